This design comes from an exercise in tuning for small area, a short achievable clock period and few clock cycles on the open sky130 flow, not from production work.
At most, simulation tests tie the RTL to the original design; equivalence was not proved.
Order is by start time. A run may have started before the one above it ended, and the first run may already hold edits.
Not every run is shown, and edits may drop behaviour that the tests do not exercise.
Only the layout flow was run in runs 4 to 10, 14, 15, 25 and 26; the RTL was not checked for function there.
Power is estimated from default activity; no workload was simulated.

==> flow/config.mk <==
export PLATFORM = sky130hd
export DESIGN_NAME = mem_ctrl_top
export DESIGN_NICKNAME = mem_ctrl_top
export VERILOG_FILES = /design/flow/design.v
export SDC_FILE = /design/flow/constraint.sdc
export NUM_CORES = 4
export LEC_CHECK = 0
export CAP_MARGIN = 20
export CORE_MARGIN = 2
export CORE_UTILIZATION = 40
export SLEW_MARGIN = 20
==> flow/constraint.sdc <==
create_clock -name core_clock -period 5.0 [get_ports {clk}]
set_input_delay 1.0000 -clock core_clock [delete_from_list [all_inputs] [get_ports {clk}]]
set_output_delay 1.0000 -clock core_clock [all_outputs]
set_load 0.01 [all_outputs]
==> flow/design.v <==
`timescale 1ns/1ns
package mem_ctrl_pkg;
    localparam int addr_width = 32;
    localparam int data_width = 32;
    localparam int sb_depth       = 8;
    localparam int sb_index_width = 3;
    typedef logic [addr_width-1:0] addr_t;
    typedef logic [data_width-1:0] word_t;
    typedef logic [7:0]            byte_t;
    typedef enum logic [1:0] {
        size_byte = 2'd0,
        size_half = 2'd1,
        size_word = 2'd2
    } access_size_t;
    typedef enum logic [2:0] {
        op_lb  = 3'd0,
        op_lh  = 3'd1,
        op_lw  = 3'd2,
        op_lbu = 3'd3,
        op_lhu = 3'd4
    } load_op_t;
    typedef struct packed {
        addr_t        addr;
        word_t        data;
        access_size_t size;
    } store_entry_t;
    typedef struct packed {
        logic         write;
        addr_t        addr;
        access_size_t size;
        word_t        data;
    } burst_req_t;
    typedef struct packed {
        logic  write;
        addr_t addr;
        byte_t wdata;
    } ram_bus_t;
endpackage
`timescale 1ns/1ns
module store_buffer (
    input  logic                       clk,
    input  logic                       rst,
    input  logic                       push,
    input  mem_ctrl_pkg::store_entry_t push_entry,
    input  logic                       pop,
    output logic                       head_valid,
    output mem_ctrl_pkg::store_entry_t head_entry,
    output logic                       full
);
    typedef logic [mem_ctrl_pkg::sb_index_width-1:0] sb_index_t;
    logic [2*mem_ctrl_pkg::addr_width+1:0] entries [0:mem_ctrl_pkg::sb_depth-1];
    sb_index_t                               head_ptr;
    sb_index_t                               tail_ptr;
    logic [mem_ctrl_pkg::sb_index_width:0]   count;
    function automatic sb_index_t next_ptr(input sb_index_t ptr);
        if (ptr == sb_index_t'(mem_ctrl_pkg::sb_depth - 1)) begin
            next_ptr = '0;
        end else begin
            next_ptr = ptr + 1'b1;
        end
    endfunction
    always_ff @(posedge clk) begin
        if (rst) begin
            head_ptr <= '0;
            tail_ptr <= '0;
            count    <= '0;
        end else begin
            if (push) begin
                tail_ptr <= next_ptr(tail_ptr);
            end
            if (pop) begin
                head_ptr <= next_ptr(head_ptr);
            end
            case ({push, pop})
                2'b10:   count <= count + 1'b1;
                2'b01:   count <= count - 1'b1;
                default: count <= count;
            endcase
        end
    end
    always_ff @(posedge clk) begin
        if (push) begin
            entries[tail_ptr] <= push_entry;
        end
    end
    assign head_entry = entries[head_ptr];
    assign head_valid = (count != '0);
    assign full       = (count == mem_ctrl_pkg::sb_depth);
endmodule
`timescale 1ns/1ns
module byte_sequencer (
    input  logic                     clk,
    input  logic                     rst,
    input  logic                     burst_start,
    input  mem_ctrl_pkg::burst_req_t burst,
    output logic                     burst_done,
    output mem_ctrl_pkg::word_t      burst_rdata,
    output mem_ctrl_pkg::ram_bus_t   ram,
    input  mem_ctrl_pkg::byte_t      ram_rdata
);
    logic                  wr_q;
    mem_ctrl_pkg::word_t   data_q;
    mem_ctrl_pkg::addr_t   addr_cnt;
    logic [1:0]            idx;
    logic [1:0]            last_idx;
    logic                  busy;
    logic                  bus_active;
    logic [1:0]            bus_lane;
    logic                  bus_last;
    logic                  ret_valid;
    logic [1:0]            ret_lane;
    logic                  ret_last;
    logic                  rd_done;
    mem_ctrl_pkg::word_t   rd_word;
    function automatic logic [1:0] burst_last_index(input mem_ctrl_pkg::access_size_t size);
        case (size)
            mem_ctrl_pkg::size_byte: burst_last_index = 2'd0;
            mem_ctrl_pkg::size_half: burst_last_index = 2'd1;
            default:                 burst_last_index = 2'd3;
        endcase
    endfunction
    always_ff @(posedge clk) begin
        if (rst) begin
            busy       <= 1'b0;
            bus_active <= 1'b0;
            ram.write  <= 1'b0;
        end else if (burst_start) begin
            wr_q       <= burst.write;
            data_q     <= burst.data;
            last_idx   <= burst_last_index(burst.size);
            addr_cnt   <= burst.addr + 1'b1;
            idx        <= 2'd1;
            busy       <= (burst_last_index(burst.size) != 2'd0);
            bus_active <= 1'b1;
            bus_lane   <= 2'd0;
            bus_last   <= (burst_last_index(burst.size) == 2'd0);
            ram.write  <= burst.write;
            ram.addr   <= burst.addr;
            ram.wdata  <= burst.data[7:0];
        end else if (busy) begin
            addr_cnt   <= addr_cnt + 1'b1;
            idx        <= idx + 1'b1;
            busy       <= (idx != last_idx);
            bus_active <= 1'b1;
            bus_lane   <= idx;
            bus_last   <= (idx == last_idx);
            ram.write  <= wr_q;
            ram.addr   <= addr_cnt;
            ram.wdata  <= data_q[8*idx +: 8];
        end else begin
            bus_active <= 1'b0;
            ram.write  <= 1'b0;
        end
    end
    always_ff @(posedge clk) begin
        if (rst) begin
            ret_valid <= 1'b0;
            rd_done   <= 1'b0;
        end else begin
            ret_valid <= bus_active && !ram.write;
            rd_done   <= ret_valid && ret_last;
        end
        ret_lane <= bus_lane;
        ret_last <= bus_last;
    end
    always_ff @(posedge clk) begin
        if (burst_start) begin
            rd_word <= '0;
        end else if (ret_valid) begin
            rd_word[8*ret_lane +: 8] <= ram_rdata;
        end
    end
    assign burst_done  = rd_done || (bus_active && ram.write && bus_last);
    assign burst_rdata = rd_word;
endmodule
`timescale 1ns/1ns
module mem_arbiter (
    input  logic                       clk,
    input  logic                       rst,
    input  logic                       fetch_req,
    input  mem_ctrl_pkg::addr_t        fetch_pc,
    output logic                       fetch_valid,
    output mem_ctrl_pkg::word_t        fetch_inst,
    input  logic                       load_req,
    input  mem_ctrl_pkg::load_op_t     load_op,
    input  mem_ctrl_pkg::addr_t        load_addr,
    output logic                       load_valid,
    output mem_ctrl_pkg::word_t        load_value,
    input  logic                       rollback,
    input  logic                       head_valid,
    input  mem_ctrl_pkg::store_entry_t head_entry,
    output logic                       pop,
    output logic                       burst_start,
    output mem_ctrl_pkg::burst_req_t   burst,
    input  logic                       burst_done,
    input  mem_ctrl_pkg::word_t        burst_rdata
);
    typedef enum logic [1:0] {
        own_idle,
        own_fetch,
        own_load,
        own_store
    } owner_t;
    owner_t                  owner;
    owner_t                  pick;
    logic                    squash;
    logic                    fetch_pend;
    mem_ctrl_pkg::addr_t     fetch_addr_q;
    logic                    load_pend;
    mem_ctrl_pkg::load_op_t  load_op_q;
    mem_ctrl_pkg::addr_t     load_addr_q;
    function automatic mem_ctrl_pkg::access_size_t load_size(input mem_ctrl_pkg::load_op_t op);
        case (op)
            mem_ctrl_pkg::op_lb, mem_ctrl_pkg::op_lbu: load_size = mem_ctrl_pkg::size_byte;
            mem_ctrl_pkg::op_lh, mem_ctrl_pkg::op_lhu: load_size = mem_ctrl_pkg::size_half;
            default:                                   load_size = mem_ctrl_pkg::size_word;
        endcase
    endfunction
    function automatic mem_ctrl_pkg::word_t extend_load(input mem_ctrl_pkg::load_op_t op,
                                                        input mem_ctrl_pkg::word_t raw);
        case (op)
            mem_ctrl_pkg::op_lb:  extend_load = {{24{raw[7]}}, raw[7:0]};
            mem_ctrl_pkg::op_lh:  extend_load = {{16{raw[15]}}, raw[15:0]};
            mem_ctrl_pkg::op_lbu: extend_load = {24'b0, raw[7:0]};
            mem_ctrl_pkg::op_lhu: extend_load = {16'b0, raw[15:0]};
            default:              extend_load = raw;
        endcase
    endfunction
    always_comb begin
        pick = own_idle;
        if (head_valid) begin
            pick = own_store;
        end else if (fetch_pend && !rollback) begin
            pick = own_fetch;
        end else if (load_pend && !rollback) begin
            pick = own_load;
        end
    end
    assign burst_start = (owner == own_idle) && (pick != own_idle);
    assign pop         = burst_start && (pick == own_store);
    always_comb begin
        burst.write = 1'b0;
        burst.data  = '0;
        case (pick)
            own_store: begin
                burst.write = 1'b1;
                burst.addr  = head_entry.addr;
                burst.size  = head_entry.size;
                burst.data  = head_entry.data;
            end
            own_fetch: begin
                burst.addr  = fetch_addr_q;
                burst.size  = mem_ctrl_pkg::size_word;
            end
            default: begin
                burst.addr  = load_addr_q;
                burst.size  = load_size(load_op_q);
            end
        endcase
    end
    always_ff @(posedge clk) begin
        if (rst) begin
            owner       <= own_idle;
            squash      <= 1'b0;
            fetch_pend  <= 1'b0;
            load_pend   <= 1'b0;
            fetch_valid <= 1'b0;
            load_valid  <= 1'b0;
        end else begin
            fetch_valid <= 1'b0;
            load_valid  <= 1'b0;
            if (burst_start && pick == own_fetch) begin
                fetch_pend <= 1'b0;
            end
            if (burst_start && pick == own_load) begin
                load_pend <= 1'b0;
            end
            if (fetch_req) begin
                fetch_pend <= 1'b1;
            end
            if (load_req) begin
                load_pend <= 1'b1;
            end
            if (rollback) begin
                fetch_pend <= 1'b0;
                load_pend  <= 1'b0;
            end
            if (burst_start) begin
                owner  <= pick;
                squash <= 1'b0;
            end else if (burst_done) begin
                owner  <= own_idle;
                squash <= 1'b0;
            end else if (rollback && (owner == own_fetch || owner == own_load)) begin
                squash <= 1'b1;
            end
            if (burst_done && !squash && !rollback) begin
                fetch_valid <= (owner == own_fetch);
                load_valid  <= (owner == own_load);
            end
        end
    end
    always_ff @(posedge clk) begin
        if (fetch_req) begin
            fetch_addr_q <= fetch_pc;
        end
        if (load_req) begin
            load_op_q   <= load_op;
            load_addr_q <= load_addr;
        end
        if (burst_done && owner == own_fetch) begin
            fetch_inst <= burst_rdata;
        end
        if (burst_done && owner == own_load) begin
            load_value <= extend_load(load_op_q, burst_rdata);
        end
    end
endmodule
`timescale 1ns/1ns
module mem_controller (
    input  logic                       clk,
    input  logic                       rst,
    output mem_ctrl_pkg::ram_bus_t     ram,
    input  mem_ctrl_pkg::byte_t        ram_rdata,
    input  logic                       fetch_req,
    input  mem_ctrl_pkg::addr_t        fetch_pc,
    output logic                       fetch_valid,
    output mem_ctrl_pkg::word_t        fetch_inst,
    input  logic                       load_req,
    input  mem_ctrl_pkg::load_op_t     load_op,
    input  mem_ctrl_pkg::addr_t        load_addr,
    output logic                       load_valid,
    output mem_ctrl_pkg::word_t        load_value,
    input  logic                       commit_valid,
    input  mem_ctrl_pkg::store_entry_t commit_store,
    output logic                       buffer_full,
    input  logic                       rollback
);
    logic                       head_valid;
    mem_ctrl_pkg::store_entry_t head_entry;
    logic                       pop;
    logic                       burst_start;
    mem_ctrl_pkg::burst_req_t   burst;
    logic                       burst_done;
    mem_ctrl_pkg::word_t        burst_rdata;
    store_buffer i_store_buffer (
        .clk        (clk),
        .rst        (rst),
        .push       (commit_valid),
        .push_entry (commit_store),
        .pop        (pop),
        .head_valid (head_valid),
        .head_entry (head_entry),
        .full       (buffer_full)
    );
    mem_arbiter i_mem_arbiter (
        .clk         (clk),
        .rst         (rst),
        .fetch_req   (fetch_req),
        .fetch_pc    (fetch_pc),
        .fetch_valid (fetch_valid),
        .fetch_inst  (fetch_inst),
        .load_req    (load_req),
        .load_op     (load_op),
        .load_addr   (load_addr),
        .load_valid  (load_valid),
        .load_value  (load_value),
        .rollback    (rollback),
        .head_valid  (head_valid),
        .head_entry  (head_entry),
        .pop         (pop),
        .burst_start (burst_start),
        .burst       (burst),
        .burst_done  (burst_done),
        .burst_rdata (burst_rdata)
    );
    byte_sequencer i_byte_sequencer (
        .clk         (clk),
        .rst         (rst),
        .burst_start (burst_start),
        .burst       (burst),
        .burst_done  (burst_done),
        .burst_rdata (burst_rdata),
        .ram         (ram),
        .ram_rdata   (ram_rdata)
    );
endmodule
`timescale 1ns/1ns
module mem_ctrl_top (
    input  logic        clk,
    input  logic        rst,
    output logic        ram_write,
    output logic [31:0] ram_addr,
    output logic [7:0]  ram_wdata,
    input  logic [7:0]  ram_rdata,
    input  logic        fetch_req,
    input  logic [31:0] fetch_pc,
    output logic        fetch_valid,
    output logic [31:0] fetch_inst,
    input  logic        load_req,
    input  logic [2:0]  load_op,
    input  logic [31:0] load_addr,
    output logic        load_valid,
    output logic [31:0] load_value,
    input  logic        commit_valid,
    input  logic [31:0] commit_addr,
    input  logic [31:0] commit_data,
    input  logic [1:0]  commit_size,
    output logic        buffer_full,
    input  logic        rollback
);
    mem_ctrl_pkg::ram_bus_t     ram;
    mem_ctrl_pkg::store_entry_t commit_store;
    assign ram_write         = ram.write;
    assign ram_addr          = ram.addr;
    assign ram_wdata         = ram.wdata;
    assign commit_store.addr = commit_addr;
    assign commit_store.data = commit_data;
    assign commit_store.size = mem_ctrl_pkg::access_size_t'(commit_size);
    mem_controller i_mem_controller (
        .clk          (clk),
        .rst          (rst),
        .ram          (ram),
        .ram_rdata    (ram_rdata),
        .fetch_req    (fetch_req),
        .fetch_pc     (fetch_pc),
        .fetch_valid  (fetch_valid),
        .fetch_inst   (fetch_inst),
        .load_req     (load_req),
        .load_op      (mem_ctrl_pkg::load_op_t'(load_op)),
        .load_addr    (load_addr),
        .load_valid   (load_valid),
        .load_value   (load_value),
        .commit_valid (commit_valid),
        .commit_store (commit_store),
        .buffer_full  (buffer_full),
        .rollback     (rollback)
    );
endmodule
==> flow/run.sh <==
#!/bin/bash
# synth_recipe.tcl (not shown) runs the flow's synth.tcl, then flattens the netlist and writes it again
# the make line also repeats each setting of config.mk as NAME=value (left out here)
make -C /OpenROAD-flow-scripts/flow DESIGN_CONFIG=/design/flow/config.mk WORK_HOME=/design/flow/orfs CLKGATE_MAP_FILE= SYNTH_SCRIPT=/design/flow/synth_recipe.tcl finish
==> results of run 1 <==
[worst max-delay path: stages]
cell             delay, ps
clkdlybuf4s50_1        570
nand2b_1               350
o21ai_1                450
a21oi_1                 80
o31ai_1                630
nand4_1                310
or4_1                  660
or4_1                  480
xnor2_1                130
[per-stage QoR]
stage	instance area [µm²]	total power (W)
finish	38800	0.0203
global route	38800	0.0211
CTS	38800	0.0205
detailed placement	36000	0.0141
global placement	36000	0.0140
floorplan	32000	0.0122
[power groups by stage]
stage	registers, W	clock network [W]	logic (W)
after CTS	0.00928	0.00648	0.00470
after detailed placement	0.00941	0	0.00469
after floorplan	0.00913	0	0.00304
after global routing	0.00933	0.00676	0.00506
final	0.00926	0.00635	0.00466
after global placement	0.00942	0	0.00459
[cell usage after synthesis (all sizes together) (2+ instances only)]
cell type	count
a221oi	3
a22o	9
or4	2
mux2	5
a21oi	42
nand2	126
nand2b	12
nor4	3
o22ai	7
o21ai	19
buf	47
and3b	5
ha	15
edfxtp	771
mux2i	107
a22oi	60
a211oi	10
nand3	11
xnor2	27
a31oi	9
or3	3
dfxtp	60
nor2b	11
clkbuf	34
inv	30
a21o	2
o31ai	6
mux4	110
nor2	120
or2	5
nor4b	8
xor2	10
a211o	2
nor3	21
nor3b	4
a2bb2oi	7
and2	6
nand4	5
[path summary, 6_finish.rpt]
check | endpoint | slack, ps
worst max-delay path | i_mem_controller.i_byte_sequencer.addr_cnt[20] | 710
worst min register to register | i_mem_controller.i_byte_sequencer.ret_lane[0] | 340
worst max register to register | i_mem_controller.i_byte_sequencer.addr_cnt[20] | 790
worst min-delay path | i_mem_controller.i_byte_sequencer.ret_lane[0] | 340
[cell families (layout without fill, tap and decap cells)]
logic type | after synthesis | after routing | share of synthesized area [%]
adders and majority gates | 16 | 16 | 0.650
muxes | 222 | 222 | 11.3
other | 0 | 4 | 0
DFF | 831 | 831 | 76.2
AOI/OAI and AO/OA | 187 | 187 | 4.25
buffers and inverters | 111 | 489 | 1.62
and+or+nand+nor | 344 | 344 | 5.00
xor gates and xnor gates | 37 | 37 | 1.01
[registers in the layout, indices dropped and copies added, names as in the netlist, 3 cells and up, named ones only]
signal,cells
i_mem_controller.i_byte_sequencer.addr_cnt,32
i_mem_controller.i_byte_sequencer.data_q,32
i_mem_controller.i_mem_arbiter.fetch_addr_q,32
i_mem_controller.i_byte_sequencer.rd_word,32
i_mem_controller.i_mem_arbiter.fetch_inst,32
i_mem_controller.i_mem_arbiter.load_op_q,3
i_mem_controller.i_mem_arbiter.load_addr_q,32
i_mem_controller.i_store_buffer.tail_ptr,3
i_mem_controller.i_store_buffer.count,4
i_mem_controller.i_store_buffer.entries,528
i_mem_controller.i_byte_sequencer.ram,41
i_mem_controller.i_store_buffer.head_ptr,3
i_mem_controller.i_mem_arbiter.load_value,32
[layout make-up]
cell class | instances | area, µm² | share of cell area (%)
inverters | 30 | 113 | 0.290
repair buffers | 296 | 2960 | 7.63
well taps | 1050 | 1310 | 3.39
multi-input cells | 806 | 7210 | 18.6
flip-flops and latches | 831 | 24400 | 62.8
clock buffers | 104 | 2280 | 5.88
clock inverters | 59 | 556 | 1.43
diodes | 4 | 10.0 | 0.0258
[metal layers]
metal / part of all wire [%] / routed length (µm) / vias up / track usage [%]
met4: 2.3 / 1780 / 10 / 4.63
met5: 0.087 / 69 / - / 0
met2: 48 / 37500 / 566 / 30.8
met3: 7.0 / 5490 / 134 / 3.89
met1: 43 / 34000 / 8735 / 27.0
li1: - / - / 7513 / -
==> impl_metrics.env, run 1 <==
export IMPL_via_count=17000
export IMPL_ys_ff_latch=831
export IMPL_final_common_cell="edfxtp_1"
export IMPL_synth_area_leaders="edfxtp_1, mux4_2, dfxtp_1"
export IMPL_ioPinCount=255
export IMPL_skew_ps=29.8
export IMPL_grt_pass1_wl_mm=116
export IMPL_syn_to_final_growth_pct=21.4
export IMPL_routabilityCongestion=0.898
export IMPL_synth_area_um2=32000
export IMPL_ys_types=68
export IMPL_fmax_mhz=233
export IMPL_async_reset_ff_share_pct=0
export IMPL_post_cts_buffers=0
export IMPL_grt_usage_pct=19.2
export IMPL_drive_above_1_share_pct=15.8
export IMPL_ctsHoldBuffers=0
export IMPL_fillers=6482
export IMPL_cts_resized=0
export IMPL_synth_cells=1748
export IMPL_r2r_cells=8
export IMPL_startpoint="rollback"
export IMPL_dp_cells=3013
export IMPL_finalCritPeriodShare_pct=85.8
export IMPL_path_clk_slew_ps=60
export IMPL_dpl_worst_slack_ps=165
export IMPL_end_kind="register"
export IMPL_die_area_um2=82200
export IMPL_slew_headroom_pct=32.4
export IMPL_rows=103
export IMPL_p_switching_w=0.00602
export IMPL_final_core_util_pct=49.1
export IMPL_wl_per_cell_um=24.8
export IMPL_grt_pass1_vias=17100
export IMPL_p_per_area_nw_per_um2=522
export IMPL_whs_ps=345
export IMPL_outcome="timing/DRC/antenna clean"
export IMPL_dr_pass1_iters=5
export IMPL_clkPwrFrac_pct=31.3
export IMPL_p_sw_share_pct=29.7
export IMPL_comb_power_share_pct=23.0
export IMPL_clk_latency_ps=640
export IMPL_fin_setup_tns_ps=0
export IMPL_cts_root_buf="clkbuf_16"
export IMPL_hpwl_mm=50.6
export IMPL_die_w_um=287
export IMPL_grt_antenna_before_repair=9
export IMPL_maxCapViolCount=0
export IMPL_yosys_warnings=3
export IMPL_cts_sinks=831
export IMPL_cp_start_kind="input port"
export IMPL_power_frac_seq_pct=45.7
export IMPL_clk_path_buf_depth=3
export IMPL_whs_path_depth=0
export IMPL_hold_path_class="reg2reg"
export IMPL_cts_buffers=87
export IMPL_yosysTopAreaCell="edfxtp_1"
export IMPL_drt_first_iter_violations=1393
export IMPL_critical_path_arrival_ps=4670
export IMPL_path_class="in2reg"
export IMPL_p_leak_nw=12.5
export IMPL_vias_per_cell=5.33
export IMPL_drv_slew=0
export IMPL_grt_start_max_net_pins=67
export IMPL_overflow=0
export IMPL_cts_tree="done"
export IMPL_hold_viol=0
export IMPL_peakVddDrop_mv=0.410
export IMPL_period_minus_slack_ps=4290
export IMPL_synthFlopType="edfxtp_1"
export IMPL_tightest_slew_ps=1010
export IMPL_nNetsFinal=2215
export IMPL_h_tree_depth=3
export IMPL_portBuffers=254
export IMPL_holdCritStartpoint="i_mem_controller.i_byte_sequencer.bus_lane[0]"
export IMPL_worstPathMaxFanout=8
export IMPL_synth_edff_count=771
export IMPL_rsz0062_at_grt="false"
export IMPL_synth_seq_area_share_pct=76.2
export IMPL_drc_errors=0
export IMPL_final_cells=3180
export IMPL_yosysTopAreaCellShare_pct=72.4
export IMPL_start_util_pct=40.5
export IMPL_die_h_um=287
export IMPL_fin_ws_ps=709
export IMPL_mostFrequentLayoutCells="edfxtp_1, clkdlybuf4s50_1, nand2_1, nor2_1, mux4_2"
export IMPL_internal_power_w=0.0142
export IMPL_synth_nets=1911
export IMPL_totalWireLength_mm=78.9
export IMPL_setup_viol=0
export IMPL_core_area_um2=79000
export IMPL_worstPathRequired_ps=5380
export IMPL_synth_avg_cell_area_um2=18.3
export IMPL_ant_nets=0
Testbench counts, summed over its fixed seeds: cycles 123,916.
==> run 2, diff against run 1 <==
==> flow/design.v (replaced) <==
`timescale 1ns/1ns
package mem_ctrl_pkg;
    localparam int addr_width = 32;
    localparam int data_width = 32;
    localparam int sb_depth       = 8;
    localparam int sb_index_width = 3;
    typedef logic [addr_width-1:0] addr_t;
    typedef logic [data_width-1:0] word_t;
    typedef logic [7:0]            byte_t;
    typedef enum logic [1:0] {
        size_byte = 2'd0,
        size_half = 2'd1,
        size_word = 2'd2
    } access_size_t;
    typedef enum logic [2:0] {
        op_lb  = 3'd0,
        op_lh  = 3'd1,
        op_lw  = 3'd2,
        op_lbu = 3'd3,
        op_lhu = 3'd4
    } load_op_t;
    typedef struct packed {
        addr_t        addr;
        word_t        data;
        access_size_t size;
    } store_entry_t;
    typedef struct packed {
        logic         write;
        addr_t        addr;
        access_size_t size;
        word_t        data;
    } burst_req_t;
    typedef struct packed {
        logic  write;
        addr_t addr;
        byte_t wdata;
    } ram_bus_t;
endpackage
`timescale 1ns/1ns
module mem_ctrl_top (
    input  logic        clk,
    input  logic        rst,
    output logic        ram_write,
    output logic [31:0] ram_addr,
    output logic [7:0]  ram_wdata,
    input  logic [7:0]  ram_rdata,
    input  logic        fetch_req,
    input  logic [31:0] fetch_pc,
    output logic        fetch_valid,
    output logic [31:0] fetch_inst,
    input  logic        load_req,
    input  logic [2:0]  load_op,
    input  logic [31:0] load_addr,
    output logic        load_valid,
    output logic [31:0] load_value,
    input  logic        commit_valid,
    input  logic [31:0] commit_addr,
    input  logic [31:0] commit_data,
    input  logic [1:0]  commit_size,
    output logic        buffer_full,
    input  logic        rollback
);
    localparam int SB_N = 7;
    logic [31:0] sb_addr [0:SB_N-1];
    logic [31:0] sb_data [0:SB_N-1];
    logic [1:0]  sb_last [0:SB_N-1];
    logic [2:0]  sb_head;
    logic [2:0]  sb_tail;
    logic [2:0]  sb_cnt;
    logic        fetch_pend;
    logic [31:0] fetch_addr_q;
    logic        load_pend;
    logic [31:0] load_addr_q;
    logic [2:0]  load_op_q;
    logic        bus_rd;        
    logic        bus_ld;        
    logic [1:0]  bus_lane;
    logic [1:0]  bus_lastidx;
    logic [23:0] st_data;       
    logic        ret_v;
    logic        ret_ld;
    logic [1:0]  ret_lane;
    logic        ret_last;
    logic        ret_sgn;
    logic [31:0] res;
    assign fetch_inst  = res;
    assign load_value  = res;
    assign buffer_full = (sb_cnt == 3'(SB_N));
    function automatic logic [2:0] ptr_inc(input logic [2:0] p);
        ptr_inc = (p == 3'(SB_N - 1)) ? 3'd0 : p + 3'd1;
    endfunction
    function automatic logic [1:0] size_last(input logic [1:0] sz);
        case (sz)
            2'd0:    size_last = 2'd0;
            2'd1:    size_last = 2'd1;
            default: size_last = 2'd3;
        endcase
    endfunction
    function automatic logic [1:0] op_last(input logic [2:0] op);
        case (op)
            3'd0, 3'd3: op_last = 2'd0;
            3'd1, 3'd4: op_last = 2'd1;
            default:    op_last = 2'd3;
        endcase
    endfunction
    logic bus_last;
    logic bus_st;
    assign bus_last = (bus_lane == bus_lastidx);
    assign bus_st   = ram_write;
    logic cont_st, cont_rd, start_st, start_f, start_l;
    always_comb begin
        cont_st  = bus_st && !bus_last;
        cont_rd  = bus_rd && !bus_last && !rollback;
        start_st = !cont_st && !cont_rd && (sb_cnt != 3'd0);
        start_f  = !cont_st && !cont_rd && (sb_cnt == 3'd0) && (fetch_pend || fetch_req) && !rollback;
        start_l  = !cont_st && !cont_rd && (sb_cnt == 3'd0) && !(fetch_pend || fetch_req)
                   && load_pend && !rollback;
    end
    always_ff @(posedge clk) begin
        if (rst) begin
            sb_head <= 3'd0;
            sb_tail <= 3'd0;
            sb_cnt  <= 3'd0;
        end else begin
            if (commit_valid) sb_tail <= ptr_inc(sb_tail);
            if (start_st)     sb_head <= ptr_inc(sb_head);
            case ({commit_valid, start_st})
                2'b10:   sb_cnt <= sb_cnt + 3'd1;
                2'b01:   sb_cnt <= sb_cnt - 3'd1;
                default: sb_cnt <= sb_cnt;
            endcase
        end
    end
    always_ff @(posedge clk) begin
        if (commit_valid) begin
            sb_addr[sb_tail] <= commit_addr;
            sb_data[sb_tail] <= commit_data;
            sb_last[sb_tail] <= size_last(commit_size);
        end
    end
    always_ff @(posedge clk) begin
        if (rst) begin
            fetch_pend <= 1'b0;
            load_pend  <= 1'b0;
        end else begin
            if (fetch_req)               fetch_pend <= 1'b1;
            if (start_f || rollback)     fetch_pend <= 1'b0;
            if (load_req)                load_pend  <= 1'b1;
            if (start_l || rollback)     load_pend  <= 1'b0;
        end
    end
    always_ff @(posedge clk) begin
        if (fetch_req) fetch_addr_q <= fetch_pc;
        if (load_req) begin
            load_addr_q <= load_addr;
            load_op_q   <= load_op;
        end
    end
    always_ff @(posedge clk) begin
        if (rst) begin
            ram_write <= 1'b0;
            bus_rd    <= 1'b0;
        end else begin
            ram_write <= cont_st || start_st;
            bus_rd    <= cont_rd || start_f || start_l;
        end
    end
    always_ff @(posedge clk) begin
        if (cont_st || cont_rd) begin
            ram_addr  <= ram_addr + 32'd1;
            bus_lane  <= bus_lane + 2'd1;
            ram_wdata <= st_data[7:0];
            st_data   <= {8'd0, st_data[23:8]};
        end else if (start_st) begin
            ram_addr    <= sb_addr[sb_head];
            ram_wdata   <= sb_data[sb_head][7:0];
            st_data     <= sb_data[sb_head][31:8];
            bus_lane    <= 2'd0;
            bus_lastidx <= sb_last[sb_head];
        end else if (start_f) begin
            ram_addr    <= fetch_pend ? fetch_addr_q : fetch_pc;
            bus_lane    <= 2'd0;
            bus_lastidx <= 2'd3;
            bus_ld      <= 1'b0;
        end else if (start_l) begin
            ram_addr    <= load_addr_q;
            bus_lane    <= 2'd0;
            bus_lastidx <= op_last(load_op_q);
            bus_ld      <= 1'b1;
        end
    end
    always_ff @(posedge clk) begin
        if (rst) begin
            ret_v <= 1'b0;
        end else begin
            ret_v <= bus_rd && !rollback;
        end
        ret_ld   <= bus_ld;
        ret_lane <= bus_lane;
        ret_last <= bus_last;
        ret_sgn  <= bus_ld && (load_op_q == 3'd0 || load_op_q == 3'd1);
    end
    logic fill;
    assign fill = ret_sgn && ram_rdata[7];
    always_ff @(posedge clk) begin
        if (ret_v) begin
            for (int j = 0; j < 4; j++) begin
                if (ret_lane == 2'(j)) begin
                    res[8*j +: 8] <= ram_rdata;
                end else if (ret_last && ret_lane < 2'(j)) begin
                    res[8*j +: 8] <= {8{fill}};
                end
            end
        end
    end
    always_ff @(posedge clk) begin
        if (rst) begin
            fetch_valid <= 1'b0;
            load_valid  <= 1'b0;
        end else begin
            fetch_valid <= ret_v && ret_last && !ret_ld && !rollback;
            load_valid  <= ret_v && ret_last && ret_ld && !rollback;
        end
    end
endmodule
==> run 2 against run 1 <==
Net effect: still clean on timing, DRC and antenna; largest cell class unchanged; critical path depth is 2 lower; core utilization is 0.41 points higher; critical path type unchanged; first-iteration DRC count is 5.6% lower; register-to-register slack better by 1400 ps; highest routed layer unchanged; die area is 18% lower; wire length is 21% lower; global-route usage is 0.97 points lower; critical endpoint is now ram_addr[28]; combinational power is 24% lower; count of clock-buffer cells in the layout is 13 lower.
==> impl_metrics.env, run 2 <==
export IMPL_grt_pass1_wl_mm=92.3
export IMPL_setup_viol=0
export IMPL_synth_area_leaders="edfxtp_1, mux4_2, mux2i_1"
export IMPL_via_count=14600
export IMPL_tightest_slew_ps=1080
export IMPL_synthFlopType="edfxtp_1"
export IMPL_cts_tree="done"
export IMPL_r2r_cells=5
export IMPL_end_kind="register"
export IMPL_hold_path_class="reg2reg"
export IMPL_ys_types=60
export IMPL_ant_nets=0
export IMPL_start_util_pct=40.6
export IMPL_use_met3_pct=3.82
export IMPL_worstPathMaxFanout=48
export IMPL_ioPinCount=255
export IMPL_hpwl_mm=39.2
export IMPL_startpoint="rollback"
export IMPL_r2r_slack_ps=2140
export IMPL_portBuffers=254
export IMPL_yosys_warnings=1
export IMPL_comb_power_share_pct=22.0
export IMPL_cp_start_kind="input port"
export IMPL_yosysTopAreaCell="edfxtp_1"
export IMPL_drt_first_iter_violations=1315
export IMPL_grt_pass1_vias=14700
export IMPL_fillers=5435
export IMPL_synth_nets=1742
export IMPL_max_stage_delay_ps=580
export IMPL_path_clk_slew_ps=60
export IMPL_mostFrequentLayoutCells="edfxtp_1, clkdlybuf4s50_1, nand2_1, mux2i_1, o21ai_0"
export IMPL_dr_pass1_iters=5
export IMPL_synth_edff_count=622
export IMPL_yosysTopAreaCellShare_pct=71.1
export IMPL_path_cells="clkdlybuf4s50_1, buf_4, nor2b_1, o2bb2a_4, nor2_1, nand2_1, buf_12"
export IMPL_grt_use_met1_pct=24.7
export IMPL_async_reset_ff_share_pct=0
export IMPL_totalWireLength_mm=62.0
export IMPL_clk_latency_ps=610
export IMPL_vias_per_cell=5.33
export IMPL_nNetsFinal=1978
export IMPL_slew_headroom_pct=27.7
export IMPL_h_tree_depth=3
export IMPL_cts_root_buf="clkbuf_16"
export IMPL_core_area_um2=64700
export IMPL_maxCapViolCount=0
export IMPL_drv_slew=0
export IMPL_die_area_um2=67800
export IMPL_synth_most_common_cell="edfxtp_1"
export IMPL_grt_start_max_net_pins=67
export IMPL_worstPathRequired_ps=5310
export IMPL_largestRegisters="sb_addr x224, sb_data x224"
export IMPL_r2r_end="ram_addr[29]"
export IMPL_syn_to_final_growth_pct=21.9
export IMPL_crit_slowest_cell="nand2_1"
export IMPL_clkPwrFrac_pct=33.0
export IMPL_outcome="timing/DRC/antenna clean"
export IMPL_cp_depth=7
export IMPL_synth_avg_cell_area_um2=16.5
export IMPL_p_per_area_nw_per_um2=506
export IMPL_drc_errors=0
export IMPL_synth_area_um2=26300
export IMPL_p_leak_nw=10.2
export IMPL_grt_antenna_before_repair=3
export IMPL_p_switching_w=0.00462
export IMPL_synth_cells=1592
export IMPL_endpoint="ram_addr[28]"
export IMPL_postPlaceCellArea_um2=29600
export IMPL_grt_busiest_layer="met2"
export IMPL_rows=93
export IMPL_dp_cells=2611
export IMPL_grt_usage_pct=18.2
export IMPL_wl_per_cell_um=22.6
export IMPL_die_w_um=260
export IMPL_peakVddDrop_mv=0.371
export IMPL_cts_resized=0
export IMPL_post_cts_buffers=0
export IMPL_p_sw_share_pct=28.5
export IMPL_ys_ff_latch=654
export IMPL_final_common_cell="edfxtp_1"
export IMPL_finalCritPeriodShare_pct=63.5
export IMPL_rsz0062_at_grt="false"
export IMPL_final_cells=2741
export IMPL_ctsHoldBuffers=0
export IMPL_crit_family="simple AND/OR/NAND/NOR gates"
export IMPL_routabilityCongestion=0.867
export IMPL_power_frac_seq_pct=45.0
export IMPL_period_minus_slack_ps=3170
export IMPL_cts_sinks=654
export IMPL_fin_setup_tns_ps=0
export IMPL_synth_seq_area_share_pct=73.5
export IMPL_fmax_mhz=315
export IMPL_die_h_um=260
export IMPL_hold_viol=0
export IMPL_critical_path_arrival_ps=3480
export IMPL_overflow=0
export IMPL_grt_use_met2_pct=29.6
export IMPL_final_area_um2=32000
export IMPL_worst_path_buf_inv=3
export IMPL_drive_above_1_share_pct=13.6
export IMPL_skew_ps=27.3
export IMPL_ys_top_cells_by_count="edfxtp_1, nand2_1, mux2i_1"
export IMPL_internal_power_w=0.0116
export IMPL_path_class="in2reg"
export IMPL_cts_buffers=70
export IMPL_clk_path_buf_depth=3
==> run 2: kinds of logic after synthesis <==
| kind of cell | Yosys count | share of synthesized area, % |
|---|---|---|
| AOI/OAI and AO/OA | 291 | 6.85 |
| buffers and inverters | 133 | 2.67 |
| xor gates and xnor gates | 33 | 1.10 |
| adders and majority gates | 3 | 0.171 |
| DFF | 654 | 73.5 |
| and+or+nand+nor | 283 | 5.07 |
| muxes | 195 | 10.6 |
==> run 2: worst reg2reg max path, delay by kind of cell, from the launching register on <==
family	cells	cell delay [ps]
AO/OA/AOI/OAI	3	750
flip-flops	1	920
buffers and inverters	1	390
multiplexers	1	570
==> run 2: how the worst min path moves through the flow <==
stage	from	endpoint	slack (ps)	depth (start not counted)
after global placement	bus_ld	ret_ld	390	0
after detailed placement	bus_ld	ret_ld	380	0
after global routing	bus_ld	ret_ld	400	0
after floorplan	bus_ld	ret_ld	340	0
final	bus_ld	ret_ld	400	0
after CTS	bus_ld	ret_ld	400	0
==> run 2: power by group through the flow <==
stage               sequential, W  combinational (W)  clock (W)
floorplan                 0.00722            0.00223          0
global placement          0.00739            0.00352          0
detailed placement        0.00740            0.00357          0
CTS                       0.00730            0.00359    0.00547
global route              0.00736            0.00387    0.00567
finish                    0.00730            0.00356    0.00535
==> run 2: cell type report <==
cell class	count	area (µm²)	area share (%)
Multi-Input combinational cell	805	6340	19.8
Sequential cell	654	19300	60.3
Clock buffer	91	1940	6.07
Timing Repair Buffer	287	2870	8.95
Antenna cell	1	2.50	0.00781
Clock inverter	38	454	1.42
Tap cell	855	1070	3.34
Inverter	10	37.5	0.117
==> run 2: stage by stage <==
stage / power (W) / setup WS [ps] / hold WS [ps] / util [%]
CTS: 0.0164 / 1880 / 399 / 49.5
finish: 0.0162 / 1830 / 396 / 49.5
global route: 0.0169 / 1670 / 404 / 49.5
global placement: 0.0109 / 1300 / 391 / 45.8
detailed placement: 0.0110 / 1240 / 380 / 45.8
floorplan: 0.00944 / 589 / 340 / -
==> run 2: layer usage <==
layer / vias up / wire, µm / part of all wire [%]
met4: 6 / 1730 / 2.8
met2: 473 / 29400 / 47
li1: 6679 / - / -
met3: 109 / 4060 / 6.6
met1: 7352 / 26800 / 43
met5: - / 28 / 0.045
Testbench counts for the RTL of run 2, summed over its fixed seeds: cycles 81,579.
==> run 3, diff against run 2 <==
==> flow/design.v (replaced) <==
`timescale 1ns/1ns
package mem_ctrl_pkg;
    localparam int addr_width = 32;
    localparam int data_width = 32;
    localparam int sb_depth       = 8;
    localparam int sb_index_width = 3;
    typedef logic [addr_width-1:0] addr_t;
    typedef logic [data_width-1:0] word_t;
    typedef logic [7:0]            byte_t;
    typedef enum logic [1:0] {
        size_byte = 2'd0,
        size_half = 2'd1,
        size_word = 2'd2
    } access_size_t;
    typedef enum logic [2:0] {
        op_lb  = 3'd0,
        op_lh  = 3'd1,
        op_lw  = 3'd2,
        op_lbu = 3'd3,
        op_lhu = 3'd4
    } load_op_t;
    typedef struct packed {
        addr_t        addr;
        word_t        data;
        access_size_t size;
    } store_entry_t;
    typedef struct packed {
        logic         write;
        addr_t        addr;
        access_size_t size;
        word_t        data;
    } burst_req_t;
    typedef struct packed {
        logic  write;
        addr_t addr;
        byte_t wdata;
    } ram_bus_t;
endpackage
`timescale 1ns/1ns
module mem_ctrl_top (
    input  logic        clk,
    input  logic        rst,
    output logic        ram_write,
    output logic [31:0] ram_addr,
    output logic [7:0]  ram_wdata,
    input  logic [7:0]  ram_rdata,
    input  logic        fetch_req,
    input  logic [31:0] fetch_pc,
    output logic        fetch_valid,
    output logic [31:0] fetch_inst,
    input  logic        load_req,
    input  logic [2:0]  load_op,
    input  logic [31:0] load_addr,
    output logic        load_valid,
    output logic [31:0] load_value,
    input  logic        commit_valid,
    input  logic [31:0] commit_addr,
    input  logic [31:0] commit_data,
    input  logic [1:0]  commit_size,
    output logic        buffer_full,
    input  logic        rollback
);
    localparam int SB_N = 7;
    logic [31:0] sb_addr [0:SB_N-1];
    logic [31:0] sb_data [0:SB_N-1];
    logic [1:0]  sb_last [0:SB_N-1];
    logic [2:0]  sb_head;
    logic [2:0]  sb_tail;
    logic [2:0]  sb_cnt;
    logic        sb_full;
    logic        sb_empty;
    assign sb_full     = (sb_cnt == 3'(SB_N));
    assign sb_empty    = (sb_cnt == 3'd0);
    assign buffer_full = sb_full;
    function automatic logic [2:0] ptr_inc(input logic [2:0] p);
        ptr_inc = (p == 3'(SB_N - 1)) ? 3'd0 : p + 3'd1;
    endfunction
    function automatic logic [1:0] size_last(input logic [1:0] sz);
        case (sz)
            2'd0:    size_last = 2'd0;
            2'd1:    size_last = 2'd1;
            default: size_last = 2'd3;
        endcase
    endfunction
    function automatic logic [1:0] op_last(input logic [2:0] op);
        case (op)
            3'd0, 3'd3: op_last = 2'd0;
            3'd1, 3'd4: op_last = 2'd1;
            default:    op_last = 2'd3;
        endcase
    endfunction
    logic [31:0] fa;          
    logic        sv;          
    logic [2:0]  iss;         
    logic        got4;        
    logic [1:0]  pid;         
    logic        s_own;       
    logic        blk;         
    logic        chk;         
    logic        hit_q;       
    logic        adv_q;       
    logic        cmp_pend;    
    logic        cmp_live;    
    logic [1:0]  cmp_pid;
    logic        load_pend;
    logic [31:0] load_addr_q;
    logic [2:0]  load_op_q;
    logic        bus_rd;
    logic        bus_ld;
    logic [1:0]  bus_lane;
    logic [1:0]  bus_lastidx;
    logic [1:0]  bus_pid;
    logic [23:0] st_data;
    logic        ret_v;
    logic        ret_ld;
    logic [1:0]  ret_lane;
    logic        ret_last;
    logic [1:0]  ret_pid;
    logic        ret_sgn;
    logic [31:0] res;
    assign fetch_inst = res;
    assign load_value = res;
    logic        bus_last;
    logic        st_cont, ld_cont, busy;
    logic        miss, own_e;
    logic [2:0]  iss_e;
    logic        blk_e;
    logic        r2, r3, r4, r5, s_go;
    logic        adv_wi, adv_wo;
    logic        inval, rst34;
    logic        cap_cmp, cap_cur3;
    logic [1:0]  pid_n, tag_pid;
    logic [31:0] addr_inc;
    assign bus_last = (bus_lane == bus_lastidx);
    assign addr_inc = ram_addr + 32'd1;
    always_comb begin
        st_cont = ram_write && !bus_last;
        ld_cont = bus_rd && bus_ld && !bus_last && !rollback;
        busy    = st_cont || ld_cont;
        miss    = chk && !hit_q;
        own_e   = s_own && !rollback;
        iss_e   = miss ? 3'd0 : iss;
        blk_e   = blk && !sb_empty;
        r2      = !busy && own_e && !blk_e && (iss_e != 3'd4) && (sb_cnt < 3'd6);
        r3      = !busy && !r2 && !sb_empty;
        r4      = !busy && !r2 && sb_empty && load_pend && !rollback;
        r5      = !busy && !r2 && sb_empty && !load_pend && !own_e && sv && (iss_e != 3'd4);
        s_go    = r2 || r5;
        adv_wi  = r2 && (iss_e == 3'd3);
        adv_wo  = own_e && (iss_e == 3'd4);
        inval   = commit_valid && !fetch_req && (!s_own || rollback);
        rst34   = r3 || r4;
        cap_cmp  = ret_v && !ret_ld && cmp_pend && (ret_pid == cmp_pid);
        cap_cur3 = ret_v && !ret_ld && !cap_cmp && (ret_pid == pid) && (ret_lane == 2'd3);
        pid_n    = pid + 2'((miss || adv_wi || adv_wo || inval || rst34) ? 1 : 0);
        tag_pid  = (inval || adv_wi) ? pid : pid_n;
    end
    always_ff @(posedge clk) begin
        if (rst) begin
            sb_head <= 3'd0;
            sb_tail <= 3'd0;
            sb_cnt  <= 3'd0;
        end else begin
            if (commit_valid) sb_tail <= ptr_inc(sb_tail);
            if (r3)           sb_head <= ptr_inc(sb_head);
            case ({commit_valid, r3})
                2'b10:   sb_cnt <= sb_cnt + 3'd1;
                2'b01:   sb_cnt <= sb_cnt - 3'd1;
                default: sb_cnt <= sb_cnt;
            endcase
        end
    end
    always_ff @(posedge clk) begin
        if (!sb_full) begin
            sb_addr[sb_tail] <= commit_addr;
            sb_data[sb_tail] <= commit_data;
            sb_last[sb_tail] <= size_last(commit_size);
        end
    end
    always_ff @(posedge clk) begin
        if (fetch_req) begin
            fa <= fetch_pc;
        end else if (adv_q || adv_wo) begin
            fa <= addr_inc;
        end
        if (fetch_req) hit_q <= sv && (fetch_pc == fa);
        if (load_req) begin
            load_addr_q <= load_addr;
            load_op_q   <= load_op;
        end
    end
    always_ff @(posedge clk) begin
        if (rst) begin
            sv        <= 1'b0;
            iss       <= 3'd0;
            got4      <= 1'b0;
            pid       <= 2'd0;
            s_own     <= 1'b0;
            blk       <= 1'b0;
            chk       <= 1'b0;
            adv_q     <= 1'b0;
            cmp_pend  <= 1'b0;
            cmp_pid   <= 2'd0;
            cmp_live  <= 1'b0;
            load_pend <= 1'b0;
        end else begin
            pid   <= pid_n;
            chk   <= fetch_req;
            adv_q <= adv_wi;
            if (fetch_req) sv <= 1'b1;
            if (adv_wi || adv_wo || inval || rst34) begin
                iss  <= 3'd0;
                got4 <= 1'b0;
            end else begin
                iss  <= iss_e + (s_go ? 3'd1 : 3'd0);
                got4 <= (got4 && !miss) || cap_cur3;
            end
            if (fetch_req) begin
                s_own <= 1'b1;
                blk   <= !sb_empty;
            end else begin
                if (adv_wi || adv_wo || rollback) s_own <= 1'b0;
                if (sb_empty)                     blk   <= 1'b0;
            end
            if (adv_wi || (adv_wo && !(got4 || cap_cur3))) begin
                cmp_pend <= 1'b1;
                cmp_live <= 1'b1;
                cmp_pid  <= pid;
            end else if (cap_cmp && ret_lane == 2'd3) begin
                cmp_pend <= 1'b0;
                cmp_live <= 1'b0;
            end
            if (rollback) cmp_live <= 1'b0;
            if (load_req)            load_pend <= 1'b1;
            if (r4 || rollback)      load_pend <= 1'b0;
        end
    end
    always_ff @(posedge clk) begin
        if (rst) begin
            ram_write <= 1'b0;
            bus_rd    <= 1'b0;
        end else begin
            ram_write <= st_cont || r3;
            bus_rd    <= ld_cont || r4 || s_go;
        end
    end
    always_ff @(posedge clk) begin
        if (st_cont || ld_cont) begin
            ram_addr  <= addr_inc;
            bus_lane  <= bus_lane + 2'd1;
            ram_wdata <= st_data[7:0];
            st_data   <= {8'd0, st_data[23:8]};
        end else if (r3) begin
            ram_addr    <= sb_addr[sb_head];
            ram_wdata   <= sb_data[sb_head][7:0];
            st_data     <= sb_data[sb_head][31:8];
            bus_lane    <= 2'd0;
            bus_lastidx <= sb_last[sb_head];
        end else if (r4) begin
            ram_addr    <= load_addr_q;
            bus_lane    <= 2'd0;
            bus_lastidx <= op_last(load_op_q);
            bus_ld      <= 1'b1;
        end else if (s_go) begin
            ram_addr    <= (iss_e == 3'd0 && !adv_q) ? fa : addr_inc;
            bus_lane    <= iss_e[1:0];
            bus_lastidx <= 2'd3;
            bus_ld      <= 1'b0;
            bus_pid     <= tag_pid;
        end
    end
    always_ff @(posedge clk) begin
        if (rst) begin
            ret_v <= 1'b0;
        end else begin
            ret_v <= bus_rd && !(bus_ld && rollback);
        end
        ret_ld   <= bus_ld;
        ret_lane <= bus_lane;
        ret_last <= bus_last;
        ret_pid  <= bus_pid;
        ret_sgn  <= bus_ld && (load_op_q == 3'd0 || load_op_q == 3'd1);
    end
    logic fill;
    assign fill = ret_sgn && ram_rdata[7];
    always_ff @(posedge clk) begin
        if (ret_v) begin
            for (int j = 0; j < 4; j++) begin
                if (ret_lane == 2'(j)) begin
                    res[8*j +: 8] <= ram_rdata;
                end else if (ret_ld && ret_last && ret_lane < 2'(j)) begin
                    res[8*j +: 8] <= {8{fill}};
                end
            end
        end
    end
    always_ff @(posedge clk) begin
        if (rst) begin
            fetch_valid <= 1'b0;
            load_valid  <= 1'b0;
        end else begin
            fetch_valid <= !rollback && ((cap_cmp && cmp_live && ret_lane == 2'd3)
                                         || (adv_wo && (got4 || cap_cur3)));
            load_valid  <= !rollback && ret_v && ret_ld && ret_last;
        end
    end
endmodule
==> run 3 against run 2 <==
Net effect: die area grew 6.4%; core utilization shrank 0.57 points; highest routed layer unchanged; non-clock buffer count grew 5; critical endpoint is now ram_addr[19]; cell area grew 5.3%; still clean on timing, DRC and antenna; clock skew shrank 9.8 ps; largest power group unchanged; wire length grew 12%.
==> impl_metrics.env, run 3 <==
export IMPL_period_minus_slack_ps=3690
export IMPL_setup_viol=0
export IMPL_path_class="in2reg"
export IMPL_cp_common_cell="buf_4"
export IMPL_post_cts_buffers=0
export IMPL_grt_antenna_before_repair=9
export IMPL_critical_path_arrival_ps=4060
export IMPL_synthFlopType="edfxtp_1"
export IMPL_grt_usage_pct=19.2
export IMPL_tightest_slew_ps=990
export IMPL_max_stage_delay_ps=700
export IMPL_rows=96
export IMPL_die_w_um=269
export IMPL_ioPinCount=255
export IMPL_die_area_um2=72100
export IMPL_synth_area_um2=28000
export IMPL_portBuffers=254
export IMPL_whs_endpoint="ret_pid[1]"
export IMPL_skew_ps=17.5
export IMPL_maxCapViolCount=0
export IMPL_cts_sinks=673
export IMPL_dr_pass1_iters=5
export IMPL_overflow=0
export IMPL_finalCritPeriodShare_pct=73.9
export IMPL_drc_errors=0
export IMPL_holdCritStartpoint="bus_pid[1]"
export IMPL_synth_nets=1927
export IMPL_r2r_slack_ps=1840
export IMPL_synth_cells=1774
export IMPL_fin_setup_tns_ps=0
export IMPL_yosys_warnings=1
export IMPL_end_kind="register"
export IMPL_timing_rr_start="bus_lane[0]"
export IMPL_peakVddDrop_mv=0.285
export IMPL_ctsHoldBuffers=0
export IMPL_whs_ps=347
export IMPL_path_cells="clkdlybuf4s50_1, and3b_4, o2bb2ai_4, buf_4, o2111ai_4, inv_2, buf_4, nor2_1, a21o_1, a22o_1"
export IMPL_final_core_util_pct=49.0
export IMPL_yosysTopAreaCellShare_pct=67.0
export IMPL_clk_latency_ps=620
export IMPL_synth_seq_area_share_pct=70.5
export IMPL_cts_buffers=72
export IMPL_syn_to_final_growth_pct=20.6
export IMPL_synth_most_common_cell="edfxtp_1"
export IMPL_drt_first_iter_violations=1451
export IMPL_worstPathMaxFanout=30
export IMPL_slew_headroom_pct=33.5
export IMPL_h_tree_depth=3
export IMPL_drive_above_1_share_pct=14.3
export IMPL_core_area_um2=68900
export IMPL_p_leak_nw=11.1
export IMPL_outcome="timing/DRC/antenna clean"
export IMPL_synth_edff_count=625
export IMPL_synth_avg_cell_area_um2=15.8
export IMPL_die_h_um=269
export IMPL_crit_slowest_cell="clkdlybuf4s50_1"
export IMPL_via_count=16000
export IMPL_ys_ff_latch=673
export IMPL_ys_types=80
export IMPL_cts_root_buf="clkbuf_16"
export IMPL_cts_resized=0
export IMPL_wl_per_cell_um=23.1
export IMPL_ys_top_cells_by_count="edfxtp_1, nand2_1, mux2i_1"
export IMPL_fmax_mhz=271
export IMPL_vias_per_cell=5.32
export IMPL_r2r_end="ram_addr[19]"
export IMPL_hold_viol=0
export IMPL_totalWireLength_mm=69.6
export IMPL_ant_nets=0
export IMPL_worstPathRequired_ps=5370
export IMPL_cts_tree="done"
export IMPL_nNetsFinal=2170
export IMPL_synth_area_leaders="edfxtp_1, mux4_2, mux2i_1"
export IMPL_start_util_pct=40.6
export IMPL_whs_path_depth=0
export IMPL_r2r_cells=9
export IMPL_hold_path_class="reg2reg"
export IMPL_largestRegisters="sb_addr x224, sb_data x224"
export IMPL_yosysTopAreaCell="edfxtp_1"
export IMPL_async_reset_ff_share_pct=0
export IMPL_clk_path_buf_depth=3
export IMPL_fillers=5889
export IMPL_regArea_um2=19700
export IMPL_hpwl_mm=45.2
export IMPL_multi_input_area_um2=7500
export IMPL_grt_start_max_net_pins=69
export IMPL_rsz0062_at_grt="false"
export IMPL_p_per_area_nw_per_um2=509
export IMPL_grt_pass1_vias=15700
export IMPL_path_clk_slew_ps=60
export IMPL_drv_slew=0
export IMPL_grt_pass1_wl_mm=102
export IMPL_final_common_cell="edfxtp_1"
export IMPL_cp_start_kind="input port"
export IMPL_mostFrequentLayoutCells="edfxtp_1, clkdlybuf4s50_1, nand2_1, mux2i_1"
export IMPL_routabilityCongestion=0.894
run 3: changes by cell type after synthesis, moves of 10 or more:
| cell | previous run | this run |
|---|---|---|
| a21o_1 | 15 | 25 |
| dfxtp_1 | 32 | 48 |
| nor3_1 | 8 | 21 |
| nand3_1 | 6 | 20 |
| nor2_1 | 43 | 100 |
| nand2_1 | 147 | 130 |
| clkbuf_1 | 58 | 40 |
| xor2_1 | 19 | 43 |
| inv_1 | 10 | 31 |
| a211oi_1 | 29 | 17 |
| xnor2_1 | 14 | 29 |
| o221ai_1 | 10 | 0 |
| nor2b_1 | 17 | 7 |
run 3: critical path: cells and delay by family:
family,cells,cell delay (ps)
buf+inv,4,1720
compound gates,4,920
simple gates,2,380
run 3: how the worst max path moves through the flow:
stage	slack [ps]	endpoint	start
6_report	1310	ram_addr[19]	rollback
5_1_grt	1180	ram_addr[19]	rollback
4_1_cts	1390	ram_addr[23]	rollback
3_5_place_dp	730	ram_addr[19]	rollback
3_3_place_gp	790	ram_addr[19]	rollback
2_1_floorplan	1010	sb_addr[3][0]	sb_tail[1]
run 3: stage by stage:
stage	power (W)	instances	setup slack, ps	area (µm²)
2_1_floorplan	0.0103	1774	1010	28000
3_3_place_gp	0.0118	2874	795	31400
3_5_place_dp	0.0119	2874	730	31400
4_1_cts	0.0173	3005	1390	33800
5_1_grt	0.0179	3005	1180	33800
6_report	0.0172	3008	1310	33800
run 3: kinds of logic (layout without fill, tap and decap cells):
logic type	count (synthesis)	in the layout	synth area share [%]
other	0	3	0
muxes	208	208	10.5
AOI/OAI and AO/OA	300	300	7.28
and+or+nand+nor	358	358	6.20
adders and majority gates	6	6	0.295
DFF	673	673	70.5
buffers and inverters	156	456	2.95
xor gates and xnor gates	73	73	2.31
run 3: layout make-up:
type                       instances  share of cell area [%]
inverter                          33                   0.367
tap                              931                    3.45
clock inverter                    39                    1.29
clock buffer                      92                    5.74
antenna                            3                  0.0222
sequential                       673                    58.5
timing repair buffer             292                    8.42
multi-input combinational        945                    22.2
run 3: routing by layer:
layer / part of all wire, % / vias up / track usage [%]
met5: 0.15 / - / 0
met3: 6.7 / 110 / 4.35
met2: 48 / 514 / 31.4
li1: - / 7293 / -
met4: 2.3 / 16 / 5.00
met1: 43 / 8071 / 25.8
run 3: power by group:
part	switching, W	internal (W)
clock network	0.00220	0.00318
registers	0.000581	0.00706
logic	0.00238	0.00179
total	0.00516	0.0120
Testbench counts for the RTL of run 3, summed over its fixed seeds: cycles 65,693.
==> run 4, diff against run 3 <==
--- a/flow/design.v
+++ b/flow/design.v
@@ -107,12 +107,14 @@
     logic [2:0]  load_op_q;
     logic        bus_rd;
     logic        bus_ld;
+    logic        bus_lv;      
     logic [1:0]  bus_lane;
     logic [1:0]  bus_lastidx;
     logic [1:0]  bus_pid;
     logic [23:0] st_data;
     logic        ret_v;
     logic        ret_ld;
+    logic        ret_lv;
     logic [1:0]  ret_lane;
     logic        ret_last;
     logic [1:0]  ret_pid;
@@ -135,15 +137,15 @@
     assign addr_inc = ram_addr + 32'd1;
     always_comb begin
         st_cont = ram_write && !bus_last;
-        ld_cont = bus_rd && bus_ld && !bus_last && !rollback;
+        ld_cont = bus_rd && bus_ld && !bus_last;
         busy    = st_cont || ld_cont;
         miss    = chk && !hit_q;
-        own_e   = s_own && !rollback;
+        own_e   = s_own;
         iss_e   = miss ? 3'd0 : iss;
         blk_e   = blk && !sb_empty;
         r2      = !busy && own_e && !blk_e && (iss_e != 3'd4) && (sb_cnt < 3'd6);
         r3      = !busy && !r2 && !sb_empty;
-        r4      = !busy && !r2 && sb_empty && load_pend && !rollback;
+        r4      = !busy && !r2 && sb_empty && load_pend;
         r5      = !busy && !r2 && sb_empty && !load_pend && !own_e && sv && (iss_e != 3'd4);
         s_go    = r2 || r5;
         adv_wi  = r2 && (iss_e == 3'd3);
@@ -183,7 +185,7 @@
         end else if (adv_q || adv_wo) begin
             fa <= addr_inc;
         end
-        if (fetch_req) hit_q <= sv && (fetch_pc == fa);
+        if (fetch_req) hit_q <= sv && !adv_q && (fetch_pc == fa);
         if (load_req) begin
             load_addr_q <= load_addr;
             load_op_q   <= load_op;
@@ -224,7 +226,7 @@
             end
             if (adv_wi || (adv_wo && !(got4 || cap_cur3))) begin
                 cmp_pend <= 1'b1;
-                cmp_live <= 1'b1;
+                cmp_live <= !rollback;
                 cmp_pid  <= pid;
             end else if (cap_cmp && ret_lane == 2'd3) begin
                 cmp_pend <= 1'b0;
@@ -246,6 +248,7 @@
     end
     always_ff @(posedge clk) begin
         if (st_cont || ld_cont) begin
+            bus_lv    <= bus_lv && !rollback;
             ram_addr  <= addr_inc;
             bus_lane  <= bus_lane + 2'd1;
             ram_wdata <= st_data[7:0];
@@ -261,6 +264,7 @@
             bus_lane    <= 2'd0;
             bus_lastidx <= op_last(load_op_q);
             bus_ld      <= 1'b1;
+            bus_lv      <= !rollback;
         end else if (s_go) begin
             ram_addr    <= (iss_e == 3'd0 && !adv_q) ? fa : addr_inc;
             bus_lane    <= iss_e[1:0];
@@ -273,9 +277,10 @@
         if (rst) begin
             ret_v <= 1'b0;
         end else begin
-            ret_v <= bus_rd && !(bus_ld && rollback);
+            ret_v <= bus_rd;
         end
         ret_ld   <= bus_ld;
+        ret_lv   <= bus_lv && !rollback;
         ret_lane <= bus_lane;
         ret_last <= bus_last;
         ret_pid  <= bus_pid;
@@ -301,7 +306,7 @@
         end else begin
             fetch_valid <= !rollback && ((cap_cmp && cmp_live && ret_lane == 2'd3)
                                          || (adv_wo && (got4 || cap_cur3)));
-            load_valid  <= !rollback && ret_v && ret_ld && ret_last;
+            load_valid  <= !rollback && ret_v && ret_ld && ret_lv && ret_last;
         end
     end
 endmodule
==> run 4 against run 3 <==
Net effect: largest power group unchanged; clock skew grew 5.4 ps; count of clock-buffer cells in the layout grew 4; sequential power shrank 1%; core utilization shrank 0.16 points; synthesized cell count shrank 3.6%; worst hold slack gained 2.0 ps.
==> impl_metrics.env, run 4 <==
export IMPL_synth_area_leaders="edfxtp_1, mux4_2, mux2i_1"
export IMPL_synth_most_common_cell="edfxtp_1"
export IMPL_synth_nets=1864
export IMPL_cp_start_kind="register"
export IMPL_path_class="reg2reg"
export IMPL_yosysTopAreaCell="edfxtp_1"
export IMPL_final_common_cell="edfxtp_1"
export IMPL_syn_to_final_growth_pct=21.0
export IMPL_crit_slowest_cell="buf_4"
export IMPL_final_area_um2=33400
export IMPL_maxCapViolCount=0
export IMPL_cts_sinks=675
export IMPL_end_kind="register"
export IMPL_setup_viol=0
export IMPL_diodes=0
export IMPL_cts_buffers=73
export IMPL_ys_top_cells_by_count="edfxtp_1, nand2_1, mux2i_1"
export IMPL_synth_compound_area_share_pct=6.70
export IMPL_async_reset_ff_share_pct=0
export IMPL_worstPathMaxFanout=40
export IMPL_die_area_um2=71100
export IMPL_cts_tree="done"
export IMPL_period_minus_slack_ps=3470
export IMPL_drt_first_iter_violations=1340
export IMPL_mostFrequentLayoutCells="edfxtp_1, clkdlybuf4s50_1, nand2_1, mux2i_1, o21ai_0"
export IMPL_totalWireLength_mm=67.0
export IMPL_h_tree_depth=3
export IMPL_start_util_pct=40.3
export IMPL_post_cts_buffers=0
export IMPL_outcome="timing/DRC/antenna clean"
export IMPL_skew_ps=22.9
export IMPL_ys_ff_latch=675
export IMPL_totalPowerFinal_w=0.0171
export IMPL_via_count=15600
export IMPL_tightest_slew_ps=1000
export IMPL_synth_avg_cell_area_um2=16.1
export IMPL_synth_xor_area_share_pct=2.35
export IMPL_grt_usage_pct=18.7
export IMPL_clk_path_buf_depth=3
export IMPL_ioPinCount=255
export IMPL_fmax_mhz=288
export IMPL_worstPathRequired_ps=5530
export IMPL_ctsHoldBuffers=0
export IMPL_fillers=5743
export IMPL_dpl_worst_slack_ps=1530
export IMPL_grt_pass1_wl_mm=99.2
export IMPL_critical_path_arrival_ps=4000
export IMPL_drive_above_1_share_pct=13.0
export IMPL_synth_adder_area_share_pct=0.299
export IMPL_largestRegisters="sb_addr x224, sb_data x224"
export IMPL_overflow=0
export IMPL_yosysTopAreaCellShare_pct=68.1
export IMPL_grt_pass1_vias=15800
export IMPL_die_w_um=267
export IMPL_hold_viol=0
export IMPL_grt_antenna_before_repair=11
export IMPL_final_core_util_pct=48.8
export IMPL_synth_edff_count=626
export IMPL_rsz0062_at_grt="false"
export IMPL_wl_per_cell_um=23.2
export IMPL_synth_area_um2=27600
export IMPL_fin_ws_ps=1530
export IMPL_die_h_um=267
export IMPL_peakVddDrop_mv=0.303
export IMPL_finalCritPeriodShare_pct=69.3
export IMPL_cts_resized=0
export IMPL_rows=96
export IMPL_cts_root_buf="clkbuf_16"
export IMPL_core_area_um2=68500
export IMPL_dp_cells=2759
export IMPL_max_stage_delay_ps=440
export IMPL_yosys_warnings=1
export IMPL_ant_nets=0
export IMPL_path_clk_slew_ps=60
export IMPL_synth_comb_area_leader="multiplexers"
export IMPL_holdCritStartpoint="bus_pid[0]"
export IMPL_hold_path_class="reg2reg"
export IMPL_synthMuxAreaShare_pct=11.1
export IMPL_dr_pass1_iters=5
export IMPL_worst_path_buf_inv=3
export IMPL_vias_per_cell=5.41
export IMPL_portBuffers=254
export IMPL_synth_cells=1711
export IMPL_final_cells=2892
export IMPL_drc_errors=0
export IMPL_path_cells="nand2b_1, a31oi_4, a21oi_4, buf_4, nand2_1, inv_1, ha_1, inv_1, fa_1, xor2_1, or3_1, a21oi_1"
export IMPL_postPlaceCellArea_um2=31000
export IMPL_clk_latency_ps=620
export IMPL_p_per_area_nw_per_um2=512
export IMPL_synthFlopType="edfxtp_1"
export IMPL_grt_start_max_net_pins=85
export IMPL_nNetsFinal=2105
export IMPL_synth_seq_area_share_pct=71.6
export IMPL_p_leak_nw=10.9
export IMPL_crit_family="buffers and inverters"
export IMPL_cp_common_cell="inv_1"
export IMPL_slew_headroom_pct=32.9
export IMPL_hpwl_mm=41.7
export IMPL_routabilityCongestion=0.861
export IMPL_drv_slew=0
export IMPL_startpoint="hit_q"
export IMPL_synthSimpleGateAreaFrac_pct=5.28
export IMPL_timing_rr_start="hit_q"
export IMPL_ys_types=68
[run 4: cell count changes in the layout (fill, tap and decap cells not counted), sizes merged, moves of 9 or more]
cell | before | now
nor2 | 102 | 64
a21oi | 60 | 41
nand2 | 130 | 149
xnor2 | 30 | 48
inv | 37 | 20
xor2 | 43 | 26
nor3 | 23 | 10
nand4 | 8 | 20
nand3 | 23 | 12
nor4 | 16 | 5
a221o | 4 | 13
mux2 | 22 | 31
nand2b | 11 | 2
[run 4: where the power goes]
group / switching [W] / internal, W
Clock: 0.00222 / 0.00314
Combinational: 0.00238 / 0.00182
Sequential: 0.000470 / 0.00709
[run 4: area by class of cell]
class,instances,area [µm²],share of cell area (%)
timing repair buffer,288,2840,8.51
clock buffer,96,1980,5.94
inverter,16,60.1,0.180
clock inverter,37,408,1.22
tap,882,1100,3.30
multi-input combinational,898,7230,21.6
sequential,675,19800,59.2
[run 4: layer usage]
metal	track usage [%]	up-vias	share of wire, %
met5	0	-	0.15
met4	5.31	16	2.0
met3	4.52	97	6.5
met2	30.7	427	48
met1	24.9	7983	43
li1	-	7111	-
[run 4: worst paths after layout]
| check | to | slack [ps] | depth (start not counted) |
|---|---|---|---|
| max | sb_cnt[2] | 1530 | 12 |
| min | ret_pid[0] | 350 | 0 |
| max reg2reg | sb_cnt[2] | 1530 | 12 |
| min reg2reg | ret_pid[0] | 350 | 0 |
[run 4: metrics by stage]
step | hold slack, ps | setup TNS [ps]
3_5_place_dp | 333 | 0
2_1_floorplan | 323 | -346360
4_1_cts | 354 | 0
5_1_grt | 370 | 0
3_3_place_gp | 347 | 0
6_report | 349 | 0
[run 4: kinds of logic after synthesis]
| kind of cell | count (synthesis) |
|---|---|
| buf+inv | 138 |
| fa+ha+maj | 6 |
| simple gates | 314 |
| mux | 221 |
| flops | 675 |
| compound gates | 283 |
| xor+xnor | 74 |
==> run 5, diff against run 4 <==
--- a/flow/config.mk
+++ b/flow/config.mk
@@ -8,4 +8,6 @@
 export CAP_MARGIN = 20
 export CORE_MARGIN = 2
 export CORE_UTILIZATION = 40
+export CTS_BUF_LIST = sky130_fd_sc_hd__clkbuf_4 sky130_fd_sc_hd__clkbuf_8
+export CTS_CLUSTER_SIZE = 24
 export SLEW_MARGIN = 20
==> run 5 against run 4 <==
Net effect: sequential share of layout area is 0.31 points higher; cell count is 2.5% higher; critical endpoint unchanged; clock skew is 14 ps higher; core utilization is 0.26 points lower.
==> impl_metrics.env, run 5 <==
export IMPL_dp_cells=2759
export IMPL_path_class="reg2reg"
export IMPL_via_count=15700
export IMPL_hold_path_class="reg2reg"
export IMPL_synth_most_common_cell="edfxtp_1"
export IMPL_critical_path_arrival_ps=4100
export IMPL_maxCapViolCount=0
export IMPL_yosys_warnings=1
export IMPL_ys_types=68
export IMPL_core_area_um2=68500
export IMPL_routabilityCongestion=0.861
export IMPL_fmax_mhz=287
export IMPL_r2r_cells=12
export IMPL_drt_first_iter_violations=1306
export IMPL_p_leak_nw=10.9
export IMPL_end_kind="register"
export IMPL_vias_per_cell=5.31
export IMPL_cts_root_buf="clkbuf_8"
export IMPL_outcome="timing/DRC/antenna clean"
export IMPL_drv_slew=0
export IMPL_dr_pass1_iters=7
export IMPL_grt_pass1_wl_mm=99.6
export IMPL_synth_edff_count=626
export IMPL_start_util_pct=40.3
export IMPL_whs_ps=355
export IMPL_multi_input_area_um2=7230
export IMPL_tightest_slew_ps=1020
export IMPL_yosysTopAreaCell="edfxtp_1"
export IMPL_totalWireLength_mm=67.2
export IMPL_skew_ps=36.8
export IMPL_synth_avg_cell_area_um2=16.1
export IMPL_synth_area_um2=27600
export IMPL_syn_to_final_growth_pct=20.4
export IMPL_async_reset_ff_share_pct=0
export IMPL_clk_path_buf_depth=3
export IMPL_synth_nets=1864
export IMPL_grt_start_max_net_pins=85
export IMPL_grt_pass1_vias=16000
export IMPL_synth_seq_area_share_pct=71.6
export IMPL_die_h_um=267
export IMPL_ys_top_cells_by_count="edfxtp_1, nand2_1, mux2i_1"
export IMPL_peakVddDrop_mv=0.343
export IMPL_synth_area_leaders="edfxtp_1, mux4_2, mux2i_1"
export IMPL_final_cells=2965
export IMPL_cts_tree="done"
export IMPL_rows=96
export IMPL_fin_ws_ps=1520
export IMPL_yosysTopAreaCellShare_pct=68.1
export IMPL_worstPathMaxFanout=40
export IMPL_grt_usage_pct=18.8
export IMPL_overflow=0
export IMPL_ctsHoldBuffers=0
export IMPL_h_tree_depth=3
export IMPL_dpl_worst_slack_ps=1530
export IMPL_cts_resized=0
export IMPL_grt_antenna_before_repair=10
export IMPL_wl_per_cell_um=22.7
export IMPL_ioPinCount=255
export IMPL_drive_above_1_share_pct=15.6
export IMPL_path_clk_slew_ps=60
export IMPL_ant_nets=0
export IMPL_clk_latency_ps=740
export IMPL_drc_errors=0
export IMPL_post_cts_buffers=0
export IMPL_final_common_cell="edfxtp_1"
export IMPL_mostFrequentLayoutCells="edfxtp_1, clkdlybuf4s50_1, nand2_1, mux2i_1, clkbuf_8"
export IMPL_rsz0062_at_grt="false"
export IMPL_regArea_um2=19800
export IMPL_setup_viol=0
export IMPL_ys_ff_latch=675
export IMPL_largestRegisters="sb_addr x224, sb_data x224"
export IMPL_period_minus_slack_ps=3480
export IMPL_fillers=5801
export IMPL_cts_sinks=675
export IMPL_synth_cells=1711
export IMPL_die_w_um=267
export IMPL_die_area_um2=71100
export IMPL_finalCritPeriodShare_pct=69.7
export IMPL_portBuffers=254
export IMPL_cp_start_kind="register"
export IMPL_p_per_area_nw_per_um2=498
export IMPL_nNetsFinal=2142
export IMPL_hold_viol=0
export IMPL_whs_path_depth=0
export IMPL_synthFlopType="edfxtp_1"
export IMPL_slew_headroom_pct=31.8
export IMPL_cts_buffers=110
export IMPL_hpwl_mm=41.7
export IMPL_worstPathRequired_ps=5610
run 5: cell counts after synthesis:
Identical to the previous run, type by type.
run 5: metal layers:
metal	routed length, µm	track usage (%)
met4	1250	5.54
met3	4610	4.44
met2	32800	31.0
met5	80	0
met1	28500	24.7
run 5: metrics by stage:
step | util (%) | instance area [µm²] | total power [W] | setup TNS, ps
CTS | 48.5 | 33200 | 0.0167 | 0
detailed placement | 45.3 | 31000 | 0.0119 | 0
global route | 48.5 | 33200 | 0.0173 | 0
floorplan | - | 27600 | 0.0102 | -346360
finish | 48.5 | 33200 | 0.0165 | 0
global placement | 45.3 | 31000 | 0.0118 | 0
run 5: report_power, final:
group / internal [W] / total [W] / switching (W)
clock network: 0.00254 / 0.00477 / 0.00222
logic: 0.00182 / 0.00421 / 0.00239
registers: 0.00709 / 0.00756 / 0.000472
run 5: cell families after synthesis:
group           share of synthesized area [%]
fa+ha+maj                               0.299
compound gates                           6.70
buf+inv                                  2.59
xor+xnor                                 2.35
simple gates                             5.28
flops                                    71.6
mux                                      11.1
run 5: cell type report:
cell class	count	share of cell area, %
diodes	2	0.0151
clock buffers	139	5.30
clock inverters	65	1.35
inverters	16	0.181
multi-input cells	898	21.7
flip-flops and latches	675	59.5
well taps	882	3.32
repair buffers	288	8.55
run 5: final timing paths:
| kind | from | to | slack [ps] |
|---|---|---|---|
| max reg2reg | hit_q | sb_cnt[2] | 1520 |
| min | bus_pid[0] | ret_pid[0] | 360 |
| min reg2reg | bus_pid[0] | ret_pid[0] | 360 |
| max | hit_q | sb_cnt[2] | 1520 |
run 5: worst max-delay path, cell delays in order, from the launching register on:
cell and delay, ps:
edfxtp_1 310, nand2b_1 390, a31oi_4 200, a21oi_4 140, buf_4 430, nand2_1 130, inv_1 440, ha_1 290
inv_1 60, fa_1 370, xor2_1 160, or3_1 310, a21oi_1 140
==> run 6, diff against run 5 <==
--- a/flow/config.mk
+++ b/flow/config.mk
@@ -8,6 +8,5 @@
 export CAP_MARGIN = 20
 export CORE_MARGIN = 2
 export CORE_UTILIZATION = 40
-export CTS_BUF_LIST = sky130_fd_sc_hd__clkbuf_4 sky130_fd_sc_hd__clkbuf_8
-export CTS_CLUSTER_SIZE = 24
+export SETUP_SLACK_MARGIN = 2.5
 export SLEW_MARGIN = 20
==> run 6 against run 5 <==
Net effect: still clean on timing, DRC and antenna; non-clock buffer count increased by 54; cell area increased by 2.1%; sequential cell count unchanged; worst hold slack got worse by 7.4 ps; highest routed layer unchanged.
==> impl_metrics.env, run 6 <==
export IMPL_outcome="timing/DRC/antenna clean"
export IMPL_ys_top_cells_by_count="edfxtp_1, nand2_1, mux2i_1"
export IMPL_synthMuxAreaShare_pct=11.1
export IMPL_slew_headroom_pct=26.9
export IMPL_worst_path_buf_inv=2
export IMPL_hold_viol=0
export IMPL_die_area_um2=71100
export IMPL_cts_buffers=73
export IMPL_ant_nets=0
export IMPL_cts_root_buf="clkbuf_16"
export IMPL_cts_tree="done"
export IMPL_die_h_um=267
export IMPL_synth_comb_area_leader="multiplexers"
export IMPL_p_leak_nw=11.4
export IMPL_vias_per_cell=5.43
export IMPL_grt_pass1_wl_mm=102
export IMPL_ys_types=68
export IMPL_totalWireLength_mm=69.4
export IMPL_core_area_um2=68500
export IMPL_path_cells="a31oi_4, a21oi_4, nand2_8, clkinvlp_4, ha_1, inv_1, fa_1, xor2_1, or3_1, a21oi_1"
export IMPL_ys_ff_latch=675
export IMPL_fmax_mhz=398
export IMPL_skew_ps=15.6
export IMPL_setup_viol=0
export IMPL_synth_cells=1711
export IMPL_drv_slew=0
export IMPL_clk_latency_ps=620
export IMPL_finalCritPeriodShare_pct=50.2
export IMPL_grt_antenna_before_repair=7
export IMPL_synth_area_leaders="edfxtp_1, mux4_2, mux2i_1"
export IMPL_path_class="reg2reg"
export IMPL_p_per_area_nw_per_um2=513
export IMPL_worstPathRequired_ps=5510
export IMPL_yosysTopAreaCell="edfxtp_1"
export IMPL_hpwl_mm=41.3
export IMPL_crit_slowest_cell="dfxtp_1"
export IMPL_async_reset_ff_share_pct=0
export IMPL_synth_adder_area_share_pct=0.299
export IMPL_r2r_slack_ps=2490
export IMPL_critical_path_arrival_ps=3020
export IMPL_start_util_pct=40.3
export IMPL_synth_nets=1864
export IMPL_worstPathMaxFanout=7
export IMPL_mostFrequentLayoutCells="edfxtp_1, nand2_1, clkdlybuf4s50_1, mux2i_1, dlygate4sd2_1"
export IMPL_drc_errors=0
export IMPL_synth_most_common_cell="edfxtp_1"
export IMPL_routabilityCongestion=0.843
export IMPL_synthFlopType="edfxtp_1"
export IMPL_drt_first_iter_violations=1193
export IMPL_die_w_um=267
export IMPL_synth_xor_area_share_pct=2.35
export IMPL_h_tree_depth=3
export IMPL_period_minus_slack_ps=2510
export IMPL_clk_path_buf_depth=3
export IMPL_synth_compound_area_share_pct=6.70
export IMPL_final_core_util_pct=49.6
export IMPL_peakVddDrop_mv=0.368
export IMPL_cp_start_kind="register"
export IMPL_synth_avg_cell_area_um2=16.1
export IMPL_dr_pass1_iters=5
export IMPL_end_kind="register"
export IMPL_crit_family="compound AO/OA/AOI/OAI gates"
export IMPL_synth_area_um2=27600
export IMPL_grt_pass1_vias=16200
export IMPL_maxCapViolCount=0
export IMPL_largestRegisters="sb_addr x224, sb_data x224"
export IMPL_ioPinCount=255
export IMPL_tightest_slew_ps=1090
export IMPL_path_clk_slew_ps=60
export IMPL_syn_to_final_growth_pct=23.0
export IMPL_final_common_cell="edfxtp_1"
export IMPL_synthSimpleGateAreaFrac_pct=5.28
export IMPL_overflow=0
export IMPL_synth_edff_count=626
export IMPL_drive_above_1_share_pct=16.4
export IMPL_synth_seq_area_share_pct=71.6
export IMPL_max_stage_delay_ps=500
export IMPL_grt_start_max_net_pins=105
export IMPL_via_count=16000
export IMPL_grt_usage_pct=19.2
export IMPL_hold_path_class="reg2reg"
export IMPL_cts_sinks=675
export IMPL_wl_per_cell_um=23.6
export IMPL_yosys_warnings=1
export IMPL_portBuffers=254
export IMPL_nNetsFinal=2160
export IMPL_yosysTopAreaCellShare_pct=68.1
export IMPL_fin_setup_tns_ps=0
export IMPL_rows=96
export IMPL_rsz0062_at_grt="true"
## run 6: final cells by class
cell class                      count  area (µm²)
Inverter                           16        80.1
Clock inverter                     30         338
Clock buffer                       98        2010
Antenna cell                        1        2.50
Timing Repair Buffer              342        3230
Sequential cell                   675       19800
Tap cell                          882        1100
Fill cell                        5714       34500
Multi-Input combinational cell    899        7380
## run 6: what timing repair did
action | 4_1_cts | 5_1_grt
setup buffers | 38 | 21
cloned | 1 | 1
pin swaps | 7 | 9
hold buffers | 0 | 0
endpoints found under the setup margin | 392 | 102
resized for setup | 139 | 20
## run 6: per-stage QoR
stage / std cells / worst slack, ps / total power (W) / hold WS, ps / cell area [µm²]
2_1_floorplan: 1711 / 1760 / 0.0102 / 323 / 27800
4_1_cts: 2920 / 2280 / 0.0174 / 348 / 33700
5_1_grt: 2942 / 2410 / 0.0182 / 355 / 33900
3_5_place_dp: 2753 / 1310 / 0.0119 / 338 / 31000
6_report: 2943 / 2490 / 0.0174 / 348 / 33900
3_3_place_gp: 2753 / 1400 / 0.0118 / 333 / 31000
## run 6: worst register-to-register path: stages (launching register included)
cell and delay [ps]:
dfxtp_1 500, a31oi_4 200, a21oi_4 270, nand2_8 90, clkinvlp_4 130, ha_1 190, inv_1 60, fa_1 370
xor2_1 150, or3_1 300, a21oi_1 160
## run 6: where the power goes
group	total (W)	internal, W	switching [W]
clock	0.00531	0.00314	0.00217
sequential	0.00749	0.00709	0.000402
combinational	0.00462	0.00202	0.00260
total	0.0174	0.0122	0.00517
## run 6: layer usage
layer / GRT usage [%] / up-vias / wire [µm]
met4: 6.86 / 12 / 2230
met3: 3.79 / 118 / 4030
met1: 25.6 / 8157 / 29300
met2: 31.3 / 480 / 33700
li1: - / 7214 / -
met5: 0 / - / 80
## run 6: worst paths after layout
check	startpoint	end	cells past startpoint
max	iss[2]	sb_cnt[2]	10
min reg2reg	bus_pid[1]	ret_pid[1]	0
max reg2reg	iss[2]	sb_cnt[2]	10
min	bus_pid[1]	ret_pid[1]	0
## run 6: cells by family (layout without fill, tap and decap cells)
family                     after synthesis  after routing
AOI/OAI and AO/OA                      283            283
xor gates and xnor gates                74             74
adders and majority gates                6              6
buffers and inverters                  138            486
DFF                                    675            675
muxes                                  221            221
other                                    0              1
and+or+nand+nor                        314            315
==> run 7, diff against run 6 <==
--- a/flow/design.v
+++ b/flow/design.v
@@ -61,20 +61,6 @@
     input  logic        rollback
 );
     localparam int SB_N = 7;
-    logic [31:0] sb_addr [0:SB_N-1];
-    logic [31:0] sb_data [0:SB_N-1];
-    logic [1:0]  sb_last [0:SB_N-1];
-    logic [2:0]  sb_head;
-    logic [2:0]  sb_tail;
-    logic [2:0]  sb_cnt;
-    logic        sb_full;
-    logic        sb_empty;
-    assign sb_full     = (sb_cnt == 3'(SB_N));
-    assign sb_empty    = (sb_cnt == 3'd0);
-    assign buffer_full = sb_full;
-    function automatic logic [2:0] ptr_inc(input logic [2:0] p);
-        ptr_inc = (p == 3'(SB_N - 1)) ? 3'd0 : p + 3'd1;
-    endfunction
     function automatic logic [1:0] size_last(input logic [1:0] sz);
         case (sz)
             2'd0:    size_last = 2'd0;
@@ -89,6 +75,12 @@
             default:    op_last = 2'd3;
         endcase
     endfunction
+    logic [31:0]     sb_addr [0:SB_N-1];
+    logic [31:0]     sb_data [0:SB_N-1];
+    logic [1:0]      sb_last [0:SB_N-1];
+    logic [SB_N-1:0] sb_head;
+    logic [SB_N-1:0] sb_tail;
+    logic [SB_N-1:0] sb_cnt;
     logic [31:0] fa;          
     logic        sv;          
     logic [2:0]  iss;         
@@ -96,8 +88,6 @@
     logic [1:0]  pid;         
     logic        s_own;       
     logic        blk;         
-    logic        chk;         
-    logic        hit_q;       
     logic        adv_q;       
     logic        cmp_pend;    
     logic        cmp_live;    
@@ -109,7 +99,7 @@
     logic        bus_ld;
     logic        bus_lv;      
     logic [1:0]  bus_lane;
-    logic [1:0]  bus_lastidx;
+    logic [1:0]  bus_rem;     
     logic [1:0]  bus_pid;
     logic [23:0] st_data;
     logic        ret_v;
@@ -120,63 +110,71 @@
     logic [1:0]  ret_pid;
     logic        ret_sgn;
     logic [31:0] res;
-    assign fetch_inst = res;
-    assign load_value = res;
-    logic        bus_last;
-    logic        st_cont, ld_cont, busy;
-    logic        miss, own_e;
-    logic [2:0]  iss_e;
-    logic        blk_e;
+    assign fetch_inst  = res;
+    assign load_value  = res;
+    logic sb_empty, sb_full, sb_lt6;
+    assign sb_empty    = !sb_cnt[0];
+    assign sb_full     = sb_cnt[SB_N-1];
+    assign sb_lt6      = !sb_cnt[5];
+    assign buffer_full = sb_full;
+    logic [31:0] hd_addr;
+    logic [31:0] hd_data;
+    logic [1:0]  hd_last;
+    always_comb begin
+        hd_addr = '0;
+        hd_data = '0;
+        hd_last = '0;
+        for (int i = 0; i < SB_N; i++) begin
+            hd_addr = hd_addr | ({32{sb_head[i]}} & sb_addr[i]);
+            hd_data = hd_data | ({32{sb_head[i]}} & sb_data[i]);
+            hd_last = hd_last | ({2{sb_head[i]}} & sb_last[i]);
+        end
+    end
+    logic        st_cont, ld_cont, busy, blk_e;
     logic        r2, r3, r4, r5, s_go;
     logic        adv_wi, adv_wo;
-    logic        inval, rst34;
+    logic        hit0, restart, inval, s_rst;
     logic        cap_cmp, cap_cur3;
-    logic [1:0]  pid_n, tag_pid;
     logic [31:0] addr_inc;
-    assign bus_last = (bus_lane == bus_lastidx);
     assign addr_inc = ram_addr + 32'd1;
     always_comb begin
-        st_cont = ram_write && !bus_last;
-        ld_cont = bus_rd && bus_ld && !bus_last;
+        st_cont = ram_write && (bus_rem != 2'd0);
+        ld_cont = bus_rd && bus_ld && (bus_rem != 2'd0);
         busy    = st_cont || ld_cont;
-        miss    = chk && !hit_q;
-        own_e   = s_own;
-        iss_e   = miss ? 3'd0 : iss;
         blk_e   = blk && !sb_empty;
-        r2      = !busy && own_e && !blk_e && (iss_e != 3'd4) && (sb_cnt < 3'd6);
+        r2      = !busy && s_own && !blk_e && (iss != 3'd4) && sb_lt6;
         r3      = !busy && !r2 && !sb_empty;
         r4      = !busy && !r2 && sb_empty && load_pend;
-        r5      = !busy && !r2 && sb_empty && !load_pend && !own_e && sv && (iss_e != 3'd4);
+        r5      = !busy && !r2 && sb_empty && !load_pend && !s_own && sv && (iss != 3'd4);
         s_go    = r2 || r5;
-        adv_wi  = r2 && (iss_e == 3'd3);
-        adv_wo  = own_e && (iss_e == 3'd4);
+        adv_wi  = r2 && (iss == 3'd3);
+        adv_wo  = s_own && (iss == 3'd4);
+        hit0    = sv && !adv_q && (fetch_pc == fa);
+        restart = fetch_req && !hit0;
         inval   = commit_valid && !fetch_req && (!s_own || rollback);
-        rst34   = r3 || r4;
+        s_rst   = restart || adv_wi || adv_wo || inval || r3 || r4;
         cap_cmp  = ret_v && !ret_ld && cmp_pend && (ret_pid == cmp_pid);
         cap_cur3 = ret_v && !ret_ld && !cap_cmp && (ret_pid == pid) && (ret_lane == 2'd3);
-        pid_n    = pid + 2'((miss || adv_wi || adv_wo || inval || rst34) ? 1 : 0);
-        tag_pid  = (inval || adv_wi) ? pid : pid_n;
     end
     always_ff @(posedge clk) begin
         if (rst) begin
-            sb_head <= 3'd0;
-            sb_tail <= 3'd0;
-            sb_cnt  <= 3'd0;
+            sb_head <= SB_N'(1);
+            sb_tail <= SB_N'(1);
+            sb_cnt  <= '0;
         end else begin
-            if (commit_valid) sb_tail <= ptr_inc(sb_tail);
-            if (r3)           sb_head <= ptr_inc(sb_head);
-            case ({commit_valid, r3})
-                2'b10:   sb_cnt <= sb_cnt + 3'd1;
-                2'b01:   sb_cnt <= sb_cnt - 3'd1;
-                default: sb_cnt <= sb_cnt;
-            endcase
+            if (commit_valid) sb_tail <= {sb_tail[SB_N-2:0], sb_tail[SB_N-1]};
+            if (r3)           sb_head <= {sb_head[SB_N-2:0], sb_head[SB_N-1]};
+            if (commit_valid && !r3) sb_cnt <= {sb_cnt[SB_N-2:0], 1'b1};
+            if (!commit_valid && r3) sb_cnt <= {1'b0, sb_cnt[SB_N-1:1]};
         end
     end
     always_ff @(posedge clk) begin
-        if (!sb_full) begin
-            sb_addr[sb_tail] <= commit_addr;
-            sb_data[sb_tail] <= commit_data;
-            sb_last[sb_tail] <= size_last(commit_size);
+        for (int i = 0; i < SB_N; i++) begin
+            if (sb_tail[i] && !sb_full) begin
+                sb_addr[i] <= commit_addr;
+                sb_data[i] <= commit_data;
+                sb_last[i] <= size_last(commit_size);
+            end
         end
     end
     always_ff @(posedge clk) begin
@@ -185,7 +183,6 @@
         end else if (adv_q || adv_wo) begin
             fa <= addr_inc;
         end
-        if (fetch_req) hit_q <= sv && !adv_q && (fetch_pc == fa);
         if (load_req) begin
             load_addr_q <= load_addr;
             load_op_q   <= load_op;
@@ -199,23 +196,21 @@
             pid       <= 2'd0;
             s_own     <= 1'b0;
             blk       <= 1'b0;
-            chk       <= 1'b0;
             adv_q     <= 1'b0;
             cmp_pend  <= 1'b0;
-            cmp_pid   <= 2'd0;
             cmp_live  <= 1'b0;
+            cmp_pid   <= 2'd0;
             load_pend <= 1'b0;
         end else begin
-            pid   <= pid_n;
-            chk   <= fetch_req;
             adv_q <= adv_wi;
             if (fetch_req) sv <= 1'b1;
-            if (adv_wi || adv_wo || inval || rst34) begin
+            if (s_rst) begin
                 iss  <= 3'd0;
                 got4 <= 1'b0;
+                pid  <= pid + 2'd1;
             end else begin
-                iss  <= iss_e + (s_go ? 3'd1 : 3'd0);
-                got4 <= (got4 && !miss) || cap_cur3;
+                iss  <= iss + (s_go ? 3'd1 : 3'd0);
+                got4 <= got4 || cap_cur3;
             end
             if (fetch_req) begin
                 s_own <= 1'b1;
@@ -247,30 +242,30 @@
         end
     end
     always_ff @(posedge clk) begin
+        bus_pid <= pid;
         if (st_cont || ld_cont) begin
             bus_lv    <= bus_lv && !rollback;
             ram_addr  <= addr_inc;
             bus_lane  <= bus_lane + 2'd1;
+            bus_rem   <= bus_rem - 2'd1;
             ram_wdata <= st_data[7:0];
             st_data   <= {8'd0, st_data[23:8]};
         end else if (r3) begin
-            ram_addr    <= sb_addr[sb_head];
-            ram_wdata   <= sb_data[sb_head][7:0];
-            st_data     <= sb_data[sb_head][31:8];
-            bus_lane    <= 2'd0;
-            bus_lastidx <= sb_last[sb_head];
+            ram_addr  <= hd_addr;
+            ram_wdata <= hd_data[7:0];
+            st_data   <= hd_data[31:8];
+            bus_rem   <= hd_last;
         end else if (r4) begin
-            ram_addr    <= load_addr_q;
-            bus_lane    <= 2'd0;
-            bus_lastidx <= op_last(load_op_q);
-            bus_ld      <= 1'b1;
-            bus_lv      <= !rollback;
+            ram_addr  <= load_addr_q;
+            bus_lane  <= 2'd0;
+            bus_rem   <= op_last(load_op_q);
+            bus_ld    <= 1'b1;
+            bus_lv    <= !rollback;
         end else if (s_go) begin
-            ram_addr    <= (iss_e == 3'd0 && !adv_q) ? fa : addr_inc;
-            bus_lane    <= iss_e[1:0];
-            bus_lastidx <= 2'd3;
-            bus_ld      <= 1'b0;
-            bus_pid     <= tag_pid;
+            ram_addr  <= (iss == 3'd0 && !adv_q) ? fa : addr_inc;
+            bus_lane  <= iss[1:0];
+            bus_rem   <= 2'd0;
+            bus_ld    <= 1'b0;
         end
     end
     always_ff @(posedge clk) begin
@@ -282,7 +277,7 @@
         ret_ld   <= bus_ld;
         ret_lv   <= bus_lv && !rollback;
         ret_lane <= bus_lane;
-        ret_last <= bus_last;
+        ret_last <= (bus_rem == 2'd0);
         ret_pid  <= bus_pid;
         ret_sgn  <= bus_ld && (load_op_q == 3'd0 || load_op_q == 3'd1);
     end
--- a/flow/config.mk
+++ b/flow/config.mk
@@ -8,5 +8,5 @@
 export CAP_MARGIN = 20
 export CORE_MARGIN = 2
 export CORE_UTILIZATION = 40
-export SETUP_SLACK_MARGIN = 2.5
+export SETUP_SLACK_MARGIN = 3.0
 export SLEW_MARGIN = 20
==> run 7 against run 6 <==
Net effect: count of clock-buffer cells in the layout is 6 lower; via count rose by 10%; synthesized cell count shrank 3.9%; global-route usage rose by 3.1 points; worst hold slack got worse by 16 ps; register-to-register slack improved by 210 ps; critical path type unchanged; total power shrank 9.9%; fmax up 9.0%; highest routed layer unchanged; sequential cell count rose by 7; largest power group unchanged.
==> impl_metrics.env, run 7 <==
export IMPL_synth_nets=1797
export IMPL_ioPinCount=255
export IMPL_rows=93
export IMPL_path_class="reg2reg"
export IMPL_yosysTopAreaCell="edfxtp_1"
export IMPL_async_reset_ff_share_pct=0
export IMPL_die_area_um2=67800
export IMPL_yosys_warnings=4
export IMPL_drv_slew=0
export IMPL_ys_top_cells_by_count="edfxtp_1, nor2_1, clkbuf_1"
export IMPL_vias_per_cell=5.88
export IMPL_ys_types=61
export IMPL_synth_cells=1644
export IMPL_critical_path_arrival_ps=2660
export IMPL_finalCritPeriodShare_pct=46.1
export IMPL_peakVddDrop_mv=0.278
export IMPL_synth_area_um2=26300
export IMPL_via_count=17600
export IMPL_synth_comb_area_leader="compound AO/OA/AOI/OAI gates"
export IMPL_portBuffers=254
export IMPL_overflow=0
export IMPL_drc_errors=0
export IMPL_path_clk_slew_ps=60
export IMPL_outcome="timing/DRC/antenna clean"
export IMPL_cts_buffers=71
export IMPL_synth_adder_area_share_pct=0.286
export IMPL_whs_ps=332
export IMPL_maxCapViolCount=0
export IMPL_period_minus_slack_ps=2300
export IMPL_grt_usage_pct=22.3
export IMPL_rsz0062_at_grt="true"
export IMPL_grt_pass1_wl_mm=111
export IMPL_wl_per_cell_um=27.3
export IMPL_grt_pass1_vias=16800
export IMPL_nNetsFinal=2234
export IMPL_end_kind="register"
export IMPL_p_per_area_nw_per_um2=446
export IMPL_syn_to_final_growth_pct=33.9
export IMPL_grt_start_max_net_pins=56
export IMPL_skew_ps=30.1
export IMPL_synth_edff_count=623
export IMPL_synth_compound_area_share_pct=12.1
export IMPL_tightest_slew_ps=1040
export IMPL_drt_first_iter_violations=2217
export IMPL_hold_path_class="reg2reg"
export IMPL_largestRegisters="sb_addr x224, sb_data x224"
export IMPL_cts_tree="done"
export IMPL_synth_seq_area_share_pct=75.7
export IMPL_cts_sinks=682
export IMPL_worstPathMaxFanout=3
export IMPL_postPlaceCellArea_um2=29800
export IMPL_die_h_um=260
export IMPL_synth_most_common_cell="edfxtp_1"
export IMPL_fmax_mhz=434
export IMPL_routabilityCongestion=0.872
export IMPL_synth_avg_cell_area_um2=16.0
export IMPL_ys_ff_latch=682
export IMPL_synthMuxAreaShare_pct=1.80
export IMPL_hold_viol=0
export IMPL_dr_pass1_iters=6
export IMPL_yosysTopAreaCellShare_pct=71.2
export IMPL_totalWireLength_mm=81.6
export IMPL_final_common_cell="edfxtp_1"
export IMPL_p_leak_nw=12.4
export IMPL_slew_headroom_pct=30.4
export IMPL_h_tree_depth=3
export IMPL_synthSimpleGateAreaFrac_pct=5.25
export IMPL_clk_path_buf_depth=3
export IMPL_ant_nets=0
export IMPL_hpwl_mm=43.6
export IMPL_fin_setup_tns_ps=0
export IMPL_cp_start_kind="register"
export IMPL_synth_area_leaders="edfxtp_1, dfxtp_1, a222oi_1"
export IMPL_synth_xor_area_share_pct=2.27
export IMPL_synthFlopType="edfxtp_1"
export IMPL_start_util_pct=40.6
export IMPL_final_area_um2=35200
export IMPL_grt_antenna_before_repair=7
export IMPL_ctsHoldBuffers=0
export IMPL_core_area_um2=64700
export IMPL_setup_viol=0
export IMPL_worstPathRequired_ps=5350
export IMPL_die_w_um=260
export IMPL_diodes=0
export IMPL_cts_root_buf="clkbuf_16"
export IMPL_drive_above_1_share_pct=31.5
export IMPL_clk_latency_ps=620
export IMPL_mostFrequentLayoutCells="edfxtp_1, buf_4, clkdlybuf4s50_1, buf_2, nor2_1"
==> run 7: cell count changes after synthesis, sizes merged, moves of 39 or more <==
| cell | change |
|---|---|
| a221oi | +39 |
| a222oi | +64 |
| a22oi | +66 |
| a31oi | +48 |
| mux2i | -107 |
| mux4 | -66 |
| nand2 | -83 |
| o21ai | -85 |
==> run 7: per-layer routing <==
layer / up-vias / track usage (%) / part of all wire (%)
met5: - / 0 / 0.12
met4: 14 / 7.76 / 4.0
met3: 217 / 4.94 / 9.2
met2: 955 / 36.9 / 48
met1: 8911 / 29.0 / 38
li1: 7503 / - / -
==> run 7: cell type report <==
type,instances,area (µm²)
clock buffer,92,1880
inverter,20,146
clock inverter,36,365
sequential,682,19900
tap,855,1070
timing repair inverter,7,93.8
timing repair buffer,477,4520
multi-input combinational,822,7180
fill,5069,29500
==> run 7: path summary, 6_finish.rpt <==
| check | from | end | slack [ps] | depth (start not counted) |
|---|---|---|---|---|
| max | ram_addr[19] | fa[29] | 2700 | 9 |
| min reg2reg | bus_pid[1] | ret_pid[1] | 330 | 0 |
| max reg2reg | ram_addr[19] | fa[29] | 2700 | 9 |
| min | bus_pid[1] | ret_pid[1] | 330 | 0 |
==> run 7: critical path: stages (launching register included) <==
cell      delay [ps]
edfxtp_1         390
buf_6            120
buf_6            110
nand3_2           70
or3_4            420
nor3_4           300
buf_6            170
nand2_4           70
xnor2_4          130
mux2_4           260
==> run 7: power by group <==
group | switching (W) | total, W | leakage [nW] | internal (W)
clock | 0.00220 | 0.00513 | 1.09 | 0.00293
combinational | 0.00182 | 0.00340 | 5.02 | 0.00158
sequential | 0.000346 | 0.00717 | 6.31 | 0.00683
==> run 7: logic make-up (layout without fill, tap and decap cells) <==
logic type      Yosys count  in the layout
compound gates          409            409
xor+xnor                 68             68
fa+ha+maj                 6              6
buf+inv                 146            632
flops                   682            682
mux                      44             44
simple gates            289            295
==> run 7: per-stage QoR <==
step | total power, W | util (%) | setup slack, ps | cells
after CTS | 0.0150 | 51.8 | 2720 | 2922
after detailed placement | 0.00944 | 46.0 | 1580 | 2663
final | 0.0157 | 54.4 | 2700 | 2991
after global placement | 0.00941 | 46.0 | 1580 | 2662
after floorplan | 0.00839 | - | 2360 | 1644
after global routing | 0.0162 | 54.4 | 2560 | 2991
==> run 7: repair_timing <==
item,4_1_cts,5_1_grt
gates cloned,10,9
gates resized for setup,678,208
setup buffers,121,60
setup endpoints to repair,444,264
pin swaps,72,94
==> run 8, diff against run 7 <==
--- a/flow/config.mk
+++ b/flow/config.mk
@@ -8,5 +8,5 @@
 export CAP_MARGIN = 20
 export CORE_MARGIN = 2
 export CORE_UTILIZATION = 40
-export SETUP_SLACK_MARGIN = 3.0
+export SETUP_SLACK_MARGIN = 2.5
 export SLEW_MARGIN = 20
==> run 8 against run 7 <==
Net effect: still clean on timing, DRC and antenna; combinational power decreased by 36%; cell area decreased by 8.6%; global-route usage decreased by 1.7 points; area after synthesis unchanged; wire length decreased by 14%; sequential power about the same; cell count decreased by 5.7%; setup slack got worse by 220 ps; non-clock buffer count decreased by 161; critical endpoint is now ram_addr[13].
==> impl_metrics.env, run 8 <==
export IMPL_outcome="timing/DRC/antenna clean"
export IMPL_drv_slew=0
export IMPL_yosysTopAreaCellShare_pct=71.2
export IMPL_synth_seq_area_share_pct=75.7
export IMPL_grt_pass1_vias=16100
export IMPL_synthMuxAreaShare_pct=1.80
export IMPL_hpwl_mm=41.5
export IMPL_grt_start_max_net_pins=65
export IMPL_max_stage_delay_ps=540
export IMPL_end_kind="register"
export IMPL_synth_adder_area_share_pct=0.286
export IMPL_ys_top_cells_by_count="edfxtp_1, nor2_1, clkbuf_1"
export IMPL_p_switching_w=0.00379
export IMPL_h_tree_depth=3
export IMPL_p_sw_share_pct=26.3
export IMPL_synth_comb_area_leader="compound AO/OA/AOI/OAI gates"
export IMPL_path_clk_slew_ps=60
export IMPL_path_class="reg2reg"
export IMPL_portBuffers=254
export IMPL_synth_compound_area_share_pct=12.1
export IMPL_internal_power_w=0.0106
export IMPL_fmax_mhz=397
export IMPL_start_util_pct=40.6
export IMPL_synth_nets=1797
export IMPL_yosys_warnings=4
export IMPL_clk_path_buf_depth=3
export IMPL_die_w_um=260
export IMPL_grt_antenna_before_repair=8
export IMPL_p_leak_nw=11.0
export IMPL_slew_headroom_pct=35.0
export IMPL_peakVddDrop_mv=0.271
export IMPL_worst_path_buf_inv=1
export IMPL_yosysTopAreaCell="edfxtp_1"
export IMPL_wl_per_cell_um=24.9
export IMPL_synth_avg_cell_area_um2=16.0
export IMPL_hold_path_class="reg2reg"
export IMPL_synth_area_leaders="edfxtp_1, dfxtp_1, a222oi_1"
export IMPL_finalCritPeriodShare_pct=50.4
export IMPL_mostFrequentLayoutCells="edfxtp_1, clkdlybuf4s50_1, dlygate4sd2_1, nor2_1, clkbuf_16"
export IMPL_maxCapViolCount=0
export IMPL_synth_most_common_cell="edfxtp_1"
export IMPL_vias_per_cell=5.67
export IMPL_nNetsFinal=2062
export IMPL_hold_viol=0
export IMPL_rsz0062_at_grt="true"
export IMPL_crit_slowest_cell="a31oi_1"
export IMPL_core_area_um2=64700
export IMPL_setup_viol=0
export IMPL_final_common_cell="edfxtp_1"
export IMPL_comb_power_share_pct=15.0
export IMPL_totalWireLength_mm=70.4
export IMPL_async_reset_ff_share_pct=0
export IMPL_crit_family="simple AND/OR/NAND/NOR gates"
export IMPL_drt_first_iter_violations=1876
export IMPL_dpl_worst_slack_ps=1240
export IMPL_drc_errors=0
export IMPL_die_area_um2=67800
export IMPL_final_core_util_pct=49.7
export IMPL_clk_latency_ps=610
export IMPL_ant_nets=0
export IMPL_critical_path_arrival_ps=3010
export IMPL_dr_pass1_iters=6
export IMPL_p_per_area_nw_per_um2=449
export IMPL_synth_edff_count=623
export IMPL_worstPathMaxFanout=33
export IMPL_fin_ws_ps=2480
export IMPL_tightest_slew_ps=974
export IMPL_grt_usage_pct=20.5
export IMPL_ys_ff_latch=682
export IMPL_drive_above_1_share_pct=12.3
export IMPL_overflow=0
export IMPL_cts_root_buf="clkbuf_16"
export IMPL_cts_buffers=73
export IMPL_totalPowerFinal_w=0.0144
export IMPL_clkPwrFrac_pct=35.4
export IMPL_fin_setup_tns_ps=0
export IMPL_routabilityCongestion=0.835
export IMPL_ioPinCount=255
export IMPL_synthFlopType="edfxtp_1"
export IMPL_path_cells="nor3b_4, nand3b_1, nand3_2, buf_12, a31oi_1, a221o_1, a21o_1"
export IMPL_ys_types=61
export IMPL_die_h_um=260
export IMPL_period_minus_slack_ps=2520
export IMPL_power_frac_seq_pct=49.6
export IMPL_grt_pass1_wl_mm=104
export IMPL_skew_ps=16.3
export IMPL_cp_start_kind="register"
export IMPL_synth_cells=1644
export IMPL_via_count=16000
export IMPL_cts_sinks=682
export IMPL_synth_area_um2=26300
export IMPL_cts_tree="done"
export IMPL_largestRegisters="sb_addr x224, sb_data x224"
export IMPL_rows=93
export IMPL_synthSimpleGateAreaFrac_pct=5.25
export IMPL_synth_xor_area_share_pct=2.27
export IMPL_syn_to_final_growth_pct=22.4
export IMPL_worstPathRequired_ps=5480
run 8: logic make-up after synthesis:
logic type | Yosys count
muxes | 44
and+or+nand+nor | 289
buffers and inverters | 146
AOI/OAI and AO/OA | 409
adders and majority gates | 6
DFF | 682
xor gates and xnor gates | 68
run 8: routing by layer:
layer / up-vias / GRT usage, % / wire, µm
met3: 99 / 4.56 / 5640
met4: 10 / 5.51 / 1210
met2: 622 / 33.7 / 33800
li1: 7152 / - / -
met5: - / 0 / 66
met1: 8127 / 27.7 / 29700
run 8: final cells by class:
type	count	area (µm²)
Sequential cell	682	19900
Multi-Input combinational cell	816	5920
Clock buffer	96	1930
Antenna cell	4	10.0
Timing Repair Buffer	316	2960
Tap cell	855	1070
Inverter	20	82.6
Clock inverter	33	289
Fill cell	5503	32500
run 8: timing repair:
action,4_1_cts,5_1_grt
hold endpoints to repair,0,0
setup endpoints to repair,215,69
hold buffers,0,0
gates resized for setup,139,21
pin swaps,1,9
setup buffers,18,8
run 8: final timing paths:
kind               from      endpoint  slack [ps]  depth (start not counted)
max              iss[2]  ram_addr[13]        2480                          7
min          bus_pid[1]    ret_pid[1]         330                          0
max reg2reg      iss[2]  ram_addr[13]        2480                          7
min reg2reg  bus_pid[1]    ret_pid[1]         330                          0
run 8: through the flow:
| stage | instances | hold slack [ps] | instance area (µm²) |
|---|---|---|---|
| after floorplan | 1644 | 310 | 26300 |
| after global placement | 2661 | 310 | 29600 |
| after detailed placement | 2662 | 326 | 29600 |
| after CTS | 2809 | 341 | 32000 |
| after global routing | 2819 | 354 | 32200 |
| final | 2822 | 333 | 32200 |
run 8: power by group through the flow:
| stage | logic (W) | clock network (W) | registers, W |
|---|---|---|---|
| 2_1_floorplan | 0.00109 | 0 | 0.00725 |
| 3_3_place_gp | 0.00204 | 0 | 0.00732 |
| 3_5_place_dp | 0.00206 | 0 | 0.00733 |
| 4_1_cts | 0.00214 | 0.00520 | 0.00715 |
| 5_1_grt | 0.00236 | 0.00541 | 0.00720 |
| 6_report | 0.00217 | 0.00511 | 0.00716 |
==> run 9, diff against run 8 <==
--- a/flow/design.v
+++ b/flow/design.v
@@ -83,7 +83,7 @@
     logic [SB_N-1:0] sb_cnt;
     logic [31:0] fa;          
     logic        sv;          
-    logic [2:0]  iss;         
+    logic [4:0]  iss;         
     logic        got4;        
     logic [1:0]  pid;         
     logic        s_own;       
@@ -96,6 +96,7 @@
     logic [31:0] load_addr_q;
     logic [2:0]  load_op_q;
     logic        bus_rd;
+    logic        busy;        
     logic        bus_ld;
     logic        bus_lv;      
     logic [1:0]  bus_lane;
@@ -130,27 +131,27 @@
             hd_last = hd_last | ({2{sb_head[i]}} & sb_last[i]);
         end
     end
-    logic        st_cont, ld_cont, busy, blk_e;
-    logic        r2, r3, r4, r5, s_go;
+    logic        st_cont, ld_cont, blk_e;
+    logic        r0, r2, r3, r4, r5, s_go;
     logic        adv_wi, adv_wo;
     logic        hit0, restart, inval, s_rst;
     logic        cap_cmp, cap_cur3;
     logic [31:0] addr_inc;
     assign addr_inc = ram_addr + 32'd1;
     always_comb begin
-        st_cont = ram_write && (bus_rem != 2'd0);
-        ld_cont = bus_rd && bus_ld && (bus_rem != 2'd0);
-        busy    = st_cont || ld_cont;
+        st_cont = busy && ram_write;
+        ld_cont = busy && !ram_write;
         blk_e   = blk && !sb_empty;
-        r2      = !busy && s_own && !blk_e && (iss != 3'd4) && sb_lt6;
+        r2      = !busy && s_own && !blk_e && !iss[4] && sb_lt6;
         r3      = !busy && !r2 && !sb_empty;
-        r4      = !busy && !r2 && sb_empty && load_pend;
-        r5      = !busy && !r2 && sb_empty && !load_pend && !s_own && sv && (iss != 3'd4);
+        r5      = !busy && !r2 && sb_empty && !load_pend && !s_own && sv && !iss[4];
         s_go    = r2 || r5;
-        adv_wi  = r2 && (iss == 3'd3);
-        adv_wo  = s_own && (iss == 3'd4);
+        adv_wi  = r2 && iss[3];
+        adv_wo  = s_own && iss[4];
         hit0    = sv && !adv_q && (fetch_pc == fa);
         restart = fetch_req && !hit0;
+        r0      = restart && !busy && sb_empty;
+        r4      = !busy && !r2 && sb_empty && load_pend && !r0;
         inval   = commit_valid && !fetch_req && (!s_own || rollback);
         s_rst   = restart || adv_wi || adv_wo || inval || r3 || r4;
         cap_cmp  = ret_v && !ret_ld && cmp_pend && (ret_pid == cmp_pid);
@@ -191,7 +192,7 @@
     always_ff @(posedge clk) begin
         if (rst) begin
             sv        <= 1'b0;
-            iss       <= 3'd0;
+            iss       <= 5'd1;
             got4      <= 1'b0;
             pid       <= 2'd0;
             s_own     <= 1'b0;
@@ -205,11 +206,11 @@
             adv_q <= adv_wi;
             if (fetch_req) sv <= 1'b1;
             if (s_rst) begin
-                iss  <= 3'd0;
+                iss  <= r0 ? 5'd2 : 5'd1;
                 got4 <= 1'b0;
                 pid  <= pid + 2'd1;
             end else begin
-                iss  <= iss + (s_go ? 3'd1 : 3'd0);
+                if (s_go) iss <= {iss[3:0], 1'b0};
                 got4 <= got4 || cap_cur3;
             end
             if (fetch_req) begin
@@ -236,24 +237,39 @@
         if (rst) begin
             ram_write <= 1'b0;
             bus_rd    <= 1'b0;
+            busy      <= 1'b0;
         end else begin
             ram_write <= st_cont || r3;
-            bus_rd    <= ld_cont || r4 || s_go;
+            bus_rd    <= ld_cont || r4 || s_go || r0;
+            if (busy)    busy <= (bus_rem != 2'd1);
+            else if (r3) busy <= (hd_last != 2'd0);
+            else if (r4) busy <= (op_last(load_op_q) != 2'd0);
+            else         busy <= 1'b0;
         end
     end
     always_ff @(posedge clk) begin
-        bus_pid <= pid;
-        if (st_cont || ld_cont) begin
+        if (r3) begin
+            ram_wdata <= hd_data[7:0];
+            st_data   <= hd_data[31:8];
+        end else begin
+            ram_wdata <= st_data[7:0];
+            st_data   <= {8'd0, st_data[23:8]};
+        end
+    end
+    always_ff @(posedge clk) begin
+        bus_pid <= r0 ? pid + 2'd1 : pid;
+        if (r0) begin
+            ram_addr  <= fetch_pc;
+            bus_lane  <= 2'd0;
+            bus_rem   <= 2'd0;
+            bus_ld    <= 1'b0;
+        end else if (busy) begin
             bus_lv    <= bus_lv && !rollback;
             ram_addr  <= addr_inc;
             bus_lane  <= bus_lane + 2'd1;
             bus_rem   <= bus_rem - 2'd1;
-            ram_wdata <= st_data[7:0];
-            st_data   <= {8'd0, st_data[23:8]};
         end else if (r3) begin
             ram_addr  <= hd_addr;
-            ram_wdata <= hd_data[7:0];
-            st_data   <= hd_data[31:8];
             bus_rem   <= hd_last;
         end else if (r4) begin
             ram_addr  <= load_addr_q;
@@ -262,8 +278,8 @@
             bus_ld    <= 1'b1;
             bus_lv    <= !rollback;
         end else if (s_go) begin
-            ram_addr  <= (iss == 3'd0 && !adv_q) ? fa : addr_inc;
-            bus_lane  <= iss[1:0];
+            ram_addr  <= (iss[0] && !adv_q) ? fa : addr_inc;
+            bus_lane  <= {iss[2] || iss[3], iss[1] || iss[3]};
             bus_rem   <= 2'd0;
             bus_ld    <= 1'b0;
         end
==> run 9 against run 8 <==
Net effect: non-clock buffer count rose by 73; die area rose by 1.6%; sequential share of layout area fell by 4.1 points; largest cell class unchanged; worst hold slack improved by 5.3 ps; fmax fell by 9.1%; sequential cell count rose by 3; clock power rose by 11%; sequential power barely moved; highest routed layer unchanged; via count rose by 8.5%; largest power group unchanged; setup slack got worse by 250 ps; combinational power rose by 46%; critical endpoint is now ram_addr[16].
==> impl_metrics.env, run 9 <==
export IMPL_outcome="timing/DRC/antenna clean"
export IMPL_wl_per_cell_um=24.6
export IMPL_start_util_pct=40.5
export IMPL_slew_headroom_pct=34.7
export IMPL_p_per_area_nw_per_um2=469
export IMPL_async_reset_ff_share_pct=0
export IMPL_drc_errors=0
export IMPL_cts_root_buf="clkbuf_16"
export IMPL_cp_common_cell="buf_12"
export IMPL_totalWireLength_mm=74.2
export IMPL_finalCritPeriodShare_pct=55.5
export IMPL_synth_nets=1914
export IMPL_vias_per_cell=5.76
export IMPL_r2r_end="ram_addr[16]"
export IMPL_crit_slowest_cell="nor4_2"
export IMPL_worstPathRequired_ps=5380
export IMPL_tightest_slew_ps=980
export IMPL_ys_ff_latch=685
export IMPL_clk_path_buf_depth=3
export IMPL_whs_endpoint="ret_pid[0]"
export IMPL_end_kind="register"
export IMPL_path_class="in2reg"
export IMPL_p_leak_nw=11.9
export IMPL_ant_nets=0
export IMPL_grt_antenna_before_repair=13
export IMPL_synth_edff_count=594
export IMPL_path_cells="clkdlybuf4s15_2, xor2_1, nor4_2, nand2_2, nor4_4, buf_4, nor2_4, buf_12, buf_12, buf_16, mux2i_2, a31oi_1"
export IMPL_cp_start_kind="input port"
export IMPL_fillers=5350
export IMPL_nNetsFinal=2239
export IMPL_rows=94
export IMPL_cts_sinks=685
export IMPL_p_switching_w=0.00443
export IMPL_fin_setup_tns_ps=0
export IMPL_yosysTopAreaCellShare_pct=66.8
export IMPL_h_tree_depth=3
export IMPL_setup_viol=0
export IMPL_synth_area_leaders="edfxtp_1, dfxtp_1, a222oi_1"
export IMPL_syn_to_final_growth_pct=27.6
export IMPL_ys_top_cells_by_count="edfxtp_1, nor2_1, clkbuf_1"
export IMPL_synth_most_common_cell="edfxtp_1"
export IMPL_drt_first_iter_violations=2078
export IMPL_core_area_um2=66000
export IMPL_p_sw_share_pct=27.7
export IMPL_period_minus_slack_ps=2780
export IMPL_worstPathMaxFanout=5
export IMPL_ys_types=63
export IMPL_hpwl_mm=41.7
export IMPL_whs_path_depth=0
export IMPL_clk_latency_ps=650
export IMPL_peakVddDrop_mv=0.298
export IMPL_synthFlopType="edfxtp_1"
export IMPL_final_common_cell="edfxtp_1"
export IMPL_critical_path_arrival_ps=3160
export IMPL_drv_slew=0
export IMPL_postPlaceCellArea_um2=30000
export IMPL_ctsHoldBuffers=0
export IMPL_grt_usage_pct=20.8
export IMPL_comb_power_share_pct=19.7
export IMPL_r2r_cells=12
export IMPL_synth_avg_cell_area_um2=15.2
export IMPL_yosysTopAreaCell="edfxtp_1"
export IMPL_synth_seq_area_share_pct=73.6
export IMPL_clkPwrFrac_pct=35.4
export IMPL_grt_pass1_wl_mm=108
export IMPL_holdCritStartpoint="bus_pid[0]"
export IMPL_cts_buffers=73
export IMPL_via_count=17400
export IMPL_overflow=0
export IMPL_power_frac_seq_pct=44.9
export IMPL_mostFrequentLayoutCells="edfxtp_1, nor2_1, dlygate4sd2_1, clkdlybuf4s50_1, buf_4"
export IMPL_final_area_um2=34100
export IMPL_synth_area_um2=26700
export IMPL_maxCapViolCount=0
export IMPL_timing_rr_start="fa[19]"
export IMPL_cts_tree="done"
export IMPL_largestRegisters="sb_addr x224, sb_data x224"
export IMPL_routabilityCongestion=0.867
export IMPL_synth_cells=1762
export IMPL_yosys_warnings=4
export IMPL_drive_above_1_share_pct=18.5
export IMPL_path_clk_slew_ps=70
export IMPL_internal_power_w=0.0116
export IMPL_skew_ps=45.3
export IMPL_hold_viol=0
export IMPL_die_area_um2=68800
export IMPL_fmax_mhz=360
export IMPL_die_w_um=262
export IMPL_ioPinCount=255
export IMPL_grt_start_max_net_pins=58
export IMPL_rsz0062_at_grt="true"
export IMPL_die_h_um=262
export IMPL_portBuffers=254
export IMPL_grt_pass1_vias=17000
export IMPL_max_stage_delay_ps=470
export IMPL_dr_pass1_iters=7
export IMPL_r2r_slack_ps=2270
export IMPL_hold_path_class="reg2reg"
## run 9: changes by cell type after synthesis, sizes merged, moves of 11 or more
cell,change
a22oi,+15
dfxtp,+32
nand2,-17
nor2,+54
edfxtp,-29
nand2b,+11
a31oi,+39
mux2i,+26
a221oi,-13
clkbuf,+19
a21oi,+21
## run 9: worst max-delay path by stage
stage,cells after the start,from,slack [ps],endpoint
after floorplan,9,fetch_pc[11],2190,ram_addr[10]
after global placement,9,fetch_pc[5],840,ram_addr[11]
after detailed placement,9,fetch_pc[5],820,ram_addr[6]
after CTS,13,fetch_pc[19],2300,ram_addr[20]
after global routing,12,fetch_pc[20],2210,ram_addr[16]
final,12,fetch_pc[5],2220,ram_addr[16]
## run 9: cells by family (layout without fill, tap and decap cells)
| family | after synthesis | count (layout) | synth area share, % |
|---|---|---|---|
| AO/OA/AOI/OAI | 437 | 437 | 12.3 |
| XOR/XNOR | 68 | 68 | 2.23 |
| adder cells (fa/ha/maj) | 5 | 5 | 0.234 |
| buffers and inverters | 162 | 542 | 2.85 |
| flip-flops | 685 | 685 | 73.6 |
| multiplexers | 71 | 71 | 2.79 |
| other | 0 | 5 | 0 |
| AND/OR/NAND/NOR | 334 | 339 | 6.00 |
## run 9: metrics by stage
stage | cells | total power, W | worst slack [ps] | utilization, % | hold WS (ps)
3_3_place_gp | 2773 | 0.00989 | 842 | 45.5 | 310
3_5_place_dp | 2773 | 0.00993 | 821 | 45.5 | 314
4_1_cts | 2984 | 0.0159 | 2300 | 50.8 | 339
5_1_grt | 3014 | 0.0166 | 2210 | 51.6 | 357
2_1_floorplan | 1762 | 0.00873 | 2190 | - | 310
6_report | 3016 | 0.0160 | 2220 | 51.6 | 338
## run 9: area by class of cell
type | instances | area, µm² | share of cell area [%]
inverters | 18 | 75.1 | 0.220
clock buffers | 100 | 2050 | 6.02
repair buffers | 389 | 3820 | 11.2
clock inverters | 35 | 552 | 1.62
multi-input cells | 920 | 6800 | 20.0
flip-flops and latches | 685 | 19700 | 57.8
diodes | 5 | 12.5 | 0.0367
well taps | 864 | 1080 | 3.17
## run 9: metal layers
metal | global-route usage (%) | wire, µm | share of wire (%) | vias up
li1 | - | - | - | 7653
met1 | 27.6 | 30200 | 41 | 8713
met2 | 33.7 | 35500 | 48 | 835
met3 | 4.63 | 6070 | 8.2 | 149
met4 | 7.56 | 2270 | 3.1 | 16
met5 | 0 | 104 | 0.14 | -
## run 9: power by group through the flow
stage	registers (W)	logic (W)	clock network (W)
finish	0.00718	0.00316	0.00566
CTS	0.00716	0.00291	0.00577
floorplan	0.00730	0.00143	0
global placement	0.00743	0.00246	0
detailed placement	0.00743	0.00250	0
global route	0.00722	0.00337	0.00599
## run 9: worst max-delay path, delay by kind of cell
family	cells	cell delay, ps
AND/OR/NAND/NOR	4	870
buffers and inverters	5	810
XOR/XNOR	1	200
multiplexers	1	170
AO/OA/AOI/OAI	1	100
## run 9: timing repair
action	CTS	global route
pin swaps	46	37
setup endpoints to repair	235	92
gates cloned	11	8
gates resized for setup	249	60
setup buffers	65	18
==> run 10, diff against run 9 <==
==> flow/flow/run.sh (new file) <==
#!/bin/bash
# Standard ORFS layout (standard.sh) with smaller port buffers and
# larger clock-tree sink clusters without dummy loads.
export BUFFER_PORTS_ARGS="-buffer_cell sky130_fd_sc_hd__buf_2"
export CTS_ARGS="-sink_clustering_enable -repair_clock_nets -sink_clustering_size 30 -sink_clustering_max_diameter 100 -dont_use_dummy_load"
bash standard.sh > standard.log 2>&1
==> flow/standard.sh (new file) <==
#!/bin/bash
# synth_recipe.tcl (not shown) runs the flow's synth.tcl, then flattens the netlist and writes it again
# the make line also repeats each setting of config.mk as NAME=value (left out here)
make -C /OpenROAD-flow-scripts/flow DESIGN_CONFIG=/design/flow/config.mk WORK_HOME=/design/flow/orfs CLKGATE_MAP_FILE= SYNTH_SCRIPT=/design/flow/synth_recipe.tcl "${@:-finish}"
removed: flow/run.sh
==> run 10 against run 9 <==
Net effect: still clean; sequential share of layout area grew 6.9 points; setup slack gained 100 ps; register-to-register slack improved by 90 ps; worst hold slack lost 1.2 ps; wire length shrank 3.5%; synthesized cell count is the same; sequential power increased by 1%; clock skew grew 18 ps; area after synthesis did not move; global-route usage is 1.0 points lower; first-iteration DRC count up 0.43%.
==> impl_metrics.env, run 10 <==
export IMPL_grt_pass1_vias=16300
export IMPL_portBuffers=254
export IMPL_final_core_util_pct=46.1
export IMPL_final_cells=2848
export IMPL_synth_area_um2=26700
export IMPL_drive_above_1_share_pct=23.4
export IMPL_use_met3_pct=3.45
export IMPL_grt_busiest_layer="met2"
export IMPL_hold_viol=0
export IMPL_synth_nets=1914
export IMPL_die_h_um=262
export IMPL_via_count=16600
export IMPL_totalWireLength_mm=71.6
export IMPL_setup_viol=0
export IMPL_clk_path_buf_depth=3
export IMPL_yosysTopAreaCell="edfxtp_1"
export IMPL_ant_nets=0
export IMPL_maxCapViolCount=0
export IMPL_nNetsFinal=2133
export IMPL_core_area_um2=66000
export IMPL_max_stage_delay_ps=360
export IMPL_grt_antenna_before_repair=17
export IMPL_grt_use_met1_pct=26.6
export IMPL_synth_avg_cell_area_um2=15.2
export IMPL_hold_path_class="reg2reg"
export IMPL_endpoint="ram_addr[1]"
export IMPL_slew_headroom_pct=29.1
export IMPL_die_w_um=262
export IMPL_syn_to_final_growth_pct=14.0
export IMPL_r2r_end="ram_addr[1]"
export IMPL_cts_root_buf="clkbuf_16"
export IMPL_final_common_cell="edfxtp_1"
export IMPL_cts_sinks=685
export IMPL_dr_pass1_iters=6
export IMPL_grt_usage_pct=19.8
export IMPL_grt_use_met2_pct=33.5
export IMPL_mostFrequentLayoutCells="edfxtp_1, buf_2, nor2_1, a31oi_1"
export IMPL_critical_path_arrival_ps=3040
export IMPL_final_area_um2=30400
export IMPL_dp_cells=2764
export IMPL_postPlaceCellArea_um2=28700
export IMPL_grt_start_max_net_pins=58
export IMPL_crit_slowest_cell="nor4_4"
export IMPL_ioPinCount=255
export IMPL_cp_start_kind="input port"
export IMPL_cts_tree="done"
export IMPL_r2r_slack_ps=2360
export IMPL_wl_per_cell_um=25.1
export IMPL_p_per_area_nw_per_um2=414
export IMPL_ctsHoldBuffers=0
export IMPL_drc_errors=0
export IMPL_synth_seq_area_share_pct=73.6
export IMPL_end_kind="register"
export IMPL_yosys_warnings=4
export IMPL_worstPathMaxFanout=8
export IMPL_path_clk_slew_ps=90
export IMPL_fmax_mhz=374
export IMPL_tightest_slew_ps=1060
export IMPL_whs_ps=337
export IMPL_outcome="timing/DRC/antenna clean"
export IMPL_period_minus_slack_ps=2670
export IMPL_async_reset_ff_share_pct=0
export IMPL_worstPathRequired_ps=5370
export IMPL_clk_latency_ps=630
export IMPL_cts_buffers=30
export IMPL_timing_rr_start="fa[3]"
export IMPL_rsz0062_at_grt="true"
export IMPL_ys_ff_latch=685
export IMPL_synthFlopType="edfxtp_1"
export IMPL_synth_edff_count=594
export IMPL_hpwl_mm=41.3
export IMPL_routabilityCongestion=0.865
export IMPL_synth_area_leaders="edfxtp_1, dfxtp_1, a222oi_1"
export IMPL_ys_types=63
export IMPL_start_util_pct=40.5
export IMPL_path_cells="buf_4, xor2_2, nor4_4, nand2_2, buf_6, nor4_4, buf_4, nand2b_4, nand3_4, clkbuf_16"
export IMPL_startpoint="fetch_pc[3]"
export IMPL_skew_ps=63.5
export IMPL_finalCritPeriodShare_pct=53.5
export IMPL_die_area_um2=68800
export IMPL_h_tree_depth=1
export IMPL_drt_first_iter_violations=2087
export IMPL_ys_top_cells_by_count="edfxtp_1, nor2_1, clkbuf_1"
export IMPL_overflow=0
export IMPL_largestRegisters="sb_addr x224, sb_data x224"
export IMPL_drv_slew=0
export IMPL_peakVddDrop_mv=0.383
export IMPL_yosysTopAreaCellShare_pct=66.8
export IMPL_fin_setup_tns_ps=0
export IMPL_vias_per_cell=5.83
export IMPL_p_leak_nw=10.5
export IMPL_r2r_cells=9
export IMPL_synth_cells=1762
export IMPL_rows=94
export IMPL_synth_most_common_cell="edfxtp_1"
export IMPL_path_class="in2reg"
export IMPL_grt_pass1_wl_mm=104
export IMPL_holdCritStartpoint="bus_pid[0]"
[run 10: cell counts after synthesis]
Identical to the previous run, type by type.
[run 10: metal layers]
layer / wire length (µm) / share of wire, %
met5: 132 / 0.18
met4: 1480 / 2.1
met3: 5620 / 7.8
met2: 35100 / 49
met1: 29300 / 41
[run 10: how the worst min path moves through the flow]
stage / cells past startpoint / slack [ps] / endpoint
2_1_floorplan: 0 / 310 / ret_pid[0]
5_1_grt: 0 / 350 / ret_pid[1]
3_3_place_gp: 0 / 320 / ret_pid[0]
6_report: 0 / 340 / ret_pid[0]
3_5_place_dp: 0 / 320 / ret_pid[1]
4_1_cts: 0 / 340 / ret_pid[1]
[run 10: layout make-up]
type / count / area (µm²)
antenna: 5 / 12.5
tap: 864 / 1080
timing repair buffer: 328 / 2140
fill: 5798 / 35500
inverter: 18 / 75.1
clock buffer: 30 / 751
sequential: 685 / 19700
multi-input combinational: 918 / 6710
[run 10: logic make-up (layout without fill, tap and decap cells)]
family / Yosys count / count (layout) / share of synthesized area [%]
adder cells (fa/ha/maj): 5 / 5 / 0.234
AND/OR/NAND/NOR: 334 / 337 / 6.00
other: 0 / 5 / 0
flip-flops: 685 / 685 / 73.6
buffers and inverters: 162 / 376 / 2.85
multiplexers: 71 / 71 / 2.79
AO/OA/AOI/OAI: 437 / 437 / 12.3
XOR/XNOR: 68 / 68 / 2.23
[run 10: what timing repair did]
item,in CTS,in global routing
setup buffers,16,20
hold endpoints to repair,0,0
setup endpoints to repair,97,84
gates cloned,4,8
gates resized for setup,30,45
pin swaps,20,39
[run 10: worst max-delay path: cells and delay by family]
kind                      cells  cell delay, ps
xor gates and xnor gates      1             160
and+or+nand+nor               5            1180
buffers and inverters         4             690
[run 10: report_power, final]
part | internal [W] | switching, W | total (W) | leakage (nW)
sequential | 0.00681 | 0.000471 | 0.00728 | 6.29
combinational | 0.00107 | 0.00155 | 0.00262 | 3.81
clock | 0.00107 | 0.00165 | 0.00272 | 0.370
total | 0.00895 | 0.00366 | 0.0126 | 10.5
[run 10: metrics by stage]
step / setup slack (ps) / total power [W]
3_5_place_dp: 1120 / 0.00966
5_1_grt: 2300 / 0.0131
2_1_floorplan: 2190 / 0.00873
4_1_cts: 2430 / 0.0124
6_report: 2330 / 0.0126
3_3_place_gp: 1150 / 0.00961
==> run 11, diff against run 10 <==
--- a/flow/design.v
+++ b/flow/design.v
@@ -132,7 +132,7 @@
         end
     end
     logic        st_cont, ld_cont, blk_e;
-    logic        r0, r2, r3, r4, r5, s_go;
+    logic        r2, r3, r4, r5, s_go;
     logic        adv_wi, adv_wo;
     logic        hit0, restart, inval, s_rst;
     logic        cap_cmp, cap_cur3;
@@ -150,8 +150,7 @@
         adv_wo  = s_own && iss[4];
         hit0    = sv && !adv_q && (fetch_pc == fa);
         restart = fetch_req && !hit0;
-        r0      = restart && !busy && sb_empty;
-        r4      = !busy && !r2 && sb_empty && load_pend && !r0;
+        r4      = !busy && !r2 && sb_empty && load_pend;
         inval   = commit_valid && !fetch_req && (!s_own || rollback);
         s_rst   = restart || adv_wi || adv_wo || inval || r3 || r4;
         cap_cmp  = ret_v && !ret_ld && cmp_pend && (ret_pid == cmp_pid);
@@ -206,7 +205,7 @@
             adv_q <= adv_wi;
             if (fetch_req) sv <= 1'b1;
             if (s_rst) begin
-                iss  <= r0 ? 5'd2 : 5'd1;
+                iss  <= 5'd1;
                 got4 <= 1'b0;
                 pid  <= pid + 2'd1;
             end else begin
@@ -240,7 +239,7 @@
             busy      <= 1'b0;
         end else begin
             ram_write <= st_cont || r3;
-            bus_rd    <= ld_cont || r4 || s_go || r0;
+            bus_rd    <= ld_cont || r4 || s_go;
             if (busy)    busy <= (bus_rem != 2'd1);
             else if (r3) busy <= (hd_last != 2'd0);
             else if (r4) busy <= (op_last(load_op_q) != 2'd0);
@@ -257,15 +256,10 @@
         end
     end
     always_ff @(posedge clk) begin
-        bus_pid <= r0 ? pid + 2'd1 : pid;
-        if (r0) begin
-            ram_addr  <= fetch_pc;
-            bus_lane  <= 2'd0;
-            bus_rem   <= 2'd0;
-            bus_ld    <= 1'b0;
-        end else if (busy) begin
+        bus_pid <= pid;
+        ram_addr <= addr_inc;
+        if (busy) begin
             bus_lv    <= bus_lv && !rollback;
-            ram_addr  <= addr_inc;
             bus_lane  <= bus_lane + 2'd1;
             bus_rem   <= bus_rem - 2'd1;
         end else if (r3) begin
@@ -278,7 +272,7 @@
             bus_ld    <= 1'b1;
             bus_lv    <= !rollback;
         end else if (s_go) begin
-            ram_addr  <= (iss[0] && !adv_q) ? fa : addr_inc;
+            if (iss[0] && !adv_q) ram_addr <= fa;
             bus_lane  <= {iss[2] || iss[3], iss[1] || iss[3]};
             bus_rem   <= 2'd0;
             bus_ld    <= 1'b0;
==> flow/flow/run.sh (replaced) <==
#!/bin/bash
# Standard ORFS layout (standard.sh) with smaller port buffers and
# larger clock-tree sink clusters without dummy loads.
export BUFFER_PORTS_ARGS="-buffer_cell sky130_fd_sc_hd__buf_1"
export CTS_ARGS="-sink_clustering_enable -repair_clock_nets -sink_clustering_size 25 -sink_clustering_max_diameter 80 -dont_use_dummy_load"
bash standard.sh > standard.log 2>&1
==> run 11 against run 10 <==
Net effect: wire length fell by 8.7%; sequential share of layout area rose by 3.7 points; cell count shrank 7.5%; fmax increased by 9.0%; non-clock buffer count is 44 lower; total power is 6.5% lower; combinational power is 35% lower; die area is 3.8% lower; first-iteration DRC count fell by 18%; core utilization is 1.3 points lower; synthesized cell count fell by 10%; critical path type unchanged; largest cell class unchanged.
==> impl_metrics.env, run 11 <==
export IMPL_outcome="timing/DRC/antenna clean"
export IMPL_route_met2_wl_mm=30.9
export IMPL_tightest_slew_ps=1080
export IMPL_grt_usage_pct=19.2
export IMPL_async_reset_ff_share_pct=0
export IMPL_synth_nets=1738
export IMPL_maxCapViolCount=0
export IMPL_core_area_um2=63300
export IMPL_drt_first_iter_violations=1718
export IMPL_final_common_cell="edfxtp_1"
export IMPL_synth_area_leaders="edfxtp_1, dfxtp_1, a222oi_1"
export IMPL_overflow=0
export IMPL_nNetsFinal=1935
export IMPL_ys_top_cells_by_count="edfxtp_1, dfxtp_1, a22oi_1"
export IMPL_finalCritPeriodShare_pct=49.0
export IMPL_h_tree_depth=2
export IMPL_wl_met1_mm=28.1
export IMPL_rows=92
export IMPL_final_core_util_pct=44.9
export IMPL_synth_most_common_cell="edfxtp_1"
export IMPL_grt_pass1_wl_mm=96.0
export IMPL_cts_buffers=37
export IMPL_path_cells="buf_1, xor2_1, nor4_1, nand3_1, o31ai_1, a21boi_1, mux2_1"
export IMPL_via_count=15000
export IMPL_routabilityCongestion=0.866
export IMPL_yosysTopAreaCellShare_pct=66.3
export IMPL_hpwl_mm=40.5
export IMPL_synthFlopType="edfxtp_1"
export IMPL_vias_per_cell=5.71
export IMPL_clk_path_buf_depth=3
export IMPL_ioPinCount=255
export IMPL_syn_to_final_growth_pct=10.6
export IMPL_max_stage_delay_ps=600
export IMPL_r2r_cells=5
export IMPL_dr_pass1_iters=7
export IMPL_fin_setup_tns_ps=0
export IMPL_cts_tree="done"
export IMPL_synth_edff_count=567
export IMPL_period_minus_slack_ps=2450
export IMPL_path_clk_slew_ps=100
export IMPL_clk_latency_ps=590
export IMPL_timing_rr_start="sb_head[5]"
export IMPL_totalWireLength_mm=65.4
export IMPL_rsz0062_at_grt="true"
export IMPL_r2r_end="ram_addr[14]"
export IMPL_setup_viol=0
export IMPL_r2r_slack_ps=2570
export IMPL_grt_start_max_net_pins=58
export IMPL_synth_seq_area_share_pct=75.5
export IMPL_peakVddDrop_mv=0.203
export IMPL_grt_antenna_before_repair=11
export IMPL_hold_viol=0
export IMPL_portBuffers=254
export IMPL_path_class="in2reg"
export IMPL_synth_avg_cell_area_um2=16.2
export IMPL_highest_layer="met5"
export IMPL_synth_cells=1586
export IMPL_die_area_um2=66200
export IMPL_wl_per_cell_um=24.8
export IMPL_worstPathRequired_ps=5440
export IMPL_post_cts_buffers=0
export IMPL_die_w_um=257
export IMPL_cp_start_kind="input port"
export IMPL_holdCritStartpoint="bus_pid[0]"
export IMPL_hold_path_class="reg2reg"
export IMPL_ys_types=65
export IMPL_die_h_um=257
export IMPL_whs_endpoint="ret_pid[0]"
export IMPL_whs_path_depth=0
export IMPL_wl_met3_mm=4.85
export IMPL_crit_slowest_cell="nor4_1"
export IMPL_fmax_mhz=408
export IMPL_drc_errors=0
export IMPL_critical_path_arrival_ps=2890
export IMPL_largestRegisters="sb_addr x224, sb_data x224"
export IMPL_drv_slew=0
export IMPL_grt_pass1_vias=14600
export IMPL_yosys_warnings=4
export IMPL_start_util_pct=40.6
export IMPL_p_per_area_nw_per_um2=415
export IMPL_yosysTopAreaCell="edfxtp_1"
export IMPL_worstPathMaxFanout=3
export IMPL_cts_sinks=685
export IMPL_slew_headroom_pct=27.8
export IMPL_synth_area_um2=25700
export IMPL_p_leak_nw=9.16
export IMPL_drive_above_1_share_pct=8.09
export IMPL_ant_nets=0
export IMPL_skew_ps=87.6
export IMPL_mostFrequentLayoutCells="edfxtp_1, buf_1, dfxtp_1, a22oi_1, nor2_1"
export IMPL_ys_ff_latch=685
export IMPL_end_kind="register"
export IMPL_cts_root_buf="clkbuf_16"
[run 11: layout make-up]
class	count	area, µm²
diodes	6	15.0
clock buffers	37	926
fillers	5585	34900
inverters	15	61.3
multi-input cells	760	5690
flip-flops and latches	685	19400
well taps	846	1060
repair buffers	284	1250
[run 11: worst max-delay path: cells and delay by family]
family,cells,cell delay [ps]
mux,1,320
simple gates,2,770
xor+xnor,1,170
buf+inv,1,100
compound gates,2,540
[run 11: through the flow]
stage                     worst slack, ps  hold slack (ps)  total power, W  area, µm²  instances
final                                2550              336          0.0118      28400       2633
after global routing                 2470              340          0.0123      28400       2632
after CTS                            2500              334          0.0119      28400       2627
after detailed placement             2020              312         0.00890      27400       2590
after global placement               2070              311         0.00888      27400       2587
after floorplan                      2360              310         0.00818      25700       1586
[run 11: how the worst max path moves through the flow]
stage / cells after the start / from / slack (ps) / end
global route: 5 / sb_head[5] / 2470 / ram_addr[17]
global placement: 7 / fetch_pc[21] / 2070 / pid[1]
finish: 7 / fetch_pc[7] / 2550 / pid[1]
floorplan: 1 / sb_cnt[6] / 2360 / sb_addr[6][0]
CTS: 7 / s_own / 2500 / ram_addr[25]
detailed placement: 7 / busy / 2020 / ram_addr[31]
[run 11: repair_timing]
item                                    in CTS  in global routing
hold buffers                                 0                  0
endpoints found under the hold margin        0                  0
endpoints found under the setup margin      36                 34
gates resized for setup                      7                  9
pin swaps                                    0                  0
[run 11: cell families after synthesis]
family | count (synthesis) | synth area share, %
flip-flops | 685 | 75.5
AO/OA/AOI/OAI | 400 | 12.3
AND/OR/NAND/NOR | 225 | 4.44
XOR/XNOR | 67 | 2.28
adder cells (fa/ha/maj) | 5 | 0.244
multiplexers | 63 | 2.63
buffers and inverters | 141 | 2.66
[run 11: where the power goes]
part | internal [W] | switching [W]
sequential | 0.00667 | 0.000417
combinational | 0.000678 | 0.00102
clock | 0.00132 | 0.00168
total | 0.00867 | 0.00312
[run 11: routing by layer]
metal  vias to the layer above  GRT usage (%)
met2                       563           30.6
met1                      7674           26.6
met5                         -              0
met3                        88           3.92
met4                        12           5.54
li1                       6702              -
Testbench counts for the RTL of run 11, summed over its fixed seeds: cycles 65,693.
==> run 12, diff against run 11 <==
==> flow/flow/run.sh (replaced) <==
#!/bin/bash
# Standard ORFS layout (standard.sh) with smaller port buffers and
# larger clock-tree sink clusters without dummy loads.
export BUFFER_PORTS_ARGS="-buffer_cell sky130_fd_sc_hd__buf_2"
export CTS_ARGS="-sink_clustering_enable -repair_clock_nets -sink_clustering_size 25 -sink_clustering_max_diameter 80 -dont_use_dummy_load"
bash standard.sh > standard.log 2>&1
==> run 12 against run 11 <==
Net effect: still clean on timing, DRC and antenna; register-to-register slack worse by 20 ps; sequential power about the same; sequential share of layout area shrank 0.70 points; cell count increased by 0.11%; critical path depth is 1 lower; largest power group unchanged.
==> impl_metrics.env, run 12 <==
export IMPL_slew_headroom_pct=30.4
export IMPL_dr_pass1_iters=8
export IMPL_synth_cells=1586
export IMPL_crit_slowest_cell="or4_4"
export IMPL_end_kind="register"
export IMPL_synth_most_common_cell="edfxtp_1"
export IMPL_cts_root_buf="clkbuf_16"
export IMPL_grt_pass1_wl_mm=97.5
export IMPL_final_cells=2636
export IMPL_r2r_end="fa[30]"
export IMPL_synth_nets=1738
export IMPL_synthFlopType="edfxtp_1"
export IMPL_p_leak_nw=9.86
export IMPL_ys_ff_latch=685
export IMPL_yosysTopAreaCellShare_pct=66.3
export IMPL_period_minus_slack_ps=2450
export IMPL_overflow=0
export IMPL_worstPathRequired_ps=5320
export IMPL_start_util_pct=40.6
export IMPL_vias_per_cell=5.71
export IMPL_ctsHoldBuffers=0
export IMPL_finalCritPeriodShare_pct=49.0
export IMPL_cts_buffers=37
export IMPL_r2r_slack_ps=2550
export IMPL_final_common_cell="edfxtp_1"
export IMPL_drt_first_iter_violations=1704
export IMPL_nNetsFinal=1936
export IMPL_routabilityCongestion=0.852
export IMPL_wl_per_cell_um=25.3
export IMPL_die_w_um=257
export IMPL_clk_path_buf_depth=3
export IMPL_largestRegisters="sb_addr x224, sb_data x224"
export IMPL_whs_endpoint="ret_pid[1]"
export IMPL_drv_slew=0
export IMPL_outcome="timing/DRC/antenna clean"
export IMPL_peakVddDrop_mv=0.253
export IMPL_timing_rr_start="ram_addr[3]"
export IMPL_grt_start_max_net_pins=57
export IMPL_ant_nets=0
export IMPL_ys_top_cells_by_count="edfxtp_1, dfxtp_1, a22oi_1"
export IMPL_cts_tree="done"
export IMPL_synth_avg_cell_area_um2=16.2
export IMPL_yosysTopAreaCell="edfxtp_1"
export IMPL_mostFrequentLayoutCells="edfxtp_1, buf_2, dfxtp_1, a22oi_1, nor2_1"
export IMPL_worstPathMaxFanout=5
export IMPL_totalWireLength_mm=66.6
export IMPL_grt_antenna_before_repair=19
export IMPL_max_stage_delay_ps=660
export IMPL_die_area_um2=66200
export IMPL_rsz0062_at_grt="true"
export IMPL_fmax_mhz=409
export IMPL_hpwl_mm=40.8
export IMPL_hold_path_class="reg2reg"
export IMPL_drive_above_1_share_pct=22.4
export IMPL_yosys_warnings=4
export IMPL_grt_pass1_vias=14500
export IMPL_dp_cells=2585
export IMPL_cts_sinks=685
export IMPL_synth_area_leaders="edfxtp_1, dfxtp_1, a222oi_1"
export IMPL_ioPinCount=255
export IMPL_clk_latency_ps=590
export IMPL_syn_to_final_growth_pct=11.8
export IMPL_grt_usage_pct=19.6
export IMPL_synth_edff_count=567
export IMPL_r2r_cells=6
export IMPL_skew_ps=39.2
export IMPL_path_cells="and3_1, nand4_1, or4_4, nor2_2, xor2_1, mux2_2"
export IMPL_synth_area_um2=25700
export IMPL_maxCapViolCount=0
export IMPL_fin_setup_tns_ps=0
export IMPL_path_clk_slew_ps=100
export IMPL_final_core_util_pct=45.3
export IMPL_synth_seq_area_share_pct=75.5
export IMPL_p_per_area_nw_per_um2=415
export IMPL_tightest_slew_ps=1040
export IMPL_setup_viol=0
export IMPL_drc_errors=0
export IMPL_h_tree_depth=2
export IMPL_rows=92
export IMPL_async_reset_ff_share_pct=0
export IMPL_die_h_um=257
export IMPL_cp_start_kind="register"
export IMPL_hold_viol=0
export IMPL_core_area_um2=63300
export IMPL_whs_path_depth=0
export IMPL_portBuffers=254
export IMPL_via_count=15000
export IMPL_ys_types=65
export IMPL_critical_path_arrival_ps=2770
export IMPL_holdCritStartpoint="bus_pid[1]"
export IMPL_path_class="reg2reg"
==> run 12: report_power, final <==
| part | total (W) | internal [W] | switching, W |
|---|---|---|---|
| clock | 0.00303 | 0.00132 | 0.00170 |
| combinational | 0.00179 | 0.000745 | 0.00105 |
| sequential | 0.00709 | 0.00667 | 0.000415 |
==> run 12: area by class of cell <==
class	count	area [µm²]
fill	5546	34600
sequential	685	19400
multi-input combinational	761	5720
timing repair buffer	284	1510
tap	846	1060
clock buffer	37	926
inverter	15	61.3
antenna	8	20.0
==> run 12: worst max path at each step <==
stage                     slack, ps  depth (start not counted)       endpoint          from
after floorplan                2360                          1  sb_addr[6][0]     sb_cnt[6]
after global placement         2040                          7         pid[1]  fetch_pc[20]
after detailed placement       2030                          7   ram_addr[31]          busy
after CTS                      2510                          6           busy     sb_cnt[0]
after global routing           2500                          6         fa[30]   ram_addr[0]
final                          2550                          6         fa[30]   ram_addr[3]
==> run 12: kinds of logic (layout without fill, tap and decap cells) <==
family,after synthesis,after routing,share of synthesized area (%)
flops,685,685,75.5
compound gates,400,401,12.3
simple gates,225,225,4.44
buf+inv,141,336,2.66
xor+xnor,67,67,2.28
mux,63,63,2.63
fa+ha+maj,5,5,0.244
other cells,0,8,0
==> run 12: stage by stage <==
step	power [W]	hold WS, ps	worst slack [ps]	area [µm²]
2_1_floorplan	0.00818	310	2360	25700
3_3_place_gp	0.00895	311	2040	27700
3_5_place_dp	0.00896	313	2030	27700
4_1_cts	0.0120	331	2510	28600
5_1_grt	0.0123	341	2500	28700
6_report	0.0119	330	2550	28700
==> run 12: per-layer routing <==
metal / global-route usage [%] / routed length (µm) / vias up
met5: 0 / 87 / -
met4: 5.35 / 1470 / 14
met3: 4.14 / 5080 / 92
met2: 31.1 / 31500 / 612
met1: 27.3 / 28500 / 7600
li1: - / - / 6722
==> run 12: worst max-delay path, delay by kind of cell (launching register included) <==
family | cells | cell delay, ps
simple gates | 4 | 1360
flops | 1 | 440
xor+xnor | 1 | 110
mux | 1 | 270
==> run 12: timing repair <==
item	CTS	global route
setup endpoints to repair	80	63
setup buffers	1	4
pin swaps	1	1
cloned	1	0
gates resized for setup	6	13
==> run 13, diff against run 12 <==
--- a/flow/config.mk
+++ b/flow/config.mk
@@ -5,6 +5,7 @@
 export SDC_FILE = /design/flow/constraint.sdc
 export NUM_CORES = 4
 export LEC_CHECK = 0
+export ABC_AREA = 1
 export CAP_MARGIN = 20
 export CORE_MARGIN = 2
 export CORE_UTILIZATION = 40
==> run 13 against run 12 <==
Net effect: sequential share of layout area decreased by 3.0 points; clock power about the same; first-iteration DRC count increased by 13%; fmax increased by 4.9%; setup slack improved by 110 ps; die area increased by 5.1%; critical path depth increased by 4; largest power group unchanged.
==> impl_metrics.env, run 13 <==
export IMPL_p_leak_nw=11.2
export IMPL_dpl_worst_slack_ps=2190
export IMPL_wl_per_cell_um=21.0
export IMPL_worstPathRequired_ps=5430
export IMPL_period_minus_slack_ps=2330
export IMPL_slew_headroom_pct=31.2
export IMPL_ys_top_cells_by_count="nand2_1, edfxtp_1, nor2_1"
export IMPL_nNetsFinal=2641
export IMPL_cp_start_kind="register"
export IMPL_end_kind="register"
export IMPL_critical_path_arrival_ps=2760
export IMPL_synth_seq_area_share_pct=71.8
export IMPL_totalPowerFinal_w=0.0138
export IMPL_whs_path_depth=0
export IMPL_skew_ps=102
export IMPL_final_cells=3364
export IMPL_cts_sinks=685
export IMPL_p_per_area_nw_per_um2=460
export IMPL_ys_types=45
export IMPL_postPlaceCellArea_um2=29000
export IMPL_start_util_pct=40.3
export IMPL_yosysTopAreaCell="edfxtp_1"
export IMPL_portBuffers=254
export IMPL_ant_nets=0
export IMPL_grt_pass1_vias=17000
export IMPL_totalWireLength_mm=70.7
export IMPL_cts_buffers=38
export IMPL_die_w_um=264
export IMPL_ioPinCount=255
export IMPL_peakVddDrop_mv=0.425
export IMPL_overflow=0
export IMPL_cp_depth=10
export IMPL_routabilityCongestion=0.915
export IMPL_synth_area_um2=27000
export IMPL_hold_path_class="reg2reg"
export IMPL_grt_pass1_wl_mm=105
export IMPL_grt_usage_pct=19.7
export IMPL_async_reset_ff_share_pct=0
export IMPL_finalCritPeriodShare_pct=46.7
export IMPL_crit_slowest_cell="dfxtp_1"
export IMPL_vias_per_cell=5.26
export IMPL_maxCapViolCount=0
export IMPL_via_count=17700
export IMPL_hpwl_mm=45.4
export IMPL_rsz0062_at_grt="true"
export IMPL_drt_first_iter_violations=1919
export IMPL_synthMuxAreaShare_pct=0
export IMPL_dp_cells=3321
export IMPL_fin_setup_tns_ps=0
export IMPL_grt_start_max_net_pins=48
export IMPL_synth_adder_area_share_pct=0.232
export IMPL_fin_ws_ps=2670
export IMPL_ys_ff_latch=685
export IMPL_syn_to_final_growth_pct=11.2
export IMPL_worst_path_buf_inv=1
export IMPL_synth_cells=2294
export IMPL_path_class="reg2reg"
export IMPL_grt_antenna_before_repair=17
export IMPL_path_cells="nand2_1, nand3_1, nor2_4, nor2_2, nand3_4, buf_4, nor2_1, nor2_1, nand2_1, nand2_1"
export IMPL_regArea_um2=19400
export IMPL_cts_tree="done"
export IMPL_synth_edff_count=567
export IMPL_mostFrequentLayoutCells="nand2_1, edfxtp_1, buf_2, nor2_1, inv_1"
export IMPL_setup_viol=0
export IMPL_final_area_um2=30000
export IMPL_core_area_um2=67000
export IMPL_synth_compound_area_share_pct=7.51
export IMPL_synth_nets=2446
export IMPL_synthFlopType="edfxtp_1"
export IMPL_largestRegisters="sb_addr x224, sb_data x224"
export IMPL_post_cts_buffers=0
export IMPL_synth_comb_area_leader="simple AND/OR/NAND/NOR gates"
export IMPL_drv_slew=0
export IMPL_final_common_cell="nand2_1"
export IMPL_synth_avg_cell_area_um2=11.8
export IMPL_synth_xor_area_share_pct=1.04
export IMPL_clk_latency_ps=610
export IMPL_die_h_um=264
export IMPL_yosysTopAreaCellShare_pct=63.0
export IMPL_crit_family="simple AND/OR/NAND/NOR gates"
export IMPL_fillers=6148
export IMPL_cp_common_cell="nand2_1"
export IMPL_cts_root_buf="clkbuf_16"
export IMPL_drc_errors=0
export IMPL_synthSimpleGateAreaFrac_pct=15.2
export IMPL_r2r_cells=10
export IMPL_fmax_mhz=428
export IMPL_hold_viol=0
export IMPL_path_clk_slew_ps=90
export IMPL_multi_input_area_um2=6570
export IMPL_synth_area_leaders="edfxtp_1, nand2_1, dfxtp_1"
export IMPL_tightest_slew_ps=1030
export IMPL_r2r_slack_ps=2670
export IMPL_yosys_warnings=4
export IMPL_synth_most_common_cell="nand2_1"
export IMPL_drive_above_1_share_pct=15.1
export IMPL_clk_path_buf_depth=3
export IMPL_max_stage_delay_ps=460
export IMPL_die_area_um2=69600
export IMPL_worstPathMaxFanout=38
export IMPL_outcome="timing/DRC/antenna clean"
export IMPL_dr_pass1_iters=5
export IMPL_rows=95
export IMPL_h_tree_depth=2
==> run 13: worst paths after layout <==
kind         startpoint            to
max           sb_cnt[0]  ram_addr[23]
min          bus_pid[0]    ret_pid[0]
max reg2reg   sb_cnt[0]  ram_addr[23]
min reg2reg  bus_pid[0]    ret_pid[0]
==> run 13: routing by layer <==
metal | global-route usage, % | vias up | part of all wire [%]
met2 | 32.7 | 596 | 48
met4 | 5.04 | 20 | 2.3
li1 | - | 8347 | -
met3 | 3.26 | 119 | 6.8
met5 | 0 | - | 0.20
met1 | 27.0 | 8625 | 43
==> run 13: cell type report <==
class                      instances  area share [%]
inverter                         129            1.62
multi-input combinational       1348            21.9
sequential                       685            64.6
tap                              873            3.64
timing repair buffer             287            5.08
clock buffer                      38            3.17
antenna                            4          0.0333
==> run 13: timing repair <==
action / CTS / global route
hold buffers: 0 / 0
pin swaps: 0 / 1
cloned: 0 / 1
resized for setup: 4 / 6
setup endpoints to repair: 19 / 28
==> run 13: through the flow <==
step	utilization (%)	hold slack (ps)
after floorplan	-	310
after global placement	43.3	314
after detailed placement	43.3	321
after CTS	44.7	335
after global routing	44.8	352
final	44.8	333
==> run 13: logic make-up (layout without fill, tap and decap cells) <==
| logic type | after synthesis | in the layout |
|---|---|---|
| xor gates and xnor gates | 32 | 32 |
| DFF | 685 | 685 |
| and+or+nand+nor | 997 | 998 |
| AOI/OAI and AO/OA | 313 | 313 |
| other | 0 | 4 |
| buffers and inverters | 262 | 454 |
| adders and majority gates | 5 | 5 |
==> run 13: power by group <==
group	internal, W	switching [W]	total [W]	leakage (nW)
clock	0.00136	0.00169	0.00305	0.468
sequential	0.00700	0.000537	0.00754	6.32
combinational	0.00104	0.00219	0.00323	4.42
==> run 14, diff against run 13 <==
--- a/flow/design.v
+++ b/flow/design.v
@@ -132,9 +132,9 @@
         end
     end
     logic        st_cont, ld_cont, blk_e;
-    logic        r2, r3, r4, r5, s_go;
+    logic        r0, r2, r3, r4, r5, s_go;
     logic        adv_wi, adv_wo;
-    logic        hit0, restart, inval, s_rst;
+    logic        hit0, lowmiss, restart, inval, s_rst;
     logic        cap_cmp, cap_cur3;
     logic [31:0] addr_inc;
     assign addr_inc = ram_addr + 32'd1;
@@ -150,7 +150,9 @@
         adv_wo  = s_own && iss[4];
         hit0    = sv && !adv_q && (fetch_pc == fa);
         restart = fetch_req && !hit0;
-        r4      = !busy && !r2 && sb_empty && load_pend;
+        lowmiss = !sv || adv_q || (fetch_pc[3:0] != fa[3:0]);
+        r0      = fetch_req && lowmiss && !busy && sb_empty;
+        r4      = !busy && !r2 && sb_empty && load_pend && !r0;
         inval   = commit_valid && !fetch_req && (!s_own || rollback);
         s_rst   = restart || adv_wi || adv_wo || inval || r3 || r4;
         cap_cmp  = ret_v && !ret_ld && cmp_pend && (ret_pid == cmp_pid);
@@ -205,7 +207,7 @@
             adv_q <= adv_wi;
             if (fetch_req) sv <= 1'b1;
             if (s_rst) begin
-                iss  <= 5'd1;
+                iss  <= r0 ? 5'd2 : 5'd1;
                 got4 <= 1'b0;
                 pid  <= pid + 2'd1;
             end else begin
@@ -239,7 +241,7 @@
             busy      <= 1'b0;
         end else begin
             ram_write <= st_cont || r3;
-            bus_rd    <= ld_cont || r4 || s_go;
+            bus_rd    <= ld_cont || r4 || s_go || r0;
             if (busy)    busy <= (bus_rem != 2'd1);
             else if (r3) busy <= (hd_last != 2'd0);
             else if (r4) busy <= (op_last(load_op_q) != 2'd0);
@@ -256,9 +258,14 @@
         end
     end
     always_ff @(posedge clk) begin
-        bus_pid <= pid;
+        bus_pid <= r0 ? pid + 2'd1 : pid;
         ram_addr <= addr_inc;
-        if (busy) begin
+        if (r0) begin
+            ram_addr  <= fetch_pc;
+            bus_lane  <= 2'd0;
+            bus_rem   <= 2'd0;
+            bus_ld    <= 1'b0;
+        end else if (busy) begin
             bus_lv    <= bus_lv && !rollback;
             bus_lane  <= bus_lane + 2'd1;
             bus_rem   <= bus_rem - 2'd1;
--- a/flow/config.mk
+++ b/flow/config.mk
@@ -5,7 +5,6 @@
 export SDC_FILE = /design/flow/constraint.sdc
 export NUM_CORES = 4
 export LEC_CHECK = 0
-export ABC_AREA = 1
 export CAP_MARGIN = 20
 export CORE_MARGIN = 2
 export CORE_UTILIZATION = 40
==> run 14 against run 13 <==
Net effect: setup slack worse by 130 ps; critical endpoint is now pid[0]; global-route usage up 0.093 points; cell count down 18%; still clean on timing, DRC and antenna; wire length down 2.9%; first-iteration DRC count down 3.1%.
==> impl_metrics.env, run 14 <==
export IMPL_outcome="timing/DRC/antenna clean"
export IMPL_cts_root_buf="clkbuf_16"
export IMPL_ys_types=77
export IMPL_end_kind="register"
export IMPL_worstPathRequired_ps=5440
export IMPL_internal_power_w=0.00875
export IMPL_period_minus_slack_ps=2470
export IMPL_final_core_util_pct=45.3
export IMPL_path_clk_slew_ps=90
export IMPL_drv_slew=0
export IMPL_setup_viol=0
export IMPL_comb_power_share_pct=16.4
export IMPL_hold_path_class="reg2reg"
export IMPL_finalCritPeriodShare_pct=49.3
export IMPL_cts_buffers=36
export IMPL_ioPinCount=255
export IMPL_critical_path_arrival_ps=2910
export IMPL_hold_viol=0
export IMPL_async_reset_ff_share_pct=0
export IMPL_worst_path_buf_inv=1
export IMPL_path_class="in2reg"
export IMPL_synth_edff_count=562
export IMPL_cts_sinks=685
export IMPL_crit_family="simple AND/OR/NAND/NOR gates"
export IMPL_power_frac_seq_pct=58.8
export IMPL_max_stage_delay_ps=450
export IMPL_grt_use_met1_pct=26.0
export IMPL_portBuffers=254
export IMPL_synth_most_common_cell="edfxtp_1"
export IMPL_synth_area_leaders="edfxtp_1, dfxtp_1, a222oi_1"
export IMPL_grt_busiest_layer="met2"
export IMPL_largestRegisters="sb_addr x224, sb_data x224"
export IMPL_skew_ps=57.1
export IMPL_synth_cells=1686
export IMPL_drive_above_1_share_pct=21.9
export IMPL_grt_start_max_net_pins=67
export IMPL_yosysTopAreaCellShare_pct=64.9
export IMPL_syn_to_final_growth_pct=11.9
export IMPL_routabilityCongestion=0.875
export IMPL_die_h_um=259
export IMPL_grt_pass1_wl_mm=100
export IMPL_die_area_um2=67100
export IMPL_ys_ff_latch=685
export IMPL_drc_errors=0
export IMPL_rsz0062_at_grt="true"
export IMPL_rows=93
export IMPL_start_util_pct=40.4
export IMPL_synth_seq_area_share_pct=74.3
export IMPL_synth_nets=1838
export IMPL_die_w_um=259
export IMPL_p_sw_share_pct=27.2
export IMPL_grt_use_met2_pct=32.8
export IMPL_clk_path_buf_depth=3
export IMPL_drt_first_iter_violations=1860
export IMPL_synth_avg_cell_area_um2=15.4
export IMPL_via_count=15700
export IMPL_cts_tree="done"
export IMPL_wl_per_cell_um=25.0
export IMPL_ant_nets=0
export IMPL_core_area_um2=64300
export IMPL_peakVddDrop_mv=0.205
export IMPL_tightest_slew_ps=1040
export IMPL_totalWireLength_mm=68.6
export IMPL_clkPwrFrac_pct=24.8
export IMPL_ctsHoldBuffers=0
export IMPL_fin_setup_tns_ps=0
export IMPL_h_tree_depth=2
export IMPL_grt_antenna_before_repair=22
export IMPL_final_common_cell="edfxtp_1"
export IMPL_cp_start_kind="input port"
export IMPL_dr_pass1_iters=8
export IMPL_overflow=0
export IMPL_crit_slowest_cell="or3_4"
export IMPL_ys_top_cells_by_count="edfxtp_1, dfxtp_1, nor2_1"
export IMPL_yosys_warnings=4
export IMPL_synthFlopType="edfxtp_1"
export IMPL_p_per_area_nw_per_um2=413
export IMPL_grt_usage_pct=19.8
export IMPL_mostFrequentLayoutCells="edfxtp_1, buf_2, dfxtp_1, nor2_1, a222oi_1"
export IMPL_grt_pass1_vias=15600
export IMPL_p_switching_w=0.00327
export IMPL_vias_per_cell=5.72
export IMPL_fmax_mhz=405
export IMPL_maxCapViolCount=0
export IMPL_worstPathMaxFanout=7
export IMPL_p_leak_nw=9.92
export IMPL_use_met3_pct=5.10
export IMPL_synth_area_um2=26000
export IMPL_hpwl_mm=42.4
export IMPL_slew_headroom_pct=30.7
export IMPL_path_cells="buf_2, xor2_1, nor4_2, nand4_1, or3_4, a21o_4, mux2_4"
export IMPL_yosysTopAreaCell="edfxtp_1"
export IMPL_clk_latency_ps=580
export IMPL_nNetsFinal=2033
export IMPL_fillers=5708
[run 14: per-stage QoR]
stage	instance area (µm²)	hold slack, ps	power [W]	cells	setup WS [ps]
floorplan	26000	310	0.00830	1686	2360
global placement	28000	313	0.00909	2690	1690
detailed placement	28000	316	0.00912	2690	1700
CTS	29000	311	0.0121	2726	2490
global route	29100	309	0.0125	2741	2440
finish	29100	327	0.0120	2744	2530
[run 14: layout make-up]
| class | instances | area, µm² | area share, % |
|---|---|---|---|
| Antenna cell | 10 | 25.0 | 0.0859 |
| Timing Repair Buffer | 295 | 1640 | 5.62 |
| Clock buffer | 36 | 901 | 3.09 |
| Multi-Input combinational cell | 847 | 6070 | 20.8 |
| Sequential cell | 685 | 19400 | 66.5 |
| Tap cell | 855 | 1070 | 3.67 |
| Inverter | 16 | 65.1 | 0.223 |
[run 14: worst reg2reg max path, stage by stage (launching register included)]
cell     delay (ps)
dfxtp_2         610
buf_4           550
a22oi_1         210
a31oi_1         610
a21oi_1         150
a31oi_1         230
[run 14: path summary, 6_finish.rpt]
check                    start  slack, ps  cells past startpoint            to
setup reg to reg    sb_head[0]       2550                      5  ram_addr[21]
hold / removal      bus_pid[0]        330                      0    ret_pid[0]
setup / recovery  fetch_pc[14]       2530                      7        pid[0]
hold reg to reg     bus_pid[0]        330                      0    ret_pid[0]
[run 14: metal layers]
layer  up-vias  wire, µm
met2       559     33200
met5         -       146
met1      7921     28300
met4        24      1410
li1       7091         -
met3        96      5580
[run 14: cell families (layout without fill, tap and decap cells)]
group | Yosys count | after routing | share of synthesized area, %
other | 0 | 10 | 0
multiplexers | 42 | 42 | 1.76
AO/OA/AOI/OAI | 416 | 416 | 12.6
XOR/XNOR | 64 | 64 | 2.15
flip-flops | 685 | 685 | 74.3
buffers and inverters | 154 | 347 | 2.89
adder cells (fa/ha/maj) | 5 | 5 | 0.240
AND/OR/NAND/NOR | 320 | 320 | 6.02
[run 14: power by group through the flow]
stage	logic [W]	registers [W]	clock network, W
finish	0.00197	0.00707	0.00298
global route	0.00216	0.00712	0.00323
CTS	0.00196	0.00706	0.00306
detailed placement	0.00193	0.00719	0
global placement	0.00191	0.00718	0
floorplan	0.00119	0.00712	0
[run 14: what timing repair did]
item | 4_1_cts | 5_1_grt
endpoints found under the setup margin | 81 | 45
setup buffers | 0 | 8
resized for setup | 22 | 9
pin swaps | 2 | 7
==> run 15, diff against run 14 <==
--- a/flow/config.mk
+++ b/flow/config.mk
@@ -8,5 +8,5 @@
 export CAP_MARGIN = 20
 export CORE_MARGIN = 2
 export CORE_UTILIZATION = 40
-export SETUP_SLACK_MARGIN = 2.5
+export SETUP_SLACK_MARGIN = 2.7
 export SLEW_MARGIN = 20
==> run 15 against run 14 <==
Net effect: first-iteration DRC count down 1.4%; worst hold slack worse by 3.0 ps; global-route usage grew 0.66 points; largest cell class unchanged; cell count up 0.58%; still clean on timing, DRC and antenna; largest power group unchanged; core utilization is 0.63 points higher; cell area grew 1.4%; setup slack gained 9.3 ps; fmax up 0.38%; sequential cell count unchanged; sequential share of layout area is 0.88 points lower; non-clock buffer count is 14 higher; critical path depth is the same.
==> impl_metrics.env, run 15 <==
export IMPL_outcome="timing/DRC/antenna clean"
export IMPL_yosys_warnings=4
export IMPL_synth_nets=1838
export IMPL_die_area_um2=67100
export IMPL_timing_rr_start="fa[27]"
export IMPL_cts_buffers=37
export IMPL_cts_sinks=685
export IMPL_dpl_worst_slack_ps=1730
export IMPL_clk_path_buf_depth=3
export IMPL_grt_antenna_before_repair=20
export IMPL_hold_viol=0
export IMPL_whs_path_depth=0
export IMPL_die_h_um=259
export IMPL_synth_comb_area_leader="compound AO/OA/AOI/OAI gates"
export IMPL_fin_setup_tns_ps=0
export IMPL_die_w_um=259
export IMPL_totalWireLength_mm=71.0
export IMPL_overflow=0
export IMPL_hold_path_class="reg2reg"
export IMPL_drv_slew=0
export IMPL_synth_area_um2=26000
export IMPL_synth_edff_count=562
export IMPL_mostFrequentLayoutCells="edfxtp_1, buf_2, dfxtp_1, nor2_1, a222oi_1"
export IMPL_totalPowerFinal_w=0.0122
export IMPL_synthFlopType="edfxtp_1"
export IMPL_vias_per_cell=5.80
export IMPL_ys_ff_latch=685
export IMPL_wl_per_cell_um=25.7
export IMPL_synth_cells=1686
export IMPL_r2r_cells=6
export IMPL_cts_tree="done"
export IMPL_via_count=16000
export IMPL_nNetsFinal=2051
export IMPL_routabilityCongestion=0.886
export IMPL_portBuffers=254
export IMPL_grt_start_max_net_pins=56
export IMPL_grt_usage_pct=20.5
export IMPL_clk_latency_ps=580
export IMPL_synthMuxAreaShare_pct=1.76
export IMPL_holdCritStartpoint="bus_pid[0]"
export IMPL_yosysTopAreaCell="edfxtp_1"
export IMPL_fmax_mhz=407
export IMPL_ioPinCount=255
export IMPL_synth_area_leaders="edfxtp_1, dfxtp_1, a222oi_1"
export IMPL_skew_ps=78.1
export IMPL_hpwl_mm=42.8
export IMPL_ant_nets=0
export IMPL_r2r_slack_ps=2590
export IMPL_async_reset_ff_share_pct=0
export IMPL_grt_pass1_wl_mm=104
export IMPL_maxCapViolCount=0
export IMPL_p_leak_nw=10.1
export IMPL_worstPathRequired_ps=5430
export IMPL_postPlaceCellArea_um2=28000
export IMPL_path_class="in2reg"
export IMPL_worstPathMaxFanout=4
export IMPL_critical_path_arrival_ps=2890
export IMPL_synth_avg_cell_area_um2=15.4
export IMPL_synthSimpleGateAreaFrac_pct=6.02
export IMPL_synth_most_common_cell="edfxtp_1"
export IMPL_dr_pass1_iters=8
export IMPL_setup_viol=0
export IMPL_cp_start_kind="input port"
export IMPL_r2r_end="pid[0]"
export IMPL_tightest_slew_ps=1140
export IMPL_syn_to_final_growth_pct=13.5
export IMPL_cts_root_buf="clkbuf_16"
export IMPL_synth_xor_area_share_pct=2.15
export IMPL_start_util_pct=40.4
export IMPL_final_common_cell="edfxtp_1"
export IMPL_largestRegisters="sb_addr x224, sb_data x224"
export IMPL_rsz0062_at_grt="true"
export IMPL_rows=93
export IMPL_drc_errors=0
export IMPL_ys_types=77
export IMPL_grt_pass1_vias=15800
export IMPL_synth_seq_area_share_pct=74.3
export IMPL_yosysTopAreaCellShare_pct=64.9
export IMPL_synth_adder_area_share_pct=0.240
export IMPL_final_area_um2=29500
export IMPL_drt_first_iter_violations=1834
export IMPL_drive_above_1_share_pct=24.1
export IMPL_ys_top_cells_by_count="edfxtp_1, dfxtp_1, nor2_1"
export IMPL_slew_headroom_pct=23.7
export IMPL_period_minus_slack_ps=2460
export IMPL_fin_ws_ps=2540
export IMPL_synth_compound_area_share_pct=12.6
export IMPL_whs_ps=324
export IMPL_h_tree_depth=2
export IMPL_path_clk_slew_ps=70
export IMPL_core_area_um2=64300
export IMPL_end_kind="register"
export IMPL_whs_endpoint="ret_pid[0]"
export IMPL_peakVddDrop_mv=0.229
export IMPL_p_per_area_nw_per_um2=412
export IMPL_finalCritPeriodShare_pct=49.1
## run 15: cell type report
cell class / instances / area, µm²
tap: 855 / 1070
timing repair buffer: 309 / 1810
multi-input combinational: 850 / 6270
fill: 5631 / 34800
antenna: 8 / 20.0
sequential: 685 / 19400
clock buffer: 37 / 926
inverter: 16 / 62.6
## run 15: power by group
part           switching [W]  internal, W
clock                0.00170      0.00133
sequential          0.000417      0.00667
combinational        0.00124     0.000821
## run 15: cell families after synthesis
group                    after synthesis
AO/OA/AOI/OAI                        416
XOR/XNOR                              64
adder cells (fa/ha/maj)                5
buffers and inverters                154
flip-flops                           685
multiplexers                          42
AND/OR/NAND/NOR                      320
## run 15: critical path: stages
cell and delay, ps:
buf_8 100, xor2_2 140, nor4_2 400, nand4_1 260, or3_4 460, a21o_4 230, mux2_4 290
## run 15: routing by layer
layer  vias up  GRT usage, %  wire (µm)
li1       7112             -          -
met1      8191          27.8      29800
met2       584          33.9      34200
met3       108          4.17       5200
met4        18          4.78       1700
met5         -             0        118
## run 15: repair_timing
action | 4_1_cts | 5_1_grt
resized for setup | 51 | 25
setup buffers | 18 | 2
endpoints found under the setup margin | 228 | 47
pin swaps | 15 | 8
endpoints found under the hold margin | 0 | 0
gates cloned | 3 | 0
hold buffers | 0 | 0
## run 15: worst max-delay path by stage
stage | from | to | depth (start not counted)
3_5_place_dp | fetch_pc[2] | ram_addr[31] | 8
2_1_floorplan | sb_cnt[6] | sb_addr[6][0] | 1
6_report | fetch_pc[27] | pid[0] | 7
4_1_cts | busy | ram_addr[31] | 8
3_3_place_gp | fetch_pc[14] | pid[0] | 7
5_1_grt | fetch_pc[27] | pid[0] | 7
## run 15: metrics by stage
step / cells / util, %
global placement: 2690 / 43.5
CTS: 2749 / 45.6
finish: 2760 / 45.9
global route: 2755 / 45.9
detailed placement: 2691 / 43.6
floorplan: 1686 / -
==> run 16, diff against run 15 <==
--- a/flow/design.v
+++ b/flow/design.v
@@ -132,9 +132,9 @@
         end
     end
     logic        st_cont, ld_cont, blk_e;
-    logic        r0, r2, r3, r4, r5, s_go;
+    logic        r2, r3, r4, r5, s_go;
     logic        adv_wi, adv_wo;
-    logic        hit0, lowmiss, restart, inval, s_rst;
+    logic        hit0, restart, inval, s_rst;
     logic        cap_cmp, cap_cur3;
     logic [31:0] addr_inc;
     assign addr_inc = ram_addr + 32'd1;
@@ -150,9 +150,7 @@
         adv_wo  = s_own && iss[4];
         hit0    = sv && !adv_q && (fetch_pc == fa);
         restart = fetch_req && !hit0;
-        lowmiss = !sv || adv_q || (fetch_pc[3:0] != fa[3:0]);
-        r0      = fetch_req && lowmiss && !busy && sb_empty;
-        r4      = !busy && !r2 && sb_empty && load_pend && !r0;
+        r4      = !busy && !r2 && sb_empty && load_pend;
         inval   = commit_valid && !fetch_req && (!s_own || rollback);
         s_rst   = restart || adv_wi || adv_wo || inval || r3 || r4;
         cap_cmp  = ret_v && !ret_ld && cmp_pend && (ret_pid == cmp_pid);
@@ -207,7 +205,7 @@
             adv_q <= adv_wi;
             if (fetch_req) sv <= 1'b1;
             if (s_rst) begin
-                iss  <= r0 ? 5'd2 : 5'd1;
+                iss  <= 5'd1;
                 got4 <= 1'b0;
                 pid  <= pid + 2'd1;
             end else begin
@@ -241,7 +239,7 @@
             busy      <= 1'b0;
         end else begin
             ram_write <= st_cont || r3;
-            bus_rd    <= ld_cont || r4 || s_go || r0;
+            bus_rd    <= ld_cont || r4 || s_go;
             if (busy)    busy <= (bus_rem != 2'd1);
             else if (r3) busy <= (hd_last != 2'd0);
             else if (r4) busy <= (op_last(load_op_q) != 2'd0);
@@ -258,14 +256,9 @@
         end
     end
     always_ff @(posedge clk) begin
-        bus_pid <= r0 ? pid + 2'd1 : pid;
+        bus_pid <= pid;
         ram_addr <= addr_inc;
-        if (r0) begin
-            ram_addr  <= fetch_pc;
-            bus_lane  <= 2'd0;
-            bus_rem   <= 2'd0;
-            bus_ld    <= 1'b0;
-        end else if (busy) begin
+        if (busy) begin
             bus_lv    <= bus_lv && !rollback;
             bus_lane  <= bus_lane + 2'd1;
             bus_rem   <= bus_rem - 2'd1;
--- a/flow/config.mk
+++ b/flow/config.mk
@@ -7,6 +7,6 @@
 export LEC_CHECK = 0
 export CAP_MARGIN = 20
 export CORE_MARGIN = 2
-export CORE_UTILIZATION = 40
+export CORE_UTILIZATION = 55
 export SETUP_SLACK_MARGIN = 2.7
 export SLEW_MARGIN = 20
==> run 16 against run 15 <==
Net effect: combinational power decreased by 13%; total power decreased by 2.5%; area after synthesis decreased by 1.3%; critical endpoint is now ram_addr[25]; register-to-register slack improved by 160 ps; count of clock-buffer cells in the layout unchanged; clock power decreased by 1%; largest power group unchanged; core utilization increased by 16 points; largest cell class unchanged; via count decreased by 6.7%.
==> impl_metrics.env, run 16 <==
export IMPL_final_core_util_pct=61.9
export IMPL_maxCapViolCount=0
export IMPL_fin_setup_tns_ps=0
export IMPL_slew_headroom_pct=30.2
export IMPL_clk_path_buf_depth=3
export IMPL_wl_met3_mm=4.42
export IMPL_final_common_cell="edfxtp_1"
export IMPL_clk_latency_ps=580
export IMPL_end_kind="register"
export IMPL_drive_above_1_share_pct=24.0
export IMPL_tightest_slew_ps=1040
export IMPL_mostFrequentLayoutCells="edfxtp_1, buf_2, dfxtp_1, a22oi_1, nor2_1"
export IMPL_rsz0062_at_grt="true"
export IMPL_cp_start_kind="register"
export IMPL_power_frac_seq_pct=59.6
export IMPL_synth_seq_area_share_pct=75.5
export IMPL_cts_tree="done"
export IMPL_via_count=14900
export IMPL_yosys_warnings=4
export IMPL_period_minus_slack_ps=2250
export IMPL_highest_layer="met5"
export IMPL_synth_most_common_cell="edfxtp_1"
export IMPL_hold_viol=0
export IMPL_p_per_area_nw_per_um2=414
export IMPL_comb_power_share_pct=15.2
export IMPL_multi_input_area_um2=5800
export IMPL_start_util_pct=55.4
export IMPL_setup_viol=0
export IMPL_die_w_um=220
export IMPL_rows=79
export IMPL_h_tree_depth=2
export IMPL_drv_slew=0
export IMPL_grt_start_max_net_pins=67
export IMPL_skew_ps=37.1
export IMPL_routabilityCongestion=0.838
export IMPL_vias_per_cell=6.23
export IMPL_ys_types=65
export IMPL_hold_path_class="reg2reg"
export IMPL_yosysTopAreaCellShare_pct=66.3
export IMPL_synth_avg_cell_area_um2=16.2
export IMPL_wl_per_cell_um=26.3
export IMPL_worstPathRequired_ps=5490
export IMPL_p_switching_w=0.00308
export IMPL_finalCritPeriodShare_pct=45.1
export IMPL_die_h_um=220
export IMPL_async_reset_ff_share_pct=0
export IMPL_fmax_mhz=444
export IMPL_largestRegisters="sb_addr x224, sb_data x224"
export IMPL_synthFlopType="edfxtp_1"
export IMPL_cts_root_buf="clkbuf_16"
export IMPL_drt_first_iter_violations=1637
export IMPL_drc_errors=0
export IMPL_grt_pass1_wl_mm=91.4
export IMPL_path_clk_slew_ps=90
export IMPL_p_sw_share_pct=26.0
export IMPL_outcome="timing/DRC/antenna clean"
export IMPL_clkPwrFrac_pct=25.2
export IMPL_p_leak_nw=9.93
export IMPL_synth_edff_count=567
export IMPL_worstPathMaxFanout=23
export IMPL_synth_area_leaders="edfxtp_1, dfxtp_1, a222oi_1"
export IMPL_grt_antenna_before_repair=12
export IMPL_internal_power_w=0.00878
export IMPL_fillers=3456
export IMPL_ys_top_cells_by_count="edfxtp_1, dfxtp_1, a22oi_1"
export IMPL_synth_cells=1586
export IMPL_nNetsFinal=1941
export IMPL_core_area_um2=46400
export IMPL_peakVddDrop_mv=0.279
export IMPL_totalWireLength_mm=63.1
export IMPL_ioPinCount=255
export IMPL_portBuffers=254
export IMPL_hpwl_mm=37.8
export IMPL_ys_ff_latch=685
export IMPL_grt_usage_pct=25.7
export IMPL_overflow=0
export IMPL_cts_buffers=37
export IMPL_die_area_um2=48400
export IMPL_cts_sinks=685
export IMPL_ctsHoldBuffers=0
export IMPL_path_class="reg2reg"
export IMPL_route_met2_wl_mm=29.4
export IMPL_yosysTopAreaCell="edfxtp_1"
export IMPL_ant_nets=0
export IMPL_synth_area_um2=25700
export IMPL_syn_to_final_growth_pct=11.6
export IMPL_synth_nets=1738
export IMPL_dr_pass1_iters=8
export IMPL_wl_met1_mm=28.0
export IMPL_critical_path_arrival_ps=2740
export IMPL_grt_pass1_vias=14400
export IMPL_regArea_um2=19400
[run 16: cell count changes in the layout (fill, tap and decap cells not counted), moves of 9 or more]
cell,before,now
buf_4,45,23
nand2_1,70,53
a222oi_1,90,66
nor2_1,103,73
a21o_1,18,36
nand3_1,39,13
a21oi_1,38,27
a221o_1,0,30
o21ai_1,2,11
mux2i_1,16,28
dfxtp_1,111,98
[run 16: cell families (layout without fill, tap and decap cells)]
logic type	Yosys count	in the layout	share of synthesized area, %
DFF	685	685	75.5
AOI/OAI and AO/OA	400	400	12.3
and+or+nand+nor	225	225	4.44
buffers and inverters	141	342	2.66
xor gates and xnor gates	67	67	2.28
muxes	63	63	2.63
adders and majority gates	5	5	0.244
other	0	7	0
[run 16: per-stage QoR]
step / setup slack (ps) / total power [W] / std cells / hold slack (ps) / cell area (µm²)
2_1_floorplan: 2360 / 0.00818 / 1586 / 310 / 25700
3_3_place_gp: 1910 / 0.00889 / 2345 / 310 / 27400
3_5_place_dp: 1910 / 0.00891 / 2346 / 312 / 27400
4_1_cts: 2680 / 0.0119 / 2391 / 331 / 28500
5_1_grt: 2660 / 0.0123 / 2398 / 343 / 28700
6_report: 2750 / 0.0119 / 2401 / 331 / 28700
[run 16: final timing paths]
path / startpoint / endpoint / slack, ps / depth (start not counted)
setup / recovery: sb_head[4] / ram_addr[25] / 2750 / 6
hold / removal: bus_pid[0] / ret_pid[0] / 330 / 0
setup reg to reg: sb_head[4] / ram_addr[25] / 2750 / 6
hold reg to reg: bus_pid[0] / ret_pid[0] / 330 / 0
[run 16: critical path, cell delays in order, from the launching register on]
cell	delay (ps)
dfxtp_2	700
buf_4	440
a222oi_1	170
a31oi_1	530
a221o_1	190
a21oi_1	40
o21ai_1	70
[run 16: area by class of cell]
class | count | area share, %
tap | 607 | 2.65
multi-input combinational | 760 | 20.2
timing repair buffer | 290 | 5.83
antenna | 7 | 0.0611
inverter | 15 | 0.231
sequential | 685 | 67.8
clock buffer | 37 | 3.23
[run 16: routing by layer]
layer | vias up | global-route usage, %
li1 | 6726 | -
met1 | 7572 | 38.3
met2 | 558 | 40.4
met3 | 80 | 3.33
met4 | 12 | 6.53
met5 | - | 0
[run 16: power by group through the flow]
stage / Combinational (W) / Clock (W) / Sequential (W)
after floorplan: 0.00106 / 0 / 0.00712
after global placement: 0.00173 / 0 / 0.00716
after detailed placement: 0.00174 / 0 / 0.00717
after CTS: 0.00178 / 0.00306 / 0.00705
after global routing: 0.00197 / 0.00324 / 0.00713
final: 0.00180 / 0.00299 / 0.00707
[run 16: timing repair]
item	CTS	global route
hold endpoints to repair	0	0
setup endpoints to repair	162	74
pin swaps	4	3
setup buffers	8	2
gates resized for setup	26	30
Testbench counts for the RTL of run 16, summed over its fixed seeds: cycles 65,693.
==> run 17, diff against run 16 <==
--- a/flow/config.mk
+++ b/flow/config.mk
@@ -7,6 +7,6 @@
 export LEC_CHECK = 0
 export CAP_MARGIN = 20
 export CORE_MARGIN = 2
-export CORE_UTILIZATION = 55
-export SETUP_SLACK_MARGIN = 2.7
+export CORE_UTILIZATION = 40
+export SETUP_SLACK_MARGIN = 2.9
 export SLEW_MARGIN = 20
==> run 17 against run 16 <==
Net effect: via count increased by 3.1%; largest power group unchanged; still clean; critical path depth increased by 1; worst hold slack improved by 4.4 ps; register-to-register slack improved by 80 ps; highest routed layer unchanged; die area increased by 37%; area after synthesis unchanged.
==> impl_metrics.env, run 17 <==
export IMPL_grt_start_max_net_pins=59
export IMPL_async_reset_ff_share_pct=0
export IMPL_worst_path_buf_inv=1
export IMPL_portBuffers=254
export IMPL_synthMuxAreaShare_pct=2.63
export IMPL_overflow=0
export IMPL_drc_errors=0
export IMPL_totalPowerFinal_w=0.0124
export IMPL_multi_input_area_um2=6010
export IMPL_worstPathMaxFanout=3
export IMPL_synth_avg_cell_area_um2=16.2
export IMPL_ys_top_cells_by_count="edfxtp_1, dfxtp_1, a22oi_1"
export IMPL_grt_usage_pct=19.8
export IMPL_r2r_slack_ps=2830
export IMPL_fin_setup_tns_ps=0
export IMPL_yosysTopAreaCellShare_pct=66.3
export IMPL_max_stage_delay_ps=390
export IMPL_yosys_warnings=4
export IMPL_synth_area_leaders="edfxtp_1, dfxtp_1, a222oi_1"
export IMPL_cp_start_kind="input port"
export IMPL_drt_first_iter_violations=1558
export IMPL_routabilityCongestion=0.837
export IMPL_mostFrequentLayoutCells="edfxtp_1, buf_2, a22oi_1, dfxtp_1, nor2_1"
export IMPL_end_kind="register"
export IMPL_crit_family="simple AND/OR/NAND/NOR gates"
export IMPL_cts_root_buf="clkbuf_16"
export IMPL_whs_ps=335
export IMPL_h_tree_depth=2
export IMPL_dp_cells=2590
export IMPL_die_h_um=257
export IMPL_clk_path_buf_depth=3
export IMPL_setup_viol=0
export IMPL_die_area_um2=66200
export IMPL_grt_pass1_wl_mm=99.2
export IMPL_fin_ws_ps=2780
export IMPL_drv_slew=0
export IMPL_path_clk_slew_ps=90
export IMPL_grt_antenna_before_repair=22
export IMPL_synth_adder_area_share_pct=0.244
export IMPL_slew_headroom_pct=32.7
export IMPL_crit_slowest_cell="nor4_2"
export IMPL_period_minus_slack_ps=2220
export IMPL_synth_compound_area_share_pct=12.3
export IMPL_maxCapViolCount=0
export IMPL_ant_nets=0
export IMPL_drive_above_1_share_pct=29.1
export IMPL_synth_cells=1586
export IMPL_path_class="in2reg"
export IMPL_largestRegisters="sb_addr x224, sb_data x224"
export IMPL_regArea_um2=19500
export IMPL_cts_buffers=37
export IMPL_final_common_cell="edfxtp_1"
export IMPL_r2r_end="fa[30]"
export IMPL_grt_pass1_vias=15000
export IMPL_path_cells="buf_6, xor2_1, nor4_2, nand4_1, o31ai_4, a21boi_2, mux2_4"
export IMPL_die_w_um=257
export IMPL_hpwl_mm=40.4
export IMPL_via_count=15400
export IMPL_p_leak_nw=10.3
export IMPL_start_util_pct=40.6
export IMPL_fmax_mhz=450
export IMPL_synth_edff_count=567
export IMPL_synth_xor_area_share_pct=2.28
export IMPL_core_area_um2=63300
export IMPL_synth_most_common_cell="edfxtp_1"
export IMPL_skew_ps=96.6
export IMPL_hold_path_class="reg2reg"
export IMPL_syn_to_final_growth_pct=16.4
export IMPL_hold_viol=0
export IMPL_rsz0062_at_grt="true"
export IMPL_peakVddDrop_mv=0.343
export IMPL_synthSimpleGateAreaFrac_pct=4.44
export IMPL_ys_ff_latch=685
export IMPL_whs_path_depth=0
export IMPL_r2r_cells=6
export IMPL_cts_tree="done"
export IMPL_clk_latency_ps=610
export IMPL_synth_seq_area_share_pct=75.5
export IMPL_dpl_worst_slack_ps=1940
export IMPL_yosysTopAreaCell="edfxtp_1"
export IMPL_synth_comb_area_leader="compound AO/OA/AOI/OAI gates"
export IMPL_timing_rr_start="ram_addr[0]"
export IMPL_fillers=5420
export IMPL_ioPinCount=255
export IMPL_nNetsFinal=1991
export IMPL_tightest_slew_ps=1010
export IMPL_dr_pass1_iters=8
export IMPL_worstPathRequired_ps=5460
export IMPL_final_cells=2692
export IMPL_totalWireLength_mm=68.6
export IMPL_synth_area_um2=25700
export IMPL_cts_sinks=685
export IMPL_p_per_area_nw_per_um2=414
export IMPL_wl_per_cell_um=25.5
export IMPL_outcome="timing/DRC/antenna clean"
export IMPL_finalCritPeriodShare_pct=44.5
export IMPL_critical_path_arrival_ps=2680
export IMPL_synthFlopType="edfxtp_1"
export IMPL_whs_endpoint="ret_pid[0]"
export IMPL_ys_types=65
export IMPL_rows=92
export IMPL_holdCritStartpoint="bus_pid[0]"
export IMPL_vias_per_cell=5.72
export IMPL_synth_nets=1738
[run 17: changes by cell type in the layout (fill, tap and decap cells not counted), sizes merged]
| cell | before | now |
|---|---|---|
| buf | 289 | 334 |
| clkinv | 0 | 2 |
| bufbuf | 0 | 1 |
| nor2b | 17 | 18 |
| clkbuf | 38 | 39 |
| diode | 7 | 9 |
[run 17: worst max-delay path by stage]
stage,from,end,slack (ps),cells after the start
CTS,res[3],fetch_inst[3],2780,1
floorplan,sb_cnt[6],sb_addr[6][0],2360,1
detailed placement,busy,ram_addr[31],1940,7
finish,fetch_pc[15],pid[1],2780,7
global placement,busy,ram_addr[31],1970,7
global route,fa[26],pid[1],2760,6
[run 17: final cells by class]
type,count,area share (%)
sequential,685,65.3
multi-input combinational,761,20.1
timing repair buffer,337,7.56
tap,846,3.54
clock buffer,37,3.10
inverter,15,0.247
antenna,9,0.0753
timing repair inverter,2,0.0460
[run 17: metal layers]
metal / share of wire [%] / vias to the layer above / track usage [%]
met5: 0.16 / - / 0
met4: 2.6 / 16 / 5.25
met3: 6.8 / 109 / 3.66
met2: 48 / 560 / 32.2
met1: 43 / 7898 / 27.4
li1: - / 6822 / -
[run 17: worst reg2reg max path, cell delays in order (launching register included)]
cell	delay, ps
dfxtp_4	390
ha_4	170
nand4_1	220
or4_4	670
nor2_4	120
xor2_1	100
mux2_2	270
[run 17: what timing repair did]
item | CTS | global route
setup buffers | 28 | 20
resized for setup | 126 | 69
setup endpoints to repair | 388 | 153
hold buffers | 0 | 0
pin swaps | 13 | 18
gates cloned | 4 | 4
[run 17: power by group]
group | switching, W | internal [W] | total, W | leakage, nW
sequential | 0.000361 | 0.00673 | 0.00709 | 6.26
combinational | 0.00121 | 0.00105 | 0.00226 | 3.61
clock | 0.00170 | 0.00132 | 0.00302 | 0.456
total | 0.00327 | 0.00910 | 0.0124 | 10.3
[run 17: logic make-up (layout without fill, tap and decap cells)]
kind of cell / after synthesis / in the layout
AOI/OAI and AO/OA: 400 / 400
xor gates and xnor gates: 67 / 67
DFF: 685 / 685
buffers and inverters: 141 / 391
adders and majority gates: 5 / 5
muxes: 63 / 63
and+or+nand+nor: 225 / 226
other: 0 / 9
[run 17: stage by stage]
| step | cell area, µm² | utilization [%] |
|---|---|---|
| global placement | 27700 | 43.7 |
| finish | 29900 | 47.2 |
| CTS | 29400 | 46.4 |
| global route | 29900 | 47.2 |
| detailed placement | 27700 | 43.8 |
| floorplan | 25800 | - |
==> run 18, diff against run 17 <==
--- a/flow/config.mk
+++ b/flow/config.mk
@@ -8,5 +8,5 @@
 export CAP_MARGIN = 20
 export CORE_MARGIN = 2
 export CORE_UTILIZATION = 40
-export SETUP_SLACK_MARGIN = 2.9
+export SETUP_SLACK_MARGIN = 3.1
 export SLEW_MARGIN = 20
==> run 18 against run 17 <==
Net effect: critical endpoint unchanged; cell count up 3.3%; total power increased by 4.2%; worst hold slack better by 1.4 ps; area after synthesis is the same; largest power group unchanged.
==> impl_metrics.env, run 18 <==
export IMPL_outcome="timing/DRC/antenna clean"
export IMPL_ant_nets=0
export IMPL_drt_first_iter_violations=2031
export IMPL_slew_headroom_pct=32.6
export IMPL_synth_seq_area_share_pct=75.5
export IMPL_cts_sinks=685
export IMPL_synth_adder_area_share_pct=0.244
export IMPL_critical_path_arrival_ps=2660
export IMPL_postPlaceCellArea_um2=27800
export IMPL_synth_nets=1738
export IMPL_synth_avg_cell_area_um2=16.2
export IMPL_cts_root_buf="clkbuf_16"
export IMPL_cts_buffers=35
export IMPL_worstPathMaxFanout=5
export IMPL_routabilityCongestion=0.850
export IMPL_vias_per_cell=5.78
export IMPL_synth_area_um2=25700
export IMPL_hold_path_class="reg2reg"
export IMPL_die_area_um2=66200
export IMPL_tightest_slew_ps=1010
export IMPL_synth_edff_count=567
export IMPL_yosys_warnings=4
export IMPL_synth_area_leaders="edfxtp_1, dfxtp_1, a222oi_1"
export IMPL_setup_viol=0
export IMPL_final_area_um2=31800
export IMPL_drive_above_1_share_pct=36.0
export IMPL_r2r_cells=10
export IMPL_ioPinCount=255
export IMPL_synth_xor_area_share_pct=2.28
export IMPL_route_met2_wl_mm=35.0
export IMPL_maxCapViolCount=0
export IMPL_core_area_um2=63300
export IMPL_path_clk_slew_ps=100
export IMPL_grt_antenna_before_repair=21
export IMPL_async_reset_ff_share_pct=0
export IMPL_synthFlopType="edfxtp_1"
export IMPL_drc_errors=0
export IMPL_yosysTopAreaCellShare_pct=66.3
export IMPL_wl_met3_mm=6.12
export IMPL_grt_pass1_wl_mm=104
export IMPL_wl_per_cell_um=26.3
export IMPL_cp_start_kind="register"
export IMPL_synthMuxAreaShare_pct=2.63
export IMPL_die_w_um=257
export IMPL_p_leak_nw=11.1
export IMPL_r2r_slack_ps=2820
export IMPL_r2r_end="pid[1]"
export IMPL_synth_most_common_cell="edfxtp_1"
export IMPL_hpwl_mm=40.6
export IMPL_syn_to_final_growth_pct=23.8
export IMPL_fmax_mhz=459
export IMPL_worstPathRequired_ps=5480
export IMPL_start_util_pct=40.6
export IMPL_final_core_util_pct=50.2
export IMPL_rows=92
export IMPL_synth_cells=1586
export IMPL_final_common_cell="edfxtp_1"
export IMPL_timing_rr_start="s_own"
export IMPL_whs_path_depth=0
export IMPL_largestRegisters="sb_addr x224, sb_data x224"
export IMPL_clk_latency_ps=580
export IMPL_totalPowerFinal_w=0.0129
export IMPL_yosysTopAreaCell="edfxtp_1"
export IMPL_dr_pass1_iters=6
export IMPL_wl_met1_mm=29.9
export IMPL_nNetsFinal=2080
export IMPL_grt_usage_pct=21.1
export IMPL_overflow=0
export IMPL_path_class="reg2reg"
export IMPL_die_h_um=257
export IMPL_hold_viol=0
export IMPL_peakVddDrop_mv=0.233
export IMPL_fin_setup_tns_ps=0
export IMPL_skew_ps=81.7
export IMPL_totalWireLength_mm=73.1
export IMPL_grt_start_max_net_pins=57
export IMPL_ys_top_cells_by_count="edfxtp_1, dfxtp_1, a22oi_1"
export IMPL_synthSimpleGateAreaFrac_pct=4.44
export IMPL_clk_path_buf_depth=3
export IMPL_h_tree_depth=2
export IMPL_mostFrequentLayoutCells="edfxtp_1, buf_2, buf_4, a22oi_1, buf_6"
export IMPL_via_count=16100
export IMPL_ys_types=65
export IMPL_ys_ff_latch=685
export IMPL_highest_layer="met5"
export IMPL_finalCritPeriodShare_pct=43.6
export IMPL_synth_compound_area_share_pct=12.3
export IMPL_p_per_area_nw_per_um2=405
export IMPL_rsz0062_at_grt="true"
export IMPL_portBuffers=254
export IMPL_ctsHoldBuffers=0
export IMPL_synth_comb_area_leader="compound AO/OA/AOI/OAI gates"
export IMPL_whs_endpoint="ret_pid[0]"
export IMPL_period_minus_slack_ps=2180
export IMPL_cts_tree="done"
export IMPL_drv_slew=0
export IMPL_end_kind="register"
export IMPL_holdCritStartpoint="bus_pid[0]"
export IMPL_grt_pass1_vias=15500
## run 18: timing repair
action | in CTS | in global routing
pin swaps | 43 | 42
endpoints found under the hold margin | 0 | 0
endpoints found under the setup margin | 463 | 235
setup buffers | 86 | 45
gates cloned | 14 | 1
gates resized for setup | 255 | 134
## run 18: where the power goes
group	switching (W)	internal [W]	total, W
combinational	0.00145	0.00139	0.00284
sequential	0.000357	0.00674	0.00710
clock	0.00169	0.00126	0.00295
total	0.00350	0.00939	0.0129
## run 18: routing by layer
metal,GRT usage [%],vias to the layer above
li1,-,7024
met1,29.2,8187
met2,33.6,724
met3,4.33,125
met4,6.13,16
met5,0,-
## run 18: critical path, cell delays in order (launching register included)
cell and delay [ps]:
dfxtp_2 390, or3b_4 430, o21ai_4 230, buf_4 160, buf_6 100, buf_6 80
nand4_1 90, buf_6 150, inv_2 50, a21boi_2 70, mux2_4 310
## run 18: area by class of cell
cell class	instances	area (µm²)
fill	5160	31500
sequential	685	19600
multi-input combinational	761	6700
timing repair buffer	425	3450
tap	846	1060
clock buffer	35	876
inverter	15	90.1
timing repair inverter	5	51.3
antenna	10	25.0
## run 18: cells by family (layout without fill, tap and decap cells)
kind of cell | after synthesis | count (layout)
compound gates | 400 | 401
mux | 63 | 63
fa+ha+maj | 5 | 5
buf+inv | 141 | 480
simple gates | 225 | 225
xor+xnor | 67 | 67
other cells | 0 | 10
flops | 685 | 685
## run 18: worst max path at each step
| stage | slack [ps] | to | startpoint | cells after the start |
|---|---|---|---|---|
| floorplan | 2650 | pid[1] | fetch_pc[7] | 6 |
| global placement | 2080 | pid[1] | fetch_pc[20] | 7 |
| detailed placement | 2080 | pid[1] | fetch_pc[20] | 7 |
| CTS | 2830 | fetch_inst[10] | res[10] | 1 |
| global route | 2740 | ram_addr[2] | iss[4] | 9 |
| finish | 2820 | pid[1] | s_own | 10 |
## run 18: through the flow
stage	cells	hold WS [ps]	worst slack, ps
after floorplan	1586	310	2650
after CTS	2726	340	2830
after detailed placement	2591	312	2080
after global routing	2780	344	2740
final	2782	336	2820
after global placement	2590	312	2080
==> run 19, diff against run 18 <==
--- a/flow/config.mk
+++ b/flow/config.mk
@@ -8,5 +8,5 @@
 export CAP_MARGIN = 20
 export CORE_MARGIN = 2
 export CORE_UTILIZATION = 40
-export SETUP_SLACK_MARGIN = 3.1
+export SETUP_SLACK_MARGIN = 2.7
 export SLEW_MARGIN = 20
==> run 19 against run 18 <==
Net effect: clock skew increased by 16 ps; critical endpoint is now ram_addr[25]; first-iteration DRC count down 17%; highest routed layer unchanged; still clean on timing, DRC and antenna; sequential power down 0.6%; non-clock buffer count down 140.
==> impl_metrics.env, run 19 <==
export IMPL_async_reset_ff_share_pct=0
export IMPL_p_leak_nw=9.88
export IMPL_fin_ws_ps=2750
export IMPL_cp_start_kind="register"
export IMPL_grt_usage_pct=19.4
export IMPL_cts_tree="done"
export IMPL_totalPowerFinal_w=0.0118
export IMPL_hold_viol=0
export IMPL_drc_errors=0
export IMPL_max_stage_delay_ps=480
export IMPL_rows=92
export IMPL_drive_above_1_share_pct=23.1
export IMPL_ys_top_cells_by_count="edfxtp_1, dfxtp_1, a22oi_1"
export IMPL_via_count=15000
export IMPL_nNetsFinal=1935
export IMPL_yosys_warnings=4
export IMPL_clk_latency_ps=610
export IMPL_setup_viol=0
export IMPL_core_area_um2=63300
export IMPL_ys_types=65
export IMPL_final_common_cell="edfxtp_1"
export IMPL_path_class="reg2out"
export IMPL_syn_to_final_growth_pct=12.0
export IMPL_skew_ps=97.7
export IMPL_grt_pass1_vias=14900
export IMPL_maxCapViolCount=0
export IMPL_peakVddDrop_mv=0.195
export IMPL_fmax_mhz=444
export IMPL_tightest_slew_ps=1080
export IMPL_die_area_um2=66200
export IMPL_path_clk_slew_ps=80
export IMPL_grt_pass1_wl_mm=97.2
export IMPL_synth_area_um2=25700
export IMPL_die_h_um=257
export IMPL_worstPathRequired_ps=4000
export IMPL_synthFlopType="edfxtp_1"
export IMPL_hold_path_class="reg2reg"
export IMPL_worstPathMaxFanout=7
export IMPL_synth_cells=1586
export IMPL_h_tree_depth=2
export IMPL_path_cells="buf_2"
export IMPL_clk_path_buf_depth=3
export IMPL_portBuffers=254
export IMPL_synth_avg_cell_area_um2=16.2
export IMPL_synth_most_common_cell="edfxtp_1"
export IMPL_synth_edff_count=567
export IMPL_cts_buffers=36
export IMPL_outcome="timing/DRC/antenna clean"
export IMPL_ant_nets=0
export IMPL_hpwl_mm=40.6
export IMPL_yosysTopAreaCellShare_pct=66.3
export IMPL_synth_nets=1738
export IMPL_dpl_worst_slack_ps=2120
export IMPL_start_util_pct=40.6
export IMPL_worst_path_buf_inv=1
export IMPL_whs_ps=327
export IMPL_end_kind="primary output"
export IMPL_wl_per_cell_um=24.9
export IMPL_finalCritPeriodShare_pct=45.1
export IMPL_yosysTopAreaCell="edfxtp_1"
export IMPL_overflow=0
export IMPL_synth_seq_area_share_pct=75.5
export IMPL_cts_root_buf="clkbuf_16"
export IMPL_dr_pass1_iters=6
export IMPL_critical_path_arrival_ps=1250
export IMPL_crit_slowest_cell="dfxtp_1"
export IMPL_largestRegisters="sb_addr x224, sb_data x224"
export IMPL_drv_slew=0
export IMPL_crit_family="flip-flops"
export IMPL_p_per_area_nw_per_um2=411
export IMPL_slew_headroom_pct=27.8
export IMPL_vias_per_cell=5.69
export IMPL_ioPinCount=255
export IMPL_drt_first_iter_violations=1686
export IMPL_totalWireLength_mm=65.8
export IMPL_fin_setup_tns_ps=0
export IMPL_die_w_um=257
export IMPL_synth_area_leaders="edfxtp_1, dfxtp_1, a222oi_1"
export IMPL_grt_start_max_net_pins=58
export IMPL_rsz0062_at_grt="true"
export IMPL_mostFrequentLayoutCells="edfxtp_1, buf_2, dfxtp_1, a22oi_1, nor2_1"
export IMPL_period_minus_slack_ps=2250
export IMPL_ys_ff_latch=685
export IMPL_grt_antenna_before_repair=24
export IMPL_cts_sinks=685
export IMPL_routabilityCongestion=0.878
[run 19: cell counts after synthesis]
Identical to the previous run, type by type.
[run 19: per-stage QoR]
step	area (µm²)	utilization, %	instances
finish	28800	45.5	2638
detailed placement	27700	43.8	2589
CTS	28700	45.3	2627
floorplan	25700	-	1586
global placement	27700	43.7	2588
global route	28800	45.4	2634
[run 19: area by class of cell]
cell class	count	area (µm²)
fill	5538	34500
sequential	685	19400
multi-input combinational	760	5730
timing repair buffer	285	1570
tap	846	1060
clock buffer	36	901
inverter	15	66.3
antenna	11	27.5
[run 19: per-layer routing]
layer,global-route usage (%),vias to the layer above,share of wire [%],wire length [µm]
li1,-,6713,-,-
met1,26.6,7600,42,27700
met2,31.5,593,48,31600
met3,4.23,91,7.8,5160
met4,4.82,24,1.9,1220
met5,0,-,0.21,139
[run 19: path summary, 6_finish.rpt]
kind / start / to / slack, ps / cells after the start
setup / recovery: ram_addr[25] / ram_addr[25] / 2750 / 1
hold / removal: bus_pid[1] / ret_pid[1] / 330 / 0
setup reg to reg: sb_head[0] / ram_addr[15] / 2770 / 5
hold reg to reg: bus_pid[1] / ret_pid[1] / 330 / 0
[run 19: worst register-to-register path, cell delays in order (launching register included)]
cell and delay [ps]:
dfxtp_2 660, buf_8 460, a22oi_1 190, a31oi_1 560
a221o_1 210, a21o_1 80
[run 19: repair_timing]
action,CTS,global route
hold buffers,0,0
pin swaps,3,2
setup endpoints to repair,102,79
endpoints found under the hold margin,0,0
setup buffers,2,0
gates resized for setup,20,19
[run 19: cell families (layout without fill, tap and decap cells)]
group / after synthesis / after routing / share of synthesized area (%)
AND/OR/NAND/NOR: 225 / 225 / 4.44
other: 0 / 11 / 0
adder cells (fa/ha/maj): 5 / 5 / 0.244
XOR/XNOR: 67 / 67 / 2.28
AO/OA/AOI/OAI: 400 / 400 / 12.3
buffers and inverters: 141 / 336 / 2.66
multiplexers: 63 / 63 / 2.63
flip-flops: 685 / 685 / 75.5
[run 19: power by group]
group / total, W / switching (W) / internal, W
logic: 0.00182 / 0.00106 / 0.000755
clock network: 0.00297 / 0.00168 / 0.00129
registers: 0.00706 / 0.000381 / 0.00667
==> run 20, diff against run 19 <==
==> flow/flow/run.sh (replaced) <==
#!/bin/bash
# Standard ORFS layout (standard.sh) with smaller port buffers and
# larger clock-tree sink clusters without dummy loads.
export BUFFER_PORTS_ARGS="-buffer_cell sky130_fd_sc_hd__buf_1"
export CTS_ARGS="-sink_clustering_enable -repair_clock_nets -sink_clustering_size 25 -sink_clustering_max_diameter 80 -dont_use_dummy_load"
bash standard.sh > standard.log 2>&1
==> run 20 against run 19 <==
Net effect: critical endpoint is now ram_addr[27]; setup slack lost 18 ps; non-clock buffer count grew 4; wire length grew 0.15%; cell area shrank 0.67%; largest power group unchanged; core utilization shrank 0.31 points; sequential cell count is the same; still clean on timing, DRC and antenna; largest cell class unchanged; via count is essentially flat; worst hold slack gained 5.4 ps.
==> impl_metrics.env, run 20 <==
export IMPL_holdCritStartpoint="bus_pid[0]"
export IMPL_grt_pass1_wl_mm=96.5
export IMPL_path_clk_slew_ps=90
export IMPL_hold_path_class="reg2reg"
export IMPL_ioPinCount=255
export IMPL_portBuffers=254
export IMPL_finalCritPeriodShare_pct=45.5
export IMPL_synth_avg_cell_area_um2=16.2
export IMPL_core_area_um2=63300
export IMPL_synth_area_leaders="edfxtp_1, dfxtp_1, a222oi_1"
export IMPL_mostFrequentLayoutCells="edfxtp_1, buf_1, dfxtp_1, a22oi_1, nor2_1"
export IMPL_fin_setup_tns_ps=0
export IMPL_drv_slew=0
export IMPL_critical_path_arrival_ps=2730
export IMPL_dp_cells=2587
export IMPL_peakVddDrop_mv=0.254
export IMPL_totalPowerFinal_w=0.0118
export IMPL_period_minus_slack_ps=2270
export IMPL_postPlaceCellArea_um2=27400
export IMPL_overflow=0
export IMPL_r2r_end="ram_addr[27]"
export IMPL_yosys_warnings=4
export IMPL_synthMuxAreaShare_pct=2.63
export IMPL_whs_path_depth=0
export IMPL_r2r_slack_ps=2730
export IMPL_cts_sinks=685
export IMPL_die_w_um=257
export IMPL_tightest_slew_ps=1100
export IMPL_synth_most_common_cell="edfxtp_1"
export IMPL_ys_top_cells_by_count="edfxtp_1, dfxtp_1, a22oi_1"
export IMPL_final_area_um2=28600
export IMPL_synth_nets=1738
export IMPL_cp_start_kind="register"
export IMPL_clk_path_buf_depth=3
export IMPL_rows=92
export IMPL_slew_headroom_pct=26.5
export IMPL_grt_usage_pct=19.3
export IMPL_cts_tree="done"
export IMPL_synthFlopType="edfxtp_1"
export IMPL_setup_viol=0
export IMPL_p_per_area_nw_per_um2=413
export IMPL_syn_to_final_growth_pct=11.3
export IMPL_worstPathRequired_ps=5460
export IMPL_fmax_mhz=440
export IMPL_totalWireLength_mm=65.9
export IMPL_timing_rr_start="ram_addr[11]"
export IMPL_grt_start_max_net_pins=59
export IMPL_path_class="reg2reg"
export IMPL_ys_ff_latch=685
export IMPL_cts_buffers=36
export IMPL_via_count=15000
export IMPL_die_h_um=257
export IMPL_hpwl_mm=40.1
export IMPL_drc_errors=0
export IMPL_dr_pass1_iters=6
export IMPL_worstPathMaxFanout=7
export IMPL_grt_pass1_vias=14900
export IMPL_synth_cells=1586
export IMPL_vias_per_cell=5.69
export IMPL_p_leak_nw=9.23
export IMPL_synth_area_um2=25700
export IMPL_final_cells=2639
export IMPL_yosysTopAreaCell="edfxtp_1"
export IMPL_synth_comb_area_leader="compound AO/OA/AOI/OAI gates"
export IMPL_clk_latency_ps=580
export IMPL_grt_antenna_before_repair=16
export IMPL_outcome="timing/DRC/antenna clean"
export IMPL_r2r_cells=7
export IMPL_nNetsFinal=1939
export IMPL_final_common_cell="edfxtp_1"
export IMPL_maxCapViolCount=0
export IMPL_end_kind="register"
export IMPL_routabilityCongestion=0.845
export IMPL_die_area_um2=66200
export IMPL_skew_ps=64.7
export IMPL_ys_types=65
export IMPL_largestRegisters="sb_addr x224, sb_data x224"
export IMPL_synth_adder_area_share_pct=0.244
export IMPL_ant_nets=0
export IMPL_async_reset_ff_share_pct=0
export IMPL_hold_viol=0
export IMPL_ctsHoldBuffers=0
export IMPL_whs_endpoint="ret_pid[0]"
export IMPL_h_tree_depth=2
export IMPL_synth_compound_area_share_pct=12.3
export IMPL_synth_seq_area_share_pct=75.5
export IMPL_drt_first_iter_violations=1527
export IMPL_final_core_util_pct=45.1
export IMPL_rsz0062_at_grt="true"
export IMPL_drive_above_1_share_pct=9.58
export IMPL_wl_per_cell_um=25.0
export IMPL_synth_edff_count=567
export IMPL_cts_root_buf="clkbuf_16"
export IMPL_yosysTopAreaCellShare_pct=66.3
export IMPL_synth_xor_area_share_pct=2.28
export IMPL_synthSimpleGateAreaFrac_pct=4.44
export IMPL_start_util_pct=40.6
-- run 20: cell counts after synthesis --
Identical to the previous run, type by type.
-- run 20: cell type report --
type / count / area, µm²
fill: 5597 / 34700
sequential: 685 / 19400
multi-input combinational: 760 / 5750
timing repair buffer: 289 / 1350
tap: 846 / 1060
clock buffer: 36 / 901
inverter: 15 / 66.3
antenna: 8 / 20.0
-- run 20: logic make-up after synthesis --
logic type	after synthesis
AO/OA/AOI/OAI	400
flip-flops	685
adder cells (fa/ha/maj)	5
buffers and inverters	141
XOR/XNOR	67
AND/OR/NAND/NOR	225
multiplexers	63
-- run 20: critical path: stages (launching register included) --
cell	delay [ps]
dfxtp_1	440
and4_1	300
nand3_4	160
nor4_4	290
buf_4	190
mux2_1	320
a221oi_1	330
o21ai_1	110
-- run 20: worst max-delay path by stage --
stage | slack (ps) | to | cells after the start | startpoint
finish | 2730 | ram_addr[27] | 7 | ram_addr[11]
global route | 2620 | ram_addr[27] | 7 | ram_addr[11]
detailed placement | 1960 | ram_addr[31] | 7 | busy
floorplan | 2360 | sb_addr[6][0] | 1 | sb_cnt[6]
CTS | 2650 | fa[21] | 6 | ram_addr[2]
global placement | 2040 | ram_addr[31] | 7 | busy
-- run 20: repair_timing --
| action | 4_1_cts | 5_1_grt |
|---|---|---|
| resized for setup | 22 | 33 |
| pin swaps | 2 | 4 |
| cloned | 0 | 1 |
| hold endpoints to repair | 0 | 0 |
| setup buffers | 5 | 2 |
| endpoints found under the setup margin | 170 | 56 |
-- run 20: power breakdown --
part | internal [W] | switching (W) | total, W
sequential | 0.00668 | 0.000413 | 0.00710
clock | 0.00129 | 0.00168 | 0.00297
combinational | 0.000710 | 0.00103 | 0.00174
-- run 20: stage by stage --
step | setup slack (ps) | hold slack [ps]
after floorplan | 2360 | 310
after global placement | 2040 | 310
after detailed placement | 1960 | 314
after CTS | 2650 | 334
after global routing | 2620 | 352
final | 2730 | 332
-- run 20: per-layer routing --
metal  track usage [%]  part of all wire, %  wire length, µm  up-vias
met5                 0                 0.18              116        -
met4              4.82                  1.9             1250       18
met3              4.91                  7.8             5160       86
met2              31.9                   49            32100      533
met1              25.4                   41            27300     7652
li1                  -                    -                -     6719
==> run 21, diff against run 20 <==
==> flow/flow/run.sh (replaced) <==
#!/bin/bash
# Standard ORFS layout (standard.sh) with smaller port buffers and
# larger clock-tree sink clusters without dummy loads.
export BUFFER_PORTS_ARGS="-buffer_cell sky130_fd_sc_hd__buf_2"
export CTS_ARGS="-sink_clustering_enable -repair_clock_nets -sink_clustering_size 25 -sink_clustering_max_diameter 80 -dont_use_dummy_load"
bash standard.sh > standard.log 2>&1
--- a/flow/config.mk
+++ b/flow/config.mk
@@ -8,5 +8,6 @@
 export CAP_MARGIN = 20
 export CORE_MARGIN = 2
 export CORE_UTILIZATION = 40
+export PLACE_DENSITY = 0.8
 export SETUP_SLACK_MARGIN = 2.7
 export SLEW_MARGIN = 20
==> run 21 against run 20 <==
Net effect: still clean; clock skew increased by 18 ps; critical path depth decreased by 6; global-route usage decreased by 0.50 points; non-clock buffer count decreased by 10; combinational power increased by 3%; cell area increased by 0.52%; total power increased by 0.56%; clock power about the same; wire length decreased by 2.1%; via count increased by 2.3%; largest cell class unchanged.
==> impl_metrics.env, run 21 <==
export IMPL_synth_edff_count=567
export IMPL_cts_tree="done"
export IMPL_yosys_warnings=4
export IMPL_hold_path_class="reg2reg"
export IMPL_crit_slowest_cell="dfxtp_1"
export IMPL_synth_area_um2=25700
export IMPL_ys_top_cells_by_count="edfxtp_1, dfxtp_1, a22oi_1"
export IMPL_grt_antenna_before_repair=21
export IMPL_fin_setup_tns_ps=0
export IMPL_setup_viol=0
export IMPL_worstPathMaxFanout=6
export IMPL_synth_seq_area_share_pct=75.5
export IMPL_synth_nets=1738
export IMPL_syn_to_final_growth_pct=11.9
export IMPL_timing_rr_start="ram_addr[3]"
export IMPL_dr_pass1_iters=8
export IMPL_tightest_slew_ps=1120
export IMPL_ys_ff_latch=685
export IMPL_grt_usage_pct=18.8
export IMPL_mostFrequentLayoutCells="edfxtp_1, buf_2, dfxtp_1, a22oi_1, nor2_1"
export IMPL_synth_area_leaders="edfxtp_1, dfxtp_1, a222oi_1"
export IMPL_cp_depth=1
export IMPL_fmax_mhz=441
export IMPL_totalWireLength_mm=64.5
export IMPL_overflow=0
export IMPL_core_area_um2=63300
export IMPL_end_kind="primary output"
export IMPL_ant_nets=0
export IMPL_grt_start_max_net_pins=69
export IMPL_drv_slew=0
export IMPL_p_leak_nw=9.84
export IMPL_peakVddDrop_mv=0.200
export IMPL_largestRegisters="sb_addr x224, sb_data x224"
export IMPL_dpl_worst_slack_ps=2010
export IMPL_h_tree_depth=2
export IMPL_portBuffers=254
export IMPL_rsz0062_at_grt="true"
export IMPL_drt_first_iter_violations=2050
export IMPL_vias_per_cell=5.84
export IMPL_crit_family="flip-flops"
export IMPL_finalCritPeriodShare_pct=45.4
export IMPL_holdCritStartpoint="bus_pid[1]"
export IMPL_hold_viol=0
export IMPL_path_clk_slew_ps=90
export IMPL_startpoint="ram_addr[6]"
export IMPL_clk_path_buf_depth=3
export IMPL_ioPinCount=255
export IMPL_die_h_um=257
export IMPL_p_per_area_nw_per_um2=413
export IMPL_path_cells="buf_2"
export IMPL_nNetsFinal=1929
export IMPL_rows=92
export IMPL_max_stage_delay_ps=490
export IMPL_async_reset_ff_share_pct=0
export IMPL_die_area_um2=66200
export IMPL_maxCapViolCount=0
export IMPL_wl_per_cell_um=24.5
export IMPL_ys_types=65
export IMPL_cp_start_kind="register"
export IMPL_path_class="reg2out"
export IMPL_outcome="timing/DRC/antenna clean"
export IMPL_ctsHoldBuffers=0
export IMPL_yosysTopAreaCellShare_pct=66.3
export IMPL_skew_ps=82.4
export IMPL_synth_most_common_cell="edfxtp_1"
export IMPL_synthFlopType="edfxtp_1"
export IMPL_die_w_um=257
export IMPL_cts_buffers=36
export IMPL_synth_cells=1586
export IMPL_r2r_cells=6
export IMPL_drc_errors=0
export IMPL_start_util_pct=40.6
export IMPL_via_count=15400
export IMPL_period_minus_slack_ps=2270
export IMPL_cts_sinks=685
export IMPL_slew_headroom_pct=25.1
export IMPL_worstPathRequired_ps=4000
export IMPL_synth_avg_cell_area_um2=16.2
export IMPL_final_common_cell="edfxtp_1"
export IMPL_grt_pass1_vias=15000
export IMPL_worst_path_buf_inv=1
export IMPL_whs_path_depth=0
export IMPL_clk_latency_ps=570
export IMPL_grt_pass1_wl_mm=95.2
export IMPL_cts_root_buf="clkbuf_16"
export IMPL_hpwl_mm=39.5
export IMPL_fin_ws_ps=2730
export IMPL_critical_path_arrival_ps=1270
export IMPL_drive_above_1_share_pct=23.3
export IMPL_yosysTopAreaCell="edfxtp_1"
export IMPL_routabilityCongestion=0.899
## run 21: cell types whose count changed in the layout (fill, tap and decap cells not counted), sizes merged
cell and change:
buf -5, clkbuf -5, diode +1
## run 21: timing repair
item | 4_1_cts | 5_1_grt
gates cloned | 0 | 0
setup endpoints to repair | 108 | 48
pin swaps | 1 | 4
gates resized for setup | 21 | 23
setup buffers | 2 | 1
## run 21: worst paths after layout
kind | to | slack (ps)
worst max-delay path | ram_addr[6] | 2730
worst max register to register | fa[28] | 2730
worst min-delay path | ret_pid[1] | 330
worst min register to register | ret_pid[1] | 330
## run 21: cell type report
| cell class | count | area (µm²) |
|---|---|---|
| Antenna cell | 9 | 22.5 |
| Clock buffer | 36 | 901 |
| Fill cell | 5373 | 34600 |
| Inverter | 15 | 63.8 |
| Multi-Input combinational cell | 760 | 5760 |
| Sequential cell | 685 | 19400 |
| Tap cell | 846 | 1060 |
| Timing Repair Buffer | 279 | 1490 |
## run 21: stage by stage
step / cells / hold slack, ps / utilization (%) / cell area, µm² / total power, W
after floorplan: 1586 / 310 / - / 25700 / 0.00818
after global placement: 2582 / 311 / 43.7 / 27600 / 0.00889
after detailed placement: 2582 / 314 / 43.7 / 27600 / 0.00894
after CTS: 2620 / 336 / 45.2 / 28600 / 0.0118
after global routing: 2626 / 348 / 45.4 / 28700 / 0.0123
final: 2630 / 334 / 45.4 / 28700 / 0.0119
## run 21: kinds of logic after synthesis
family,Yosys count,share of synthesized area [%]
flip-flops,685,75.5
AO/OA/AOI/OAI,400,12.3
AND/OR/NAND/NOR,225,4.44
XOR/XNOR,67,2.28
buffers and inverters,141,2.66
adder cells (fa/ha/maj),5,0.244
multiplexers,63,2.63
## run 21: metal layers
metal  track usage, %  wire length, µm  vias to the layer above
li1                 -                -                     6681
met1             25.2            25100                     7716
met5                0              146                        -
met2             30.5            31200                      827
met3             4.35             6600                      112
met4             5.60             1550                       24
## run 21: report_power, final
| group | internal, W | switching, W |
|---|---|---|
| clock | 0.00129 | 0.00167 |
| combinational | 0.000760 | 0.00103 |
| sequential | 0.00669 | 0.000443 |
==> run 22, diff against run 21 <==
--- a/flow/config.mk
+++ b/flow/config.mk
@@ -5,9 +5,8 @@
 export SDC_FILE = /design/flow/constraint.sdc
 export NUM_CORES = 4
 export LEC_CHECK = 0
-export CAP_MARGIN = 20
+export CAP_MARGIN = 0
 export CORE_MARGIN = 2
 export CORE_UTILIZATION = 40
-export PLACE_DENSITY = 0.8
 export SETUP_SLACK_MARGIN = 2.7
-export SLEW_MARGIN = 20
+export SLEW_MARGIN = 0
==> run 22 against run 21 <==
Net effect: register-to-register slack hardly changed; worst hold slack worse by 2.3 ps; setup slack worse by 11 ps; cell area is 0.27% higher; sequential power is 0.8% lower; global-route usage is 0.67 points higher; synthesized cell count stayed put; first-iteration DRC count is 15% lower; die area stayed put; core utilization is 0.12 points higher; sequential cell count stayed put; critical endpoint is now fa[30].
==> impl_metrics.env, run 22 <==
export IMPL_max_stage_delay_ps=670
export IMPL_regArea_um2=19400
export IMPL_worstPathRequired_ps=5320
export IMPL_rows=92
export IMPL_fmax_mhz=439
export IMPL_ys_ff_latch=685
export IMPL_dr_pass1_iters=6
export IMPL_grt_usage_pct=19.5
export IMPL_peakVddDrop_mv=0.236
export IMPL_synth_area_um2=25700
export IMPL_grt_pass1_wl_mm=97.1
export IMPL_r2r_slack_ps=2720
export IMPL_ctsHoldBuffers=0
export IMPL_largestRegisters="sb_addr x224, sb_data x224"
export IMPL_die_w_um=257
export IMPL_cts_sinks=685
export IMPL_tightest_slew_ps=1110
export IMPL_synth_cells=1586
export IMPL_die_h_um=257
export IMPL_period_minus_slack_ps=2280
export IMPL_end_kind="register"
export IMPL_mostFrequentLayoutCells="edfxtp_1, buf_2, dfxtp_1, a22oi_1, nor2_1"
export IMPL_grt_start_max_net_pins=58
export IMPL_async_reset_ff_share_pct=0
export IMPL_whs_path_depth=0
export IMPL_clk_path_buf_depth=3
export IMPL_hold_viol=0
export IMPL_totalWireLength_mm=66.3
export IMPL_synth_most_common_cell="edfxtp_1"
export IMPL_path_class="reg2reg"
export IMPL_whs_ps=332
export IMPL_synthFlopType="edfxtp_1"
export IMPL_totalPowerFinal_w=0.0119
export IMPL_fillers=5558
export IMPL_skew_ps=86.4
export IMPL_fin_setup_tns_ps=0
export IMPL_rsz0062_at_grt="true"
export IMPL_portBuffers=254
export IMPL_final_cells=2638
export IMPL_overflow=0
export IMPL_drt_first_iter_violations=1751
export IMPL_ant_nets=0
export IMPL_yosys_warnings=4
export IMPL_cts_tree="done"
export IMPL_outcome="timing/DRC/antenna clean"
export IMPL_hold_path_class="reg2reg"
export IMPL_core_area_um2=63300
export IMPL_grt_pass1_vias=14900
export IMPL_syn_to_final_growth_pct=12.2
export IMPL_nNetsFinal=1937
export IMPL_path_clk_slew_ps=100
export IMPL_ys_top_cells_by_count="edfxtp_1, dfxtp_1, a22oi_1"
export IMPL_vias_per_cell=5.72
export IMPL_yosysTopAreaCellShare_pct=66.3
export IMPL_critical_path_arrival_ps=2600
export IMPL_cts_root_buf="clkbuf_16"
export IMPL_clk_latency_ps=610
export IMPL_drive_above_1_share_pct=23.5
export IMPL_drc_errors=0
export IMPL_worstPathMaxFanout=5
export IMPL_timing_rr_start="ram_addr[3]"
export IMPL_maxCapViolCount=0
export IMPL_ys_types=65
export IMPL_dp_cells=2588
export IMPL_hpwl_mm=40.6
export IMPL_holdCritStartpoint="bus_pid[1]"
export IMPL_path_cells="and3_4, nand4_1, or4_4, nor2_4, xor2_1, mux2_2"
export IMPL_drv_slew=0
export IMPL_whs_endpoint="ret_pid[1]"
export IMPL_p_leak_nw=9.88
export IMPL_grt_antenna_before_repair=21
export IMPL_r2r_cells=6
export IMPL_synth_edff_count=567
export IMPL_p_per_area_nw_per_um2=413
export IMPL_slew_headroom_pct=25.7
export IMPL_h_tree_depth=2
export IMPL_r2r_end="fa[30]"
export IMPL_synth_area_leaders="edfxtp_1, dfxtp_1, a222oi_1"
export IMPL_cts_buffers=36
export IMPL_ioPinCount=255
export IMPL_cp_start_kind="register"
export IMPL_finalCritPeriodShare_pct=45.6
export IMPL_yosysTopAreaCell="edfxtp_1"
export IMPL_synth_nets=1738
export IMPL_via_count=15100
export IMPL_crit_slowest_cell="or4_4"
export IMPL_synth_seq_area_share_pct=75.5
export IMPL_die_area_um2=66200
export IMPL_final_common_cell="edfxtp_1"
export IMPL_wl_per_cell_um=25.1
export IMPL_routabilityCongestion=0.878
export IMPL_start_util_pct=40.6
export IMPL_setup_viol=0
export IMPL_multi_input_area_um2=5760
export IMPL_synth_avg_cell_area_um2=16.2
[run 22: worst max path at each step]
stage,startpoint,end,cells after the start
6_report,ram_addr[3],fa[30],6
5_1_grt,iss[4],iss[0],7
4_1_cts,sb_head[2],ram_addr[28],5
3_5_place_dp,fetch_pc[7],pid[1],7
3_3_place_gp,fetch_pc[7],pid[1],7
2_1_floorplan,sb_cnt[6],sb_addr[6][0],1
[run 22: cell type report]
class | count | area share, %
well taps | 846 | 3.67
multi-input cells | 761 | 20.0
flip-flops and latches | 685 | 67.5
diodes | 9 | 0.0782
repair buffers | 286 | 5.45
inverters | 15 | 0.230
clock buffers | 36 | 3.13
[run 22: power by group]
part	switching (W)	total [W]	internal, W
combinational	0.00106	0.00183	0.000767
clock	0.00169	0.00298	0.00129
sequential	0.000387	0.00707	0.00669
total	0.00314	0.0119	0.00874
[run 22: critical path: cells and delay by family (launching register included)]
family           cells  cell delay [ps]
XOR/XNOR             1              100
flip-flops           1              380
multiplexers         1              280
AND/OR/NAND/NOR      4             1260
[run 22: per-stage QoR]
step | instance area (µm²) | setup WS, ps | utilization, %
floorplan | 25700 | 2360 | -
global placement | 27700 | 2130 | 43.7
detailed placement | 27700 | 2130 | 43.7
CTS | 28700 | 2700 | 45.3
global route | 28800 | 2670 | 45.5
finish | 28800 | 2720 | 45.5
[run 22: cells by family after synthesis]
group / synth area share [%]
fa+ha+maj: 0.244
simple gates: 4.44
xor+xnor: 2.28
compound gates: 12.3
buf+inv: 2.66
mux: 2.63
flops: 75.5
[run 22: timing repair]
action	4_1_cts	5_1_grt
setup endpoints to repair	149	63
cloned	0	1
pin swaps	4	2
resized for setup	25	30
setup buffers	3	1
[run 22: per-layer routing]
layer	global-route usage [%]	part of all wire, %	vias to the layer above
li1	-	-	6723
met1	26.5	42	7715
met2	32.1	49	542
met3	4.44	7.6	78
met4	4.05	1.5	20
met5	0	0.19	-
==> run 23, diff against run 22 <==
==> flow/flow/run.sh (replaced) <==
#!/bin/bash
# Standard ORFS layout (standard.sh) with smaller port buffers and
# larger clock-tree sink clusters without dummy loads.
export BUFFER_PORTS_ARGS="-buffer_cell sky130_fd_sc_hd__buf_2"
export CTS_ARGS="-sink_clustering_enable -repair_clock_nets -sink_clustering_size 32 -sink_clustering_max_diameter 60 -dont_use_dummy_load"
bash standard.sh > standard.log 2>&1
--- a/flow/config.mk
+++ b/flow/config.mk
@@ -5,8 +5,8 @@
 export SDC_FILE = /design/flow/constraint.sdc
 export NUM_CORES = 4
 export LEC_CHECK = 0
-export CAP_MARGIN = 0
+export CAP_MARGIN = 20
 export CORE_MARGIN = 2
 export CORE_UTILIZATION = 40
 export SETUP_SLACK_MARGIN = 2.7
-export SLEW_MARGIN = 0
+export SLEW_MARGIN = 20
==> run 23 against run 22 <==
Net effect: still clean on timing, DRC and antenna; fmax grew 1.4%; register-to-register slack gained 30 ps; core utilization grew 0.43 points; synthesized cell count is the same; clock skew grew 4.1 ps; cell count grew 0.64%; total power grew 2.7%; sequential share of layout area shrank 0.67 points; critical path depth shrank 1; first-iteration DRC count shrank 4.9%; highest routed layer unchanged.
==> impl_metrics.env, run 23 <==
export IMPL_ant_nets=0
export IMPL_synth_edff_count=567
export IMPL_cts_buffers=44
export IMPL_totalPowerFinal_w=0.0122
export IMPL_crit_slowest_cell="dfxtp_2"
export IMPL_fillers=5494
export IMPL_maxCapViolCount=0
export IMPL_grt_pass1_wl_mm=97.1
export IMPL_die_h_um=257
export IMPL_start_util_pct=40.6
export IMPL_die_w_um=257
export IMPL_path_class="reg2reg"
export IMPL_grt_pass1_vias=14900
export IMPL_r2r_cells=5
export IMPL_fmax_mhz=445
export IMPL_clk_path_buf_depth=3
export IMPL_hpwl_mm=40.6
export IMPL_dr_pass1_iters=9
export IMPL_hold_viol=0
export IMPL_cts_sinks=685
export IMPL_peakVddDrop_mv=0.223
export IMPL_wl_per_cell_um=25.0
export IMPL_vias_per_cell=5.68
export IMPL_rows=92
export IMPL_hold_path_class="reg2reg"
export IMPL_drt_first_iter_violations=1666
export IMPL_die_area_um2=66200
export IMPL_worstPathRequired_ps=5520
export IMPL_finalCritPeriodShare_pct=44.9
export IMPL_cp_start_kind="register"
export IMPL_crit_family="compound AO/OA/AOI/OAI gates"
export IMPL_cts_root_buf="clkbuf_16"
export IMPL_totalWireLength_mm=66.4
export IMPL_synthFlopType="edfxtp_1"
export IMPL_yosys_warnings=4
export IMPL_largestRegisters="sb_addr x224, sb_data x224"
export IMPL_synth_area_um2=25700
export IMPL_yosysTopAreaCell="edfxtp_1"
export IMPL_period_minus_slack_ps=2250
export IMPL_path_cells="buf_8, a22oi_1, a31oi_1, a221o_1, a21o_1"
export IMPL_via_count=15100
export IMPL_drv_slew=0
export IMPL_p_per_area_nw_per_um2=420
export IMPL_grt_usage_pct=19.5
export IMPL_slew_headroom_pct=27.4
export IMPL_synth_most_common_cell="edfxtp_1"
export IMPL_path_clk_slew_ps=90
export IMPL_overflow=0
export IMPL_ys_top_cells_by_count="edfxtp_1, dfxtp_1, a22oi_1"
export IMPL_routabilityCongestion=0.878
export IMPL_ys_ff_latch=685
export IMPL_regArea_um2=19400
export IMPL_tightest_slew_ps=1090
export IMPL_outcome="timing/DRC/antenna clean"
export IMPL_portBuffers=254
export IMPL_yosysTopAreaCellShare_pct=66.3
export IMPL_synth_area_leaders="edfxtp_1, dfxtp_1, a222oi_1"
export IMPL_end_kind="register"
export IMPL_fin_setup_tns_ps=0
export IMPL_skew_ps=90.5
export IMPL_critical_path_arrival_ps=2760
export IMPL_final_common_cell="edfxtp_1"
export IMPL_multi_input_area_um2=5750
export IMPL_ioPinCount=255
export IMPL_worst_path_buf_inv=1
export IMPL_worstPathMaxFanout=48
export IMPL_drc_errors=0
export IMPL_mostFrequentLayoutCells="edfxtp_1, buf_2, dfxtp_1, a22oi_1, nor2_1"
export IMPL_max_stage_delay_ps=740
export IMPL_rsz0062_at_grt="true"
export IMPL_clk_latency_ps=630
export IMPL_core_area_um2=63300
export IMPL_synth_cells=1586
export IMPL_syn_to_final_growth_pct=13.2
export IMPL_async_reset_ff_share_pct=0
export IMPL_whs_path_depth=0
export IMPL_cts_tree="done"
export IMPL_cp_depth=5
export IMPL_drive_above_1_share_pct=24.0
export IMPL_synth_nets=1738
export IMPL_synth_seq_area_share_pct=75.5
export IMPL_ctsHoldBuffers=0
export IMPL_ys_types=65
export IMPL_synth_avg_cell_area_um2=16.2
export IMPL_grt_start_max_net_pins=58
export IMPL_h_tree_depth=2
export IMPL_setup_viol=0
export IMPL_p_leak_nw=10.0
export IMPL_grt_antenna_before_repair=24
export IMPL_nNetsFinal=1950
run 23: through the flow:
step	cell area [µm²]	util, %	setup slack, ps	hold slack (ps)	cells
global placement	27700	43.7	2130	311	2588
finish	29100	45.9	2750	329	2655
global route	29100	45.9	2690	337	2650
CTS	28900	45.6	2660	329	2635
floorplan	25700	-	2360	310	1586
detailed placement	27700	43.8	2120	312	2589
run 23: logic make-up after synthesis:
family,count (synthesis),synth area share [%]
fa+ha+maj,5,0.244
mux,63,2.63
xor+xnor,67,2.28
flops,685,75.5
buf+inv,141,2.66
simple gates,225,4.44
compound gates,400,12.3
run 23: path summary, 6_finish.rpt:
check | from | endpoint | slack, ps
worst max-delay path | sb_head[2] | ram_addr[17] | 2750
worst min-delay path | bus_pid[0] | ret_pid[0] | 330
worst max register to register | sb_head[2] | ram_addr[17] | 2750
worst min register to register | bus_pid[0] | ret_pid[0] | 330
run 23: worst reg2reg max path, cell delays in order (launching register included):
cell and delay, ps:
dfxtp_2 740, buf_8 460, a22oi_1 190, a31oi_1 540, a221o_1 200, a21o_1 80
run 23: what timing repair did:
item                                   4_1_cts  5_1_grt
pin swaps                                    4        3
cloned                                       0        1
setup buffers                                2        6
gates resized for setup                     24       24
endpoints found under the hold margin        0        0
setup endpoints to repair                  139       69
run 23: power breakdown:
group          switching [W]  internal [W]
sequential          0.000386       0.00668
clock                0.00174       0.00156
combinational        0.00107      0.000773
run 23: metal layers:
| metal | share of wire (%) | GRT usage, % |
|---|---|---|
| met4 | 2.0 | 5.67 |
| met2 | 48 | 31.3 |
| met5 | 0.19 | 0 |
| met1 | 42 | 26.4 |
| met3 | 7.6 | 4.45 |
run 23: final cells by class:
class	instances	area share [%]
inverter	15	0.228
antenna	13	0.112
sequential	685	66.8
tap	846	3.64
timing repair buffer	292	5.66
multi-input combinational	760	19.8
clock buffer	44	3.79
==> run 24, diff against run 23 <==
==> flow/flow/run.sh (replaced) <==
#!/bin/bash
# Standard ORFS layout (standard.sh) with smaller port buffers and
# clock-tree sink clusters of clkbuf_8 leaves without dummy loads.
export BUFFER_PORTS_ARGS="-buffer_cell sky130_fd_sc_hd__buf_2"
export CTS_ARGS="-sink_clustering_enable -repair_clock_nets -sink_clustering_size 16 -sink_clustering_max_diameter 60 -buf_list {sky130_fd_sc_hd__clkbuf_8 sky130_fd_sc_hd__clkbuf_16} -dont_use_dummy_load"
bash standard.sh > standard.log 2>&1
==> run 24 against run 23 <==
Net effect: cell count grew 0.26%; first-iteration DRC count fell by 0.96%; non-clock buffer count down 2; core utilization increased by 0.28 points; count of clock-buffer cells in the layout grew 9; combinational power hardly changed; critical path type is now reg2out; sequential share of layout area fell by 0.42 points; largest cell class unchanged; global-route usage up 0.090 points; cell area grew 0.61%; still clean; total power up 3.0%; fmax up 0.41%; sequential power hardly changed.
==> impl_metrics.env, run 24 <==
export IMPL_worst_path_buf_inv=1
export IMPL_synth_area_leaders="edfxtp_1, dfxtp_1, a222oi_1"
export IMPL_dr_pass1_iters=8
export IMPL_power_frac_seq_pct=56.2
export IMPL_hpwl_mm=40.6
export IMPL_drc_errors=0
export IMPL_clk_latency_ps=640
export IMPL_comb_power_share_pct=14.6
export IMPL_grt_start_max_net_pins=58
export IMPL_cts_sinks=685
export IMPL_die_w_um=257
export IMPL_drv_slew=0
export IMPL_path_class="reg2out"
export IMPL_ctsHoldBuffers=0
export IMPL_portBuffers=254
export IMPL_synth_edff_count=567
export IMPL_ant_nets=0
export IMPL_cts_tree="done"
export IMPL_use_met3_pct=4.40
export IMPL_h_tree_depth=2
export IMPL_cp_start_kind="register"
export IMPL_yosys_warnings=4
export IMPL_dpl_worst_slack_ps=2120
export IMPL_p_switching_w=0.00327
export IMPL_finalCritPeriodShare_pct=44.8
export IMPL_synth_area_um2=25700
export IMPL_grt_pass1_vias=15100
export IMPL_outcome="timing/DRC/antenna clean"
export IMPL_maxCapViolCount=0
export IMPL_synth_most_common_cell="edfxtp_1"
export IMPL_rsz0062_at_grt="true"
export IMPL_path_cells="buf_2"
export IMPL_totalPowerFinal_w=0.0126
export IMPL_clkPwrFrac_pct=29.2
export IMPL_p_per_area_nw_per_um2=430
export IMPL_yosysTopAreaCell="edfxtp_1"
export IMPL_grt_busiest_layer="met2"
export IMPL_start_util_pct=40.6
export IMPL_rows=92
export IMPL_largestRegisters="sb_addr x224, sb_data x224"
export IMPL_skew_ps=104
export IMPL_die_area_um2=66200
export IMPL_nNetsFinal=1957
export IMPL_grt_use_met2_pct=31.4
export IMPL_grt_usage_pct=19.5
export IMPL_yosysTopAreaCellShare_pct=66.3
export IMPL_routabilityCongestion=0.878
export IMPL_crit_slowest_cell="dfxtp_1"
export IMPL_fin_setup_tns_ps=0
export IMPL_ys_top_cells_by_count="edfxtp_1, dfxtp_1, a22oi_1"
export IMPL_end_kind="primary output"
export IMPL_ys_types=65
export IMPL_synth_nets=1738
export IMPL_grt_pass1_wl_mm=97.7
export IMPL_core_area_um2=63300
export IMPL_cts_buffers=53
export IMPL_synth_cells=1586
export IMPL_worstPathRequired_ps=4000
export IMPL_fin_ws_ps=2760
export IMPL_synth_avg_cell_area_um2=16.2
export IMPL_grt_use_met1_pct=26.6
export IMPL_overflow=0
export IMPL_hold_path_class="reg2reg"
export IMPL_setup_viol=0
export IMPL_async_reset_ff_share_pct=0
export IMPL_critical_path_arrival_ps=1240
export IMPL_syn_to_final_growth_pct=13.9
export IMPL_drive_above_1_share_pct=24.1
export IMPL_via_count=15200
export IMPL_hold_viol=0
export IMPL_cts_root_buf="clkbuf_16"
export IMPL_final_common_cell="edfxtp_1"
export IMPL_peakVddDrop_mv=0.246
export IMPL_worstPathMaxFanout=6
export IMPL_mostFrequentLayoutCells="edfxtp_1, buf_2, dfxtp_1, a22oi_1, nor2_1"
export IMPL_drt_first_iter_violations=1650
export IMPL_p_leak_nw=10.1
export IMPL_wl_per_cell_um=25.0
export IMPL_period_minus_slack_ps=2240
export IMPL_path_clk_slew_ps=70
export IMPL_p_sw_share_pct=26.0
export IMPL_crit_family="flip-flops"
export IMPL_synth_seq_area_share_pct=75.5
export IMPL_vias_per_cell=5.71
export IMPL_synthFlopType="edfxtp_1"
export IMPL_slew_headroom_pct=27.5
export IMPL_die_h_um=257
export IMPL_clk_path_buf_depth=3
export IMPL_fmax_mhz=447
export IMPL_grt_antenna_before_repair=26
export IMPL_ys_ff_latch=685
export IMPL_internal_power_w=0.00931
export IMPL_ioPinCount=255
export IMPL_tightest_slew_ps=1080
export IMPL_max_stage_delay_ps=460
export IMPL_totalWireLength_mm=66.7
## run 24: cell count changes in the layout (fill, tap and decap cells not counted), sizes merged
cell and change:
buf -1, clkbuf +8
## run 24: logic make-up after synthesis
logic type	count (synthesis)	share of synthesized area (%)
compound gates	400	12.3
xor+xnor	67	2.28
fa+ha+maj	5	0.244
buf+inv	141	2.66
flops	685	75.5
mux	63	2.63
simple gates	225	4.44
## run 24: worst paths after layout
kind | from | endpoint | slack, ps | depth (start not counted)
min reg2reg | bus_pid[1] | ret_pid[1] | 330 | 0
max reg2reg | sb_head[2] | ram_addr[0] | 2760 | 4
max | ram_addr[7] | ram_addr[7] | 2760 | 1
min | bus_pid[1] | ret_pid[1] | 330 | 0
## run 24: power by group through the flow
stage	combinational, W	clock [W]	sequential [W]
global placement	0.00178	0	0.00716
global route	0.00198	0.00393	0.00712
floorplan	0.00106	0	0.00712
CTS	0.00181	0.00374	0.00705
detailed placement	0.00178	0	0.00717
finish	0.00183	0.00367	0.00707
## run 24: layout make-up
| cell class | instances | area [µm²] |
|---|---|---|
| antenna | 13 | 32.5 |
| clock buffer | 53 | 1330 |
| fill | 5465 | 34100 |
| inverter | 15 | 66.3 |
| multi-input combinational | 760 | 5740 |
| sequential | 685 | 19400 |
| tap | 846 | 1060 |
| timing repair buffer | 290 | 1610 |
## run 24: routing by layer
layer	wire, µm	share of wire (%)	up-vias
met2	31600	47	611
met3	5330	8.0	113
met5	133	0.20	-
met1	28100	42	7682
li1	-	-	6770
met4	1470	2.2	22
## run 24: what timing repair did
item                                    CTS  global route
resized for setup                        21            23
pin swaps                                 3             3
setup buffers                             2             5
gates cloned                              0             0
endpoints found under the setup margin  103            62
## run 24: per-stage QoR
stage / util (%) / instances / instance area [µm²] / hold slack, ps
global placement: 43.7 / 2588 / 27700 / 311
floorplan: - / 1586 / 25700 / 310
detailed placement: 43.8 / 2589 / 27700 / 312
global route: 46.2 / 2658 / 29200 / 337
CTS: 46.0 / 2644 / 29100 / 329
finish: 46.2 / 2662 / 29300 / 329
==> run 25, diff against run 24 <==
--- a/flow/design.v
+++ b/flow/design.v
@@ -132,9 +132,9 @@
         end
     end
     logic        st_cont, ld_cont, blk_e;
-    logic        r2, r3, r4, r5, s_go;
+    logic        r0, r2, r3, r4, r4q, r5, s_go;
     logic        adv_wi, adv_wo;
-    logic        hit0, restart, inval, s_rst;
+    logic        hit0, lowmiss, restart, inval, s_rst;
     logic        cap_cmp, cap_cur3;
     logic [31:0] addr_inc;
     assign addr_inc = ram_addr + 32'd1;
@@ -150,9 +150,12 @@
         adv_wo  = s_own && iss[4];
         hit0    = sv && !adv_q && (fetch_pc == fa);
         restart = fetch_req && !hit0;
-        r4      = !busy && !r2 && sb_empty && load_pend;
+        lowmiss = !sv || adv_q || (fetch_pc[3:0] != fa[3:0]);
+        r0      = fetch_req && lowmiss && !busy && sb_empty;
+        r4q     = !busy && !r2 && sb_empty && load_pend;
+        r4      = r4q && !r0;
         inval   = commit_valid && !fetch_req && (!s_own || rollback);
-        s_rst   = restart || adv_wi || adv_wo || inval || r3 || r4;
+        s_rst   = restart || adv_wi || adv_wo || inval || r3 || r4q;
         cap_cmp  = ret_v && !ret_ld && cmp_pend && (ret_pid == cmp_pid);
         cap_cur3 = ret_v && !ret_ld && !cap_cmp && (ret_pid == pid) && (ret_lane == 2'd3);
     end
@@ -205,7 +208,7 @@
             adv_q <= adv_wi;
             if (fetch_req) sv <= 1'b1;
             if (s_rst) begin
-                iss  <= 5'd1;
+                iss  <= r0 ? 5'd2 : 5'd1;
                 got4 <= 1'b0;
                 pid  <= pid + 2'd1;
             end else begin
@@ -239,7 +242,7 @@
             busy      <= 1'b0;
         end else begin
             ram_write <= st_cont || r3;
-            bus_rd    <= ld_cont || r4 || s_go;
+            bus_rd    <= ld_cont || r4 || s_go || r0;
             if (busy)    busy <= (bus_rem != 2'd1);
             else if (r3) busy <= (hd_last != 2'd0);
             else if (r4) busy <= (op_last(load_op_q) != 2'd0);
@@ -256,9 +259,14 @@
         end
     end
     always_ff @(posedge clk) begin
-        bus_pid <= pid;
+        bus_pid <= r0 ? pid + 2'd1 : pid;
         ram_addr <= addr_inc;
-        if (busy) begin
+        if (r0) begin
+            ram_addr  <= fetch_pc;
+            bus_lane  <= 2'd0;
+            bus_rem   <= 2'd0;
+            bus_ld    <= 1'b0;
+        end else if (busy) begin
             bus_lv    <= bus_lv && !rollback;
             bus_lane  <= bus_lane + 2'd1;
             bus_rem   <= bus_rem - 2'd1;
==> flow/flow/run.sh (replaced) <==
#!/bin/bash
# Standard ORFS layout (standard.sh) with smaller port buffers and
# larger clock-tree sink clusters without dummy loads.
export BUFFER_PORTS_ARGS="-buffer_cell sky130_fd_sc_hd__buf_2"
export CTS_ARGS="-sink_clustering_enable -repair_clock_nets -sink_clustering_size 25 -sink_clustering_max_diameter 80 -dont_use_dummy_load"
bash standard.sh > standard.log 2>&1
--- a/flow/config.mk
+++ b/flow/config.mk
@@ -8,5 +8,5 @@
 export CAP_MARGIN = 20
 export CORE_MARGIN = 2
 export CORE_UTILIZATION = 40
-export SETUP_SLACK_MARGIN = 2.7
+export SETUP_SLACK_MARGIN = 2.6
 export SLEW_MARGIN = 20
==> run 25 against run 24 <==
Net effect: still clean on timing, DRC and antenna; clock skew shrank 23 ps; first-iteration DRC count grew 16%; die area grew 2.0%; register-to-register slack lost 80 ps; total power shrank 3.0%; highest routed layer unchanged.
==> impl_metrics.env, run 25 <==
export IMPL_peakVddDrop_mv=0.191
export IMPL_whs_ps=331
export IMPL_final_common_cell="edfxtp_1"
export IMPL_synth_adder_area_share_pct=0.239
export IMPL_fmax_mhz=431
export IMPL_path_cells="or4b_4, a21o_1, a211oi_4, buf_4, o21ai_1, a21oi_1, a2bb2oi_1"
export IMPL_outcome="timing/DRC/antenna clean"
export IMPL_synthSimpleGateAreaFrac_pct=6.41
export IMPL_worstPathRequired_ps=5490
export IMPL_p_switching_w=0.00339
export IMPL_synth_area_leaders="edfxtp_1, dfxtp_1, a222oi_1"
export IMPL_routabilityCongestion=0.867
export IMPL_yosys_warnings=4
export IMPL_comb_power_share_pct=17.1
export IMPL_overflow=0
export IMPL_yosysTopAreaCell="edfxtp_1"
export IMPL_fillers=5691
export IMPL_internal_power_w=0.00880
export IMPL_ioPinCount=255
export IMPL_critical_path_arrival_ps=2810
export IMPL_ys_types=75
export IMPL_largestRegisters="sb_addr x224, sb_data x224"
export IMPL_slew_headroom_pct=29.5
export IMPL_cts_root_buf="clkbuf_16"
export IMPL_portBuffers=254
export IMPL_grt_usage_pct=20.2
export IMPL_multi_input_area_um2=6420
export IMPL_ctsHoldBuffers=0
export IMPL_hold_path_class="reg2reg"
export IMPL_ys_top_cells_by_count="edfxtp_1, dfxtp_1, nor2_1"
export IMPL_tightest_slew_ps=1060
export IMPL_nNetsFinal=2065
export IMPL_drive_above_1_share_pct=23.2
export IMPL_synthFlopType="edfxtp_1"
export IMPL_p_sw_share_pct=27.8
export IMPL_power_frac_seq_pct=58.3
export IMPL_synth_most_common_cell="edfxtp_1"
export IMPL_synthMuxAreaShare_pct=2.05
export IMPL_wl_per_cell_um=25.3
export IMPL_grt_start_max_net_pins=56
export IMPL_synth_area_um2=26200
export IMPL_synth_edff_count=562
export IMPL_ant_nets=0
export IMPL_cts_sinks=685
export IMPL_async_reset_ff_share_pct=0
export IMPL_mostFrequentLayoutCells="edfxtp_1, buf_2, nor2_1, dfxtp_1, a22oi_1"
export IMPL_rows=93
export IMPL_rsz0062_at_grt="false"
export IMPL_fin_setup_tns_ps=0
export IMPL_final_cells=2771
export IMPL_totalWireLength_mm=70.2
export IMPL_period_minus_slack_ps=2320
export IMPL_maxCapViolCount=0
export IMPL_die_w_um=260
export IMPL_yosysTopAreaCellShare_pct=64.4
export IMPL_synth_xor_area_share_pct=2.27
export IMPL_core_area_um2=64600
export IMPL_vias_per_cell=5.82
export IMPL_p_leak_nw=10.1
export IMPL_synth_cells=1706
export IMPL_crit_family="compound AO/OA/AOI/OAI gates"
export IMPL_setup_viol=0
export IMPL_h_tree_depth=2
export IMPL_cp_start_kind="register"
export IMPL_synth_compound_area_share_pct=12.5
export IMPL_finalCritPeriodShare_pct=46.4
export IMPL_r2r_slack_ps=2680
export IMPL_die_area_um2=67600
export IMPL_synth_nets=1858
export IMPL_grt_pass1_wl_mm=103
export IMPL_dr_pass1_iters=9
export IMPL_cts_buffers=36
export IMPL_drv_slew=0
export IMPL_via_count=16100
export IMPL_worstPathMaxFanout=6
export IMPL_synth_comb_area_leader="compound AO/OA/AOI/OAI gates"
export IMPL_clk_path_buf_depth=3
export IMPL_worst_path_buf_inv=1
export IMPL_synth_avg_cell_area_um2=15.4
export IMPL_end_kind="register"
export IMPL_grt_pass1_vias=15900
export IMPL_hold_viol=0
export IMPL_dp_cells=2708
export IMPL_hpwl_mm=41.9
export IMPL_max_stage_delay_ps=560
export IMPL_crit_slowest_cell="or4b_4"
export IMPL_skew_ps=80.8
export IMPL_grt_antenna_before_repair=16
export IMPL_final_core_util_pct=45.8
export IMPL_p_per_area_nw_per_um2=413
export IMPL_clkPwrFrac_pct=24.5
export IMPL_start_util_pct=40.6
export IMPL_path_clk_slew_ps=90
export IMPL_drc_errors=0
export IMPL_clk_latency_ps=600
export IMPL_drt_first_iter_violations=1920
export IMPL_syn_to_final_growth_pct=12.8
export IMPL_final_area_um2=29600
export IMPL_synth_seq_area_share_pct=73.8
export IMPL_die_h_um=260
export IMPL_path_class="reg2reg"
export IMPL_regArea_um2=19400
export IMPL_ys_ff_latch=685
export IMPL_cts_tree="done"
export IMPL_postPlaceCellArea_um2=28200
[run 25: stage by stage]
step	setup slack [ps]	power (W)
final	2680	0.0122
after global routing	2600	0.0127
after CTS	2590	0.0122
after detailed placement	1620	0.00919
after global placement	1660	0.00915
after floorplan	2360	0.00836
[run 25: layout make-up]
cell class | count | area share [%]
diodes | 5 | 0.0423
multi-input cells | 874 | 21.7
clock buffers | 36 | 3.05
well taps | 855 | 3.62
repair buffers | 303 | 5.85
inverters | 13 | 0.182
flip-flops and latches | 685 | 65.5
[run 25: routing by layer]
metal  GRT usage, %  part of all wire [%]  up-vias
met4           5.22                   2.2       16
met2           32.9                    48      687
met1           27.5                    42     8142
met3           4.21                   8.1      108
met5              0                  0.12        -
li1               -                     -     7161
[run 25: timing repair]
item                                    CTS  global route
gates cloned                              0             2
gates resized for setup                  28            25
setup buffers                             5            15
pin swaps                                 4            11
endpoints found under the setup margin   98            67
[run 25: worst paths after layout]
check	from	end	cells after the start
worst max-delay path	iss[4]	ram_addr[11]	7
worst min-delay path	bus_pid[0]	ret_pid[0]	0
worst max register to register	iss[4]	ram_addr[11]	7
worst min register to register	bus_pid[0]	ret_pid[0]	0
[run 25: logic make-up after synthesis]
| kind of cell | count (synthesis) |
|---|---|
| compound gates | 415 |
| xor+xnor | 68 |
| fa+ha+maj | 5 |
| buf+inv | 149 |
| flops | 685 |
| mux | 50 |
| simple gates | 334 |
[run 25: power groups by stage]
stage	clock network (W)	registers (W)	logic [W]
finish	0.00299	0.00711	0.00209
global route	0.00323	0.00716	0.00227
CTS	0.00307	0.00710	0.00201
detailed placement	0	0.00723	0.00197
global placement	0	0.00722	0.00193
floorplan	0	0.00712	0.00124
==> run 26, diff against run 25 <==
--- a/flow/config.mk
+++ b/flow/config.mk
@@ -8,5 +8,5 @@
 export CAP_MARGIN = 20
 export CORE_MARGIN = 2
 export CORE_UTILIZATION = 40
-export SETUP_SLACK_MARGIN = 2.6
+export SETUP_SLACK_MARGIN = 2.7
 export SLEW_MARGIN = 20
==> run 26 against run 25 <==
Net effect: wire length decreased by 0.47%; non-clock buffer count is 11 higher; clock skew decreased by 11 ps; sequential share of layout area fell by 0.36 points; via count fell by 0.30%; area after synthesis did not move; largest cell class unchanged.
==> impl_metrics.env, run 26 <==
export IMPL_start_util_pct=40.6
export IMPL_end_kind="primary output"
export IMPL_yosysTopAreaCellShare_pct=64.4
export IMPL_grt_antenna_before_repair=17
export IMPL_portBuffers=254
export IMPL_via_count=16100
export IMPL_hold_path_class="reg2reg"
export IMPL_p_per_area_nw_per_um2=411
export IMPL_clk_path_buf_depth=3
export IMPL_grt_start_max_net_pins=56
export IMPL_outcome="timing/DRC/antenna clean"
export IMPL_cts_buffers=36
export IMPL_hpwl_mm=42.7
export IMPL_rows=93
export IMPL_drv_slew=0
export IMPL_grt_usage_pct=20.1
export IMPL_cp_start_kind="register"
export IMPL_tightest_slew_ps=974
export IMPL_final_cells=2778
export IMPL_synthFlopType="edfxtp_1"
export IMPL_worstPathRequired_ps=4000
export IMPL_ctsHoldBuffers=0
export IMPL_yosys_warnings=4
export IMPL_synthMuxAreaShare_pct=2.05
export IMPL_fmax_mhz=441
export IMPL_die_h_um=260
export IMPL_synth_most_common_cell="edfxtp_1"
export IMPL_p_leak_nw=10.2
export IMPL_whs_ps=332
export IMPL_max_stage_delay_ps=510
export IMPL_drc_errors=0
export IMPL_worstPathMaxFanout=6
export IMPL_synth_xor_area_share_pct=2.27
export IMPL_synth_edff_count=562
export IMPL_grt_pass1_wl_mm=102
export IMPL_clk_latency_ps=590
export IMPL_async_reset_ff_share_pct=0
export IMPL_nNetsFinal=2075
export IMPL_ys_ff_latch=685
export IMPL_drive_above_1_share_pct=24.6
export IMPL_path_cells="buf_2"
export IMPL_routabilityCongestion=0.895
export IMPL_core_area_um2=64600
export IMPL_skew_ps=70.0
export IMPL_ys_top_cells_by_count="edfxtp_1, dfxtp_1, nor2_1"
export IMPL_synth_adder_area_share_pct=0.239
export IMPL_final_core_util_pct=46.0
export IMPL_ys_types=75
export IMPL_grt_pass1_vias=15800
export IMPL_worst_path_buf_inv=1
export IMPL_largestRegisters="sb_addr x224, sb_data x224"
export IMPL_drt_first_iter_violations=1945
export IMPL_yosysTopAreaCell="edfxtp_1"
export IMPL_vias_per_cell=5.78
export IMPL_wl_per_cell_um=25.2
export IMPL_setup_viol=0
export IMPL_die_w_um=260
export IMPL_die_area_um2=67600
export IMPL_synth_cells=1706
export IMPL_synth_avg_cell_area_um2=15.4
export IMPL_dr_pass1_iters=9
export IMPL_overflow=0
export IMPL_path_clk_slew_ps=90
export IMPL_cts_root_buf="clkbuf_16"
export IMPL_synth_area_leaders="edfxtp_1, dfxtp_1, a222oi_1"
export IMPL_crit_slowest_cell="dfxtp_1"
export IMPL_path_class="reg2out"
export IMPL_synthSimpleGateAreaFrac_pct=6.41
export IMPL_synth_nets=1858
export IMPL_cts_tree="done"
export IMPL_synth_comb_area_leader="compound AO/OA/AOI/OAI gates"
export IMPL_cts_sinks=685
export IMPL_mostFrequentLayoutCells="edfxtp_1, buf_2, nor2_1, dfxtp_1, a22oi_1"
export IMPL_final_common_cell="edfxtp_1"
export IMPL_ioPinCount=255
export IMPL_slew_headroom_pct=34.9
export IMPL_period_minus_slack_ps=2270
export IMPL_critical_path_arrival_ps=1270
export IMPL_fin_setup_tns_ps=0
export IMPL_syn_to_final_growth_pct=13.4
export IMPL_synth_seq_area_share_pct=73.8
export IMPL_synth_compound_area_share_pct=12.5
export IMPL_peakVddDrop_mv=0.263
export IMPL_h_tree_depth=2
export IMPL_totalWireLength_mm=69.9
export IMPL_ant_nets=0
export IMPL_rsz0062_at_grt="true"
export IMPL_crit_family="flip-flops"
export IMPL_synth_area_um2=26200
export IMPL_maxCapViolCount=0
export IMPL_dp_cells=2713
export IMPL_hold_viol=0
export IMPL_finalCritPeriodShare_pct=45.3
## run 26: cell count changes in the layout (fill, tap and decap cells not counted), sizes merged
cell	change
a21o	-1
buf	+10
diode	-3
inv	-1
clkbuf	+1
clkinvlp	+1
## run 26: worst reg2reg max path: cells and delay by family (launching register included)
| family | cells | cell delay (ps) |
|---|---|---|
| buffers and inverters | 2 | 790 |
| flip-flops | 1 | 390 |
| AND/OR/NAND/NOR | 1 | 600 |
## run 26: power breakdown
part | switching, W | internal (W) | total (W)
logic | 0.00129 | 0.000874 | 0.00217
clock network | 0.00169 | 0.00129 | 0.00298
registers | 0.000409 | 0.00667 | 0.00708
## run 26: layout make-up
class | count | area [µm²]
fill | 5675 | 34900
sequential | 685 | 19400
multi-input combinational | 873 | 6490
timing repair buffer | 314 | 1830
tap | 855 | 1070
clock buffer | 36 | 901
inverter | 13 | 57.6
antenna | 2 | 5.00
## run 26: worst paths after layout
| check | slack [ps] | depth (start not counted) | to | startpoint |
|---|---|---|---|---|
| setup / recovery | 2730 | 1 | ram_addr[10] | ram_addr[10] |
| setup reg to reg | 2780 | 3 | sb_addr[4][23] | sb_cnt[6] |
| hold / removal | 330 | 0 | ret_pid[0] | bus_pid[0] |
| hold reg to reg | 330 | 0 | ret_pid[0] | bus_pid[0] |
## run 26: timing repair
item / in CTS / in global routing
resized for setup: 40 / 27
pin swaps: 8 / 8
cloned: 1 / 1
endpoints found under the setup margin: 167 / 91
setup buffers: 18 / 7
## run 26: cell families after synthesis
group	after synthesis
flip-flops	685
AO/OA/AOI/OAI	415
AND/OR/NAND/NOR	334
buffers and inverters	149
XOR/XNOR	68
multiplexers	50
adder cells (fa/ha/maj)	5
## run 26: through the flow
stage	area, µm²	setup WS (ps)	total power (W)
floorplan	26300	2360	0.00837
global placement	28300	1660	0.00917
detailed placement	28300	1570	0.00920
CTS	29500	2680	0.0122
global route	29700	2680	0.0127
finish	29700	2730	0.0122
## run 26: metal layers
metal  wire length [µm]  up-vias  GRT usage, %
met5                130        -             0
met4               1440       22          4.13
met3               5890      114          4.99
met2              33600      650          33.5
met1              28900     8106          26.7
li1                   -     7174             -
==> run 27, diff against run 26 <==
--- a/flow/design.v
+++ b/flow/design.v
@@ -132,9 +132,9 @@
         end
     end
     logic        st_cont, ld_cont, blk_e;
-    logic        r0, r2, r3, r4, r4q, r5, s_go;
+    logic        r2, r3, r4, r5, s_go;
     logic        adv_wi, adv_wo;
-    logic        hit0, lowmiss, restart, inval, s_rst;
+    logic        hit0, restart, inval, s_rst;
     logic        cap_cmp, cap_cur3;
     logic [31:0] addr_inc;
     assign addr_inc = ram_addr + 32'd1;
@@ -150,12 +150,9 @@
         adv_wo  = s_own && iss[4];
         hit0    = sv && !adv_q && (fetch_pc == fa);
         restart = fetch_req && !hit0;
-        lowmiss = !sv || adv_q || (fetch_pc[3:0] != fa[3:0]);
-        r0      = fetch_req && lowmiss && !busy && sb_empty;
-        r4q     = !busy && !r2 && sb_empty && load_pend;
-        r4      = r4q && !r0;
+        r4      = !busy && !r2 && sb_empty && load_pend;
         inval   = commit_valid && !fetch_req && (!s_own || rollback);
-        s_rst   = restart || adv_wi || adv_wo || inval || r3 || r4q;
+        s_rst   = restart || adv_wi || adv_wo || inval || r3 || r4;
         cap_cmp  = ret_v && !ret_ld && cmp_pend && (ret_pid == cmp_pid);
         cap_cur3 = ret_v && !ret_ld && !cap_cmp && (ret_pid == pid) && (ret_lane == 2'd3);
     end
@@ -208,7 +205,7 @@
             adv_q <= adv_wi;
             if (fetch_req) sv <= 1'b1;
             if (s_rst) begin
-                iss  <= r0 ? 5'd2 : 5'd1;
+                iss  <= 5'd1;
                 got4 <= 1'b0;
                 pid  <= pid + 2'd1;
             end else begin
@@ -242,7 +239,7 @@
             busy      <= 1'b0;
         end else begin
             ram_write <= st_cont || r3;
-            bus_rd    <= ld_cont || r4 || s_go || r0;
+            bus_rd    <= ld_cont || r4 || s_go;
             if (busy)    busy <= (bus_rem != 2'd1);
             else if (r3) busy <= (hd_last != 2'd0);
             else if (r4) busy <= (op_last(load_op_q) != 2'd0);
@@ -259,14 +256,9 @@
         end
     end
     always_ff @(posedge clk) begin
-        bus_pid <= r0 ? pid + 2'd1 : pid;
+        bus_pid <= pid;
         ram_addr <= addr_inc;
-        if (r0) begin
-            ram_addr  <= fetch_pc;
-            bus_lane  <= 2'd0;
-            bus_rem   <= 2'd0;
-            bus_ld    <= 1'b0;
-        end else if (busy) begin
+        if (busy) begin
             bus_lv    <= bus_lv && !rollback;
             bus_lane  <= bus_lane + 2'd1;
             bus_rem   <= bus_rem - 2'd1;
--- a/flow/config.mk
+++ b/flow/config.mk
@@ -8,5 +8,5 @@
 export CAP_MARGIN = 20
 export CORE_MARGIN = 2
 export CORE_UTILIZATION = 40
-export SETUP_SLACK_MARGIN = 2.7
+export SETUP_SLACK_MARGIN = 2.75
 export SLEW_MARGIN = 20
==> run 27 against run 26 <==
Net effect: still clean on timing, DRC and antenna; core utilization shrank 0.24 points; wire length shrank 2.9%; combinational power is 14% lower; cell count fell by 4.5%; sequential power barely moved; fmax increased by 1.9%; register-to-register slack about the same; first-iteration DRC count decreased by 16%.
==> impl_metrics.env, run 27 <==
export IMPL_outcome="timing/DRC/antenna clean"
export IMPL_internal_power_w=0.00875
export IMPL_hpwl_mm=41.2
export IMPL_syn_to_final_growth_pct=12.9
export IMPL_synth_cells=1586
export IMPL_die_h_um=257
export IMPL_maxCapViolCount=0
export IMPL_p_leak_nw=9.95
export IMPL_rows=92
export IMPL_fin_ws_ps=2770
export IMPL_synth_most_common_cell="edfxtp_1"
export IMPL_r2r_cells=5
export IMPL_synth_adder_area_share_pct=0.244
export IMPL_path_clk_slew_ps=80
export IMPL_core_area_um2=63300
export IMPL_drv_slew=0
export IMPL_hold_path_class="reg2reg"
export IMPL_tightest_slew_ps=1060
export IMPL_path_class="in2reg"
export IMPL_ys_top_cells_by_count="edfxtp_1, dfxtp_1, a22oi_1"
export IMPL_hold_viol=0
export IMPL_clk_latency_ps=570
export IMPL_wl_per_cell_um=25.6
export IMPL_synthSimpleGateAreaFrac_pct=4.44
export IMPL_portBuffers=254
export IMPL_grt_start_max_net_pins=60
export IMPL_synth_area_um2=25700
export IMPL_overflow=0
export IMPL_setup_viol=0
export IMPL_fin_setup_tns_ps=0
export IMPL_rsz0062_at_grt="true"
export IMPL_drt_first_iter_violations=1639
export IMPL_whs_endpoint="ret_pid[0]"
export IMPL_cts_sinks=685
export IMPL_start_util_pct=40.6
export IMPL_peakVddDrop_mv=0.213
export IMPL_grt_pass1_vias=14600
export IMPL_grt_antenna_before_repair=20
export IMPL_synthFlopType="edfxtp_1"
export IMPL_r2r_slack_ps=2790
export IMPL_final_common_cell="edfxtp_1"
export IMPL_cts_tree="done"
export IMPL_synthMuxAreaShare_pct=2.63
export IMPL_h_tree_depth=2
export IMPL_routabilityCongestion=0.840
export IMPL_synth_seq_area_share_pct=75.5
export IMPL_grt_usage_pct=19.7
export IMPL_vias_per_cell=5.69
export IMPL_nNetsFinal=1951
export IMPL_yosys_warnings=4
export IMPL_drc_errors=0
export IMPL_end_kind="register"
export IMPL_yosysTopAreaCell="edfxtp_1"
export IMPL_max_stage_delay_ps=360
export IMPL_cp_start_kind="input port"
export IMPL_timing_rr_start="sb_head[1]"
export IMPL_cts_buffers=35
export IMPL_holdCritStartpoint="bus_pid[0]"
export IMPL_synth_comb_area_leader="compound AO/OA/AOI/OAI gates"
export IMPL_slew_headroom_pct=29.2
export IMPL_ant_nets=0
export IMPL_synth_edff_count=567
export IMPL_totalWireLength_mm=67.9
export IMPL_synth_avg_cell_area_um2=16.2
export IMPL_synth_nets=1738
export IMPL_die_area_um2=66200
export IMPL_cts_root_buf="clkbuf_16"
export IMPL_ioPinCount=255
export IMPL_comb_power_share_pct=15.7
export IMPL_ctsHoldBuffers=0
export IMPL_dpl_worst_slack_ps=2130
export IMPL_ys_types=65
export IMPL_dr_pass1_iters=7
export IMPL_synth_compound_area_share_pct=12.3
export IMPL_p_per_area_nw_per_um2=411
export IMPL_ys_ff_latch=685
export IMPL_startpoint="fetch_pc[12]"
export IMPL_crit_slowest_cell="nor4_2"
export IMPL_synth_xor_area_share_pct=2.28
export IMPL_power_frac_seq_pct=59.6
export IMPL_period_minus_slack_ps=2230
export IMPL_crit_family="simple AND/OR/NAND/NOR gates"
export IMPL_drive_above_1_share_pct=25.0
export IMPL_clkPwrFrac_pct=24.7
export IMPL_die_w_um=257
export IMPL_critical_path_arrival_ps=2680
export IMPL_grt_pass1_wl_mm=98.0
export IMPL_async_reset_ff_share_pct=0
export IMPL_clk_path_buf_depth=3
export IMPL_mostFrequentLayoutCells="edfxtp_1, buf_2, dfxtp_1, a22oi_1, nor2_1"
export IMPL_path_cells="buf_2, xor2_1, nor4_2, nand4_1, o31ai_4, a21boi_1, mux2_1"
export IMPL_whs_path_depth=0
export IMPL_largestRegisters="sb_addr x224, sb_data x224"
export IMPL_yosysTopAreaCellShare_pct=66.3
export IMPL_p_sw_share_pct=26.6
export IMPL_fmax_mhz=449
export IMPL_worstPathMaxFanout=3
export IMPL_finalCritPeriodShare_pct=44.5
export IMPL_p_switching_w=0.00316
export IMPL_synth_area_leaders="edfxtp_1, dfxtp_1, a222oi_1"
export IMPL_via_count=15100
export IMPL_worst_path_buf_inv=1
export IMPL_worstPathRequired_ps=5460
export IMPL_skew_ps=68.7
export IMPL_r2r_end="ram_addr[29]"
run 27: cell types whose count changed in the layout (fill, tap and decap cells not counted), moves of 7 or more:
cell	before	now
a221o_1	1	30
diode_2	2	11
a222oi_1	81	66
o21a_1	16	3
a221oi_1	36	27
dfxtp_1	103	90
a21o_1	15	36
dfxtp_4	4	12
nor2_1	118	74
o21ai_0	12	5
buf_4	51	36
nand3_1	44	13
nand2_1	68	53
mux2i_1	20	28
run 27: metal layers:
metal,global-route usage [%],vias up,wire (µm)
met5,0,-,70
met4,5.07,12,1570
met3,4.28,92,5660
met2,30.9,636,31600
met1,27.8,7613,29000
li1,-,6747,-
run 27: how the worst max path moves through the flow:
| stage | cells past startpoint | slack [ps] | to |
|---|---|---|---|
| global placement | 6 | 2150 | iss[0] |
| global route | 6 | 2730 | busy |
| detailed placement | 6 | 2130 | ram_addr[31] |
| floorplan | 1 | 2360 | sb_addr[6][0] |
| finish | 7 | 2770 | pid[1] |
| CTS | 7 | 2740 | ram_addr[31] |
run 27: worst reg2reg max path: cells and delay by family, from the launching register on:
family / cells / cell delay (ps)
flops: 1 / 460
compound gates: 4 / 1360
buf+inv: 1 / 280
run 27: area by class of cell:
cell class              count  area (µm²)
repair buffers            301        1700
flip-flops and latches    685       19500
inverters                  15        66.3
clock buffers              35         876
multi-input cells         761        5810
fillers                  5520       34300
well taps                 846        1060
diodes                     11        27.5
run 27: cells by family (layout without fill, tap and decap cells):
family / Yosys count / count (layout)
AO/OA/AOI/OAI: 400 / 401
flip-flops: 685 / 685
XOR/XNOR: 67 / 67
adder cells (fa/ha/maj): 5 / 5
buffers and inverters: 141 / 351
multiplexers: 63 / 63
AND/OR/NAND/NOR: 225 / 225
other: 0 / 11
run 27: repair_timing:
action                                 CTS  global route
endpoints found under the hold margin    0             0
resized for setup                       39            31
setup buffers                            7            12
gates cloned                             1             0
setup endpoints to repair              234            92
pin swaps                               10            13
run 27: power groups by stage:
stage	Clock [W]	Sequential [W]	Combinational (W)
CTS	0.00302	0.00708	0.00181
floorplan	0	0.00712	0.00106
global placement	0	0.00719	0.00174
detailed placement	0	0.00719	0.00176
finish	0.00295	0.00710	0.00187
global route	0.00320	0.00715	0.00202
run 27: metrics by stage:
step | hold slack, ps | total power (W) | cells | area [µm²] | utilization [%]
after global placement | 312 | 0.00893 | 2588 | 27700 | 43.7
after floorplan | 310 | 0.00818 | 1586 | 25700 | -
after global routing | 351 | 0.0124 | 2650 | 29000 | 45.8
after CTS | 330 | 0.0119 | 2631 | 28700 | 45.4
after detailed placement | 312 | 0.00895 | 2588 | 27700 | 43.7
final | 330 | 0.0119 | 2654 | 29000 | 45.8
Testbench counts for the RTL of run 27, summed over its fixed seeds: cycles 65,693.
==> run 28, diff against run 27 <==
--- a/flow/config.mk
+++ b/flow/config.mk
@@ -5,8 +5,9 @@
 export SDC_FILE = /design/flow/constraint.sdc
 export NUM_CORES = 4
 export LEC_CHECK = 0
+export ABC_CLOCK_PERIOD_IN_PS = 2300
 export CAP_MARGIN = 20
 export CORE_MARGIN = 2
 export CORE_UTILIZATION = 40
-export SETUP_SLACK_MARGIN = 2.75
+export SETUP_SLACK_MARGIN = 2.7
 export SLEW_MARGIN = 20
==> run 28 against run 27 <==
Net effect: cell count shrank 0.60%; cell area shrank 0.74%; clock power is essentially flat; via count shrank 0.52%; sequential cell count is the same; area after synthesis is the same; largest cell class unchanged; total power shrank 0.63%; first-iteration DRC count grew 2.9%; core utilization shrank 0.34 points; highest routed layer unchanged; critical path depth shrank 6; still clean on timing, DRC and antenna; wire length shrank 3.0%; largest power group unchanged; register-to-register slack lost 20 ps.
==> impl_metrics.env, run 28 <==
export IMPL_drc_errors=0
export IMPL_synth_comb_area_leader="compound AO/OA/AOI/OAI gates"
export IMPL_period_minus_slack_ps=2250
export IMPL_crit_slowest_cell="dfxtp_1"
export IMPL_synth_cells=1586
export IMPL_power_frac_seq_pct=59.6
export IMPL_peakVddDrop_mv=0.195
export IMPL_drive_above_1_share_pct=23.1
export IMPL_setup_viol=0
export IMPL_nNetsFinal=1935
export IMPL_dr_pass1_iters=6
export IMPL_synth_area_um2=25700
export IMPL_start_util_pct=40.6
export IMPL_path_clk_slew_ps=80
export IMPL_maxCapViolCount=0
export IMPL_die_w_um=257
export IMPL_worst_path_buf_inv=1
export IMPL_wl_per_cell_um=24.9
export IMPL_ioPinCount=255
export IMPL_ys_top_cells_by_count="edfxtp_1, dfxtp_1, a22oi_1"
export IMPL_synth_area_leaders="edfxtp_1, dfxtp_1, a222oi_1"
export IMPL_rsz0062_at_grt="true"
export IMPL_largestRegisters="sb_addr x224, sb_data x224"
export IMPL_tightest_slew_ps=1080
export IMPL_synth_adder_area_share_pct=0.244
export IMPL_synth_most_common_cell="edfxtp_1"
export IMPL_mostFrequentLayoutCells="edfxtp_1, buf_2, dfxtp_1, a22oi_1, nor2_1"
export IMPL_grt_start_max_net_pins=58
export IMPL_h_tree_depth=2
export IMPL_synth_avg_cell_area_um2=16.2
export IMPL_ant_nets=0
export IMPL_crit_family="flip-flops"
export IMPL_synthMuxAreaShare_pct=2.63
export IMPL_yosysTopAreaCell="edfxtp_1"
export IMPL_drv_slew=0
export IMPL_overflow=0
export IMPL_grt_antenna_before_repair=24
export IMPL_async_reset_ff_share_pct=0
export IMPL_cts_tree="done"
export IMPL_yosysTopAreaCellShare_pct=66.3
export IMPL_grt_pass1_wl_mm=97.2
export IMPL_clk_path_buf_depth=3
export IMPL_synthSimpleGateAreaFrac_pct=4.44
export IMPL_rows=92
export IMPL_core_area_um2=63300
export IMPL_worstPathRequired_ps=4000
export IMPL_fin_setup_tns_ps=0
export IMPL_hpwl_mm=40.6
export IMPL_synthFlopType="edfxtp_1"
export IMPL_vias_per_cell=5.69
export IMPL_critical_path_arrival_ps=1250
export IMPL_p_sw_share_pct=26.4
export IMPL_synth_compound_area_share_pct=12.3
export IMPL_clkPwrFrac_pct=25.1
export IMPL_postPlaceCellArea_um2=27700
export IMPL_ys_types=65
export IMPL_p_leak_nw=9.88
export IMPL_finalCritPeriodShare_pct=45.1
export IMPL_synth_edff_count=567
export IMPL_syn_to_final_growth_pct=12.0
export IMPL_cp_start_kind="register"
export IMPL_path_class="reg2out"
export IMPL_synth_nets=1738
export IMPL_grt_usage_pct=19.4
export IMPL_cts_buffers=36
export IMPL_path_cells="buf_2"
export IMPL_p_switching_w=0.00312
export IMPL_p_per_area_nw_per_um2=411
export IMPL_comb_power_share_pct=15.3
export IMPL_synth_xor_area_share_pct=2.28
export IMPL_slew_headroom_pct=27.8
export IMPL_cts_sinks=685
export IMPL_cts_root_buf="clkbuf_16"
export IMPL_totalWireLength_mm=65.8
export IMPL_fmax_mhz=444
export IMPL_clk_latency_ps=610
export IMPL_hold_viol=0
export IMPL_max_stage_delay_ps=480
export IMPL_grt_pass1_vias=14900
export IMPL_fillers=5538
export IMPL_final_area_um2=28800
export IMPL_yosys_warnings=4
export IMPL_hold_path_class="reg2reg"
export IMPL_die_area_um2=66200
export IMPL_skew_ps=97.7
export IMPL_worstPathMaxFanout=7
export IMPL_whs_ps=327
export IMPL_portBuffers=254
export IMPL_routabilityCongestion=0.878
export IMPL_die_h_um=257
export IMPL_synth_seq_area_share_pct=75.5
export IMPL_ys_ff_latch=685
export IMPL_internal_power_w=0.00872
export IMPL_via_count=15000
export IMPL_final_common_cell="edfxtp_1"
export IMPL_end_kind="primary output"
export IMPL_outcome="timing/DRC/antenna clean"
export IMPL_drt_first_iter_violations=1686
## run 28: cell counts after synthesis
Identical to the previous run, type by type.
## run 28: kinds of logic after synthesis
group | Yosys count
DFF | 685
and+or+nand+nor | 225
adders and majority gates | 5
muxes | 63
AOI/OAI and AO/OA | 400
xor gates and xnor gates | 67
buffers and inverters | 141
## run 28: cell type report
type | count | area, µm² | share of cell area, %
flip-flops and latches | 685 | 19400 | 67.5
multi-input cells | 760 | 5730 | 19.9
repair buffers | 285 | 1570 | 5.46
well taps | 846 | 1060 | 3.68
clock buffers | 36 | 901 | 3.13
inverters | 15 | 66.3 | 0.230
diodes | 11 | 27.5 | 0.0957
## run 28: through the flow
step | cells | setup slack (ps) | total power [W] | util [%]
final | 2638 | 2750 | 0.0118 | 45.5
after global routing | 2634 | 2650 | 0.0123 | 45.4
after CTS | 2627 | 2710 | 0.0119 | 45.3
after detailed placement | 2589 | 2120 | 0.00895 | 43.8
after global placement | 2588 | 2130 | 0.00894 | 43.7
after floorplan | 1586 | 2360 | 0.00818 | -
## run 28: final timing paths
check	startpoint	endpoint	slack (ps)	cells past startpoint
max	ram_addr[25]	ram_addr[25]	2750	1
min	bus_pid[1]	ret_pid[1]	330	0
max reg2reg	sb_head[0]	ram_addr[15]	2770	5
min reg2reg	bus_pid[1]	ret_pid[1]	330	0
## run 28: what timing repair did
action,in CTS,in global routing
setup buffers,2,0
hold buffers,0,0
resized for setup,20,19
pin swaps,3,2
setup endpoints to repair,102,79
## run 28: power by group through the flow
| stage | logic [W] | clock network (W) | registers, W |
|---|---|---|---|
| detailed placement | 0.00178 | 0 | 0.00717 |
| global route | 0.00196 | 0.00323 | 0.00711 |
| global placement | 0.00178 | 0 | 0.00716 |
| CTS | 0.00181 | 0.00306 | 0.00704 |
| floorplan | 0.00106 | 0 | 0.00712 |
| finish | 0.00182 | 0.00297 | 0.00706 |
## run 28: per-layer routing
layer  up-vias  GRT usage (%)  routed length (µm)
met5         -              0                 139
met4        24           4.82                1220
met3        91           4.23                5160
met2       593           31.5               31600
met1      7600           26.6               27700
li1       6713              -                   -

[re-timing with driven ports]
The results above use ideal ports. As a check the final layouts listed here were re-extracted and re-timed, cells and wires unchanged. Step 1 sets driving cells, clkbuf_16 on the clock port and buf_2 on the other inputs (assumed; they add their load-dependent delay and slew). Step 2 times the ports against the registers' clock, not the clock port: input delays grow and output delays shrink by t, the midpoint of the rising clock arrivals with the driver on. Three values: ideal, step 1, step 2; two values: the first two.
| run | t, ns | setup slack, ns | worst slew at a driven data input, ns |
|---|---|---|---|
| run 1 | 0.694 | 0.709 / 0.719 / 0.025 | 0.12 |
| run 2 | 0.658 | 1.826 / 1.858 / 1.200 | 0.11 |
| run 3 | 0.666 | 1.307 / 1.318 / 0.652 | 0.12 |
| run 4 | 0.673 | 1.533 / 1.533 / 1.533 | 0.13 |
| run 5 | 0.776 | 1.517 / 1.517 / 1.517 | 0.13 |
| run 6 | 0.673 | 2.489 / 2.489 / 1.887 | 0.13 |
| run 7 | 0.666 | 2.696 / 2.661 / 2.057 | 0.12 |
| run 8 | 0.667 | 2.478 / 2.478 / 1.922 | 0.13 |
| run 9 | 0.687 | 2.224 / 2.253 / 1.566 | 0.12 |
| run 10 | 0.671 | 2.327 / 2.356 / 1.695 | 0.12 |
| run 11 | 0.609 | 2.548 / 2.562 / 1.954 | 0.11 |
| run 12 | 0.627 | 2.552 / 2.489 / 1.982 | 0.12 |
| run 13 | 0.622 | 2.666 / 2.619 / 2.366 | 0.14 |
| run 14 | 0.609 | 2.533 / 2.524 / 1.935 | 0.10 |
| run 15 | 0.606 | 2.543 / 2.530 / 1.924 | 0.11 |
| run 16 | 0.619 | 2.747 / 2.717 / 2.184 | 0.13 |
| run 17 | 0.624 | 2.776 / 2.771 / 2.163 | 0.12 |
| run 18 | 0.617 | 2.820 / 2.791 / 2.310 | 0.12 |
| run 19 | 0.617 | 2.746 / 2.682 / 2.255 | 0.14 |
| run 20 | 0.619 | 2.727 / 2.681 / 2.162 | 0.14 |
| run 21 | 0.596 | 2.731 / 2.676 / 2.200 | 0.12 |
| run 22 | 0.620 | 2.720 / 2.663 / 2.205 | 0.12 |
| run 23 | 0.644 | 2.753 / 2.688 / 2.241 | 0.14 |
| run 24 | 0.662 | 2.762 / 2.693 / 2.222 | 0.14 |
| run 25 | 0.631 | 2.682 / 2.628 / 2.095 | 0.14 |
| run 26 | 0.613 | 2.733 / 2.672 / 2.168 | 0.14 |
| run 27 | 0.617 | 2.775 / 2.719 / 2.186 | 0.12 |
| run 28 | 0.617 | 2.746 / 2.682 / 2.255 | 0.14 |
After both steps setup and hold are still met in every run listed. The setup slack of run 1, which loses most, moves by +0.010 ns with the drivers and by -0.684 ns with both steps.
